What follows belongs to an exercise in optimizing a design on an open flow for small area, a short achievable clock period and few clock cycles per item; a production flow would make more cautious choices. Only simulation tests tie the RTL to the original design; equivalence was not proved. Order is by start time. A run may have started before the one above it ended, and the first run may already hold edits. Not every run is shown, and edits may drop behaviour that the tests do not exercise. Power figures rest on the tool's default switching activity, not on a simulated workload.

==> design/flow/design.v <==
`default_nettype none
package mvm_pkg;
	localparam int ROWS   = 16;   
	localparam int COLS   = 16;   
	localparam int DATA_W = 8;
	localparam int ACC_W  = 16;   
	localparam int COL_AW = $clog2(COLS);
	localparam int ROW_AW = $clog2(ROWS);
	typedef logic signed [DATA_W-1:0] elem_t;
	typedef logic signed [ACC_W-1:0]  acc_t;
	typedef logic [COL_AW-1:0]        col_addr_t;
	typedef logic [ROW_AW-1:0]        row_addr_t;
	localparam col_addr_t LAST_COL = col_addr_t'(COLS - 1);
	localparam row_addr_t LAST_ROW = row_addr_t'(ROWS - 1);
	typedef struct packed {
		logic [ROWS-1:0] en;     
		col_addr_t       addr;   
	} matrix_wr_t;
	typedef struct packed {
		logic      clear;        
		logic      accumulate;   
		col_addr_t addr;         
	} mac_ctrl_t;
	typedef struct packed {
		logic      wr;     
		logic      rd;     
		row_addr_t addr;
	} result_ctrl_t;
endpackage
`default_nettype wire
`timescale 1ns/1ps
`default_nettype none
module word_ram #(
	parameter int WIDTH = 8
) (
	input  logic               clk,
	input  logic               wr_en,
	input  mvm_pkg::col_addr_t addr,
	input  logic [WIDTH-1:0]   wdata,
	output logic [WIDTH-1:0]   rdata
);
	logic [WIDTH-1:0] mem [mvm_pkg::COLS];
	always_ff @(posedge clk) begin
		rdata <= mem[addr];   
		if (wr_en) begin
			mem[addr] <= wdata;
		end
	end
endmodule
`default_nettype wire
`timescale 1ns/1ps
`default_nettype none
module mac_row (
	input  logic               clk,
	input  logic               wr_en,
	input  mvm_pkg::col_addr_t wr_addr,
	input  mvm_pkg::elem_t     data_in,
	input  mvm_pkg::mac_ctrl_t ctrl,
	input  mvm_pkg::elem_t     x_elem,
	output mvm_pkg::acc_t      acc
);
	mvm_pkg::elem_t     row_mem [mvm_pkg::COLS];
	mvm_pkg::col_addr_t addr;
	mvm_pkg::elem_t     row_elem;
	mvm_pkg::acc_t      product;
	assign addr = wr_en ? wr_addr : ctrl.addr;
	always_ff @(posedge clk) begin
		row_elem <= row_mem[addr];   
		if (wr_en) begin
			row_mem[addr] <= data_in;
		end
	end
	assign product = mvm_pkg::acc_t'(row_elem) * mvm_pkg::acc_t'(x_elem);
	always_ff @(posedge clk) begin
		if (ctrl.clear) begin
			acc <= '0;
		end else if (ctrl.accumulate) begin
			acc <= acc + product;   
		end
	end
endmodule
`default_nettype wire
`timescale 1ns/1ps
`default_nettype none
module result_store (
	input  logic                  clk,
	input  mvm_pkg::result_ctrl_t ctrl,
	input  mvm_pkg::acc_t [mvm_pkg::ROWS-1:0] acc,   
	output mvm_pkg::acc_t         data_out
);
	mvm_pkg::acc_t            wdata;
	logic [mvm_pkg::ACC_W-1:0] rdata;
	logic                     rd_q;
	mvm_pkg::acc_t            held;
	assign wdata = acc[ctrl.addr];
	word_ram #(
		.WIDTH(mvm_pkg::ACC_W)
	) y_ram_i (
		.clk  (clk),
		.wr_en(ctrl.wr),
		.addr (ctrl.addr),
		.wdata(wdata),
		.rdata(rdata)
	);
	always_ff @(posedge clk) begin
		rd_q <= ctrl.rd;   
		if (rd_q) begin
			held <= rdata;
		end
	end
	assign data_out = rd_q ? mvm_pkg::acc_t'(rdata) : held;
endmodule
`default_nettype wire
`timescale 1ns/1ps
`default_nettype none
module mvm_sequencer (
	input  logic                  clk,
	input  logic                  reset,
	input  logic                  load_matrix,
	input  logic                  load_vector,
	input  logic                  start,
	output mvm_pkg::matrix_wr_t   matrix_wr,
	output logic                  vec_wr_en,
	output mvm_pkg::col_addr_t    vec_addr,
	output mvm_pkg::mac_ctrl_t    mac_ctrl,
	output mvm_pkg::result_ctrl_t result_ctrl,
	output logic                  done
);
	typedef enum logic [2:0] {
		S_IDLE,
		S_MLOAD,
		S_VLOAD,
		S_CLEAR,
		S_ACCUM,
		S_WRITEBACK,
		S_READOUT
	} state_t;
	state_t             state;
	state_t             next_state;
	mvm_pkg::col_addr_t col_cnt;
	mvm_pkg::row_addr_t row_cnt;
	logic               acc_dly;
	logic               last_col;
	logic               last_row;
	logic               wb_write;
	assign last_col = (col_cnt == mvm_pkg::LAST_COL);
	assign last_row = (row_cnt == mvm_pkg::LAST_ROW);
	assign wb_write = (state == S_WRITEBACK) && !acc_dly;
	always_ff @(posedge clk) begin
		if (reset) begin
			state <= S_IDLE;
		end else begin
			state <= next_state;
		end
	end
	always_comb begin
		next_state = state;
		case (state)
			S_IDLE: begin
				if (start) begin   
					next_state = S_CLEAR;
				end else if (load_matrix) begin
					next_state = S_MLOAD;
				end else if (load_vector) begin
					next_state = S_VLOAD;
				end
			end
			S_MLOAD: begin
				if (last_col && last_row) begin
					next_state = S_IDLE;
				end
			end
			S_VLOAD: begin
				if (last_col) begin
					next_state = S_IDLE;
				end
			end
			S_CLEAR: begin
				next_state = S_ACCUM;
			end
			S_ACCUM: begin
				if (last_col) begin
					next_state = S_WRITEBACK;
				end
			end
			S_WRITEBACK: begin
				if (wb_write && last_row) begin
					next_state = S_READOUT;
				end
			end
			S_READOUT: begin
				if (last_row) begin
					next_state = S_IDLE;
				end
			end
			default: begin
				next_state = S_IDLE;
			end
		endcase
	end
	always_ff @(posedge clk) begin
		if (reset) begin
			col_cnt <= '0;
		end else if (state == S_MLOAD || state == S_VLOAD || state == S_ACCUM) begin
			col_cnt <= col_cnt + mvm_pkg::col_addr_t'(1);
		end else begin
			col_cnt <= '0;
		end
	end
	always_ff @(posedge clk) begin
		if (reset) begin
			row_cnt <= '0;
		end else begin
			case (state)
				S_MLOAD: begin
					if (last_col) begin
						row_cnt <= row_cnt + mvm_pkg::row_addr_t'(1);   
					end
				end
				S_WRITEBACK: begin
					if (wb_write) begin
						row_cnt <= row_cnt + mvm_pkg::row_addr_t'(1);
					end
				end
				S_READOUT: begin
					row_cnt <= row_cnt + mvm_pkg::row_addr_t'(1);
				end
				default: begin
					row_cnt <= '0;
				end
			endcase
		end
	end
	always_ff @(posedge clk) begin
		if (reset) begin
			acc_dly <= 1'b0;
		end else begin
			acc_dly <= (state == S_ACCUM);
		end
	end
	always_comb begin
		matrix_wr.en = '0;
		if (state == S_MLOAD) begin
			matrix_wr.en[row_cnt] = 1'b1;
		end
		matrix_wr.addr = col_cnt;
	end
	assign vec_wr_en = (state == S_VLOAD);
	assign vec_addr  = col_cnt;   
	assign mac_ctrl.clear      = (state == S_CLEAR);
	assign mac_ctrl.accumulate = acc_dly;
	assign mac_ctrl.addr       = col_cnt;
	assign result_ctrl.wr   = wb_write;
	assign result_ctrl.rd   = (state == S_READOUT);
	assign result_ctrl.addr = row_cnt;
	assign done = (state == S_READOUT) && (row_cnt == '0);
endmodule
`default_nettype wire
`timescale 1ns/1ps
`default_nettype none
module mvm_top (
	input  logic           clk,
	input  logic           reset,
	input  logic           load_matrix,
	input  logic           load_vector,
	input  logic           start,
	input  mvm_pkg::elem_t data_in,
	output logic           done,
	output mvm_pkg::acc_t  data_out
);
	mvm_pkg::matrix_wr_t   matrix_wr;
	logic                  vec_wr_en;
	mvm_pkg::col_addr_t    vec_addr;
	mvm_pkg::mac_ctrl_t    mac_ctrl;
	mvm_pkg::result_ctrl_t result_ctrl;
	mvm_pkg::elem_t        x_elem;
	mvm_pkg::acc_t [mvm_pkg::ROWS-1:0] acc;   
	mvm_sequencer seq_i (
		.clk        (clk),
		.reset      (reset),
		.load_matrix(load_matrix),
		.load_vector(load_vector),
		.start      (start),
		.matrix_wr  (matrix_wr),
		.vec_wr_en  (vec_wr_en),
		.vec_addr   (vec_addr),
		.mac_ctrl   (mac_ctrl),
		.result_ctrl(result_ctrl),
		.done       (done)
	);
	word_ram #(
		.WIDTH(mvm_pkg::DATA_W)
	) vec_ram_i (
		.clk  (clk),
		.wr_en(vec_wr_en),
		.addr (vec_addr),
		.wdata(data_in),
		.rdata(x_elem)
	);
	for (genvar r = 0; r < mvm_pkg::ROWS; r++) begin : g_row
		mac_row row_i (
			.clk    (clk),
			.wr_en  (matrix_wr.en[r]),
			.wr_addr(matrix_wr.addr),
			.data_in(data_in),
			.ctrl   (mac_ctrl),
			.x_elem (x_elem),
			.acc    (acc[r])
		);
	end
	result_store res_i (
		.clk     (clk),
		.ctrl    (result_ctrl),
		.acc     (acc),
		.data_out(data_out)
	);
endmodule
`default_nettype wire
==> design/flow/run.sh <==
#!/bin/bash
# synth_recipe.tcl (not shown) runs the flow's synth.tcl, then flattens the netlist and writes it again
# the make line also repeats each setting of config.mk as NAME=value (left out here)
make -C /OpenROAD-flow-scripts/flow DESIGN_CONFIG=/design/flow/config.mk WORK_HOME=/design/flow/orfs CLKGATE_MAP_FILE= SYNTH_SCRIPT=/design/flow/synth_recipe.tcl finish
==> design/flow/config.mk <==
export PLATFORM = sky130hd
export DESIGN_NAME = mvm_top
export DESIGN_NICKNAME = mvm_top
export VERILOG_FILES = /design/flow/design.v
export SDC_FILE = /design/flow/constraint.sdc
export NUM_CORES = 4
export LEC_CHECK = 0
export CAP_MARGIN = 20
export CORE_MARGIN = 2
export CORE_UTILIZATION = 40
export SLEW_MARGIN = 20
==> design/flow/constraint.sdc <==
create_clock -name core_clock -period 6.5 [get_ports {clk}]
set_input_delay 1.3000 -clock core_clock [delete_from_list [all_inputs] [get_ports {clk}]]
set_output_delay 1.3000 -clock core_clock [all_outputs]
set_load 0.01 [all_outputs]
==> results.toml, run 1 <==
[outcome]
status = "timing/DRC/antenna clean"

[setup_path]
reg2reg_slack_ns = 0.85
reg2reg_to = "g_row[7].row_i.acc[15]"
required_ns = 7.21
path_depth = 15
start_kind = "register"
crit-reg2reg-launch = "vec_ram_i.rdata[2]"
cp_slowest_cell = "dfxtp_4"
endpoint_kind = "register"
crit_type = "register to register"
cpMostUsedCell = "fa_1"
crit_family = "adder cells"
rr_worst_depth = 15
cp.arrival_ns = 6.36
crit_buf_inv = 2
slowest_delay_ns = 0.96
worst-path-max-fanout = 44
path_cells = "buf_4 > nand2_1 > fa_1 > fa_1 > inv_1 > fa_1 > fa_1 > fa_1 > ha_1 > o21ai_0 > o21ai_0 > nand2_1 > o221ai_1 > xnor2_1 > a21oi_1"

[cells_and_area]
register_area_sq_mm = 0.0822
fillers = 33400
areaGrowthSynthToFinish_pct = 10.6
fin_nets = 11700
multi_input_area_sq_mm = 0.0660
drive_gt1_share_pct = 14.9

[synth]
synth-edff-count = 2432
synth_xor_area_share_pct = 1.69
syn-cell-area_sq_mm = 0.154
synthAdderAreaFrac_pct = 19.6
async_flop_share_pct = 0
syn-instance-count = 9939
avgSynthCellArea_sq_um = 15.5
synth_largest_area_cell = "edfxtp_1"
seq_area_frac_synth_pct = 53.2
synth-seq-cells = 2885
synth.most_common_cell = "edfxtp_1"
synth_compound_area_share_pct = 2.14
yosys_warnings = 5
synthesis.nets = 11700
synth_simple_gate_area_share_pct = 5.76
synth_ff_type = "edfxtp_1"
synth_common_cells = "2432 x edfxtp_1, 1174 x inv_1, 1136 x fa_1, 840 x mux4_2, 645 x nor2_1"
synth_comb_area_leader = "adder cells"
synth_top_area_share_pct = 47.3
synth_mux_area_share_pct = 13.5
synth_cell_types = 66
yosys-top-cells-area = "edfxtp_1 47%, fa_1 15%, mux4_2 12%"

[cts]
clk_pin_slew_worst_paths_ns = 0.06
cts-hold-fix-buffers = 0
clock_path_buffers = 4
cts_tree = "built"
clk_latency_ns = 0.93
clockRootBuffer = "clkbuf_16"
cts_max_level = 5
clock-sinks = 2885
cts_made_buffers = 308
cts_resized = 0
post-cts-setup-buffers = 0

[place]
pre_cts_ws_ns = 0.932
io_buffers = 29
gp_congestion = 0.859
hpwl_mm = 261

[sta]
max_freq_mhz = 177
rsz0062_at_grt = "no"
slew_violations = 0
worst_pin_slew_ns = 1.19
relSlewSlack_pct = 20.8
finalHoldViolCount = 0
worst_slack_ns = 0.854
setup_viol = 0
finalCritPeriodShare_pct = 86.9
fin_crit_ns = 5.65
finalClockSkew_ns = 0.0694
final.setup.tns_ns = 0

[drt]
routedWlPerCell_microns = 25.2
drt-total-wl_mm = 386
first_pass_iters = 5
via_count = 82400
drc_errors = 0
drt_iter0_markers = 7583
antenna_left = 0
via_per_inst = 5.39

[floorplanning]
die_y_microns = 625
ioPinCount = 30
dieArea_sq_mm = 0.391
fp.coreArea_sq_mm = 0.385
initial_core_util_pct = 40.1
row_count = 228
die_w_microns = 625

[global_route]
overflow = 0
antenna_found_initial = 24
grt_pass1_wl_mm = 580
grt_pass1_vias = 87300
grt_use_total_pct = 19.9
grt_max_degree = 200

[worst_hold_path]
min_path_type = "register to register"
holdPathEnd = "res_i.held[13]"
whs_path_depth = 1
hold_path.startpoint = "res_i.y_ram_i.rdata[13]"

[flow_run]
max_cap_viol_count = 0
routing by layer:
metal / track usage (%) / share of wire (%) / vias up
met5: 0 / 0.0054 / -
met4: 6.08 / 3.3 / 4
met3: 3.05 / 6.0 / 523
met2: 31.9 / 47 / 2493
met1: 27.9 / 43 / 43900
li1: - / - / 35500
sequential cells by signal, indices dropped and copies added, names as in the netlist, named ones only:
signal,cells
vec_ram_i.rdata,8
seq_i.acc_dly,1
g_row.row_i.row_elem,128
res_i.rd_q,1
vec_ram_i.mem,128
g_row.row_i.acc,256
res_i.y_ram_i.rdata,16
seq_i.state,3
seq_i.col_cnt,4
res_i.held,16
g_row.row_i.row_mem,2048
res_i.y_ram_i.mem,256
seq_i.row_cnt,4
cell type report:
class | count | area share [%]
inverters | 1177 | 2.59
well taps | 5060 | 3.71
repair buffers | 161 | 0.973
clock buffers | 397 | 4.85
multi-input cells | 5449 | 38.6
flip-flops and latches | 2885 | 48.1
clock inverters | 173 | 1.12
diodes | 6 | 0.00879
cell usage in the layout (no fill, tap or decap), types with 19 or more instances in the layout:
cell type / instances
nand2b_1: 29
clkinv_2: 43
a21o_1: 52
a21oi_1: 130
buf_12: 24
mux2i_1: 167
o21bai_1: 52
clkbuf_16: 310
a211oi_1: 62
o21ai_0: 120
clkinv_1: 49
and3_1: 23
nand2_2: 21
inv_1: 1174
clkbuf_8: 19
xnor2_1: 234
clkdlybuf4s50_1: 21
fa_1: 1136
edfxtp_1: 2432
bufinv_16: 28
xor2_1: 58
nor3_1: 46
nand3_1: 24
ha_1: 600
nor2_1: 631
clkbuf_1: 68
dfxtp_1: 436
nand2_1: 487
and2_1: 517
mux4_2: 840
buf_4: 106
stage by stage:
step,hold slack (ns),cell area (sq um),utilization (%),instances
2_1_floorplan,0.474,154000,-,9939
3_3_place_gp,0.459,160000,41.7,14700
3_5_place_dp,0.461,160000,41.7,14700
4_1_cts,0.480,171000,44.3,15300
5_1_grt,0.489,171000,44.4,15300
6_report,0.477,171000,44.4,15300
cells by family (layout without fill, tap and decap cells):
family | count (synthesis) | after routing
mux | 1023 | 1023
compound gates | 518 | 518
other cells | 0 | 6
flops | 2885 | 2885
xor+xnor | 294 | 294
buf+inv | 1605 | 1908
simple gates | 1878 | 1878
fa+ha+maj | 1736 | 1736
worst reg2reg max path, stage by stage, from the launching register on:
cell and delay (ns):
dfxtp_4 0.96, buf_4 0.39, nand2_1 0.12, fa_1 0.54
fa_1 0.56, inv_1 0.05, fa_1 0.45, fa_1 0.52
fa_1 0.42, ha_1 0.35, o21ai_0 0.16, o21ai_0 0.34
nand2_1 0.16, o221ai_1 0.22, xnor2_1 0.15, a21oi_1 0.08
how the worst max path moves through the flow:
stage,to,slack (ns),from
6_report,g_row[7].row_i.acc[15],0.85,vec_ram_i.rdata[2]
5_1_grt,g_row[4].row_i.acc[13],0.61,vec_ram_i.rdata[0]
4_1_cts,g_row[7].row_i.acc[15],0.91,vec_ram_i.rdata[2]
3_5_place_dp,g_row[3].row_i.acc[13],0.93,vec_ram_i.rdata[0]
3_3_place_gp,g_row[6].row_i.acc[12],0.99,vec_ram_i.rdata[0]
2_1_floorplan,g_row[0].row_i.acc[15],1.05,vec_ram_i.rdata[7]
Testbench counts, summed over its fixed seeds: cycles 16,632, items 192.
Power of run 1 is left out: the tool's default activity adds up to more than one toggle a clock period on the data nets, which glitch-free logic cannot reach.
==> run 2, diff against run 1 <==
==> design/flow/design.v (replaced) <==
`default_nettype none
package mvm_pkg;
	localparam int ROWS   = 16;   
	localparam int COLS   = 16;   
	localparam int DATA_W = 8;
	localparam int ACC_W  = 16;   
	localparam int RING   = COLS + 1;   
	localparam int PH_W   = 5;    
	typedef logic signed [DATA_W-1:0] elem_t;
	typedef logic signed [ACC_W-1:0]  acc_t;
endpackage
`default_nettype wire
`timescale 1ns/1ps
`default_nettype none
module word_ram #(
	parameter int WIDTH = 8,
	parameter int DEPTH = 17
) (
	input  logic                         clk,
	input  logic                         ins,
	input  logic [WIDTH-1:0]             wdata,
	output logic [DEPTH-1:0][WIDTH-1:0]  slot
);
	always_ff @(posedge clk) begin
		slot[0] <= ins ? wdata : slot[DEPTH-1];
		for (int i = 1; i < DEPTH; i++) begin
			slot[i] <= slot[i-1];
		end
	end
endmodule
`default_nettype wire
`timescale 1ns/1ps
`default_nettype none
module mac_row #(
	parameter int TAP = 0
) (
	input  logic           clk,
	input  logic           ins,        
	input  mvm_pkg::elem_t data_q,
	input  logic           first,      
	input  mvm_pkg::elem_t x_op,       
	output mvm_pkg::acc_t  acc,
	output mvm_pkg::acc_t  acc_next
);
	logic [mvm_pkg::RING-1:0][mvm_pkg::DATA_W-1:0] slot;
	mvm_pkg::elem_t a_elem;
	word_ram #(
		.WIDTH(mvm_pkg::DATA_W),
		.DEPTH(mvm_pkg::RING)
	) ring_i (
		.clk  (clk),
		.ins  (ins),
		.wdata(data_q),
		.slot (slot)
	);
	assign a_elem = slot[TAP];
	assign acc_next = (first ? mvm_pkg::acc_t'(0) : acc)
		+ mvm_pkg::acc_t'(a_elem) * mvm_pkg::acc_t'(x_op);
	always_ff @(posedge clk) begin
		acc <= acc_next;
	end
endmodule
`default_nettype wire
`timescale 1ns/1ps
`default_nettype none
module result_store (
	input  logic                              clk,
	input  logic                              first,     
	input  mvm_pkg::acc_t                     acc0_next,
	input  mvm_pkg::acc_t [mvm_pkg::ROWS-1:0] acc,
	output mvm_pkg::acc_t                     data_out
);
	logic [3:0] rd_idx;
	always_ff @(posedge clk) begin
		rd_idx   <= first ? 4'd1 : rd_idx + 4'd1;
		data_out <= first ? acc0_next : acc[rd_idx];
	end
endmodule
`default_nettype wire
`timescale 1ns/1ps
`default_nettype none
module mvm_sequencer (
	input  logic                      clk,
	input  logic                      reset,
	input  logic                      load_matrix,
	input  logic                      load_vector,
	input  logic                      start,
	output logic [mvm_pkg::ROWS-1:0]  row_ins,    
	output logic                      vec_ins,    
	output logic [mvm_pkg::PH_W-1:0]  x_sel,      
	output logic                      x1_valid,   
	output logic                      x2_valid,
	output logic                      m_first,    
	output logic                      done
);
	localparam logic [mvm_pkg::PH_W-1:0] PH_LAST = mvm_pkg::PH_W'(mvm_pkg::RING - 1);
	logic [mvm_pkg::PH_W-1:0] ph;
	logic       m_act;
	logic [7:0] m_cnt;
	logic [3:0] v_cnt;
	logic       aligned;    
	logic       valid;      
	logic       fb_wait;
	logic       fb_run;
	logic       x2_first;
	logic       x2_fb_last;
	logic [5:0] x_sel_sum;
	logic [mvm_pkg::PH_W-1:0] x_sel_shift;
	assign x_sel_sum   = 6'(x_sel) + 6'(ph) + 6'd2;
	assign x_sel_shift = (x_sel_sum >= 6'd34) ? 5'(x_sel_sum - 6'd34)
		: (x_sel_sum >= 6'd17) ? 5'(x_sel_sum - 6'd17) : 5'(x_sel_sum);
	always_ff @(posedge clk) begin
		if (reset) begin
			ph <= '0;
		end else if (load_matrix) begin
			ph <= PH_LAST;
		end else begin
			ph <= (ph == PH_LAST) ? '0 : ph + 1'b1;
		end
	end
	always_ff @(posedge clk) begin
		if (reset) begin
			m_act <= 1'b0;
		end else if (load_matrix) begin
			m_act <= 1'b1;
		end else if (m_act && m_cnt == 8'hff) begin
			m_act <= 1'b0;
		end
		m_cnt <= load_matrix ? 8'd0 : m_cnt + 8'd1;
		for (int r = 0; r < mvm_pkg::ROWS; r++) begin
			row_ins[r] <= !reset && m_act && (m_cnt[7:4] == r[3:0]);
		end
	end
	always_ff @(posedge clk) begin
		if (reset) begin
			vec_ins <= 1'b0;
		end else if (load_vector) begin
			vec_ins <= 1'b1;
		end else if (v_cnt == 4'hf) begin
			vec_ins <= 1'b0;
		end
		v_cnt <= load_vector ? 4'd0 : v_cnt + 4'd1;
		if (load_vector) begin
			x_sel   <= PH_LAST - ph;
			aligned <= (ph == '0);
		end else if (load_matrix) begin
			x_sel   <= x_sel_shift;   
		end
	end
	always_ff @(posedge clk) begin
		if (reset) begin
			valid <= 1'b0;
		end else if (load_matrix) begin
			valid <= 1'b0;
		end else if (load_vector) begin
			valid <= (ph == '0);
		end else if (x2_fb_last) begin
			valid <= 1'b1;
		end
	end
	always_ff @(posedge clk) begin
		if (reset) begin
			fb_wait <= 1'b0;
			fb_run  <= 1'b0;
		end else begin
			if (start && !valid) begin
				if (ph == '0) begin
					fb_run <= 1'b1;
				end else begin
					fb_wait <= 1'b1;
				end
			end
			if (fb_wait && ph == '0) begin
				fb_wait <= 1'b0;
				fb_run  <= 1'b1;
			end
			if (fb_run && ph == PH_LAST) begin
				fb_run <= 1'b0;
			end
		end
	end
	assign x1_valid = (vec_ins && aligned) || fb_run;
	always_ff @(posedge clk) begin
		if (reset) begin
			x2_valid   <= 1'b0;
			x2_first   <= 1'b0;
			x2_fb_last <= 1'b0;
			m_first    <= 1'b0;
			done       <= 1'b0;
		end else begin
			x2_valid   <= x1_valid;
			x2_first   <= x1_valid && (ph == 5'd1);
			x2_fb_last <= fb_run && (ph == PH_LAST);
			m_first    <= x2_first;
			done       <= (start && valid) || x2_fb_last;
		end
	end
endmodule
`default_nettype wire
`timescale 1ns/1ps
`default_nettype none
module mvm_top (
	input  logic           clk,
	input  logic           reset,
	input  logic           load_matrix,
	input  logic           load_vector,
	input  logic           start,
	input  mvm_pkg::elem_t data_in,
	output logic           done,
	output mvm_pkg::acc_t  data_out
);
	logic [mvm_pkg::ROWS-1:0] row_ins;
	logic                     vec_ins;
	logic [mvm_pkg::PH_W-1:0] x_sel;
	logic                     x1_valid;
	logic                     x2_valid;
	logic                     m_first;
	mvm_pkg::elem_t           data_q;
	mvm_pkg::elem_t           x_r;
	mvm_pkg::elem_t           x_op;
	logic [mvm_pkg::RING-1:0][mvm_pkg::DATA_W-1:0] x_slot;
	mvm_pkg::acc_t [mvm_pkg::ROWS-1:0] acc;
	mvm_pkg::acc_t [mvm_pkg::ROWS-1:0] acc_next;
	mvm_sequencer seq_i (
		.clk        (clk),
		.reset      (reset),
		.load_matrix(load_matrix),
		.load_vector(load_vector),
		.start      (start),
		.row_ins    (row_ins),
		.vec_ins    (vec_ins),
		.x_sel      (x_sel),
		.x1_valid   (x1_valid),
		.x2_valid   (x2_valid),
		.m_first    (m_first),
		.done       (done)
	);
	word_ram #(
		.WIDTH(mvm_pkg::DATA_W),
		.DEPTH(mvm_pkg::RING)
	) vec_ring_i (
		.clk  (clk),
		.ins  (vec_ins),
		.wdata(data_in),
		.slot (x_slot)
	);
	always_ff @(posedge clk) begin
		data_q <= data_in;
		x_r    <= vec_ins ? data_in : x_slot[x_sel];
		x_op   <= x2_valid ? x_r : '0;
	end
	for (genvar r = 0; r < mvm_pkg::ROWS; r++) begin : g_row
		mac_row #(
			.TAP((r + 2) % mvm_pkg::RING)
		) row_i (
			.clk     (clk),
			.ins     (row_ins[r]),
			.data_q  (data_q),
			.first   (m_first),
			.x_op    (x_op),
			.acc     (acc[r]),
			.acc_next(acc_next[r])
		);
	end
	result_store res_i (
		.clk      (clk),
		.first    (done),
		.acc0_next(acc_next[0]),
		.acc      (acc),
		.data_out (data_out)
	);
endmodule
`default_nettype wire
==> run 2 against run 1 <==
  * Final cell count is 19% lower
  * Sequential share of layout area is 4.3 points lower
  * Critical path depth stayed put
  * Count of clock-buffer cells in the layout is 18 lower
  * Setup slack worse by 0.013 ns
  * Die area is 30% lower
  * Fmax is 0.22% lower
  * Wire length is 41% lower
  * First-iteration DRC count is 57% lower
==> results.toml, run 2 <==
[outcome]
status = "timing/DRC/antenna clean"

[power_and_ir_drop]
p_leak_nw = 55.4
ir_drop_uv = 187
power_density_mw_per_mm2 = 363

[floorplanning]
fp.coreArea_sq_mm = 0.268
initial_core_util_pct = 40.2
ioPinCount = 30
dieArea_sq_mm = 0.274
die_w_microns = 523
row_count = 190
die_y_microns = 523

[cts]
clock-sinks = 2661
cts-hold-fix-buffers = 0
cts_max_level = 5
cts_made_buffers = 284
clk_latency_ns = 0.95
cts_resized = 0
cts_tree = "built"
clk_pin_slew_worst_paths_ns = 0.06
clock_path_buffers = 4
post-cts-setup-buffers = 0
clockRootBuffer = "clkbuf_16"

[drt]
via_per_inst = 4.62
via_count = 57400
drt_iter0_markers = 3227
drc_errors = 0
drt-total-wl_mm = 226
first_pass_iters = 7
routedWlPerCell_microns = 18.2
antenna_left = 0

[setup_path]
path_cells = "buf_12 > and2_1 > inv_1 > fa_1 > inv_1 > fa_1 > fa_1 > fa_1 > fa_1 > ha_1 > o21ai_0 > nand2b_1 > a311oi_1 > nor2_1 > o311ai_0"
slowest_delay_ns = 0.70
crit_buf_inv = 3
cp_slowest_cell = "dfxtp_4"
crit_type = "register to register"
endpoint_kind = "register"
crit_family = "adder cells"
required_ns = 7.27
cp.arrival_ns = 6.43
cpMostUsedCell = "fa_1"
start_kind = "register"
worst-path-max-fanout = 34

[synth]
yosys_warnings = 20
synth_ff_type = "dfxtp_1"
synth_cell_types = 68
synth_top_area_share_pct = 49.3
avgSynthCellArea_sq_um = 12.7
async_flop_share_pct = 0
synth-seq-cells = 2661
seq_area_frac_synth_pct = 49.5
synth_common_cells = "2655 x dfxtp_1, 1160 x inv_1, 1137 x fa_1, 614 x ha_1, 543 x and2_1"
synth.most_common_cell = "dfxtp_1"
syn-cell-area_sq_mm = 0.108
yosys-top-cells-area = "dfxtp_1 49%, fa_1 21%, ha_1 7.1%"
synth-edff-count = 6
synthesis.nets = 10200
synth_largest_area_cell = "dfxtp_1"
syn-instance-count = 8458

[place]
io_buffers = 29
dp.cells = 11900
gp_congestion = 0.879
hpwl_mm = 166

[sta]
worst_pin_slew_ns = 1.06
finalClockSkew_ns = 0.0824
relSlewSlack_pct = 28.9
rsz0062_at_grt = "no"
finalHoldViolCount = 0
final.setup.tns_ns = 0
max_freq_mhz = 177
fin_crit_ns = 5.66
slew_violations = 0
finalCritPeriodShare_pct = 87.1
setup_viol = 0

[cells_and_area]
largest_reg_flops = 2176
layout_commonest_cell = "dfxtp_1"
fin_cells = 12400
areaGrowthSynthToFinish_pct = 13.1
fin_nets = 10400
regMostFlops = "g_row.row_i.ring_i.slot"
reg.largest.list = "g_row.row_i.ring_i.slot x2176, g_row.row_i.acc x256, vec_ring_i.slot x136"
most-common-layout-cells = "2636 x dfxtp_1, 1159 x inv_1, 1137 x fa_1"
drive_gt1_share_pct = 8.95

[global_route]
grt_use_total_pct = 17.1
overflow = 0
grt_max_degree = 71
grt_pass1_wl_mm = 362
grt_pass1_vias = 61500
antenna_found_initial = 25

[flow_run]
max_cap_viol_count = 0

[worst_hold_path]
min_path_type = "register to register"
## run 2: final timing paths
| kind | start | cells past startpoint | slack [ns] | end |
|---|---|---|---|---|
| worst max register to register | x_op[0] | 15 | 0.84 | g_row[10].row_i.acc[14] |
| worst min-delay path | g_row[10].row_i.ring_i.slot[106] | 0 | 0.26 | g_row[10].row_i.ring_i.slot[114] |
| worst max-delay path | x_op[0] | 15 | 0.84 | g_row[10].row_i.acc[14] |
| worst min register to register | g_row[10].row_i.ring_i.slot[106] | 0 | 0.26 | g_row[10].row_i.ring_i.slot[114] |
## run 2: kinds of logic (layout without fill, tap and decap cells)
logic type                 count (synthesis)  after routing  share of synthesized area, %
DFF                                     2661           2661                          49.5
buffers and inverters                   1371           1763                          4.84
other                                      0             12                             0
xor gates and xnor gates                 324            324                          2.63
AOI/OAI and AO/OA                        367            367                          2.32
adders and majority gates               1751           1751                          28.2
muxes                                    269            269                          4.12
and+or+nand+nor                         1715           1715                          8.39
## run 2: area by class of cell
| cell class | count | area (sq um) |
|---|---|---|
| Clock buffer | 379 | 8000 |
| Fill cell | 23900 | 146000 |
| Timing Repair Buffer | 117 | 1050 |
| Antenna cell | 12 | 30.0 |
| Clock inverter | 107 | 1430 |
| Sequential cell | 2661 | 53400 |
| Multi-Input combinational cell | 4426 | 49300 |
| Inverter | 1160 | 4360 |
| Tap cell | 3552 | 4440 |
## run 2: worst register-to-register path, cell delays in order (launching register included)
cell and delay, ns:
dfxtp_4 0.70, buf_12 0.34, and2_1 0.54, inv_1 0.13, fa_1 0.50, inv_1 0.05
fa_1 0.48, fa_1 0.57, fa_1 0.43, fa_1 0.44, ha_1 0.32, o21ai_0 0.09
nand2b_1 0.13, a311oi_1 0.38, nor2_1 0.13, o311ai_0 0.33
## run 2: per-layer routing
metal / global-route usage (%) / vias to the layer above / part of all wire (%)
met3: 2.59 / 382 / 4.5
met5: 0 / - / 0.0031
met2: 27.5 / 1069 / 46
met4: 5.61 / 2 / 3.1
li1: - / 26700 / -
met1: 23.8 / 29200 / 46
## run 2: stage by stage
| stage | power [W] | utilization [%] | setup WS (ns) | cell area, sq um | hold slack (ns) |
|---|---|---|---|---|---|
| floorplan | 0.0251 | - | 0.611 | 108000 | 0.310 |
| global placement | 0.0283 | 42.0 | 0.848 | 112000 | 0.310 |
| detailed placement | 0.0285 | 42.0 | 0.871 | 112000 | 0.312 |
| CTS | 0.0448 | 45.5 | 0.860 | 122000 | 0.257 |
| global route | 0.0466 | 45.5 | 0.427 | 122000 | 0.274 |
| finish | 0.0442 | 45.5 | 0.842 | 122000 | 0.263 |
## run 2: power by group
group | switching [W] | total [W] | internal, W
combinational | 0.00526 | 0.00961 | 0.00435
sequential | 0.00115 | 0.0184 | 0.0173
clock | 0.00636 | 0.0162 | 0.00982
total | 0.0128 | 0.0442 | 0.0315
Testbench counts for the RTL of run 2, summed over its fixed seeds: cycles 10,104, items 192.
==> run 3, diff against run 2 <==
--- a/design/flow/design.v
+++ b/design/flow/design.v
@@ -39,7 +39,11 @@
 	input  mvm_pkg::elem_t data_q,
 	input  logic           first,      
-	input  mvm_pkg::elem_t x_op,       
-	output mvm_pkg::acc_t  acc,
-	output mvm_pkg::acc_t  acc_next
+	input  logic [9:0]     xm1,        
+	input  logic [9:0]     xm2,        
+	input  logic [9:0]     xm3,
+	input  logic [9:0]     xn1,
+	input  logic [9:0]     xn2,
+	output mvm_pkg::acc_t  acc_s,      
+	output mvm_pkg::acc_t  acc_c
 );
 	logic [mvm_pkg::RING-1:0][mvm_pkg::DATA_W-1:0] slot;
@@ -55,8 +59,250 @@
 	);
 	assign a_elem = slot[TAP];
-	assign acc_next = (first ? mvm_pkg::acc_t'(0) : acc)
-		+ mvm_pkg::acc_t'(a_elem) * mvm_pkg::acc_t'(x_op);
+	logic [3:0][9:0] row;      
+	logic [3:0]      row_t9;   
+	logic [3:0][2:0] e;        
+	logic [15:0] s_g, c_g, s_next, c_next;
+	always_comb begin
+		for (int j = 0; j < 4; j++) begin
+			e[j][0] = a_elem[2*j] & ~a_elem[2*j+1];
+			e[j][1] = ~a_elem[2*j] & a_elem[2*j+1];
+			e[j][2] = a_elem[2*j] & a_elem[2*j+1];
+		end
+		for (int j = 0; j < 3; j++) begin
+			row[j]    = ({10{e[j][0]}} & xm1) | ({10{e[j][1]}} & xm2) | ({10{e[j][2]}} & xm3);
+			row_t9[j] = ~((e[j][0] & xm1[9]) | (e[j][1] & xm2[9]) | (e[j][2] & xm3[9]));
+		end
+		row[3]    = ({10{e[3][0]}} & xm1) | ({10{e[3][1]}} & xn2) | ({10{e[3][2]}} & xn1);
+		row_t9[3] = ~((e[3][0] & xm1[9]) | (e[3][1] & xn2[9]) | (e[3][2] & xn1[9]));
+	end
+	assign s_g = first ? 16'd0 : acc_s;
+	assign c_g = first ? 16'd0 : acc_c;
+	logic k1;
+	logic k2;
+	logic k3;
+	logic k4;
+	logic s5;
+	logic c6;
+	logic s7;
+	logic c8;
+	logic s9;
+	logic c10;
+	logic s11;
+	logic c12;
+	logic s13;
+	logic c14;
+	logic s15;
+	logic c16;
+	logic s17;
+	logic c18;
+	logic s19;
+	logic c20;
+	logic s21;
+	logic c22;
+	logic s23;
+	logic c24;
+	logic s25;
+	logic c26;
+	logic s27;
+	logic c28;
+	logic s29;
+	logic c30;
+	logic s31;
+	logic c32;
+	logic s33;
+	logic c34;
+	logic s35;
+	logic c36;
+	logic s37;
+	logic c38;
+	logic s39;
+	logic c40;
+	logic s41;
+	logic c42;
+	logic s43;
+	logic c44;
+	logic s45;
+	logic c46;
+	logic s47;
+	logic c48;
+	logic s49;
+	logic c50;
+	logic s51;
+	logic c52;
+	logic s53;
+	logic c54;
+	logic s55;
+	logic c56;
+	logic s57;
+	logic c58;
+	logic s59;
+	logic c60;
+	logic s61;
+	logic c62;
+	logic s63;
+	logic c64;
+	logic s65;
+	logic c66;
+	logic s67;
+	logic c68;
+	logic s69;
+	logic c70;
+	logic s71;
+	logic c72;
+	logic s73;
+	logic c74;
+	logic s75;
+	logic c76;
+	logic s77;
+	logic c78;
+	logic s79;
+	logic c80;
+	logic s81;
+	logic c82;
+	logic s83;
+	logic c84;
+	logic s85;
+	logic c86;
+	logic s87;
+	logic c88;
+	logic s89;
+	logic c90;
+	logic s91;
+	logic c92;
+	logic s93;
+	logic c94;
+	logic s95;
+	logic c96;
+	assign k1 = ~(row_t9[0]);
+	assign k2 = ~(row[1][8]);
+	assign k3 = ~(row[2][8]);
+	assign k4 = ~(row[3][8]);
+	assign s5 = (row[0][4]) ^ (row[1][2]);
+	assign c6 = (row[0][4]) & (row[1][2]);
+	assign s7 = (row[0][5]) ^ (row[1][3]) ^ (row[2][1]);
+	assign c8 = ((row[0][5]) & (row[1][3])) | ((row[0][5]) & (row[2][1])) | ((row[1][3]) & (row[2][1]));
+	assign s9 = (row[0][6]) ^ (row[1][4]) ^ (row[2][2]);
+	assign c10 = ((row[0][6]) & (row[1][4])) | ((row[0][6]) & (row[2][2])) | ((row[1][4]) & (row[2][2]));
+	assign s11 = (row[3][0]) ^ (s_g[6]);
+	assign c12 = (row[3][0]) & (s_g[6]);
+	assign s13 = (row[0][7]) ^ (row[1][5]) ^ (row[2][3]);
+	assign c14 = ((row[0][7]) & (row[1][5])) | ((row[0][7]) & (row[2][3])) | ((row[1][5]) & (row[2][3]));
+	assign s15 = (row[3][1]) ^ (s_g[7]) ^ (c_g[7]);
+	assign c16 = ((row[3][1]) & (s_g[7])) | ((row[3][1]) & (c_g[7])) | ((s_g[7]) & (c_g[7]));
+	assign s17 = (row[0][8]) ^ (row[1][6]) ^ (row[2][4]);
+	assign c18 = ((row[0][8]) & (row[1][6])) | ((row[0][8]) & (row[2][4])) | ((row[1][6]) & (row[2][4]));
+	assign s19 = (row[3][2]) ^ (s_g[8]) ^ (c_g[8]);
+	assign c20 = ((row[3][2]) & (s_g[8])) | ((row[3][2]) & (c_g[8])) | ((s_g[8]) & (c_g[8]));
+	assign s21 = (row[1][7]) ^ (row[2][5]) ^ (row[3][3]);
+	assign c22 = ((row[1][7]) & (row[2][5])) | ((row[1][7]) & (row[3][3])) | ((row[2][5]) & (row[3][3]));
+	assign s23 = (s_g[9]) ^ (c_g[9]) ^ (k1);
+	assign c24 = ((s_g[9]) & (c_g[9])) | ((s_g[9]) & (k1)) | ((c_g[9]) & (k1));
+	assign s25 = (row[2][6]) ^ (row[3][4]) ^ (s_g[10]);
+	assign c26 = ((row[2][6]) & (row[3][4])) | ((row[2][6]) & (s_g[10])) | ((row[3][4]) & (s_g[10]));
+	assign s27 = (c_g[10]) ^ ((row_t9[0])) ^ (k2);
+	assign c28 = ((c_g[10]) & ((row_t9[0]))) | ((c_g[10]) & (k2)) | (((row_t9[0])) & (k2));
+	assign s29 = (row_t9[1]) ^ (row[2][7]) ^ (row[3][5]);
+	assign c30 = ((row_t9[1]) & (row[2][7])) | ((row_t9[1]) & (row[3][5])) | ((row[2][7]) & (row[3][5]));
+	assign s31 = (s_g[11]) ^ (c_g[11]) ^ ((row[1][8]));
+	assign c32 = ((s_g[11]) & (c_g[11])) | ((s_g[11]) & ((row[1][8]))) | ((c_g[11]) & ((row[1][8])));
+	assign s33 = (row[3][6]) ^ (s_g[12]) ^ (c_g[12]);
+	assign c34 = ((row[3][6]) & (s_g[12])) | ((row[3][6]) & (c_g[12])) | ((s_g[12]) & (c_g[12]));
+	assign s35 = (row_t9[2]) ^ (row[3][7]) ^ (s_g[13]);
+	assign c36 = ((row_t9[2]) & (row[3][7])) | ((row_t9[2]) & (s_g[13])) | ((row[3][7]) & (s_g[13]));
+	assign s37 = (row[0][2]) ^ (row[1][0]);
+	assign c38 = (row[0][2]) & (row[1][0]);
+	assign s39 = (row[0][3]) ^ (row[1][1]) ^ (s_g[3]);
+	assign c40 = ((row[0][3]) & (row[1][1])) | ((row[0][3]) & (s_g[3])) | ((row[1][1]) & (s_g[3]));
+	assign s41 = (s5) ^ (row[2][0]) ^ (s_g[4]);
+	assign c42 = ((s5) & (row[2][0])) | ((s5) & (s_g[4])) | ((row[2][0]) & (s_g[4]));
+	assign s43 = (c6) ^ (s7) ^ (s_g[5]);
+	assign c44 = ((c6) & (s7)) | ((c6) & (s_g[5])) | ((s7) & (s_g[5]));
+	assign s45 = (c8) ^ (s9) ^ (s11);
+	assign c46 = ((c8) & (s9)) | ((c8) & (s11)) | ((s9) & (s11));
+	assign s47 = (c10) ^ (c12) ^ (s13);
+	assign c48 = ((c10) & (c12)) | ((c10) & (s13)) | ((c12) & (s13));
+	assign s49 = (c14) ^ (c16) ^ (s17);
+	assign c50 = ((c14) & (c16)) | ((c14) & (s17)) | ((c16) & (s17));
+	assign s51 = (c18) ^ (c20) ^ (s21);
+	assign c52 = ((c18) & (c20)) | ((c18) & (s21)) | ((c20) & (s21));
+	assign s53 = (c22) ^ (c24) ^ (s25);
+	assign c54 = ((c22) & (c24)) | ((c22) & (s25)) | ((c24) & (s25));
+	assign s55 = (c26) ^ (c28) ^ (s29);
+	assign c56 = ((c26) & (c28)) | ((c26) & (s29)) | ((c28) & (s29));
+	assign s57 = (c30) ^ (c32) ^ (s33);
+	assign c58 = ((c30) & (c32)) | ((c30) & (s33)) | ((c32) & (s33));
+	assign s59 = (c34) ^ (s35) ^ (c_g[13]);
+	assign c60 = ((c34) & (s35)) | ((c34) & (c_g[13])) | ((s35) & (c_g[13]));
+	assign s61 = (c36) ^ (s_g[14]) ^ (c_g[14]);
+	assign c62 = ((c36) & (s_g[14])) | ((c36) & (c_g[14])) | ((s_g[14]) & (c_g[14]));
+	assign s63 = (row_t9[3]) ^ (s_g[15]) ^ (c_g[15]);
+	assign c64 = ((row_t9[3]) & (s_g[15])) | ((row_t9[3]) & (c_g[15])) | ((s_g[15]) & (c_g[15]));
+	assign s65 = (row[0][0]) ^ (s_g[0]);
+	assign c66 = (row[0][0]) & (s_g[0]);
+	assign s67 = (row[0][1]) ^ (s_g[1]) ^ (c_g[1]);
+	assign c68 = ((row[0][1]) & (s_g[1])) | ((row[0][1]) & (c_g[1])) | ((s_g[1]) & (c_g[1]));
+	assign s69 = (s37) ^ (s_g[2]) ^ (c_g[2]);
+	assign c70 = ((s37) & (s_g[2])) | ((s37) & (c_g[2])) | ((s_g[2]) & (c_g[2]));
+	assign s71 = (c38) ^ (s39) ^ (c_g[3]);
+	assign c72 = ((c38) & (s39)) | ((c38) & (c_g[3])) | ((s39) & (c_g[3]));
+	assign s73 = (c40) ^ (s41) ^ (c_g[4]);
+	assign c74 = ((c40) & (s41)) | ((c40) & (c_g[4])) | ((s41) & (c_g[4]));
+	assign s75 = (c42) ^ (s43) ^ (c_g[5]);
+	assign c76 = ((c42) & (s43)) | ((c42) & (c_g[5])) | ((s43) & (c_g[5]));
+	assign s77 = (c44) ^ (s45) ^ (c_g[6]);
+	assign c78 = ((c44) & (s45)) | ((c44) & (c_g[6])) | ((s45) & (c_g[6]));
+	assign s79 = (c46) ^ (s47) ^ (s15);
+	assign c80 = ((c46) & (s47)) | ((c46) & (s15)) | ((s47) & (s15));
+	assign s81 = (c48) ^ (s49) ^ (s19);
+	assign c82 = ((c48) & (s49)) | ((c48) & (s19)) | ((s49) & (s19));
+	assign s83 = (c50) ^ (s51) ^ (s23);
+	assign c84 = ((c50) & (s51)) | ((c50) & (s23)) | ((s51) & (s23));
+	assign s85 = (c52) ^ (s53) ^ (s27);
+	assign c86 = ((c52) & (s53)) | ((c52) & (s27)) | ((s53) & (s27));
+	assign s87 = (c54) ^ (s55) ^ (s31);
+	assign c88 = ((c54) & (s55)) | ((c54) & (s31)) | ((s55) & (s31));
+	assign s89 = (c56) ^ (s57) ^ (k3);
+	assign c90 = ((c56) & (s57)) | ((c56) & (k3)) | ((s57) & (k3));
+	assign s91 = (c58) ^ (s59) ^ ((row[2][8]));
+	assign c92 = ((c58) & (s59)) | ((c58) & ((row[2][8]))) | ((s59) & ((row[2][8])));
+	assign s93 = (c60) ^ (s61) ^ (k4);
+	assign c94 = ((c60) & (s61)) | ((c60) & (k4)) | ((s61) & (k4));
+	assign s95 = (c62) ^ (s63) ^ ((row[3][8]));
+	assign c96 = ((c62) & (s63)) | ((c62) & ((row[3][8]))) | ((s63) & ((row[3][8])));
+	assign s_next[0] = s65;
+	assign s_next[1] = c66;
+	assign s_next[2] = c68;
+	assign s_next[3] = c70;
+	assign s_next[4] = c72;
+	assign s_next[5] = c74;
+	assign s_next[6] = c76;
+	assign s_next[7] = c78;
+	assign s_next[8] = c80;
+	assign s_next[9] = c82;
+	assign s_next[10] = c84;
+	assign s_next[11] = c86;
+	assign s_next[12] = c88;
+	assign s_next[13] = c90;
+	assign s_next[14] = c92;
+	assign s_next[15] = c94;
+	assign c_next[0] = c_g[0];
+	assign c_next[1] = s67;
+	assign c_next[2] = s69;
+	assign c_next[3] = s71;
+	assign c_next[4] = s73;
+	assign c_next[5] = s75;
+	assign c_next[6] = s77;
+	assign c_next[7] = s79;
+	assign c_next[8] = s81;
+	assign c_next[9] = s83;
+	assign c_next[10] = s85;
+	assign c_next[11] = s87;
+	assign c_next[12] = s89;
+	assign c_next[13] = s91;
+	assign c_next[14] = s93;
+	assign c_next[15] = s95;
 	always_ff @(posedge clk) begin
-		acc <= acc_next;
+		acc_s <= s_next;
+		acc_c <= c_next;
 	end
 endmodule
@@ -67,12 +313,14 @@
 	input  logic                              clk,
 	input  logic                              first,     
-	input  mvm_pkg::acc_t                     acc0_next,
-	input  mvm_pkg::acc_t [mvm_pkg::ROWS-1:0] acc,
+	input  mvm_pkg::acc_t [mvm_pkg::ROWS-1:0] acc_s,
+	input  mvm_pkg::acc_t [mvm_pkg::ROWS-1:0] acc_c,
 	output mvm_pkg::acc_t                     data_out
 );
 	logic [3:0] rd_idx;
+	logic [3:0] sel;
+	assign sel = first ? 4'd0 : rd_idx;
 	always_ff @(posedge clk) begin
-		rd_idx   <= first ? 4'd1 : rd_idx + 4'd1;
-		data_out <= first ? acc0_next : acc[rd_idx];
+		rd_idx   <= sel + 4'd1;
+		data_out <= acc_s[sel] + acc_c[sel];
 	end
 endmodule
@@ -89,6 +337,5 @@
 	output logic                      vec_ins,    
 	output logic [mvm_pkg::PH_W-1:0]  x_sel,      
-	output logic                      x1_valid,   
-	output logic                      x2_valid,
+	output logic                      x_valid,    
 	output logic                      m_first,    
 	output logic                      done
@@ -103,6 +350,5 @@
 	logic       fb_wait;
 	logic       fb_run;
-	logic       x2_first;
-	logic       x2_fb_last;
+	logic       m_fb_last;
 	logic [5:0] x_sel_sum;
 	logic [mvm_pkg::PH_W-1:0] x_sel_shift;
@@ -155,5 +401,5 @@
 		end else if (load_vector) begin
 			valid <= (ph == '0);
-		end else if (x2_fb_last) begin
+		end else if (m_fb_last) begin
 			valid <= 1'b1;
 		end
@@ -180,18 +426,14 @@
 		end
 	end
-	assign x1_valid = (vec_ins && aligned) || fb_run;
+	assign x_valid = (vec_ins && aligned) || fb_run;
 	always_ff @(posedge clk) begin
 		if (reset) begin
-			x2_valid   <= 1'b0;
-			x2_first   <= 1'b0;
-			x2_fb_last <= 1'b0;
-			m_first    <= 1'b0;
-			done       <= 1'b0;
+			m_first   <= 1'b0;
+			m_fb_last <= 1'b0;
+			done      <= 1'b0;
 		end else begin
-			x2_valid   <= x1_valid;
-			x2_first   <= x1_valid && (ph == 5'd1);
-			x2_fb_last <= fb_run && (ph == PH_LAST);
-			m_first    <= x2_first;
-			done       <= (start && valid) || x2_fb_last;
+			m_first   <= x_valid && (ph == 5'd1);
+			m_fb_last <= fb_run && (ph == PH_LAST);
+			done      <= (start && valid) || m_fb_last;
 		end
 	end
@@ -213,13 +455,13 @@
 	logic                     vec_ins;
 	logic [mvm_pkg::PH_W-1:0] x_sel;
-	logic                     x1_valid;
-	logic                     x2_valid;
+	logic                     x_valid;
 	logic                     m_first;
 	mvm_pkg::elem_t           data_q;
-	mvm_pkg::elem_t           x_r;
-	mvm_pkg::elem_t           x_op;
+	mvm_pkg::elem_t           x_src;
+	logic [9:0]               xm1, xm2, xm3, xn1, xn2;
+	logic [9:0]               x_ext;
 	logic [mvm_pkg::RING-1:0][mvm_pkg::DATA_W-1:0] x_slot;
-	mvm_pkg::acc_t [mvm_pkg::ROWS-1:0] acc;
-	mvm_pkg::acc_t [mvm_pkg::ROWS-1:0] acc_next;
+	mvm_pkg::acc_t [mvm_pkg::ROWS-1:0] acc_s;
+	mvm_pkg::acc_t [mvm_pkg::ROWS-1:0] acc_c;
 	mvm_sequencer seq_i (
 		.clk        (clk),
@@ -231,6 +473,5 @@
 		.vec_ins    (vec_ins),
 		.x_sel      (x_sel),
-		.x1_valid   (x1_valid),
-		.x2_valid   (x2_valid),
+		.x_valid    (x_valid),
 		.m_first    (m_first),
 		.done       (done)
@@ -247,10 +488,17 @@
 	always_ff @(posedge clk) begin
 		data_q <= data_in;
-		x_r    <= vec_ins ? data_in : x_slot[x_sel];
-		x_op   <= x2_valid ? x_r : '0;
 	end
+	assign x_src = vec_ins ? data_in : mvm_pkg::elem_t'(x_slot[x_sel]);
+	assign x_ext = 10'(x_src);
+	always_ff @(posedge clk) begin
+		xm1 <= x_valid ? x_ext : '0;
+		xn1 <= x_valid ? -x_ext : '0;
+		xm3 <= x_valid ? x_ext + (x_ext << 1) : '0;
+	end
+	assign xm2 = xm1 << 1;
+	assign xn2 = xn1 << 1;
 	for (genvar r = 0; r < mvm_pkg::ROWS; r++) begin : g_row
 		mac_row #(
-			.TAP((r + 2) % mvm_pkg::RING)
+			.TAP((r + 1) % mvm_pkg::RING)
 		) row_i (
 			.clk     (clk),
@@ -258,7 +506,11 @@
 			.data_q  (data_q),
 			.first   (m_first),
-			.x_op    (x_op),
-			.acc     (acc[r]),
-			.acc_next(acc_next[r])
+			.xm1     (xm1),
+			.xm2     (xm2),
+			.xm3     (xm3),
+			.xn1     (xn1),
+			.xn2     (xn2),
+			.acc_s   (acc_s[r]),
+			.acc_c   (acc_c[r])
 		);
 	end
@@ -266,6 +518,6 @@
 		.clk      (clk),
 		.first    (done),
-		.acc0_next(acc_next[0]),
-		.acc      (acc),
+		.acc_s    (acc_s),
+		.acc_c    (acc_c),
 		.data_out (data_out)
 	);
--- a/design/flow/config.mk
+++ b/design/flow/config.mk
@@ -6,4 +6,5 @@
 export NUM_CORES = 4
 export LEC_CHECK = 0
+export ABC_AREA = 1
 export CAP_MARGIN = 20
 export CORE_MARGIN = 2
==> run 3 against run 2 <==
  * Fmax rose by 29%
  * Largest power group unchanged
  * Count of clock-buffer cells in the layout rose by 17
  * Largest cell class unchanged
  * Total power rose by 9.5%
  * Worst hold slack improved by 0.0063 ns
  * Non-clock buffer count fell by 15
  * Wire length rose by 19%
  * Clock power rose by 6%
  * Synthesized cell count rose by 3.0%
  * Highest routed layer unchanged
  * First-iteration DRC count rose by 97%
  * Register-to-register slack improved by 1.3 ns
==> results.toml, run 3 <==
[outcome]
status = "timing/DRC/antenna clean"

[cts]
cts-hold-fix-buffers = 0
clk_latency_ns = 0.97
cts_tree = "built"
cts_max_level = 5
post-cts-setup-buffers = 0
cts_resized = 0
clock_path_buffers = 4
cts_made_buffers = 299
clk_pin_slew_worst_paths_ns = 0.07
clock-sinks = 2907
clockRootBuffer = "clkbuf_16"

[sta]
finalHoldViolCount = 0
slew_violations = 0
worst_pin_slew_ns = 1.22
finalClockSkew_ns = 0.0915
max_freq_mhz = 228
worst_slack_ns = 2.11
fin_crit_ns = 4.39
finalCritPeriodShare_pct = 67.5
final.setup.tns_ns = 0
relSlewSlack_pct = 19.0
rsz0062_at_grt = "no"
setup_viol = 0

[place]
gp_congestion = 0.977
pre_cts_ws_ns = 2.21
place_area_sq_mm = 0.100
hpwl_mm = 180
io_buffers = 29

[synth]
synth_cell_types = 41
synth_ff_type = "dfxtp_1"
yosys_warnings = 20
syn-instance-count = 8709
async_flop_share_pct = 0
avgSynthCellArea_sq_um = 11.1
yosys-top-cells-area = "dfxtp_1 60%, fa_1 13%, nand2_1 4.9%"
synthesis.nets = 9479
synth.most_common_cell = "dfxtp_1"
synth_top_area_share_pct = 60.1
syn-cell-area_sq_mm = 0.0966
seq_area_frac_synth_pct = 60.3
synth_common_cells = "2901 x dfxtp_1, 1260 x nand2_1, 1177 x inv_1, 643 x fa_1, 561 x nor2_1"
synth-edff-count = 6
synth_largest_area_cell = "dfxtp_1"
synth-seq-cells = 2907

[worst_hold_path]
hold_path.startpoint = "g_row[1].row_i.ring_i.slot[46]"
min_path_type = "register to register"
holdPathEnd = "g_row[1].row_i.ring_i.slot[54]"
whs_path_depth = 0

[drt]
first_pass_iters = 6
drt-total-wl_mm = 270
drt_iter0_markers = 6344
via_count = 61100
drc_errors = 0
antenna_left = 0
via_per_inst = 5.03
routedWlPerCell_microns = 22.2

[setup_path]
cp.arrival_ns = 5.22
crit_family = "simple AND/OR/NAND/NOR gates"
path_cells = "nand2_8 > buf_4 > nand2_1 > o211ai_1 > nand3_1 > nand3_1 > nand2_1 > inv_1 > ha_1 > fa_1 > nand3_1 > nand2_1 > nand2_1 > nand2_1 > o21ai_0 > o21ai_0 > nand3_1 > nand2_1 > nand2_1 > nand2_1"
slowest_delay_ns = 0.79
reg2reg_to = "res_i.data_out[11]"
crit-reg2reg-launch = "res_i.rd_idx[0]"
crit_buf_inv = 2
cp_slowest_cell = "dfxtp_4"
reg2reg_slack_ns = 2.11
worst-path-max-fanout = 136
start_kind = "register"
required_ns = 7.33
cpMostUsedCell = "nand2_1"
rr_worst_depth = 20
crit_type = "register to register"
endpoint_kind = "register"

[floorplanning]
initial_core_util_pct = 40.2
die_y_microns = 495
row_count = 180
fp.coreArea_sq_mm = 0.240
ioPinCount = 30
die_w_microns = 495
dieArea_sq_mm = 0.245

[global_route]
grt_pass1_vias = 61400
grt_busiest_layer = "met2"
grt_util_met2_pct = 32.5
antenna_found_initial = 21
grt_use_total_pct = 22.0
grt_max_degree = 137
grt_use_met3_pct = 5.30
overflow = 0
grt_use_met1_pct = 30.5
grt_pass1_wl_mm = 400

[cells_and_area]
most-common-layout-cells = "2885 x dfxtp_1, 1259 x nand2_1, 1160 x inv_1"
fillers = 21900
largest_reg_flops = 2176
areaGrowthSynthToFinish_pct = 13.8
drive_gt1_share_pct = 8.10
reg.largest.list = "g_row.row_i.ring_i.slot x2176, g_row.row_i.acc_s x256, g_row.row_i.acc_c x240"
layout_commonest_cell = "dfxtp_1"
final_core_util_pct = 45.7
postLayoutCellArea_sq_mm = 0.110
fin_nets = 9515
regMostFlops = "g_row.row_i.ring_i.slot"

[power_and_ir_drop]
ir_drop_uv = 265
power_w = 0.0484
power_density_mw_per_mm2 = 441
p_leak_nw = 47.7

[flow_run]
max_cap_viol_count = 0
-- run 3: worst max path at each step --
| stage | startpoint | to | slack (ns) | cells past startpoint |
|---|---|---|---|---|
| floorplan | data_in[0] | xm3[7] | 3.45 | 15 |
| global placement | res_i.rd_idx[0] | res_i.data_out[11] | 2.20 | 18 |
| detailed placement | res_i.rd_idx[0] | res_i.data_out[11] | 2.21 | 18 |
| CTS | res_i.rd_idx[0] | res_i.data_out[11] | 2.21 | 18 |
| global route | res_i.rd_idx[0] | res_i.data_out[11] | 1.77 | 19 |
| finish | res_i.rd_idx[0] | res_i.data_out[11] | 2.11 | 20 |
-- run 3: area by class of cell --
type | count | area [sq um] | share of cell area (%)
inverters | 1193 | 4500 | 4.09
repair buffers | 102 | 901 | 0.820
clock buffers | 396 | 8380 | 7.63
multi-input cells | 4242 | 32300 | 29.4
well taps | 3185 | 3990 | 3.63
clock inverters | 119 | 1530 | 1.40
flip-flops and latches | 2907 | 58300 | 53.0
diodes | 5 | 12.5 | 0.0114
-- run 3: cell families after synthesis --
| logic type | count (synthesis) | synth area share (%) |
|---|---|---|
| AO/OA/AOI/OAI | 1084 | 7.42 |
| XOR/XNOR | 67 | 0.615 |
| adder cells (fa/ha/maj) | 757 | 14.8 |
| buffers and inverters | 1560 | 6.27 |
| flip-flops | 2907 | 60.3 |
| multiplexers | 120 | 1.40 |
| AND/OR/NAND/NOR | 2214 | 9.17 |
-- run 3: where the power goes --
| group | internal [W] | total, W | switching, W | leakage [nW] |
|---|---|---|---|---|
| registers | 0.0192 | 0.0206 | 0.00147 | 23.6 |
| logic | 0.00321 | 0.0106 | 0.00742 | 19.2 |
| clock network | 0.0103 | 0.0172 | 0.00690 | 4.84 |
| total | 0.0326 | 0.0484 | 0.0158 | 47.7 |
-- run 3: per-layer routing --
layer / routed length [microns] / part of all wire [%]
met1: 118000 / 44
met2: 114000 / 42
met3: 24900 / 9.2
met4: 13200 / 4.9
met5: 13 / 0.0048
-- run 3: per-stage QoR --
| step | hold slack, ns | cells |
|---|---|---|
| floorplan | 0.310 | 8709 |
| CTS | 0.261 | 12100 |
| global placement | 0.310 | 11600 |
| finish | 0.269 | 12100 |
| global route | 0.268 | 12100 |
| detailed placement | 0.312 | 11600 |
Testbench counts for the RTL of run 3, summed over its fixed seeds: cycles 10,104, items 192.
==> run 4, diff against run 3 <==
--- a/design/flow/design.v
+++ b/design/flow/design.v
@@ -312,15 +312,23 @@
 module result_store (
 	input  logic                              clk,
-	input  logic                              first,     
+	input  logic                              rd_go,     
 	input  mvm_pkg::acc_t [mvm_pkg::ROWS-1:0] acc_s,
 	input  mvm_pkg::acc_t [mvm_pkg::ROWS-1:0] acc_c,
 	output mvm_pkg::acc_t                     data_out
 );
-	logic [3:0] rd_idx;
-	logic [3:0] sel;
-	assign sel = first ? 4'd0 : rd_idx;
+	logic [mvm_pkg::ROWS-1:0] rd_oh;   
+	mvm_pkg::acc_t            sel_s;
+	mvm_pkg::acc_t            sel_c;
+	always_comb begin
+		sel_s = '0;
+		sel_c = '0;
+		for (int r = 0; r < mvm_pkg::ROWS; r++) begin
+			sel_s |= acc_s[r] & {mvm_pkg::ACC_W{rd_oh[r]}};
+			sel_c |= acc_c[r] & {mvm_pkg::ACC_W{rd_oh[r]}};
+		end
+	end
 	always_ff @(posedge clk) begin
-		rd_idx   <= sel + 4'd1;
-		data_out <= acc_s[sel] + acc_c[sel];
+		rd_oh    <= rd_go ? mvm_pkg::ROWS'(1) : {rd_oh[mvm_pkg::ROWS-2:0], 1'b0};
+		data_out <= sel_s + sel_c;
 	end
 endmodule
@@ -339,4 +347,5 @@
 	output logic                      x_valid,    
 	output logic                      m_first,    
+	output logic                      rd_go,      
 	output logic                      done
 );
@@ -427,4 +436,5 @@
 	end
 	assign x_valid = (vec_ins && aligned) || fb_run;
+	assign rd_go   = !reset && ((start && valid) || m_fb_last);
 	always_ff @(posedge clk) begin
 		if (reset) begin
@@ -435,5 +445,5 @@
 			m_first   <= x_valid && (ph == 5'd1);
 			m_fb_last <= fb_run && (ph == PH_LAST);
-			done      <= (start && valid) || m_fb_last;
+			done      <= rd_go;
 		end
 	end
@@ -456,4 +466,5 @@
 	logic [mvm_pkg::PH_W-1:0] x_sel;
 	logic                     x_valid;
+	logic                     rd_go;
 	logic                     m_first;
 	mvm_pkg::elem_t           data_q;
@@ -475,4 +486,5 @@
 		.x_valid    (x_valid),
 		.m_first    (m_first),
+		.rd_go      (rd_go),
 		.done       (done)
 	);
@@ -517,5 +529,5 @@
 	result_store res_i (
 		.clk      (clk),
-		.first    (done),
+		.rd_go    (rd_go),
 		.acc_s    (acc_s),
 		.acc_c    (acc_c),
--- a/design/flow/config.mk
+++ b/design/flow/config.mk
@@ -9,4 +9,5 @@
 export CAP_MARGIN = 20
 export CORE_MARGIN = 2
-export CORE_UTILIZATION = 40
+export CORE_UTILIZATION = 50
+export SETUP_SLACK_MARGIN = 3.2
 export SLEW_MARGIN = 20
==> run 4 against run 3 <==
  * Still clean
  * Fmax rose by 32%
  * Wire length up 4.4%
  * Total power fell by 6.9%
  * Clock skew shrank 0.030 ns
  * Worst hold slack better by 0.024 ns
  * Final cell count fell by 7.7%
  * Combinational power shrank 27%
  * Global-route usage up 7.1 points
  * Sequential power barely moved
  * Die area is 21% lower
  * Critical path type unchanged
  * Critical endpoint is now res_i.data_out[15]
  * Highest routed layer unchanged
==> results.toml, run 4 <==
[cells_and_area]
drive_gt1_share_pct = 9.64
largest_reg_flops = 2176
regMostFlops = "g_row.row_i.ring_i.slot"
final_core_util_pct = 57.4
fin_cells = 11200
fillers = 15700
most-common-layout-cells = "2890 x dfxtp_1, 1198 x inv_1, 1019 x nand2_1"
fin_nets = 9252
areaGrowthSynthToFinish_pct = 14.2
layout_commonest_cell = "dfxtp_1"
reg.largest.list = "g_row.row_i.ring_i.slot x2176, g_row.row_i.acc_s x256, g_row.row_i.acc_c x240"

[synth]
synthesis.nets = 9117
synth_largest_area_cell = "dfxtp_1"
synth_cell_types = 52
synth_top_area_share_pct = 61.1
yosys-top-cells-area = "dfxtp_1 61%, fa_1 13%, inv_1 4.8%"
synth.most_common_cell = "dfxtp_1"
synth_common_cells = "2913 x dfxtp_1, 1218 x inv_1, 1021 x nand2_1, 643 x fa_1, 622 x nor2_1"
syn-instance-count = 8348
seq_area_frac_synth_pct = 61.3
async_flop_share_pct = 0
synth-edff-count = 6
yosys_warnings = 20
syn-cell-area_sq_mm = 0.0954
synth-seq-cells = 2919
synth_ff_type = "dfxtp_1"
avgSynthCellArea_sq_um = 11.4

[cts]
clockRootBuffer = "clkbuf_16"
cts_made_buffers = 300
cts_max_level = 5
clock-sinks = 2919
clk_latency_ns = 0.95
cts-hold-fix-buffers = 0
cts_tree = "built"
clk_pin_slew_worst_paths_ns = 0.06
clock_path_buffers = 4

[global_route]
antenna_found_initial = 31
overflow = 0
grt_max_degree = 85
grt_pass1_wl_mm = 407
grt_pass1_vias = 59300
grt_use_total_pct = 29.1

[setup_path]
cpMostUsedCell = "nand2_1"
cp_slowest_cell = "a221oi_1"
worst-path-max-fanout = 13
reg2reg_slack_ns = 3.16
rr_worst_depth = 12
endpoint_kind = "register"
start_kind = "register"
crit_type = "register to register"
reg2reg_to = "res_i.data_out[15]"
slowest_delay_ns = 0.71
crit_family = "compound AO/OA/AOI/OAI gates"
crit_buf_inv = 1
crit-reg2reg-launch = "res_i.rd_oh[8]"
required_ns = 7.32
path_cells = "buf_4 > nand2_1 > nand2_1 > a221oi_1 > nand4_1 > ha_1 > a21oi_1 > o21ai_0 > a21oi_1 > nand2_1 > nand3_1 > nand2_1"
cp.arrival_ns = 4.16

[drt]
drt_iter0_markers = 6420
first_pass_iters = 7
via_per_inst = 5.37
antenna_left = 0
drc_errors = 0
drt-total-wl_mm = 282
routedWlPerCell_microns = 25.1
via_count = 60200

[floorplanning]
die_y_microns = 441
row_count = 160
initial_core_util_pct = 50.3
fp.coreArea_sq_mm = 0.190
ioPinCount = 30
dieArea_sq_mm = 0.194
die_w_microns = 441

[sta]
finalCritPeriodShare_pct = 51.3
relSlewSlack_pct = 21.4
finalHoldViolCount = 0
finalClockSkew_ns = 0.0612
max_freq_mhz = 300
rsz0062_at_grt = "yes"
slew_violations = 0
fin_crit_ns = 3.34
worst_slack_ns = 3.16
worst_pin_slew_ns = 1.17
setup_viol = 0
final.setup.tns_ns = 0

[flow_run]
max_cap_viol_count = 0

[place]
gp_congestion = 1.12
hpwl_mm = 193
io_buffers = 29
dp.cells = 10700
pre_cts_ws_ns = 2.46

[worst_hold_path]
hold_path.startpoint = "g_row[13].row_i.ring_i.slot[64]"
min_path_type = "register to register"
holdPathEnd = "g_row[13].row_i.ring_i.slot[72]"
whs_path_depth = 0

[outcome]
status = "timing/DRC/antenna clean"

[power_and_ir_drop]
ir_drop_uv = 296
power_density_mw_per_mm2 = 414
p_leak_nw = 47.5
run 4: changes by cell type after synthesis, sizes merged, moves of 46 or more:
cell    change
nand2     -231
o21ai      -81
o22ai     +114
nor2       +71
o211ai     -67
buf        -74
nand3     -294
inv        +46
run 4: repair_timing:
item                                    in CTS  in global routing
resized for setup                           65                 82
hold endpoints to repair                     0                  0
endpoints found under the setup margin     351                 97
pin swaps                                    1                  7
setup buffers                                5                 26
gates cloned                                 3                  3
run 4: worst max-delay path by stage:
stage	startpoint	end	slack [ns]	depth (start not counted)
detailed placement	res_i.rd_oh[0]	res_i.data_out[11]	2.46	14
CTS	res_i.rd_oh[13]	res_i.data_out[11]	3.07	14
global placement	res_i.rd_oh[12]	res_i.data_out[11]	2.56	14
global route	res_i.rd_oh[5]	res_i.data_out[11]	3.09	12
floorplan	data_in[2]	xm3[8]	3.59	12
finish	res_i.rd_oh[8]	res_i.data_out[15]	3.16	12
run 4: kinds of logic after synthesis:
| kind of cell | after synthesis | share of synthesized area (%) |
|---|---|---|
| DFF | 2919 | 61.3 |
| muxes | 120 | 1.42 |
| xor gates and xnor gates | 63 | 0.586 |
| and+or+nand+nor | 1816 | 7.52 |
| adders and majority gates | 756 | 15.0 |
| AOI/OAI and AO/OA | 1118 | 7.93 |
| buffers and inverters | 1556 | 6.26 |
run 4: where the power goes:
part / switching (W) / leakage, nW / internal [W]
Sequential: 0.00114 / 23.7 / 0.0192
Clock: 0.00677 / 4.85 / 0.0102
Combinational: 0.00544 / 18.9 / 0.00231
Total: 0.0133 / 47.5 / 0.0317
run 4: layout make-up:
cell class,count,area (sq um),share of cell area (%)
Antenna cell,7,17.5,0.0161
Clock buffer,421,8730,8.01
Clock inverter,94,1100,1.01
Inverter,1246,4840,4.44
Multi-Input combinational cell,3873,31100,28.5
Sequential cell,2919,58500,53.7
Tap cell,2511,3140,2.88
Timing Repair Buffer,141,1520,1.39
Timing Repair inverter,2,16.3,0.0149
run 4: routing by layer:
layer | track usage, % | vias to the layer above | wire (microns)
met4 | 17.7 | 20 | 19700
met3 | 7.78 | 931 | 29000
met2 | 41.0 | 3355 | 115000
met5 | 0 | - | 149
met1 | 39.9 | 29200 | 117000
li1 | - | 26800 | -
run 4: through the flow:
stage	hold WS [ns]	area (sq um)	power, W
final	0.294	109000	0.0451
after global placement	0.310	98200	0.0277
after detailed placement	0.312	98200	0.0278
after global routing	0.297	109000	0.0468
after floorplan	0.310	95400	0.0244
after CTS	0.291	108000	0.0449
Testbench counts for the RTL of run 4, summed over its fixed seeds: cycles 10,104, items 192.
==> run 5, diff against run 4 <==
--- a/design/flow/config.mk
+++ b/design/flow/config.mk
@@ -6,5 +6,6 @@
 export NUM_CORES = 4
 export LEC_CHECK = 0
-export ABC_AREA = 1
+export ABC_AREA = 0
+export ABC_CLOCK_PERIOD_IN_PS = 3000
 export CAP_MARGIN = 20
 export CORE_MARGIN = 2
==> run 5 against run 4 <==
  * Critical endpoint is now res_i.data_out[9]
  * Total power down 7.8%
  * Critical path depth down 2
  * Flip-flop and latch count unchanged
  * Sequential power down 3%
  * Register-to-register slack about the same
  * Highest routed layer unchanged
  * Core utilization up 0.19 points
  * First-iteration DRC count down 13%
  * Non-clock buffer count up 50
==> results.toml, run 5 <==
[place]
pre_cts_ws_ns = 2.16
hpwl_mm = 188
gp_congestion = 1.03
io_buffers = 29

[drt]
drt_iter0_markers = 5606
wl_met1_mm = 121
first_pass_iters = 6
routedWlPerCell_microns = 27.3
via_count = 56800
via_per_inst = 5.44
wl_met2_mm = 120
met3_length_mm = 26.1
dr.max_layer_used = "met5"
drt-total-wl_mm = 285
antenna_left = 0
drc_errors = 0

[sta]
final.setup.tns_ns = 0
rsz0062_at_grt = "yes"
fin_crit_ns = 3.35
slew_violations = 0
relSlewSlack_pct = 24.9
finalHoldViolCount = 0
max_freq_mhz = 299
setup_viol = 0
worst_pin_slew_ns = 1.13
worst_slack_ns = 3.15
finalCritPeriodShare_pct = 51.5
finalClockSkew_ns = 0.0907

[synth]
synthesis.nets = 8370
synth.most_common_cell = "dfxtp_1"
synth_cell_types = 59
synth_top_area_share_pct = 59.2
yosys_warnings = 20
synth_ff_type = "dfxtp_1"
synth-edff-count = 6
syn-instance-count = 7601
avgSynthCellArea_sq_um = 13.0
synth_largest_area_cell = "dfxtp_1"
seq_area_frac_synth_pct = 59.4
synth-seq-cells = 2919
async_flop_share_pct = 0
syn-cell-area_sq_mm = 0.0985
yosys-top-cells-area = "dfxtp_1 59%, fa_1 13%, mux2_2 5.8%"
synth_common_cells = "2913 x dfxtp_1, 643 x fa_1, 618 x inv_1, 510 x mux2_2, 460 x nor2b_1"

[setup_path]
reg2reg_slack_ns = 3.15
crit_type = "register to register"
required_ns = 7.27
slowest_delay_ns = 0.47
reg2reg_to = "res_i.data_out[9]"
cp_slowest_cell = "ha_4"
cp.arrival_ns = 4.11
endpoint_kind = "register"
crit-reg2reg-launch = "res_i.rd_oh[5]"
rr_worst_depth = 10
crit_buf_inv = 1
crit_family = "compound AO/OA/AOI/OAI gates"
start_kind = "register"
worst-path-max-fanout = 31
path_cells = "buf_4 > a22o_1 > a221oi_1 > nand4_1 > ha_4 > o21a_1 > o31ai_4 > a211oi_1 > nor2_1 > xnor2_1"

[worst_hold_path]
whs_path_depth = 0
hold_path.startpoint = "g_row[7].row_i.ring_i.slot[45]"
min_path_type = "register to register"
holdPathEnd = "g_row[7].row_i.ring_i.slot[53]"

[power_and_ir_drop]
combPwrFrac_pct = 11.3
power_density_mw_per_mm2 = 369
p_sw_w = 0.0108
internal-power_w = 0.0307
p_leak_nw = 48.1
ir_drop_uv = 287
seqPwrFrac_pct = 47.4
netSwitchingFraction_pct = 26.1
clkPwrFrac_pct = 41.3

[global_route]
antenna_found_initial = 37
grt_max_degree = 141
grt_use_total_pct = 28.4
grt_pass1_wl_mm = 407
grt_pass1_vias = 56900
overflow = 0

[floorplanning]
dieArea_sq_mm = 0.201
ioPinCount = 30
fp.coreArea_sq_mm = 0.195
die_w_microns = 448
row_count = 162
die_y_microns = 448
initial_core_util_pct = 50.4

[cts]
clk_pin_slew_worst_paths_ns = 0.07
cts_made_buffers = 303
cts-hold-fix-buffers = 0
clock-sinks = 2919
clock_path_buffers = 4
clockRootBuffer = "clkbuf_16"
cts_tree = "built"
clk_latency_ns = 0.96
cts_max_level = 5

[cells_and_area]
most-common-layout-cells = "2844 x dfxtp_1, 642 x fa_1, 615 x inv_1"
layout_commonest_cell = "dfxtp_1"
areaGrowthSynthToFinish_pct = 14.3
fin_nets = 8348
reg.largest.list = "g_row.row_i.ring_i.slot x2176, g_row.row_i.acc_s x256, g_row.row_i.acc_c x240"
drive_gt1_share_pct = 17.3
fillers = 15800
largest_reg_flops = 2176
regMostFlops = "g_row.row_i.ring_i.slot"

[outcome]
status = "timing/DRC/antenna clean"

[flow_run]
max_cap_viol_count = 0
-- run 5: per-stage QoR --
step | utilization (%) | cells | total power, W | area, sq um | hold slack (ns)
finish | 57.6 | 10400 | 0.0416 | 113000 | 0.262
global route | 57.6 | 10400 | 0.0430 | 113000 | 0.260
CTS | 57.2 | 10400 | 0.0416 | 112000 | 0.262
detailed placement | 51.8 | 9851 | 0.0242 | 101000 | 0.312
global placement | 51.8 | 9851 | 0.0241 | 101000 | 0.309
floorplan | - | 7601 | 0.0222 | 98500 | 0.310
-- run 5: how the worst max path moves through the flow --
stage / cells past startpoint / startpoint / slack [ns] / end
after global routing: 15 / seq_i.x_sel[1] / 3.01 / xm3[7]
after CTS: 14 / seq_i.x_sel[1] / 3.14 / xm3[7]
after global placement: 15 / seq_i.x_sel[0] / 2.11 / xm3[7]
after detailed placement: 15 / seq_i.x_sel[0] / 2.16 / xm3[7]
final: 10 / res_i.rd_oh[5] / 3.15 / res_i.data_out[9]
after floorplan: 17 / seq_i.x_sel[0] / 3.14 / xm3[7]
-- run 5: layout make-up --
cell class                      instances  area [sq um]  area share [%]
Tap cell                             2624          3280            2.92
Clock buffer                          422          8820            7.83
Clock inverter                        105          1180            1.05
Multi-Input combinational cell       3546         36300            32.2
Timing Repair Buffer                  191          2070            1.83
Sequential cell                      2919         58600            52.1
Antenna cell                           14          35.0          0.0311
Inverter                              618          2330            2.07
-- run 5: cell families (layout without fill, tap and decap cells) --
family,Yosys count,count (layout),share of synthesized area [%]
multiplexers,571,571,6.78
flip-flops,2919,2919,59.4
XOR/XNOR,99,99,0.880
AND/OR/NAND/NOR,1131,1131,6.33
AO/OA/AOI/OAI,989,989,7.75
buffers and inverters,1136,1336,4.38
other,0,14,0
adder cells (fa/ha/maj),756,756,14.5
-- run 5: repair_timing --
item                       in CTS  in global routing
setup buffers                  25                 18
pin swaps                       8                 22
resized for setup              95                104
setup endpoints to repair     263                162
gates cloned                    0                  4
-- run 5: per-layer routing --
| metal | up-vias | global-route usage (%) |
|---|---|---|
| li1 | 24900 | - |
| met1 | 28400 | 39.3 |
| met2 | 2741 | 40.8 |
| met3 | 735 | 6.84 |
| met4 | 16 | 15.8 |
| met5 | - | 0 |
-- run 5: power by group through the flow --
stage,clock network (W),registers (W),logic [W]
after detailed placement,0,0.0202,0.00399
after floorplan,0,0.0192,0.00306
after global placement,0,0.0202,0.00393
after global routing,0.0183,0.0197,0.00501
after CTS,0.0175,0.0197,0.00432
final,0.0172,0.0197,0.00469
==> run 6, diff against run 5 <==
--- a/design/flow/config.mk
+++ b/design/flow/config.mk
@@ -11,4 +11,5 @@
 export CORE_MARGIN = 2
 export CORE_UTILIZATION = 50
-export SETUP_SLACK_MARGIN = 3.2
+export CTS_BUF_LIST = sky130_fd_sc_hd__clkbuf_4 sky130_fd_sc_hd__clkbuf_8
+export SETUP_SLACK_MARGIN = 3.3
 export SLEW_MARGIN = 20
==> run 6 against run 5 <==
  * Die area stayed put
  * Clock power is 8% lower
  * Critical path type unchanged
  * The layout now fails its checks (antenna rules)
  * Wire length is 0.21% higher
  * Global-route usage is 0.063 points higher
  * Via count is 2.4% higher
  * Largest power group unchanged
  * Count of clock-buffer cells in the layout is 274 higher
==> results.toml, run 6 <==
[cells_and_area]
largest_reg_flops = 2176
postLayoutCellArea_sq_mm = 0.112
regMostFlops = "g_row.row_i.ring_i.slot"
layout_commonest_cell = "dfxtp_1"
final_core_util_pct = 57.5
drive_gt1_share_pct = 20.7
reg.largest.list = "g_row.row_i.ring_i.slot x2176, g_row.row_i.acc_s x256, g_row.row_i.acc_c x240"
most-common-layout-cells = "2823 x dfxtp_1, 641 x fa_1, 614 x inv_1"
areaGrowthSynthToFinish_pct = 14.0
fin_cells = 10700
fin_nets = 8518

[floorplanning]
row_count = 162
fp.coreArea_sq_mm = 0.195
die_w_microns = 448
dieArea_sq_mm = 0.201
initial_core_util_pct = 50.4
die_y_microns = 448
ioPinCount = 30

[place]
dp.cells = 9862
gp_congestion = 1.06
place_area_sq_mm = 0.101
io_buffers = 29
hpwl_mm = 187

[setup_path]
worst-path-max-fanout = 3
cp.arrival_ns = 4.14
crit_start = "seq_i.x_sel[0]"
crit_type = "register to register"
start_kind = "register"
required_ns = 7.41
crit-reg2reg-launch = "seq_i.x_sel[0]"
endpoint_kind = "register"

[sta]
final.setup.tns_ns = 0
max_freq_mhz = 309
slew_violations = 0
finalClockSkew_ns = 0.110
setup_viol = 0
finalCritPeriodShare_pct = 49.7
rsz0062_at_grt = "yes"
worst_pin_slew_ns = 1.16
fin_crit_ns = 3.23
relSlewSlack_pct = 22.3
finalHoldViolCount = 0

[drt]
drc_errors = 0
drt-total-wl_mm = 286
routedWlPerCell_microns = 26.7
via_count = 58200
first_pass_iters = 9
drt_iter0_markers = 6663
via_per_inst = 5.43
antenna_left = 1

[cts]
cts_made_buffers = 448
clk_pin_slew_worst_paths_ns = 0.06
clk_latency_ns = 1.13
cts_tree = "built"
clock_path_buffers = 4
cts_max_level = 5
clockRootBuffer = "clkbuf_8"
cts-hold-fix-buffers = 0
clock-sinks = 2919

[synth]
synth_common_cells = "2913 x dfxtp_1, 643 x fa_1, 618 x inv_1, 510 x mux2_2, 460 x nor2b_1"
synth_ff_type = "dfxtp_1"
synth_cell_types = 59
async_flop_share_pct = 0
syn-cell-area_sq_mm = 0.0985
syn-instance-count = 7601
avgSynthCellArea_sq_um = 13.0
seq_area_frac_synth_pct = 59.4
yosys-top-cells-area = "dfxtp_1 59%, fa_1 13%, mux2_2 5.8%"
synth_largest_area_cell = "dfxtp_1"
synth-seq-cells = 2919
synth.most_common_cell = "dfxtp_1"
synth-edff-count = 6
yosys_warnings = 20
synth_top_area_share_pct = 59.2
synthesis.nets = 8370

[power_and_ir_drop]
p_leak_nw = 48.5
power_w = 0.0405
power_density_mw_per_mm2 = 360
ir_drop_uv = 292

[global_route]
grt_pass1_vias = 57900
grt_use_total_pct = 28.5
antenna_found_initial = 51
grt_max_degree = 134
grt_pass1_wl_mm = 408
overflow = 0

[outcome]
status = "finished with violations"
check-failures = "antenna rules"

[flow_run]
max_cap_viol_count = 0

[worst_hold_path]
hold_path.startpoint = "g_row[6].row_i.ring_i.slot[94]"
min_path_type = "register to register"
run 6: cell type report:
type	instances	area, sq um
sequential	2919	58700
timing repair buffer	216	2300
antenna	31	77.6
multi-input combinational	3546	36100
clock buffer	696	8720
clock inverter	77	810
tap	2624	3280
fill	16000	83100
inverter	618	2330
run 6: kinds of logic after synthesis:
family / count (synthesis) / synth area share [%]
AND/OR/NAND/NOR: 1131 / 6.33
buffers and inverters: 1136 / 4.38
multiplexers: 571 / 6.78
adder cells (fa/ha/maj): 756 / 14.5
flip-flops: 2919 / 59.4
XOR/XNOR: 99 / 0.880
AO/OA/AOI/OAI: 989 / 7.75
run 6: path summary, 6_finish.rpt:
path | to | slack [ns] | depth (start not counted)
max | xm3[7] | 3.27 | 17
min | g_row[6].row_i.ring_i.slot[102] | 0.25 | 0
max reg2reg | xm3[7] | 3.27 | 17
min reg2reg | g_row[6].row_i.ring_i.slot[102] | 0.25 | 0
run 6: worst max-delay path, stage by stage, from the launching register on:
cell	delay, ns
edfxtp_1	0.39
buf_4	0.16
buf_4	0.13
mux4_2	0.43
a211oi_2	0.21
a31oi_1	0.06
a222oi_1	0.29
buf_4	0.18
inv_1	0.05
ha_2	0.19
inv_2	0.06
fa_2	0.21
nor2b_2	0.06
o21ai_2	0.19
a21boi_2	0.09
o21ai_1	0.16
nor3b_2	0.18
nor3_1	0.06
run 6: metal layers:
layer,routed length (microns),track usage [%]
met2,118000,39.9
met4,18900,16.8
met5,89,0
met1,120000,38.6
met3,30000,8.88
run 6: power breakdown:
group	total (W)	internal (W)	leakage, nW	switching [W]
clock network	0.0159	0.00908	5.08	0.00678
logic	0.00497	0.00195	19.7	0.00301
registers	0.0196	0.0186	23.7	0.00107
total	0.0405	0.0296	48.5	0.0109
run 6: metrics by stage:
stage / hold slack, ns / setup slack (ns)
global placement: 0.310 / 2.19
finish: 0.249 / 3.27
detailed placement: 0.312 / 2.16
global route: 0.234 / 3.08
CTS: 0.236 / 3.16
floorplan: 0.310 / 3.14
run 6: timing repair:
| action | in CTS | in global routing |
|---|---|---|
| pin swaps | 2 | 12 |
| endpoints found under the setup margin | 340 | 168 |
| gates cloned | 4 | 0 |
| setup buffers | 32 | 25 |
| hold endpoints to repair | 0 | 0 |
| gates resized for setup | 146 | 93 |
==> run 7, diff against run 6 <==
--- a/design/flow/design.v
+++ b/design/flow/design.v
@@ -39,4 +39,5 @@
 	input  mvm_pkg::elem_t data_q,
 	input  logic           first,      
+	input  logic           live,       
 	input  logic [9:0]     xm1,        
 	input  logic [9:0]     xm2,        
@@ -71,15 +72,15 @@
 		for (int j = 0; j < 3; j++) begin
 			row[j]    = ({10{e[j][0]}} & xm1) | ({10{e[j][1]}} & xm2) | ({10{e[j][2]}} & xm3);
-			row_t9[j] = ~((e[j][0] & xm1[9]) | (e[j][1] & xm2[9]) | (e[j][2] & xm3[9]));
+			row_t9[j] = live & ~((e[j][0] & xm1[9]) | (e[j][1] & xm2[9]) | (e[j][2] & xm3[9]));
 		end
 		row[3]    = ({10{e[3][0]}} & xm1) | ({10{e[3][1]}} & xn2) | ({10{e[3][2]}} & xn1);
-		row_t9[3] = ~((e[3][0] & xm1[9]) | (e[3][1] & xn2[9]) | (e[3][2] & xn1[9]));
+		row_t9[3] = live & ~((e[3][0] & xm1[9]) | (e[3][1] & xn2[9]) | (e[3][2] & xn1[9]));
 	end
-	assign s_g = first ? 16'd0 : acc_s;
+	assign s_g = first ? 16'h6000 : acc_s;
 	assign c_g = first ? 16'd0 : acc_c;
-	logic k1;
-	logic k2;
-	logic k3;
-	logic k4;
+	logic s1;
+	logic c2;
+	logic s3;
+	logic c4;
 	logic s5;
 	logic c6;
@@ -170,136 +171,130 @@
 	logic s91;
 	logic c92;
-	logic s93;
-	logic c94;
-	logic s95;
-	logic c96;
-	assign k1 = ~(row_t9[0]);
-	assign k2 = ~(row[1][8]);
-	assign k3 = ~(row[2][8]);
-	assign k4 = ~(row[3][8]);
-	assign s5 = (row[0][4]) ^ (row[1][2]);
-	assign c6 = (row[0][4]) & (row[1][2]);
-	assign s7 = (row[0][5]) ^ (row[1][3]) ^ (row[2][1]);
-	assign c8 = ((row[0][5]) & (row[1][3])) | ((row[0][5]) & (row[2][1])) | ((row[1][3]) & (row[2][1]));
-	assign s9 = (row[0][6]) ^ (row[1][4]) ^ (row[2][2]);
-	assign c10 = ((row[0][6]) & (row[1][4])) | ((row[0][6]) & (row[2][2])) | ((row[1][4]) & (row[2][2]));
-	assign s11 = (row[3][0]) ^ (s_g[6]);
-	assign c12 = (row[3][0]) & (s_g[6]);
-	assign s13 = (row[0][7]) ^ (row[1][5]) ^ (row[2][3]);
-	assign c14 = ((row[0][7]) & (row[1][5])) | ((row[0][7]) & (row[2][3])) | ((row[1][5]) & (row[2][3]));
-	assign s15 = (row[3][1]) ^ (s_g[7]) ^ (c_g[7]);
-	assign c16 = ((row[3][1]) & (s_g[7])) | ((row[3][1]) & (c_g[7])) | ((s_g[7]) & (c_g[7]));
-	assign s17 = (row[0][8]) ^ (row[1][6]) ^ (row[2][4]);
-	assign c18 = ((row[0][8]) & (row[1][6])) | ((row[0][8]) & (row[2][4])) | ((row[1][6]) & (row[2][4]));
-	assign s19 = (row[3][2]) ^ (s_g[8]) ^ (c_g[8]);
-	assign c20 = ((row[3][2]) & (s_g[8])) | ((row[3][2]) & (c_g[8])) | ((s_g[8]) & (c_g[8]));
-	assign s21 = (row[1][7]) ^ (row[2][5]) ^ (row[3][3]);
-	assign c22 = ((row[1][7]) & (row[2][5])) | ((row[1][7]) & (row[3][3])) | ((row[2][5]) & (row[3][3]));
-	assign s23 = (s_g[9]) ^ (c_g[9]) ^ (k1);
-	assign c24 = ((s_g[9]) & (c_g[9])) | ((s_g[9]) & (k1)) | ((c_g[9]) & (k1));
-	assign s25 = (row[2][6]) ^ (row[3][4]) ^ (s_g[10]);
-	assign c26 = ((row[2][6]) & (row[3][4])) | ((row[2][6]) & (s_g[10])) | ((row[3][4]) & (s_g[10]));
-	assign s27 = (c_g[10]) ^ ((row_t9[0])) ^ (k2);
-	assign c28 = ((c_g[10]) & ((row_t9[0]))) | ((c_g[10]) & (k2)) | (((row_t9[0])) & (k2));
-	assign s29 = (row_t9[1]) ^ (row[2][7]) ^ (row[3][5]);
-	assign c30 = ((row_t9[1]) & (row[2][7])) | ((row_t9[1]) & (row[3][5])) | ((row[2][7]) & (row[3][5]));
-	assign s31 = (s_g[11]) ^ (c_g[11]) ^ ((row[1][8]));
-	assign c32 = ((s_g[11]) & (c_g[11])) | ((s_g[11]) & ((row[1][8]))) | ((c_g[11]) & ((row[1][8])));
-	assign s33 = (row[3][6]) ^ (s_g[12]) ^ (c_g[12]);
-	assign c34 = ((row[3][6]) & (s_g[12])) | ((row[3][6]) & (c_g[12])) | ((s_g[12]) & (c_g[12]));
-	assign s35 = (row_t9[2]) ^ (row[3][7]) ^ (s_g[13]);
-	assign c36 = ((row_t9[2]) & (row[3][7])) | ((row_t9[2]) & (s_g[13])) | ((row[3][7]) & (s_g[13]));
-	assign s37 = (row[0][2]) ^ (row[1][0]);
-	assign c38 = (row[0][2]) & (row[1][0]);
-	assign s39 = (row[0][3]) ^ (row[1][1]) ^ (s_g[3]);
-	assign c40 = ((row[0][3]) & (row[1][1])) | ((row[0][3]) & (s_g[3])) | ((row[1][1]) & (s_g[3]));
-	assign s41 = (s5) ^ (row[2][0]) ^ (s_g[4]);
-	assign c42 = ((s5) & (row[2][0])) | ((s5) & (s_g[4])) | ((row[2][0]) & (s_g[4]));
-	assign s43 = (c6) ^ (s7) ^ (s_g[5]);
-	assign c44 = ((c6) & (s7)) | ((c6) & (s_g[5])) | ((s7) & (s_g[5]));
-	assign s45 = (c8) ^ (s9) ^ (s11);
-	assign c46 = ((c8) & (s9)) | ((c8) & (s11)) | ((s9) & (s11));
-	assign s47 = (c10) ^ (c12) ^ (s13);
-	assign c48 = ((c10) & (c12)) | ((c10) & (s13)) | ((c12) & (s13));
-	assign s49 = (c14) ^ (c16) ^ (s17);
-	assign c50 = ((c14) & (c16)) | ((c14) & (s17)) | ((c16) & (s17));
-	assign s51 = (c18) ^ (c20) ^ (s21);
-	assign c52 = ((c18) & (c20)) | ((c18) & (s21)) | ((c20) & (s21));
-	assign s53 = (c22) ^ (c24) ^ (s25);
-	assign c54 = ((c22) & (c24)) | ((c22) & (s25)) | ((c24) & (s25));
-	assign s55 = (c26) ^ (c28) ^ (s29);
-	assign c56 = ((c26) & (c28)) | ((c26) & (s29)) | ((c28) & (s29));
-	assign s57 = (c30) ^ (c32) ^ (s33);
-	assign c58 = ((c30) & (c32)) | ((c30) & (s33)) | ((c32) & (s33));
-	assign s59 = (c34) ^ (s35) ^ (c_g[13]);
-	assign c60 = ((c34) & (s35)) | ((c34) & (c_g[13])) | ((s35) & (c_g[13]));
-	assign s61 = (c36) ^ (s_g[14]) ^ (c_g[14]);
-	assign c62 = ((c36) & (s_g[14])) | ((c36) & (c_g[14])) | ((s_g[14]) & (c_g[14]));
-	assign s63 = (row_t9[3]) ^ (s_g[15]) ^ (c_g[15]);
-	assign c64 = ((row_t9[3]) & (s_g[15])) | ((row_t9[3]) & (c_g[15])) | ((s_g[15]) & (c_g[15]));
-	assign s65 = (row[0][0]) ^ (s_g[0]);
-	assign c66 = (row[0][0]) & (s_g[0]);
-	assign s67 = (row[0][1]) ^ (s_g[1]) ^ (c_g[1]);
-	assign c68 = ((row[0][1]) & (s_g[1])) | ((row[0][1]) & (c_g[1])) | ((s_g[1]) & (c_g[1]));
-	assign s69 = (s37) ^ (s_g[2]) ^ (c_g[2]);
-	assign c70 = ((s37) & (s_g[2])) | ((s37) & (c_g[2])) | ((s_g[2]) & (c_g[2]));
-	assign s71 = (c38) ^ (s39) ^ (c_g[3]);
-	assign c72 = ((c38) & (s39)) | ((c38) & (c_g[3])) | ((s39) & (c_g[3]));
-	assign s73 = (c40) ^ (s41) ^ (c_g[4]);
-	assign c74 = ((c40) & (s41)) | ((c40) & (c_g[4])) | ((s41) & (c_g[4]));
-	assign s75 = (c42) ^ (s43) ^ (c_g[5]);
-	assign c76 = ((c42) & (s43)) | ((c42) & (c_g[5])) | ((s43) & (c_g[5]));
-	assign s77 = (c44) ^ (s45) ^ (c_g[6]);
-	assign c78 = ((c44) & (s45)) | ((c44) & (c_g[6])) | ((s45) & (c_g[6]));
-	assign s79 = (c46) ^ (s47) ^ (s15);
-	assign c80 = ((c46) & (s47)) | ((c46) & (s15)) | ((s47) & (s15));
-	assign s81 = (c48) ^ (s49) ^ (s19);
-	assign c82 = ((c48) & (s49)) | ((c48) & (s19)) | ((s49) & (s19));
-	assign s83 = (c50) ^ (s51) ^ (s23);
-	assign c84 = ((c50) & (s51)) | ((c50) & (s23)) | ((s51) & (s23));
-	assign s85 = (c52) ^ (s53) ^ (s27);
-	assign c86 = ((c52) & (s53)) | ((c52) & (s27)) | ((s53) & (s27));
-	assign s87 = (c54) ^ (s55) ^ (s31);
-	assign c88 = ((c54) & (s55)) | ((c54) & (s31)) | ((s55) & (s31));
-	assign s89 = (c56) ^ (s57) ^ (k3);
-	assign c90 = ((c56) & (s57)) | ((c56) & (k3)) | ((s57) & (k3));
-	assign s91 = (c58) ^ (s59) ^ ((row[2][8]));
-	assign c92 = ((c58) & (s59)) | ((c58) & ((row[2][8]))) | ((s59) & ((row[2][8])));
-	assign s93 = (c60) ^ (s61) ^ (k4);
-	assign c94 = ((c60) & (s61)) | ((c60) & (k4)) | ((s61) & (k4));
-	assign s95 = (c62) ^ (s63) ^ ((row[3][8]));
-	assign c96 = ((c62) & (s63)) | ((c62) & ((row[3][8]))) | ((s63) & ((row[3][8])));
-	assign s_next[0] = s65;
-	assign s_next[1] = c66;
-	assign s_next[2] = c68;
-	assign s_next[3] = c70;
-	assign s_next[4] = c72;
-	assign s_next[5] = c74;
-	assign s_next[6] = c76;
-	assign s_next[7] = c78;
-	assign s_next[8] = c80;
-	assign s_next[9] = c82;
-	assign s_next[10] = c84;
-	assign s_next[11] = c86;
-	assign s_next[12] = c88;
-	assign s_next[13] = c90;
-	assign s_next[14] = c92;
-	assign s_next[15] = c94;
+	logic t93;
+	assign s1 = (row[0][4]) ^ (row[1][2]);
+	assign c2 = (row[0][4]) & (row[1][2]);
+	assign s3 = (row[0][5]) ^ (row[1][3]) ^ (row[2][1]);
+	assign c4 = ((row[0][5]) & (row[1][3])) | ((row[0][5]) & (row[2][1])) | ((row[1][3]) & (row[2][1]));
+	assign s5 = (row[0][6]) ^ (row[1][4]) ^ (row[2][2]);
+	assign c6 = ((row[0][6]) & (row[1][4])) | ((row[0][6]) & (row[2][2])) | ((row[1][4]) & (row[2][2]));
+	assign s7 = (row[3][0]) ^ (s_g[6]);
+	assign c8 = (row[3][0]) & (s_g[6]);
+	assign s9 = (row[0][7]) ^ (row[1][5]) ^ (row[2][3]);
+	assign c10 = ((row[0][7]) & (row[1][5])) | ((row[0][7]) & (row[2][3])) | ((row[1][5]) & (row[2][3]));
+	assign s11 = (row[3][1]) ^ (s_g[7]) ^ (c_g[7]);
+	assign c12 = ((row[3][1]) & (s_g[7])) | ((row[3][1]) & (c_g[7])) | ((s_g[7]) & (c_g[7]));
+	assign s13 = (row[0][8]) ^ (row[1][6]) ^ (row[2][4]);
+	assign c14 = ((row[0][8]) & (row[1][6])) | ((row[0][8]) & (row[2][4])) | ((row[1][6]) & (row[2][4]));
+	assign s15 = (row[3][2]) ^ (s_g[8]) ^ (c_g[8]);
+	assign c16 = ((row[3][2]) & (s_g[8])) | ((row[3][2]) & (c_g[8])) | ((s_g[8]) & (c_g[8]));
+	assign s17 = (row_t9[0]) ^ (row[1][7]) ^ (row[2][5]);
+	assign c18 = ((row_t9[0]) & (row[1][7])) | ((row_t9[0]) & (row[2][5])) | ((row[1][7]) & (row[2][5]));
+	assign s19 = (row[3][3]) ^ (s_g[9]) ^ (c_g[9]);
+	assign c20 = ((row[3][3]) & (s_g[9])) | ((row[3][3]) & (c_g[9])) | ((s_g[9]) & (c_g[9]));
+	assign s21 = (row[1][8]) ^ (row[2][6]) ^ (row[3][4]);
+	assign c22 = ((row[1][8]) & (row[2][6])) | ((row[1][8]) & (row[3][4])) | ((row[2][6]) & (row[3][4]));
+	assign s23 = (s_g[10]) ^ (c_g[10]);
+	assign c24 = (s_g[10]) & (c_g[10]);
+	assign s25 = (row_t9[1]) ^ (row[2][7]) ^ (row[3][5]);
+	assign c26 = ((row_t9[1]) & (row[2][7])) | ((row_t9[1]) & (row[3][5])) | ((row[2][7]) & (row[3][5]));
+	assign s27 = (s_g[11]) ^ (c_g[11]);
+	assign c28 = (s_g[11]) & (c_g[11]);
+	assign s29 = (row[2][8]) ^ (row[3][6]) ^ (s_g[12]);
+	assign c30 = ((row[2][8]) & (row[3][6])) | ((row[2][8]) & (s_g[12])) | ((row[3][6]) & (s_g[12]));
+	assign s31 = (row_t9[2]) ^ (row[3][7]);
+	assign c32 = (row_t9[2]) & (row[3][7]);
+	assign s33 = (row[0][2]) ^ (row[1][0]);
+	assign c34 = (row[0][2]) & (row[1][0]);
+	assign s35 = (row[0][3]) ^ (row[1][1]) ^ (s_g[3]);
+	assign c36 = ((row[0][3]) & (row[1][1])) | ((row[0][3]) & (s_g[3])) | ((row[1][1]) & (s_g[3]));
+	assign s37 = (s1) ^ (row[2][0]) ^ (s_g[4]);
+	assign c38 = ((s1) & (row[2][0])) | ((s1) & (s_g[4])) | ((row[2][0]) & (s_g[4]));
+	assign s39 = (c2) ^ (s3) ^ (s_g[5]);
+	assign c40 = ((c2) & (s3)) | ((c2) & (s_g[5])) | ((s3) & (s_g[5]));
+	assign s41 = (c4) ^ (s5) ^ (s7);
+	assign c42 = ((c4) & (s5)) | ((c4) & (s7)) | ((s5) & (s7));
+	assign s43 = (c6) ^ (c8) ^ (s9);
+	assign c44 = ((c6) & (c8)) | ((c6) & (s9)) | ((c8) & (s9));
+	assign s45 = (c10) ^ (c12) ^ (s13);
+	assign c46 = ((c10) & (c12)) | ((c10) & (s13)) | ((c12) & (s13));
+	assign s47 = (c14) ^ (c16) ^ (s17);
+	assign c48 = ((c14) & (c16)) | ((c14) & (s17)) | ((c16) & (s17));
+	assign s49 = (c18) ^ (c20) ^ (s21);
+	assign c50 = ((c18) & (c20)) | ((c18) & (s21)) | ((c20) & (s21));
+	assign s51 = (c22) ^ (c24) ^ (s25);
+	assign c52 = ((c22) & (c24)) | ((c22) & (s25)) | ((c24) & (s25));
+	assign s53 = (c26) ^ (c28) ^ (s29);
+	assign c54 = ((c26) & (c28)) | ((c26) & (s29)) | ((c28) & (s29));
+	assign s55 = (c30) ^ (s31) ^ (s_g[13]);
+	assign c56 = ((c30) & (s31)) | ((c30) & (s_g[13])) | ((s31) & (s_g[13]));
+	assign s57 = (c32) ^ (row[3][8]) ^ (s_g[14]);
+	assign c58 = ((c32) & (row[3][8])) | ((c32) & (s_g[14])) | ((row[3][8]) & (s_g[14]));
+	assign s59 = (row_t9[3]) ^ (s_g[15]);
+	assign c60 = (row_t9[3]) & (s_g[15]);
+	assign s61 = (row[0][0]) ^ (s_g[0]);
+	assign c62 = (row[0][0]) & (s_g[0]);
+	assign s63 = (row[0][1]) ^ (s_g[1]) ^ (c_g[1]);
+	assign c64 = ((row[0][1]) & (s_g[1])) | ((row[0][1]) & (c_g[1])) | ((s_g[1]) & (c_g[1]));
+	assign s65 = (s33) ^ (s_g[2]) ^ (c_g[2]);
+	assign c66 = ((s33) & (s_g[2])) | ((s33) & (c_g[2])) | ((s_g[2]) & (c_g[2]));
+	assign s67 = (c34) ^ (s35) ^ (c_g[3]);
+	assign c68 = ((c34) & (s35)) | ((c34) & (c_g[3])) | ((s35) & (c_g[3]));
+	assign s69 = (c36) ^ (s37) ^ (c_g[4]);
+	assign c70 = ((c36) & (s37)) | ((c36) & (c_g[4])) | ((s37) & (c_g[4]));
+	assign s71 = (c38) ^ (s39) ^ (c_g[5]);
+	assign c72 = ((c38) & (s39)) | ((c38) & (c_g[5])) | ((s39) & (c_g[5]));
+	assign s73 = (c40) ^ (s41) ^ (c_g[6]);
+	assign c74 = ((c40) & (s41)) | ((c40) & (c_g[6])) | ((s41) & (c_g[6]));
+	assign s75 = (c42) ^ (s43) ^ (s11);
+	assign c76 = ((c42) & (s43)) | ((c42) & (s11)) | ((s43) & (s11));
+	assign s77 = (c44) ^ (s45) ^ (s15);
+	assign c78 = ((c44) & (s45)) | ((c44) & (s15)) | ((s45) & (s15));
+	assign s79 = (c46) ^ (s47) ^ (s19);
+	assign c80 = ((c46) & (s47)) | ((c46) & (s19)) | ((s47) & (s19));
+	assign s81 = (c48) ^ (s49) ^ (s23);
+	assign c82 = ((c48) & (s49)) | ((c48) & (s23)) | ((s49) & (s23));
+	assign s83 = (c50) ^ (s51) ^ (s27);
+	assign c84 = ((c50) & (s51)) | ((c50) & (s27)) | ((s51) & (s27));
+	assign s85 = (c52) ^ (s53) ^ (c_g[12]);
+	assign c86 = ((c52) & (s53)) | ((c52) & (c_g[12])) | ((s53) & (c_g[12]));
+	assign s87 = (c54) ^ (s55) ^ (c_g[13]);
+	assign c88 = ((c54) & (s55)) | ((c54) & (c_g[13])) | ((s55) & (c_g[13]));
+	assign s89 = (c56) ^ (s57) ^ (c_g[14]);
+	assign c90 = ((c56) & (s57)) | ((c56) & (c_g[14])) | ((s57) & (c_g[14]));
+	assign s91 = (c58) ^ (s59) ^ (c_g[15]);
+	assign c92 = ((c58) & (s59)) | ((c58) & (c_g[15])) | ((s59) & (c_g[15]));
+	assign t93 = (c90) ^ (s91);
+	assign s_next[0] = s61;
+	assign s_next[1] = c62;
+	assign s_next[2] = c64;
+	assign s_next[3] = c66;
+	assign s_next[4] = c68;
+	assign s_next[5] = c70;
+	assign s_next[6] = c72;
+	assign s_next[7] = c74;
+	assign s_next[8] = c76;
+	assign s_next[9] = c78;
+	assign s_next[10] = c80;
+	assign s_next[11] = c82;
+	assign s_next[12] = c84;
+	assign s_next[13] = c86;
+	assign s_next[14] = c88;
+	assign s_next[15] = t93;
 	assign c_next[0] = c_g[0];
-	assign c_next[1] = s67;
-	assign c_next[2] = s69;
-	assign c_next[3] = s71;
-	assign c_next[4] = s73;
-	assign c_next[5] = s75;
-	assign c_next[6] = s77;
-	assign c_next[7] = s79;
-	assign c_next[8] = s81;
-	assign c_next[9] = s83;
-	assign c_next[10] = s85;
-	assign c_next[11] = s87;
-	assign c_next[12] = s89;
-	assign c_next[13] = s91;
-	assign c_next[14] = s93;
-	assign c_next[15] = s95;
+	assign c_next[1] = s63;
+	assign c_next[2] = s65;
+	assign c_next[3] = s67;
+	assign c_next[4] = s69;
+	assign c_next[5] = s71;
+	assign c_next[6] = s73;
+	assign c_next[7] = s75;
+	assign c_next[8] = s77;
+	assign c_next[9] = s79;
+	assign c_next[10] = s81;
+	assign c_next[11] = s83;
+	assign c_next[12] = s85;
+	assign c_next[13] = s87;
+	assign c_next[14] = s89;
+	assign c_next[15] = '0;
 	always_ff @(posedge clk) begin
 		acc_s <= s_next;
@@ -347,4 +342,5 @@
 	output logic                      x_valid,    
 	output logic                      m_first,    
+	output logic                      m_live,     
 	output logic                      rd_go,      
 	output logic                      done
@@ -397,5 +393,5 @@
 		v_cnt <= load_vector ? 4'd0 : v_cnt + 4'd1;
 		if (load_vector) begin
-			x_sel   <= PH_LAST - ph;
+			x_sel   <= (ph == PH_LAST) ? PH_LAST : PH_LAST - 5'd1 - ph;
 			aligned <= (ph == '0);
 		end else if (load_matrix) begin
@@ -440,8 +436,10 @@
 		if (reset) begin
 			m_first   <= 1'b0;
+			m_live    <= 1'b0;
 			m_fb_last <= 1'b0;
 			done      <= 1'b0;
 		end else begin
 			m_first   <= x_valid && (ph == 5'd1);
+			m_live    <= x_valid;
 			m_fb_last <= fb_run && (ph == PH_LAST);
 			done      <= rd_go;
@@ -468,6 +466,8 @@
 	logic                     rd_go;
 	logic                     m_first;
+	logic                     m_live;
 	mvm_pkg::elem_t           data_q;
 	mvm_pkg::elem_t           x_src;
+	mvm_pkg::elem_t           x_ring_q;
 	logic [9:0]               xm1, xm2, xm3, xn1, xn2;
 	logic [9:0]               x_ext;
@@ -486,4 +486,5 @@
 		.x_valid    (x_valid),
 		.m_first    (m_first),
+		.m_live     (m_live),
 		.rd_go      (rd_go),
 		.done       (done)
@@ -501,5 +502,8 @@
 		data_q <= data_in;
 	end
-	assign x_src = vec_ins ? data_in : mvm_pkg::elem_t'(x_slot[x_sel]);
+	always_ff @(posedge clk) begin
+		x_ring_q <= mvm_pkg::elem_t'(x_slot[x_sel]);
+	end
+	assign x_src = vec_ins ? data_in : x_ring_q;
 	assign x_ext = 10'(x_src);
 	always_ff @(posedge clk) begin
@@ -518,4 +522,5 @@
 			.data_q  (data_q),
 			.first   (m_first),
+			.live    (m_live),
 			.xm1     (xm1),
 			.xm2     (xm2),
==> design/flow/config.mk (replaced) <==
export PLATFORM = sky130hd
export DESIGN_NAME = mvm_top
export DESIGN_NICKNAME = mvm_top
export VERILOG_FILES = /design/flow/design.v
export SDC_FILE = /design/flow/constraint.sdc
export NUM_CORES = 4
export LEC_CHECK = 0
export ABC_AREA = 1
export CAP_MARGIN = 20
export CORE_MARGIN = 2
export CORE_UTILIZATION = 50
export SETUP_SLACK_MARGIN = 3.4
export SLEW_MARGIN = 20
==> run 7 against run 6 <==
  * The run now finishes clean
  * Critical endpoint is now res_i.data_out[15]
  * Area after synthesis decreased by 4.4%
  * Core utilization increased by 0.57 points
  * Critical path depth decreased by 6
  * Synthesized cell count increased by 7.3%
  * Global-route usage increased by 1.1 points
  * Count of clock-buffer cells in the layout decreased by 282
  * Wire length increased by 0.45%
  * Register-to-register slack improved by 0.09 ns
  * Worst hold slack improved by 0.046 ns
  * Combinational power increased by 39%
  * Largest cell class unchanged
  * Sequential power increased by 3%
  * Cell area decreased by 3.1%
==> results.toml, run 7 <==
[outcome]
status = "timing/DRC/antenna clean"

[worst_hold_path]
min_path_type = "register to register"
hold_path.startpoint = "g_row[11].row_i.ring_i.slot[117]"
whs_path_depth = 0
holdPathEnd = "g_row[11].row_i.ring_i.slot[125]"

[synth]
synth.most_common_cell = "dfxtp_1"
synth_top_area_share_pct = 61.8
seq_area_frac_synth_pct = 62.0
syn-cell-area_sq_mm = 0.0942
synth_cell_types = 54
synth-edff-count = 6
synth_common_cells = "2906 x dfxtp_1, 1066 x inv_1, 946 x nand2_1, 619 x nor2_1, 595 x fa_1"
synth_largest_area_cell = "dfxtp_1"
syn-instance-count = 8158
yosys-top-cells-area = "dfxtp_1 62%, fa_1 13%, inv_1 4.2%"
avgSynthCellArea_sq_um = 11.5
synth-seq-cells = 2912
synthesis.nets = 8925
synth_ff_type = "dfxtp_1"
yosys_warnings = 20
async_flop_share_pct = 0

[cells_and_area]
fillers = 15500
layout_commonest_cell = "dfxtp_1"
most-common-layout-cells = "2852 x dfxtp_1, 1041 x inv_1, 936 x nand2_1"
areaGrowthSynthToFinish_pct = 15.5
reg.largest.list = "g_row.row_i.ring_i.slot x2176, g_row.row_i.acc_s x256, g_row.row_i.acc_c x224"
fin_nets = 9079
regMostFlops = "g_row.row_i.ring_i.slot"
final_core_util_pct = 58.0
largest_reg_flops = 2176
drive_gt1_share_pct = 11.4

[flow_run]
max_cap_viol_count = 0

[global_route]
grt_pass1_wl_mm = 408
grt_max_degree = 93
grt_pass1_vias = 59300
grt_use_total_pct = 29.5
antenna_found_initial = 22
overflow = 0

[cts]
clk_latency_ns = 0.94
clockRootBuffer = "clkbuf_16"
clock_path_buffers = 4
cts_tree = "built"
clock-sinks = 2912
cts_made_buffers = 297
cts-hold-fix-buffers = 0
cts_max_level = 5
clk_pin_slew_worst_paths_ns = 0.06

[floorplanning]
dieArea_sq_mm = 0.192
die_y_microns = 438
ioPinCount = 30
fp.coreArea_sq_mm = 0.187
die_w_microns = 438
initial_core_util_pct = 50.2
row_count = 159

[power_and_ir_drop]
power_density_mw_per_mm2 = 405
netSwitchingFraction_pct = 28.4
internal-power_w = 0.0315
p_leak_nw = 46.7
combPwrFrac_pct = 15.7
seqPwrFrac_pct = 45.6
ir_drop_uv = 306
clkPwrFrac_pct = 38.7
p_sw_w = 0.0125

[place]
gp_congestion = 1.07
io_buffers = 29
pre_cts_ws_ns = 2.40
hpwl_mm = 187

[setup_path]
reg2reg_slack_ns = 3.36
path_cells = "buf_4 > nand2_1 > nand2_1 > a221oi_1 > nand3_1 > ha_1 > a21oi_1 > nand2_1 > nor2_1 > nand2_1 > xor2_1"
reg2reg_to = "res_i.data_out[15]"
endpoint_kind = "register"
crit-reg2reg-launch = "res_i.rd_oh[13]"
slowest_delay_ns = 0.60
crit_family = "simple AND/OR/NAND/NOR gates"
cp_slowest_cell = "a221oi_1"
cpMostUsedCell = "nand2_1"
required_ns = 7.26
crit_type = "register to register"
crit_buf_inv = 1
rr_worst_depth = 11
cp.arrival_ns = 3.90
worst-path-max-fanout = 19
start_kind = "register"

[sta]
fin_crit_ns = 3.14
slew_violations = 0
worst_slack_ns = 3.36
finalCritPeriodShare_pct = 48.4
finalClockSkew_ns = 0.0503
finalHoldViolCount = 0
max_freq_mhz = 318
rsz0062_at_grt = "yes"
whs_ns = 0.296
relSlewSlack_pct = 18.5
setup_viol = 0
final.setup.tns_ns = 0
worst_pin_slew_ns = 1.22

[drt]
via_count = 60100
routedWlPerCell_microns = 26.1
drt-total-wl_mm = 287
drc_errors = 0
first_pass_iters = 8
drt_iter0_markers = 7256
via_per_inst = 5.46
antenna_left = 0
-- run 7: area by class of cell --
class                   instances  area (sq um)  area share (%)
clock buffers                 414          8740            8.04
inverters                    1085          4250            3.91
repair inverters                1          5.00         0.00460
multi-input cells            3841         30900            28.5
repair buffers                174          2080            1.91
flip-flops and latches       2912         58500            53.8
clock inverters                91          1110            1.02
diodes                          8          20.0          0.0184
well taps                    2495          3120            2.87
-- run 7: worst max path at each step --
stage / start / end / slack, ns / depth (start not counted)
finish: res_i.rd_oh[13] / res_i.data_out[15] / 3.36 / 11
global placement: xm1[4] / g_row[8].row_i.acc_c[5] / 2.45 / 8
floorplan: data_in[1] / xm3[7] / 3.73 / 13
global route: res_i.rd_oh[0] / res_i.data_out[15] / 3.27 / 14
CTS: xm3[5] / g_row[9].row_i.acc_c[9] / 3.39 / 8
detailed placement: xm1[4] / g_row[12].row_i.acc_c[5] / 2.40 / 8
-- run 7: stage by stage --
stage | instance area, sq um | std cells | power (W)
after floorplan | 94200 | 8158 | 0.0238
after global placement | 96900 | 10400 | 0.0264
after detailed placement | 96900 | 10400 | 0.0266
after CTS | 108000 | 11000 | 0.0439
after global routing | 109000 | 11000 | 0.0457
final | 109000 | 11000 | 0.0441
-- run 7: logic make-up after synthesis --
kind of cell / count (synthesis) / synth area share [%]
adder cells (fa/ha/maj): 754 / 14.8
XOR/XNOR: 64 / 0.595
multiplexers: 120 / 1.44
buffers and inverters: 1405 / 5.79
flip-flops: 2912 / 62.0
AND/OR/NAND/NOR: 1706 / 7.15
AO/OA/AOI/OAI: 1197 / 8.29
-- run 7: routing by layer --
| metal | global-route usage [%] | vias to the layer above | routed length [microns] |
|---|---|---|---|
| met5 | 0 | - | 50 |
| met4 | 16.5 | 8 | 19200 |
| met3 | 8.51 | 953 | 32500 |
| met2 | 41.8 | 3390 | 116000 |
| met1 | 40.5 | 29300 | 119000 |
| li1 | - | 26500 | - |
-- run 7: power by group through the flow --
stage	Sequential, W	Combinational (W)	Clock, W
2_1_floorplan	0.0199	0.00384	0
3_3_place_gp	0.0206	0.00581	0
3_5_place_dp	0.0206	0.00599	0
4_1_cts	0.0201	0.00644	0.0173
5_1_grt	0.0202	0.00744	0.0181
6_report	0.0201	0.00692	0.0171
-- run 7: what timing repair did --
item	CTS	global route
gates cloned	4	6
gates resized for setup	163	177
pin swaps	2	16
setup buffers	27	29
endpoints found under the setup margin	381	206
Testbench counts for the RTL of run 7, summed over its fixed seeds: cycles 10,104, items 192.
==> run 8, diff against run 7 <==
--- a/design/flow/design.v
+++ b/design/flow/design.v
@@ -171,129 +171,133 @@
 	logic s91;
 	logic c92;
-	logic t93;
-	assign s1 = (row[0][4]) ^ (row[1][2]);
-	assign c2 = (row[0][4]) & (row[1][2]);
-	assign s3 = (row[0][5]) ^ (row[1][3]) ^ (row[2][1]);
-	assign c4 = ((row[0][5]) & (row[1][3])) | ((row[0][5]) & (row[2][1])) | ((row[1][3]) & (row[2][1]));
-	assign s5 = (row[0][6]) ^ (row[1][4]) ^ (row[2][2]);
-	assign c6 = ((row[0][6]) & (row[1][4])) | ((row[0][6]) & (row[2][2])) | ((row[1][4]) & (row[2][2]));
-	assign s7 = (row[3][0]) ^ (s_g[6]);
-	assign c8 = (row[3][0]) & (s_g[6]);
-	assign s9 = (row[0][7]) ^ (row[1][5]) ^ (row[2][3]);
-	assign c10 = ((row[0][7]) & (row[1][5])) | ((row[0][7]) & (row[2][3])) | ((row[1][5]) & (row[2][3]));
-	assign s11 = (row[3][1]) ^ (s_g[7]) ^ (c_g[7]);
-	assign c12 = ((row[3][1]) & (s_g[7])) | ((row[3][1]) & (c_g[7])) | ((s_g[7]) & (c_g[7]));
-	assign s13 = (row[0][8]) ^ (row[1][6]) ^ (row[2][4]);
-	assign c14 = ((row[0][8]) & (row[1][6])) | ((row[0][8]) & (row[2][4])) | ((row[1][6]) & (row[2][4]));
-	assign s15 = (row[3][2]) ^ (s_g[8]) ^ (c_g[8]);
-	assign c16 = ((row[3][2]) & (s_g[8])) | ((row[3][2]) & (c_g[8])) | ((s_g[8]) & (c_g[8]));
-	assign s17 = (row_t9[0]) ^ (row[1][7]) ^ (row[2][5]);
-	assign c18 = ((row_t9[0]) & (row[1][7])) | ((row_t9[0]) & (row[2][5])) | ((row[1][7]) & (row[2][5]));
-	assign s19 = (row[3][3]) ^ (s_g[9]) ^ (c_g[9]);
-	assign c20 = ((row[3][3]) & (s_g[9])) | ((row[3][3]) & (c_g[9])) | ((s_g[9]) & (c_g[9]));
-	assign s21 = (row[1][8]) ^ (row[2][6]) ^ (row[3][4]);
-	assign c22 = ((row[1][8]) & (row[2][6])) | ((row[1][8]) & (row[3][4])) | ((row[2][6]) & (row[3][4]));
-	assign s23 = (s_g[10]) ^ (c_g[10]);
-	assign c24 = (s_g[10]) & (c_g[10]);
-	assign s25 = (row_t9[1]) ^ (row[2][7]) ^ (row[3][5]);
-	assign c26 = ((row_t9[1]) & (row[2][7])) | ((row_t9[1]) & (row[3][5])) | ((row[2][7]) & (row[3][5]));
-	assign s27 = (s_g[11]) ^ (c_g[11]);
-	assign c28 = (s_g[11]) & (c_g[11]);
-	assign s29 = (row[2][8]) ^ (row[3][6]) ^ (s_g[12]);
-	assign c30 = ((row[2][8]) & (row[3][6])) | ((row[2][8]) & (s_g[12])) | ((row[3][6]) & (s_g[12]));
-	assign s31 = (row_t9[2]) ^ (row[3][7]);
-	assign c32 = (row_t9[2]) & (row[3][7]);
-	assign s33 = (row[0][2]) ^ (row[1][0]);
-	assign c34 = (row[0][2]) & (row[1][0]);
-	assign s35 = (row[0][3]) ^ (row[1][1]) ^ (s_g[3]);
-	assign c36 = ((row[0][3]) & (row[1][1])) | ((row[0][3]) & (s_g[3])) | ((row[1][1]) & (s_g[3]));
-	assign s37 = (s1) ^ (row[2][0]) ^ (s_g[4]);
-	assign c38 = ((s1) & (row[2][0])) | ((s1) & (s_g[4])) | ((row[2][0]) & (s_g[4]));
-	assign s39 = (c2) ^ (s3) ^ (s_g[5]);
-	assign c40 = ((c2) & (s3)) | ((c2) & (s_g[5])) | ((s3) & (s_g[5]));
-	assign s41 = (c4) ^ (s5) ^ (s7);
-	assign c42 = ((c4) & (s5)) | ((c4) & (s7)) | ((s5) & (s7));
-	assign s43 = (c6) ^ (c8) ^ (s9);
-	assign c44 = ((c6) & (c8)) | ((c6) & (s9)) | ((c8) & (s9));
-	assign s45 = (c10) ^ (c12) ^ (s13);
-	assign c46 = ((c10) & (c12)) | ((c10) & (s13)) | ((c12) & (s13));
-	assign s47 = (c14) ^ (c16) ^ (s17);
-	assign c48 = ((c14) & (c16)) | ((c14) & (s17)) | ((c16) & (s17));
-	assign s49 = (c18) ^ (c20) ^ (s21);
-	assign c50 = ((c18) & (c20)) | ((c18) & (s21)) | ((c20) & (s21));
-	assign s51 = (c22) ^ (c24) ^ (s25);
-	assign c52 = ((c22) & (c24)) | ((c22) & (s25)) | ((c24) & (s25));
-	assign s53 = (c26) ^ (c28) ^ (s29);
-	assign c54 = ((c26) & (c28)) | ((c26) & (s29)) | ((c28) & (s29));
-	assign s55 = (c30) ^ (s31) ^ (s_g[13]);
-	assign c56 = ((c30) & (s31)) | ((c30) & (s_g[13])) | ((s31) & (s_g[13]));
-	assign s57 = (c32) ^ (row[3][8]) ^ (s_g[14]);
-	assign c58 = ((c32) & (row[3][8])) | ((c32) & (s_g[14])) | ((row[3][8]) & (s_g[14]));
-	assign s59 = (row_t9[3]) ^ (s_g[15]);
-	assign c60 = (row_t9[3]) & (s_g[15]);
-	assign s61 = (row[0][0]) ^ (s_g[0]);
-	assign c62 = (row[0][0]) & (s_g[0]);
-	assign s63 = (row[0][1]) ^ (s_g[1]) ^ (c_g[1]);
-	assign c64 = ((row[0][1]) & (s_g[1])) | ((row[0][1]) & (c_g[1])) | ((s_g[1]) & (c_g[1]));
-	assign s65 = (s33) ^ (s_g[2]) ^ (c_g[2]);
-	assign c66 = ((s33) & (s_g[2])) | ((s33) & (c_g[2])) | ((s_g[2]) & (c_g[2]));
-	assign s67 = (c34) ^ (s35) ^ (c_g[3]);
-	assign c68 = ((c34) & (s35)) | ((c34) & (c_g[3])) | ((s35) & (c_g[3]));
-	assign s69 = (c36) ^ (s37) ^ (c_g[4]);
-	assign c70 = ((c36) & (s37)) | ((c36) & (c_g[4])) | ((s37) & (c_g[4]));
-	assign s71 = (c38) ^ (s39) ^ (c_g[5]);
-	assign c72 = ((c38) & (s39)) | ((c38) & (c_g[5])) | ((s39) & (c_g[5]));
-	assign s73 = (c40) ^ (s41) ^ (c_g[6]);
-	assign c74 = ((c40) & (s41)) | ((c40) & (c_g[6])) | ((s41) & (c_g[6]));
-	assign s75 = (c42) ^ (s43) ^ (s11);
-	assign c76 = ((c42) & (s43)) | ((c42) & (s11)) | ((s43) & (s11));
-	assign s77 = (c44) ^ (s45) ^ (s15);
-	assign c78 = ((c44) & (s45)) | ((c44) & (s15)) | ((s45) & (s15));
-	assign s79 = (c46) ^ (s47) ^ (s19);
-	assign c80 = ((c46) & (s47)) | ((c46) & (s19)) | ((s47) & (s19));
-	assign s81 = (c48) ^ (s49) ^ (s23);
-	assign c82 = ((c48) & (s49)) | ((c48) & (s23)) | ((s49) & (s23));
-	assign s83 = (c50) ^ (s51) ^ (s27);
-	assign c84 = ((c50) & (s51)) | ((c50) & (s27)) | ((s51) & (s27));
-	assign s85 = (c52) ^ (s53) ^ (c_g[12]);
-	assign c86 = ((c52) & (s53)) | ((c52) & (c_g[12])) | ((s53) & (c_g[12]));
-	assign s87 = (c54) ^ (s55) ^ (c_g[13]);
-	assign c88 = ((c54) & (s55)) | ((c54) & (c_g[13])) | ((s55) & (c_g[13]));
-	assign s89 = (c56) ^ (s57) ^ (c_g[14]);
-	assign c90 = ((c56) & (s57)) | ((c56) & (c_g[14])) | ((s57) & (c_g[14]));
-	assign s91 = (c58) ^ (s59) ^ (c_g[15]);
-	assign c92 = ((c58) & (s59)) | ((c58) & (c_g[15])) | ((s59) & (c_g[15]));
-	assign t93 = (c90) ^ (s91);
-	assign s_next[0] = s61;
-	assign s_next[1] = c62;
-	assign s_next[2] = c64;
-	assign s_next[3] = c66;
-	assign s_next[4] = c68;
-	assign s_next[5] = c70;
-	assign s_next[6] = c72;
-	assign s_next[7] = c74;
-	assign s_next[8] = c76;
-	assign s_next[9] = c78;
-	assign s_next[10] = c80;
-	assign s_next[11] = c82;
-	assign s_next[12] = c84;
-	assign s_next[13] = c86;
-	assign s_next[14] = c88;
-	assign s_next[15] = t93;
-	assign c_next[0] = c_g[0];
-	assign c_next[1] = s63;
-	assign c_next[2] = s65;
-	assign c_next[3] = s67;
-	assign c_next[4] = s69;
-	assign c_next[5] = s71;
-	assign c_next[6] = s73;
-	assign c_next[7] = s75;
-	assign c_next[8] = s77;
-	assign c_next[9] = s79;
-	assign c_next[10] = s81;
-	assign c_next[11] = s83;
-	assign c_next[12] = s85;
-	assign c_next[13] = s87;
-	assign c_next[14] = s89;
+	logic s93;
+	logic c94;
+	logic t95;
+	assign s1 = (s_g[0]) ^ (row[0][0]);
+	assign c2 = (s_g[0]) & (row[0][0]);
+	assign s3 = (s_g[4]) ^ (c_g[4]);
+	assign c4 = (s_g[4]) & (c_g[4]);
+	assign s5 = (s_g[5]) ^ (c_g[5]) ^ (row[0][5]);
+	assign c6 = ((s_g[5]) & (c_g[5])) | ((s_g[5]) & (row[0][5])) | ((c_g[5]) & (row[0][5]));
+	assign s7 = (s_g[6]) ^ (c_g[6]) ^ (row[0][6]);
+	assign c8 = ((s_g[6]) & (c_g[6])) | ((s_g[6]) & (row[0][6])) | ((c_g[6]) & (row[0][6]));
+	assign s9 = (row[1][4]) ^ (row[2][2]);
+	assign c10 = (row[1][4]) & (row[2][2]);
+	assign s11 = (s_g[7]) ^ (c_g[7]) ^ (row[0][7]);
+	assign c12 = ((s_g[7]) & (c_g[7])) | ((s_g[7]) & (row[0][7])) | ((c_g[7]) & (row[0][7]));
+	assign s13 = (row[1][5]) ^ (row[2][3]) ^ (row[3][1]);
+	assign c14 = ((row[1][5]) & (row[2][3])) | ((row[1][5]) & (row[3][1])) | ((row[2][3]) & (row[3][1]));
+	assign s15 = (s_g[8]) ^ (c_g[8]) ^ (row[0][8]);
+	assign c16 = ((s_g[8]) & (c_g[8])) | ((s_g[8]) & (row[0][8])) | ((c_g[8]) & (row[0][8]));
+	assign s17 = (row[1][6]) ^ (row[2][4]) ^ (row[3][2]);
+	assign c18 = ((row[1][6]) & (row[2][4])) | ((row[1][6]) & (row[3][2])) | ((row[2][4]) & (row[3][2]));
+	assign s19 = (s_g[9]) ^ (c_g[9]) ^ (row_t9[0]);
+	assign c20 = ((s_g[9]) & (c_g[9])) | ((s_g[9]) & (row_t9[0])) | ((c_g[9]) & (row_t9[0]));
+	assign s21 = (row[1][7]) ^ (row[2][5]) ^ (row[3][3]);
+	assign c22 = ((row[1][7]) & (row[2][5])) | ((row[1][7]) & (row[3][3])) | ((row[2][5]) & (row[3][3]));
+	assign s23 = (s_g[10]) ^ (c_g[10]) ^ (row[1][8]);
+	assign c24 = ((s_g[10]) & (c_g[10])) | ((s_g[10]) & (row[1][8])) | ((c_g[10]) & (row[1][8]));
+	assign s25 = (row[2][6]) ^ (row[3][4]);
+	assign c26 = (row[2][6]) & (row[3][4]);
+	assign s27 = (s_g[11]) ^ (c_g[11]) ^ (row_t9[1]);
+	assign c28 = ((s_g[11]) & (c_g[11])) | ((s_g[11]) & (row_t9[1])) | ((c_g[11]) & (row_t9[1]));
+	assign s29 = (row[2][7]) ^ (row[3][5]);
+	assign c30 = (row[2][7]) & (row[3][5]);
+	assign s31 = (s_g[12]) ^ (c_g[12]) ^ (row[2][8]);
+	assign c32 = ((s_g[12]) & (c_g[12])) | ((s_g[12]) & (row[2][8])) | ((c_g[12]) & (row[2][8]));
+	assign s33 = (s_g[13]) ^ (c_g[13]);
+	assign c34 = (s_g[13]) & (c_g[13]);
+	assign s35 = (c2) ^ (s_g[1]);
+	assign c36 = (c2) & (s_g[1]);
+	assign s37 = (s_g[2]) ^ (c_g[2]) ^ (row[0][2]);
+	assign c38 = ((s_g[2]) & (c_g[2])) | ((s_g[2]) & (row[0][2])) | ((c_g[2]) & (row[0][2]));
+	assign s39 = (s_g[3]) ^ (c_g[3]) ^ (row[0][3]);
+	assign c40 = ((s_g[3]) & (c_g[3])) | ((s_g[3]) & (row[0][3])) | ((c_g[3]) & (row[0][3]));
+	assign s41 = (s3) ^ (row[0][4]) ^ (row[1][2]);
+	assign c42 = ((s3) & (row[0][4])) | ((s3) & (row[1][2])) | ((row[0][4]) & (row[1][2]));
+	assign s43 = (c4) ^ (s5) ^ (row[1][3]);
+	assign c44 = ((c4) & (s5)) | ((c4) & (row[1][3])) | ((s5) & (row[1][3]));
+	assign s45 = (c6) ^ (s7) ^ (s9);
+	assign c46 = ((c6) & (s7)) | ((c6) & (s9)) | ((s7) & (s9));
+	assign s47 = (c8) ^ (c10) ^ (s11);
+	assign c48 = ((c8) & (c10)) | ((c8) & (s11)) | ((c10) & (s11));
+	assign s49 = (c12) ^ (c14) ^ (s15);
+	assign c50 = ((c12) & (c14)) | ((c12) & (s15)) | ((c14) & (s15));
+	assign s51 = (c16) ^ (c18) ^ (s19);
+	assign c52 = ((c16) & (c18)) | ((c16) & (s19)) | ((c18) & (s19));
+	assign s53 = (c20) ^ (c22) ^ (s23);
+	assign c54 = ((c20) & (c22)) | ((c20) & (s23)) | ((c22) & (s23));
+	assign s55 = (c24) ^ (c26) ^ (s27);
+	assign c56 = ((c24) & (c26)) | ((c24) & (s27)) | ((c26) & (s27));
+	assign s57 = (c28) ^ (c30) ^ (s31);
+	assign c58 = ((c28) & (c30)) | ((c28) & (s31)) | ((c30) & (s31));
+	assign s59 = (c32) ^ (s33) ^ (row_t9[2]);
+	assign c60 = ((c32) & (s33)) | ((c32) & (row_t9[2])) | ((s33) & (row_t9[2]));
+	assign s61 = (c34) ^ (s_g[14]) ^ (c_g[14]);
+	assign c62 = ((c34) & (s_g[14])) | ((c34) & (c_g[14])) | ((s_g[14]) & (c_g[14]));
+	assign s63 = (s_g[15]) ^ (c_g[15]);
+	assign c64 = (s_g[15]) & (c_g[15]);
+	assign s65 = (s35) ^ (c_g[1]);
+	assign c66 = (s35) & (c_g[1]);
+	assign s67 = (c36) ^ (s37) ^ (row[1][0]);
+	assign c68 = ((c36) & (s37)) | ((c36) & (row[1][0])) | ((s37) & (row[1][0]));
+	assign s69 = (c38) ^ (s39) ^ (row[1][1]);
+	assign c70 = ((c38) & (s39)) | ((c38) & (row[1][1])) | ((s39) & (row[1][1]));
+	assign s71 = (c40) ^ (s41) ^ (row[2][0]);
+	assign c72 = ((c40) & (s41)) | ((c40) & (row[2][0])) | ((s41) & (row[2][0]));
+	assign s73 = (c42) ^ (s43) ^ (row[2][1]);
+	assign c74 = ((c42) & (s43)) | ((c42) & (row[2][1])) | ((s43) & (row[2][1]));
+	assign s75 = (c44) ^ (s45) ^ (row[3][0]);
+	assign c76 = ((c44) & (s45)) | ((c44) & (row[3][0])) | ((s45) & (row[3][0]));
+	assign s77 = (c46) ^ (s47) ^ (s13);
+	assign c78 = ((c46) & (s47)) | ((c46) & (s13)) | ((s47) & (s13));
+	assign s79 = (c48) ^ (s49) ^ (s17);
+	assign c80 = ((c48) & (s49)) | ((c48) & (s17)) | ((s49) & (s17));
+	assign s81 = (c50) ^ (s51) ^ (s21);
+	assign c82 = ((c50) & (s51)) | ((c50) & (s21)) | ((s51) & (s21));
+	assign s83 = (c52) ^ (s53) ^ (s25);
+	assign c84 = ((c52) & (s53)) | ((c52) & (s25)) | ((s53) & (s25));
+	assign s85 = (c54) ^ (s55) ^ (s29);
+	assign c86 = ((c54) & (s55)) | ((c54) & (s29)) | ((s55) & (s29));
+	assign s87 = (c56) ^ (s57) ^ (row[3][6]);
+	assign c88 = ((c56) & (s57)) | ((c56) & (row[3][6])) | ((s57) & (row[3][6]));
+	assign s89 = (c58) ^ (s59) ^ (row[3][7]);
+	assign c90 = ((c58) & (s59)) | ((c58) & (row[3][7])) | ((s59) & (row[3][7]));
+	assign s91 = (c60) ^ (s61) ^ (row[3][8]);
+	assign c92 = ((c60) & (s61)) | ((c60) & (row[3][8])) | ((s61) & (row[3][8]));
+	assign s93 = (c62) ^ (s63) ^ (row_t9[3]);
+	assign c94 = ((c62) & (s63)) | ((c62) & (row_t9[3])) | ((s63) & (row_t9[3]));
+	assign t95 = (c92) ^ (s93);
+	assign s_next[0] = s1;
+	assign s_next[1] = s65;
+	assign s_next[2] = c66;
+	assign s_next[3] = c68;
+	assign s_next[4] = c70;
+	assign s_next[5] = c72;
+	assign s_next[6] = c74;
+	assign s_next[7] = c76;
+	assign s_next[8] = c78;
+	assign s_next[9] = c80;
+	assign s_next[10] = c82;
+	assign s_next[11] = c84;
+	assign s_next[12] = c86;
+	assign s_next[13] = c88;
+	assign s_next[14] = c90;
+	assign s_next[15] = t95;
+	assign c_next[0] = '0;
+	assign c_next[1] = row[0][1];
+	assign c_next[2] = s67;
+	assign c_next[3] = s69;
+	assign c_next[4] = s71;
+	assign c_next[5] = s73;
+	assign c_next[6] = s75;
+	assign c_next[7] = s77;
+	assign c_next[8] = s79;
+	assign c_next[9] = s81;
+	assign c_next[10] = s83;
+	assign c_next[11] = s85;
+	assign c_next[12] = s87;
+	assign c_next[13] = s89;
+	assign c_next[14] = s91;
 	assign c_next[15] = '0;
 	always_ff @(posedge clk) begin
--- a/design/flow/config.mk
+++ b/design/flow/config.mk
@@ -10,4 +10,6 @@
 export CORE_MARGIN = 2
 export CORE_UTILIZATION = 50
+export CTS_CLUSTER_DIAMETER = 80
+export CTS_CLUSTER_SIZE = 26
 export SETUP_SLACK_MARGIN = 3.4
 export SLEW_MARGIN = 20
==> run 8 against run 7 <==
  * First-iteration DRC count decreased by 13%
  * Worst hold slack improved by 0.012 ns
  * Final cell count decreased by 2.1%
  * Critical path depth increased by 3
  * Sequential power about the same
  * Count of clock-buffer cells in the layout decreased by 250
  * Non-clock buffer count decreased by 13
  * Setup slack improved by 0.027 ns
  * Global-route usage decreased by 0.64 points
  * Synthesized cell count increased by 0.78%
  * Fmax increased by 0.88%
  * Largest cell class unchanged
==> results.toml, run 8 <==
[synth]
syn-cell-area_sq_mm = 0.0944
synth_ff_type = "dfxtp_1"
seq_area_frac_synth_pct = 61.8
synthesis.nets = 9005
synth-seq-cells = 2912
synth.most_common_cell = "dfxtp_1"
async_flop_share_pct = 0
syn-instance-count = 8222
avgSynthCellArea_sq_um = 11.5
synth_common_cells = "2906 x dfxtp_1, 1107 x inv_1, 1013 x nand2_1, 653 x nor2_1, 595 x fa_1"
synth_largest_area_cell = "dfxtp_1"
synth_top_area_share_pct = 61.6
yosys_warnings = 20
synth-edff-count = 6
synth_cell_types = 51
yosys-top-cells-area = "dfxtp_1 62%, fa_1 13%, inv_1 4.4%"

[setup_path]
reg2reg_to = "res_i.data_out[10]"
endpoint_kind = "register"
crit-reg2reg-launch = "res_i.rd_oh[12]"
reg2reg_slack_ns = 3.38
worst-path-max-fanout = 20
crit_start = "res_i.rd_oh[12]"
start_kind = "register"
cp.arrival_ns = 3.86
rr_worst_depth = 14
crit_type = "register to register"
required_ns = 7.24

[cts]
clock-sinks = 2912
cts_made_buffers = 155
clk_pin_slew_worst_paths_ns = 0.09
clockRootBuffer = "clkbuf_16"
cts-hold-fix-buffers = 0
cts_tree = "built"
clk_latency_ns = 0.87
clock_path_buffers = 3
cts_max_level = 4

[global_route]
grt_use_total_pct = 28.9
overflow = 0
grt_pass1_vias = 57500
grt_pass1_wl_mm = 400
antenna_found_initial = 25
grt_max_degree = 126

[sta]
worst_slack_ns = 3.38
finalClockSkew_ns = 0.0386
relSlewSlack_pct = 18.0
final.setup.tns_ns = 0
finalHoldViolCount = 0
setup_viol = 0
rsz0062_at_grt = "yes"
max_freq_mhz = 321
finalCritPeriodShare_pct = 47.9
worst_pin_slew_ns = 1.23
fin_crit_ns = 3.12
slew_violations = 0

[power_and_ir_drop]
power_density_mw_per_mm2 = 371
ir_drop_uv = 310
p_leak_nw = 44.5

[floorplanning]
die_y_microns = 438
fp.coreArea_sq_mm = 0.188
initial_core_util_pct = 50.3
ioPinCount = 30
row_count = 159
dieArea_sq_mm = 0.192
die_w_microns = 438

[drt]
via_count = 58800
antenna_left = 0
via_per_inst = 5.44
drt_iter0_markers = 6328
routedWlPerCell_microns = 25.8
drt-total-wl_mm = 279
drc_errors = 0
first_pass_iters = 7

[place]
io_buffers = 29
pre_cts_ws_ns = 2.44
hpwl_mm = 189
gp_congestion = 1.08

[outcome]
status = "timing/DRC/antenna clean"

[cells_and_area]
regMostFlops = "g_row.row_i.ring_i.slot"
layout_commonest_cell = "dfxtp_1"
fin_nets = 9011
largest_reg_flops = 2176
drive_gt1_share_pct = 7.28
most-common-layout-cells = "2875 x dfxtp_1, 1081 x inv_1, 1010 x nand2_1"
reg.largest.list = "g_row.row_i.ring_i.slot x2176, g_row.row_i.acc_s x256, g_row.row_i.acc_c x224"
areaGrowthSynthToFinish_pct = 9.39

[flow_run]
max_cap_viol_count = 0

[worst_hold_path]
whs_path_depth = 0
holdPathEnd = "g_row[6].row_i.ring_i.slot[114]"
hold_path.startpoint = "g_row[6].row_i.ring_i.slot[106]"
min_path_type = "register to register"
==> run 8: routing by layer <==
layer	global-route usage [%]	vias to the layer above	wire [microns]
met5	0.273	-	152
met4	13.7	14	15600
met3	7.29	783	28400
met2	41.6	3120	116000
met1	40.7	28700	119000
li1	-	26200	-
==> run 8: metrics by stage <==
stage / area [sq um] / total power, W / std cells / util (%) / hold slack (ns)
finish: 103000 / 0.0383 / 10800 / 55.0 / 0.307
global route: 103000 / 0.0400 / 10800 / 55.0 / 0.322
CTS: 103000 / 0.0382 / 10700 / 54.6 / 0.313
detailed placement: 97200 / 0.0275 / 10500 / 51.8 / 0.312
global placement: 97200 / 0.0273 / 10500 / 51.8 / 0.310
floorplan: 94400 / 0.0243 / 8222 / - / 0.310
==> run 8: layout make-up <==
| class | instances | area, sq um |
|---|---|---|
| multi-input cells | 3875 | 30800 |
| clock inverters | 52 | 761 |
| inverters | 1122 | 4330 |
| clock buffers | 164 | 4030 |
| repair buffers | 161 | 1790 |
| flip-flops and latches | 2912 | 58400 |
| repair inverters | 1 | 5.00 |
| well taps | 2495 | 3120 |
| diodes | 10 | 25.0 |
| fillers | 16000 | 84300 |
==> run 8: worst max-delay path by stage <==
| stage | endpoint | slack (ns) | cells past startpoint |
|---|---|---|---|
| floorplan | g_row[6].row_i.acc_s[15] | 3.69 | 12 |
| global placement | res_i.data_out[11] | 2.33 | 15 |
| detailed placement | g_row[4].row_i.acc_c[9] | 2.44 | 9 |
| CTS | g_row[4].row_i.acc_c[9] | 3.29 | 9 |
| global route | res_i.data_out[10] | 3.33 | 14 |
| finish | res_i.data_out[10] | 3.38 | 14 |
==> run 8: cell families (layout without fill, tap and decap cells) <==
family / count (synthesis) / after routing / synth area share [%]
flip-flops: 2912 / 2912 / 61.8
AND/OR/NAND/NOR: 1814 / 1814 / 7.53
buffers and inverters: 1435 / 1500 / 5.82
AO/OA/AOI/OAI: 1108 / 1108 / 7.87
adder cells (fa/ha/maj): 770 / 770 / 14.9
multiplexers: 120 / 120 / 1.43
XOR/XNOR: 63 / 63 / 0.585
other: 0 / 10 / 0
==> run 8: critical path: stages (launching register included) <==
cell	delay (ns)
dfxtp_1	0.32
buf_4	0.28
clkinvlp_4	0.20
buf_4	0.18
o22ai_1	0.54
a21oi_1	0.13
nand4_1	0.19
ha_1	0.32
nand2_1	0.10
nand2_1	0.08
a21oi_2	0.20
o21ai_1	0.12
nand2_1	0.10
nand2_1	0.07
xor2_1	0.16
==> run 8: where the power goes <==
group,total (W),internal (W),leakage [nW],switching (W)
registers,0.0202,0.0191,23.7,0.00118
logic,0.00730,0.00229,18.5,0.00502
clock network,0.0107,0.00476,2.34,0.00599
total,0.0383,0.0261,44.5,0.0122
==> run 8: what timing repair did <==
| item | in CTS | in global routing |
|---|---|---|
| gates cloned | 1 | 7 |
| resized for setup | 92 | 85 |
| setup endpoints to repair | 338 | 107 |
| setup buffers | 15 | 29 |
| pin swaps | 2 | 8 |
Testbench counts for the RTL of run 8, summed over its fixed seeds: cycles 10,104, items 192.
==> run 9, diff against run 8 <==
--- a/design/flow/config.mk
+++ b/design/flow/config.mk
@@ -10,6 +10,6 @@
 export CORE_MARGIN = 2
 export CORE_UTILIZATION = 50
-export CTS_CLUSTER_DIAMETER = 80
-export CTS_CLUSTER_SIZE = 26
-export SETUP_SLACK_MARGIN = 3.4
+export CTS_CLUSTER_DIAMETER = 100
+export CTS_CLUSTER_SIZE = 24
+export SETUP_SLACK_MARGIN = 3.6
 export SLEW_MARGIN = 20
==> run 9 against run 8 <==
  * Cell area increased by 1.5%
  * Wire length is 4.9% higher
  * Setup slack better by 0.12 ns
  * Die area did not move
  * Final cell count grew 0.51%
  * Sequential power is essentially flat
  * First-iteration DRC count is 11% higher
  * Total power decreased by 0.88%
  * Worst hold slack worse by 0.0092 ns
  * Core utilization is 0.85 points higher
  * Synthesized cell count stayed put
  * Via count up 1.4%
==> results.toml, run 9 <==
[place]
gp_congestion = 1.08
hpwl_mm = 189
io_buffers = 29

[cells_and_area]
regMostFlops = "g_row.row_i.ring_i.slot"
areaGrowthSynthToFinish_pct = 11.1
layout_commonest_cell = "dfxtp_1"
multi_input_area_sq_mm = 0.0314
register_area_sq_mm = 0.0585
fin_nets = 9083
fillers = 15800
most-common-layout-cells = "2855 x dfxtp_1, 1076 x inv_1, 997 x nand2_1"
reg.largest.list = "g_row.row_i.ring_i.slot x2176, g_row.row_i.acc_s x256, g_row.row_i.acc_c x224"
largest_reg_flops = 2176
drive_gt1_share_pct = 9.68

[global_route]
grt_pass1_vias = 57900
grt_use_met1_pct = 41.1
antenna_found_initial = 27
grt_use_total_pct = 29.5
grt_use_met3_pct = 8.28
grt_util_met2_pct = 42.0
overflow = 0
grt_pass1_wl_mm = 407
grt_max_degree = 78
grt_busiest_layer = "met2"

[drt]
antenna_left = 0
drt_iter0_markers = 6993
first_pass_iters = 9
drt-total-wl_mm = 293
via_count = 59600
via_per_inst = 5.49
drc_errors = 0
routedWlPerCell_microns = 27.0

[synth]
synth_top_area_share_pct = 61.6
synthesis.nets = 9005
synth_common_cells = "2906 x dfxtp_1, 1107 x inv_1, 1013 x nand2_1, 653 x nor2_1, 595 x fa_1"
syn-instance-count = 8222
synth_cell_types = 51
yosys-top-cells-area = "dfxtp_1 62%, fa_1 13%, inv_1 4.4%"
synth-seq-cells = 2912
async_flop_share_pct = 0
avgSynthCellArea_sq_um = 11.5
synth_largest_area_cell = "dfxtp_1"
synth_ff_type = "dfxtp_1"
synth.most_common_cell = "dfxtp_1"
seq_area_frac_synth_pct = 61.8
synth-edff-count = 6
yosys_warnings = 20
syn-cell-area_sq_mm = 0.0944

[floorplanning]
die_w_microns = 438
row_count = 159
fp.coreArea_sq_mm = 0.188
initial_core_util_pct = 50.3
dieArea_sq_mm = 0.192
ioPinCount = 30
die_y_microns = 438

[power_and_ir_drop]
p_sw_w = 0.0121
internal-power_w = 0.0258
clkPwrFrac_pct = 26.3
power_density_mw_per_mm2 = 362
combPwrFrac_pct = 20.3
netSwitchingFraction_pct = 32.0
power_w = 0.0380
ir_drop_uv = 299
seqPwrFrac_pct = 53.4
p_leak_nw = 45.1

[cts]
cts-hold-fix-buffers = 0
cts_tree = "built"
clk_pin_slew_worst_paths_ns = 0.11
clock_path_buffers = 3
clock-sinks = 2912
clockRootBuffer = "clkbuf_16"
cts_max_level = 4
clk_latency_ns = 0.90
cts_made_buffers = 145

[setup_path]
crit_family = "compound AO/OA/AOI/OAI gates"
cp_slowest_cell = "a211oi_1"
cp.arrival_ns = 3.74
endpoint_kind = "register"
crit_type = "register to register"
start_kind = "register"
worst-path-max-fanout = 9
required_ns = 7.24
path_cells = "clkinvlp_4 > o22ai_1 > a211oi_1 > nand4_1 > ha_4 > nand2_1 > inv_1 > a21oi_4 > buf_6 > buf_4 > xnor2_1"
slowest_delay_ns = 0.53
crit_buf_inv = 4

[worst_hold_path]
min_path_type = "register to register"

[sta]
slew_violations = 0
fin_crit_ns = 3.00
setup_viol = 0
relSlewSlack_pct = 21.2
finalClockSkew_ns = 0.0645
finalCritPeriodShare_pct = 46.1
worst_pin_slew_ns = 1.18
rsz0062_at_grt = "yes"
max_freq_mhz = 334
final.setup.tns_ns = 0
finalHoldViolCount = 0

[outcome]
status = "timing/DRC/antenna clean"

[flow_run]
max_cap_viol_count = 0
-- run 9: worst paths after layout --
kind / start / depth (start not counted) / to / slack, ns
setup / recovery: res_i.rd_oh[2] / 11 / res_i.data_out[6] / 3.50
hold reg to reg: g_row[9].row_i.ring_i.slot[104] / 0 / g_row[9].row_i.ring_i.slot[112] / 0.30
hold / removal: g_row[9].row_i.ring_i.slot[104] / 0 / g_row[9].row_i.ring_i.slot[112] / 0.30
setup reg to reg: res_i.rd_oh[2] / 11 / res_i.data_out[6] / 3.50
-- run 9: power by group through the flow --
stage	Sequential (W)	Combinational, W	Clock (W)
finish	0.0203	0.00771	0.00999
global route	0.0203	0.00852	0.0108
CTS	0.0202	0.00728	0.0102
detailed placement	0.0206	0.00688	0
global placement	0.0206	0.00669	0
floorplan	0.0198	0.00450	0
-- run 9: per-layer routing --
| metal | share of wire (%) | routed length [microns] |
|---|---|---|
| met5 | 0.028 | 81 |
| met1 | 41 | 121000 |
| met2 | 41 | 119000 |
| met3 | 12 | 34400 |
| met4 | 6.2 | 18000 |
-- run 9: logic make-up after synthesis --
group	after synthesis	synth area share (%)
DFF	2912	61.8
and+or+nand+nor	1814	7.53
buffers and inverters	1435	5.82
AOI/OAI and AO/OA	1108	7.87
adders and majority gates	770	14.9
muxes	120	1.43
xor gates and xnor gates	63	0.585
-- run 9: timing repair --
action,in CTS,in global routing
pin swaps,16,45
setup buffers,50,47
endpoints found under the setup margin,381,161
gates resized for setup,216,226
gates cloned,11,27
-- run 9: stage by stage --
step           cells  utilization (%)  hold WS [ns]  area (sq um)  worst slack [ns]
2_1_floorplan   8222                -         0.310         94400              3.69
3_3_place_gp   10500             51.8         0.310         97200              2.33
3_5_place_dp   10500             51.8         0.312         97200              2.44
4_1_cts        10800             54.9         0.299        103000              3.58
5_1_grt        10800             55.9         0.308        105000              3.45
6_report       10800             55.9         0.298        105000              3.50
-- run 9: area by class of cell --
cell class,instances,area share [%]
sequential,2912,55.8
multi-input combinational,3875,30.0
inverter,1122,4.17
clock buffer,152,3.53
timing repair buffer,241,3.03
tap,2495,2.98
clock inverter,32,0.476
antenna,15,0.0358
timing repair inverter,3,0.0274
==> run 10, diff against run 9 <==
--- a/design/flow/config.mk
+++ b/design/flow/config.mk
@@ -6,5 +6,6 @@
 export NUM_CORES = 4
 export LEC_CHECK = 0
-export ABC_AREA = 1
+export ABC_AREA = 0
+export ABC_CLOCK_PERIOD_IN_PS = 3000
 export CAP_MARGIN = 20
 export CORE_MARGIN = 2
@@ -12,4 +13,4 @@
 export CTS_CLUSTER_DIAMETER = 100
 export CTS_CLUSTER_SIZE = 24
-export SETUP_SLACK_MARGIN = 3.6
+export SETUP_SLACK_MARGIN = 3.4
 export SLEW_MARGIN = 20
==> run 10 against run 9 <==
  * Worst hold slack improved by 0.0099 ns
  * Via count down 8.3%
  * Setup slack worse by 0.099 ns
  * Area after synthesis rose by 3.7%
  * Synthesized cell count down 8.7%
  * First-iteration DRC count decreased by 25%
  * Global-route usage is 2.1 points lower
  * Count of clock-buffer cells in the layout increased by 7
  * Clock power about the same
  * Die area is 3.7% higher
  * Cell area up 2.3%
  * Register-to-register slack got worse by 0.099 ns
  * Critical path type unchanged
  * Largest cell class unchanged
==> results.toml, run 10 <==
[synth]
synth_ff_type = "dfxtp_1"
syn-cell-area_sq_mm = 0.0979
async_flop_share_pct = 0
synth_cell_types = 65
synth-seq-cells = 2912
yosys-top-cells-area = "dfxtp_1 59%, fa_1 12%, mux2_2 5.7%"
synthesis.nets = 8293
syn-instance-count = 7510
yosys_warnings = 20
synth.most_common_cell = "dfxtp_1"
synth_compound_area_share_pct = 6.99
avgSynthCellArea_sq_um = 13.0
synth_common_cells = "2906 x dfxtp_1, 595 x fa_1, 538 x inv_1, 495 x mux2_2, 487 x nor2b_1"
seq_area_frac_synth_pct = 59.6
synth_largest_area_cell = "dfxtp_1"
synthAdderAreaFrac_pct = 14.4
synth-edff-count = 6
synth_simple_gate_area_share_pct = 6.47
synth_mux_area_share_pct = 7.74
synth_xor_area_share_pct = 0.707
synth_top_area_share_pct = 59.4
synth_comb_area_leader = "adder cells"

[cells_and_area]
regMostFlops = "g_row.row_i.ring_i.slot"
fin_nets = 8178
most-common-layout-cells = "2805 x dfxtp_1, 593 x fa_1, 538 x inv_1"
layout_commonest_cell = "dfxtp_1"
reg.largest.list = "g_row.row_i.ring_i.slot x2176, g_row.row_i.acc_s x256, g_row.row_i.acc_c x224"
drive_gt1_share_pct = 15.3
areaGrowthSynthToFinish_pct = 9.55
largest_reg_flops = 2176
fillers = 16100

[flow_run]
max_cap_viol_count = 0

[drt]
via_per_inst = 5.42
first_pass_iters = 7
drt-total-wl_mm = 275
antenna_left = 0
routedWlPerCell_microns = 27.4
drc_errors = 0
drt_iter0_markers = 5260
via_count = 54600

[global_route]
grt_use_total_pct = 27.4
overflow = 0
antenna_found_initial = 29
grt_pass1_wl_mm = 389
grt_pass1_vias = 53900
grt_max_degree = 165

[sta]
final.setup.tns_ns = 0
finalHoldViolCount = 0
fin_crit_ns = 3.10
max_freq_mhz = 323
relSlewSlack_pct = 26.5
slew_violations = 0
finalClockSkew_ns = 0.0525
rsz0062_at_grt = "yes"
setup_viol = 0
worst_pin_slew_ns = 1.10
finalCritPeriodShare_pct = 47.6

[cts]
clk_pin_slew_worst_paths_ns = 0.11
cts_made_buffers = 147
cts_max_level = 4
cts_tree = "built"
clockRootBuffer = "clkbuf_16"
clock-sinks = 2912
cts-hold-fix-buffers = 0
clock_path_buffers = 3
clk_latency_ns = 0.88

[setup_path]
cp.arrival_ns = 3.88
path_cells = "buf_12 > buf_12 > a22o_1 > a221oi_1 > nand4_1 > ha_4 > nor2b_2 > o211ai_1 > a31oi_2 > a21o_4 > a31oi_4 > xnor2_1"
worst-path-max-fanout = 10
cp_slowest_cell = "dfxtp_4"
slowest_delay_ns = 0.37
crit_type = "register to register"
required_ns = 7.28
start_kind = "register"
cpMostUsedCell = "buf_12"
endpoint_kind = "register"

[power_and_ir_drop]
power_density_mw_per_mm2 = 328
ir_drop_uv = 299
p_leak_nw = 45.5
power_w = 0.0352

[place]
hpwl_mm = 178
io_buffers = 29
gp_congestion = 0.969

[floorplanning]
dieArea_sq_mm = 0.199
ioPinCount = 30
row_count = 162
fp.coreArea_sq_mm = 0.195
die_y_microns = 446
die_w_microns = 446
initial_core_util_pct = 50.3

[worst_hold_path]
min_path_type = "register to register"

[outcome]
status = "timing/DRC/antenna clean"
## run 10: worst max-delay path: cells and delay by family, from the launching register on
kind / cells / cell delay (ns)
AOI/OAI and AO/OA: 6 / 1.55
and+or+nand+nor: 2 / 0.37
buffers and inverters: 2 / 0.28
xor gates and xnor gates: 1 / 0.14
adders and majority gates: 1 / 0.29
DFF: 1 / 0.37
## run 10: cell type report
class | count | area (sq um) | share of cell area (%)
diodes | 10 | 25.0 | 0.0233
clock buffers | 159 | 3800 | 3.54
clock inverters | 30 | 422 | 0.393
inverters | 546 | 2050 | 1.91
multi-input cells | 3561 | 36300 | 33.8
flip-flops and latches | 2912 | 58600 | 54.6
well taps | 2624 | 3280 | 3.06
repair buffers | 227 | 2830 | 2.64
## run 10: through the flow
stage / worst slack [ns] / util, % / area [sq um] / instances / hold WS, ns
detailed placement: 2.59 / 51.6 / 100000 / 9779 / 0.312
global placement: 2.46 / 51.6 / 100000 / 9779 / 0.309
finish: 3.40 / 55.0 / 107000 / 10100 / 0.308
global route: 3.34 / 55.0 / 107000 / 10100 / 0.317
floorplan: 3.44 / - / 97900 / 7510 / 0.310
CTS: 3.39 / 54.4 / 106000 / 10000 / 0.308
## run 10: path summary, 6_finish.rpt
kind                                                     start  slack [ns]  cells after the start                        endpoint
worst max-delay path                           res_i.rd_oh[10]        3.40                     12              res_i.data_out[15]
worst min register to register  g_row[6].row_i.ring_i.slot[55]        0.31                      0  g_row[6].row_i.ring_i.slot[63]
worst max register to register                 res_i.rd_oh[10]        3.40                     12              res_i.data_out[15]
worst min-delay path            g_row[6].row_i.ring_i.slot[55]        0.31                      0  g_row[6].row_i.ring_i.slot[63]
## run 10: kinds of logic after synthesis
family                     count (synthesis)
DFF                                     2912
and+or+nand+nor                         1178
buffers and inverters                   1037
AOI/OAI and AO/OA                        899
adders and majority gates                770
muxes                                    635
xor gates and xnor gates                  79
## run 10: report_power, final
| group | total (W) | switching, W | internal (W) |
|---|---|---|---|
| registers | 0.0199 | 0.00122 | 0.0187 |
| logic | 0.00528 | 0.00311 | 0.00217 |
| clock network | 0.00996 | 0.00566 | 0.00430 |
| total | 0.0352 | 0.0100 | 0.0252 |
## run 10: routing by layer
layer / share of wire [%] / routed length (microns) / track usage [%]
met5: 0.017 / 47 / 0
met4: 6.5 / 17800 / 15.5
met3: 8.1 / 22300 / 5.67
met2: 43 / 117000 / 39.9
met1: 43 / 118000 / 38.1
## run 10: timing repair
| item | CTS | global route |
|---|---|---|
| setup buffers | 33 | 42 |
| cloned | 11 | 5 |
| hold endpoints to repair | 0 | 0 |
| gates resized for setup | 197 | 131 |
| pin swaps | 8 | 28 |
| setup endpoints to repair | 335 | 174 |
==> run 11, diff against run 10 <==
--- a/design/flow/design.v
+++ b/design/flow/design.v
@@ -312,4 +312,5 @@
 	input  logic                              clk,
 	input  logic                              rd_go,     
+	input  logic                              first,     
 	input  mvm_pkg::acc_t [mvm_pkg::ROWS-1:0] acc_s,
 	input  mvm_pkg::acc_t [mvm_pkg::ROWS-1:0] acc_c,
@@ -319,8 +320,10 @@
 	mvm_pkg::acc_t            sel_s;
 	mvm_pkg::acc_t            sel_c;
+	mvm_pkg::acc_t            pre_s;
+	mvm_pkg::acc_t            pre_c;
 	always_comb begin
 		sel_s = '0;
 		sel_c = '0;
-		for (int r = 0; r < mvm_pkg::ROWS; r++) begin
+		for (int r = 1; r < mvm_pkg::ROWS; r++) begin
 			sel_s |= acc_s[r] & {mvm_pkg::ACC_W{rd_oh[r]}};
 			sel_c |= acc_c[r] & {mvm_pkg::ACC_W{rd_oh[r]}};
@@ -328,6 +331,8 @@
 	end
 	always_ff @(posedge clk) begin
-		rd_oh    <= rd_go ? mvm_pkg::ROWS'(1) : {rd_oh[mvm_pkg::ROWS-2:0], 1'b0};
-		data_out <= sel_s + sel_c;
+		rd_oh    <= rd_go ? mvm_pkg::ROWS'(2) : {rd_oh[mvm_pkg::ROWS-2:0], 1'b0};
+		pre_s    <= sel_s;
+		pre_c    <= sel_c;
+		data_out <= (first ? acc_s[0] : pre_s) + (first ? acc_c[0] : pre_c);
 	end
 endmodule
@@ -539,4 +544,5 @@
 		.clk      (clk),
 		.rd_go    (rd_go),
+		.first    (done),
 		.acc_s    (acc_s),
 		.acc_c    (acc_c),
--- a/design/flow/config.mk
+++ b/design/flow/config.mk
@@ -6,6 +6,5 @@
 export NUM_CORES = 4
 export LEC_CHECK = 0
-export ABC_AREA = 0
-export ABC_CLOCK_PERIOD_IN_PS = 3000
+export ABC_AREA = 1
 export CAP_MARGIN = 20
 export CORE_MARGIN = 2
@@ -13,4 +12,4 @@
 export CTS_CLUSTER_DIAMETER = 100
 export CTS_CLUSTER_SIZE = 24
-export SETUP_SLACK_MARGIN = 3.4
+export SETUP_SLACK_MARGIN = 3.7
 export SLEW_MARGIN = 20
==> run 11 against run 10 <==
  * Still clean on timing, DRC and antenna
  * Flip-flop and latch count is 29 higher
  * Setup slack better by 0.062 ns
  * Via count increased by 12%
  * Critical path depth grew 1
  * Clock skew shrank 0.0057 ns
  * First-iteration DRC count up 33%
  * Non-clock buffer count rose by 63
  * Die area down 2.3%
  * Critical path type unchanged
  * Critical endpoint is now g_row[8].row_i.acc_c[8]
==> results.toml, run 11 <==
[synth]
synth_largest_area_cell = "dfxtp_1"
avgSynthCellArea_sq_um = 11.4
async_flop_share_pct = 0
synth_mux_area_share_pct = 1.58
synth_comb_area_leader = "adder cells"
seq_area_frac_synth_pct = 61.6
syn-instance-count = 8378
synthAdderAreaFrac_pct = 14.7
synth_ff_type = "dfxtp_1"
synth_cell_types = 46
synth_simple_gate_area_share_pct = 6.84
synth_xor_area_share_pct = 0.614
syn-cell-area_sq_mm = 0.0956
synthesis.nets = 9161
synth-edff-count = 6
yosys-top-cells-area = "dfxtp_1 61%, fa_1 12%, inv_1 4.9%"
synth_compound_area_share_pct = 8.19
synth_top_area_share_pct = 61.4
synth-seq-cells = 2941
synth_common_cells = "2935 x dfxtp_1, 1252 x inv_1, 830 x nand2_1, 721 x nor2_1, 595 x fa_1"
yosys_warnings = 20
synth.most_common_cell = "dfxtp_1"

[floorplanning]
die_w_microns = 441
ioPinCount = 30
fp.coreArea_sq_mm = 0.190
die_y_microns = 441
initial_core_util_pct = 50.3
row_count = 160
dieArea_sq_mm = 0.195

[setup_path]
cp_slowest_cell = "fa_1"
path_cells = "buf_6 > buf_8 > buf_12 > buf_12 > buf_8 > buf_16 > o21ai_2 > o21ai_2 > fa_1 > inv_1 > fa_1 > inv_2 > fa_1"
start_kind = "register"
worst-path-max-fanout = 6
endpoint_kind = "register"
crit_type = "register to register"
cp.arrival_ns = 3.79
required_ns = 7.25
cpMostUsedCell = "fa_1"
slowest_delay_ns = 0.55

[power_and_ir_drop]
power_density_mw_per_mm2 = 362
ir_drop_uv = 260
p_leak_nw = 46.1

[cts]
clk_pin_slew_worst_paths_ns = 0.11
clockRootBuffer = "clkbuf_16"
clk_latency_ns = 0.87
cts_max_level = 4
clock-sinks = 2941
cts_made_buffers = 144
cts-hold-fix-buffers = 0
cts_tree = "built"
clock_path_buffers = 3

[flow_run]
max_cap_viol_count = 0

[cells_and_area]
regMostFlops = "g_row.row_i.ring_i.slot"
drive_gt1_share_pct = 14.8
fin_nets = 9271
reg.largest.list = "g_row.row_i.ring_i.slot x2176, g_row.row_i.acc_s x256, g_row.row_i.acc_c x224"
largest_reg_flops = 2176
postLayoutCellArea_sq_mm = 0.109
most-common-layout-cells = "2854 x dfxtp_1, 1110 x inv_1, 810 x nand2_1"
fillers = 15900
layout_commonest_cell = "dfxtp_1"
areaGrowthSynthToFinish_pct = 13.5
fin_cells = 11000

[place]
dp.cells = 10700
gp_congestion = 1.01
place_area_sq_mm = 0.0983
io_buffers = 29
hpwl_mm = 175

[global_route]
grt_max_degree = 68
antenna_found_initial = 30
grt_pass1_wl_mm = 405
overflow = 0
grt_use_total_pct = 29.0
grt_pass1_vias = 58800

[sta]
finalClockSkew_ns = 0.0468
whs_ns = 0.298
max_freq_mhz = 330
relSlewSlack_pct = 16.8
slew_violations = 0
final.setup.tns_ns = 0
finalHoldViolCount = 0
rsz0062_at_grt = "yes"
worst_pin_slew_ns = 1.25
setup_viol = 0
finalCritPeriodShare_pct = 46.7
fin_crit_ns = 3.03

[drt]
drc_errors = 0
first_pass_iters = 6
drt-total-wl_mm = 291
routedWlPerCell_microns = 26.3
antenna_left = 0
via_per_inst = 5.53
via_count = 61000
drt_iter0_markers = 6977

[worst_hold_path]
min_path_type = "register to register"

[outcome]
status = "timing/DRC/antenna clean"
-- run 11: kinds of logic after synthesis --
| kind of cell | after synthesis |
|---|---|
| flip-flops | 2941 |
| multiplexers | 135 |
| adder cells (fa/ha/maj) | 770 |
| AO/OA/AOI/OAI | 1199 |
| XOR/XNOR | 67 |
| buffers and inverters | 1591 |
| AND/OR/NAND/NOR | 1675 |
-- run 11: area by class of cell --
class / count / area [sq um] / share of cell area, %
clock buffer: 150 / 3630 / 3.34
timing repair inverter: 2 / 17.5 / 0.0161
sequential: 2941 / 59100 / 54.5
antenna: 14 / 35.0 / 0.0323
multi-input combinational: 3846 / 32600 / 30.1
clock inverter: 29 / 455 / 0.420
inverter: 1263 / 4960 / 4.57
tap: 2511 / 3140 / 2.90
timing repair buffer: 290 / 4550 / 4.19
-- run 11: power breakdown --
group / internal (W) / switching [W] / leakage (nW)
logic: 0.00323 / 0.00609 / 20.2
clock network: 0.00423 / 0.00567 / 1.99
registers: 0.0193 / 0.000770 / 23.9
total: 0.0268 / 0.0125 / 46.1
-- run 11: critical path, delay by kind of cell, from the launching register on --
kind            cells  cell delay [ns]
flops               1             0.41
fa+ha+maj           3             1.47
compound gates      2             0.15
buf+inv             8             0.89
-- run 11: per-layer routing --
layer  wire length [microns]  global-route usage (%)
met5                      69                       0
met1                  116000                    39.3
met3                   35100                    8.54
met2                  119000                    41.2
met4                   20900                    16.8
-- run 11: per-stage QoR --
stage,setup slack (ns),total power [W],util [%]
final,3.47,0.0393,57.1
after global routing,3.41,0.0410,57.0
after floorplan,3.72,0.0250,-
after detailed placement,2.27,0.0279,51.7
after global placement,2.30,0.0276,51.7
after CTS,3.50,0.0386,55.7
-- run 11: timing repair --
item                                    CTS  global route
resized for setup                       613           479
gates cloned                             32            27
endpoints found under the setup margin  472           291
pin swaps                               143           239
setup buffers                            90            48
-- run 11: path summary, 6_finish.rpt --
check	start	end	slack, ns	cells past startpoint
worst min-delay path	g_row[3].row_i.ring_i.slot[26]	g_row[3].row_i.ring_i.slot[34]	0.30	0
worst max-delay path	xm1[7]	g_row[8].row_i.acc_c[8]	3.47	13
worst min register to register	g_row[3].row_i.ring_i.slot[26]	g_row[3].row_i.ring_i.slot[34]	0.30	0
worst max register to register	xm1[7]	g_row[8].row_i.acc_c[8]	3.47	13
Testbench counts for the RTL of run 11, summed over its fixed seeds: cycles 10,104, items 192.
==> run 12, diff against run 11 <==
--- a/design/flow/config.mk
+++ b/design/flow/config.mk
@@ -12,4 +12,4 @@
 export CTS_CLUSTER_DIAMETER = 100
 export CTS_CLUSTER_SIZE = 24
-export SETUP_SLACK_MARGIN = 3.7
+export SETUP_SLACK_MARGIN = 3.6
 export SLEW_MARGIN = 20
==> run 12 against run 11 <==
  * Sequential share of layout area is 1.6 points higher
  * Register-to-register slack hardly changed
  * Global-route usage is 0.86 points lower
  * Synthesized cell count stayed put
  * Setup slack worse by 0.0019 ns
  * Combinational power is 9.9% lower
  * Largest power group unchanged
==> results.toml, run 12 <==
[synth]
synth.most_common_cell = "dfxtp_1"
synth_common_cells = "2935 x dfxtp_1, 1252 x inv_1, 830 x nand2_1, 721 x nor2_1, 595 x fa_1"
yosys_warnings = 20
synth_cell_types = 46
seq_area_frac_synth_pct = 61.6
synth-seq-cells = 2941
synth_top_area_share_pct = 61.4
synthesis.nets = 9161
yosys-top-cells-area = "dfxtp_1 61%, fa_1 12%, inv_1 4.9%"
avgSynthCellArea_sq_um = 11.4
synth-edff-count = 6
synth_largest_area_cell = "dfxtp_1"
syn-cell-area_sq_mm = 0.0956
synth_ff_type = "dfxtp_1"
syn-instance-count = 8378
async_flop_share_pct = 0

[setup_path]
crit_type = "register to register"
worst-path-max-fanout = 22
required_ns = 7.15
slowest_delay_ns = 0.67
rr_worst_depth = 5
endpoint_kind = "register"
cp_slowest_cell = "inv_1"
path_cells = "buf_4 > inv_1 > o221ai_1 > a211oi_2 > nand4_1"
start_kind = "register"
cp.arrival_ns = 3.69

[floorplanning]
initial_core_util_pct = 50.3
row_count = 160
ioPinCount = 30
fp.coreArea_sq_mm = 0.190
die_w_microns = 441
dieArea_sq_mm = 0.195
die_y_microns = 441

[cells_and_area]
regMostFlops = "g_row.row_i.ring_i.slot"
final_core_util_pct = 55.4
register_area_sq_mm = 0.0591
areaGrowthSynthToFinish_pct = 10.2
largest_reg_flops = 2176
most-common-layout-cells = "2872 x dfxtp_1, 1212 x inv_1, 829 x nand2_1"
fillers = 16200
layout_commonest_cell = "dfxtp_1"
multi_input_area_sq_mm = 0.0313
reg.largest.list = "g_row.row_i.ring_i.slot x2176, g_row.row_i.acc_s x256, g_row.row_i.acc_c x224"
drive_gt1_share_pct = 9.03
fin_nets = 9175

[drt]
routedWlPerCell_microns = 25.6
drc_errors = 0
first_pass_iters = 13
via_per_inst = 5.46
antenna_left = 0
drt_iter0_markers = 6719
drt-total-wl_mm = 280
via_count = 59700

[worst_hold_path]
min_path_type = "register to register"
whs_path_depth = 0

[cts]
cts_max_level = 4
cts_made_buffers = 144
cts_tree = "built"
clock_path_buffers = 3
clk_pin_slew_worst_paths_ns = 0.11
clockRootBuffer = "clkbuf_16"
clock-sinks = 2941
clk_latency_ns = 0.87

[place]
io_buffers = 29
hpwl_mm = 175
gp_congestion = 1.01

[global_route]
grt_pass1_vias = 58100
antenna_found_initial = 28
grt_max_degree = 104
overflow = 0
grt_pass1_wl_mm = 395
grt_use_total_pct = 28.1

[power_and_ir_drop]
power_w = 0.0384
p_leak_nw = 45.4
power_density_mw_per_mm2 = 364
ir_drop_uv = 260

[sta]
max_freq_mhz = 329
final.setup.tns_ns = 0
finalCritPeriodShare_pct = 46.7
fin_crit_ns = 3.04
slew_violations = 0
relSlewSlack_pct = 18.0
finalClockSkew_ns = 0.0476
rsz0062_at_grt = "yes"
finalHoldViolCount = 0
whs_ns = 0.299
worst_pin_slew_ns = 1.23
setup_viol = 0

[outcome]
status = "timing/DRC/antenna clean"

[flow_run]
max_cap_viol_count = 0
-- run 12: repair_timing --
action | 4_1_cts | 5_1_grt
gates resized for setup | 245 | 233
cloned | 16 | 17
endpoints found under the setup margin | 465 | 196
pin swaps | 26 | 81
hold buffers | 0 | 0
setup buffers | 47 | 21
-- run 12: worst paths after layout --
| path | startpoint | slack (ns) | end |
|---|---|---|---|
| hold / removal | g_row[2].row_i.ring_i.slot[23] | 0.30 | g_row[2].row_i.ring_i.slot[31] |
| setup reg to reg | res_i.rd_oh[6] | 3.46 | res_i.pre_c[2] |
| setup / recovery | res_i.rd_oh[6] | 3.46 | res_i.pre_c[2] |
| hold reg to reg | g_row[2].row_i.ring_i.slot[23] | 0.30 | g_row[2].row_i.ring_i.slot[31] |
-- run 12: layout make-up --
type	instances	area share [%]
sequential	2941	56.0
multi-input combinational	3846	29.7
inverter	1263	4.63
clock buffer	150	3.44
tap	2511	2.98
timing repair buffer	195	2.74
clock inverter	29	0.432
antenna	11	0.0261
timing repair inverter	1	0.00831
-- run 12: report_power, final --
group / internal (W) / switching [W]
combinational: 0.00273 / 0.00567
sequential: 0.0193 / 0.000778
clock: 0.00423 / 0.00567
-- run 12: per-stage QoR --
stage	instance area [sq um]	setup slack (ns)	cells
3_3_place_gp	98300	2.30	10700
3_5_place_dp	98300	2.27	10700
5_1_grt	105000	3.49	10900
6_report	105000	3.46	10900
4_1_cts	104000	3.55	10900
2_1_floorplan	95600	3.72	8378
-- run 12: logic make-up (layout without fill, tap and decap cells) --
| family | after synthesis | count (layout) | synth area share [%] |
|---|---|---|---|
| AND/OR/NAND/NOR | 1675 | 1675 | 6.84 |
| XOR/XNOR | 67 | 67 | 0.614 |
| buffers and inverters | 1591 | 1638 | 6.39 |
| flip-flops | 2941 | 2941 | 61.6 |
| AO/OA/AOI/OAI | 1199 | 1199 | 8.19 |
| adder cells (fa/ha/maj) | 770 | 770 | 14.7 |
| multiplexers | 135 | 135 | 1.58 |
| other | 0 | 11 | 0 |
-- run 12: worst max-delay path, delay by kind of cell, from the launching register on --
family / cells / cell delay, ns
simple gates: 1 / 0.32
flops: 1 / 0.31
buf+inv: 2 / 0.86
compound gates: 2 / 1.30
-- run 12: layer usage --
metal  GRT usage [%]  part of all wire [%]
met4            15.2                   6.7
met5               0                 0.033
met3            8.23                    12
met1            38.2                    41
met2            40.4                    41
==> run 13, diff against run 12 <==
--- a/design/flow/design.v
+++ b/design/flow/design.v
@@ -312,5 +312,4 @@
 	input  logic                              clk,
 	input  logic                              rd_go,     
-	input  logic                              first,     
 	input  mvm_pkg::acc_t [mvm_pkg::ROWS-1:0] acc_s,
 	input  mvm_pkg::acc_t [mvm_pkg::ROWS-1:0] acc_c,
@@ -320,10 +319,8 @@
 	mvm_pkg::acc_t            sel_s;
 	mvm_pkg::acc_t            sel_c;
-	mvm_pkg::acc_t            pre_s;
-	mvm_pkg::acc_t            pre_c;
 	always_comb begin
 		sel_s = '0;
 		sel_c = '0;
-		for (int r = 1; r < mvm_pkg::ROWS; r++) begin
+		for (int r = 0; r < mvm_pkg::ROWS; r++) begin
 			sel_s |= acc_s[r] & {mvm_pkg::ACC_W{rd_oh[r]}};
 			sel_c |= acc_c[r] & {mvm_pkg::ACC_W{rd_oh[r]}};
@@ -331,8 +328,6 @@
 	end
 	always_ff @(posedge clk) begin
-		rd_oh    <= rd_go ? mvm_pkg::ROWS'(2) : {rd_oh[mvm_pkg::ROWS-2:0], 1'b0};
-		pre_s    <= sel_s;
-		pre_c    <= sel_c;
-		data_out <= (first ? acc_s[0] : pre_s) + (first ? acc_c[0] : pre_c);
+		rd_oh    <= rd_go ? mvm_pkg::ROWS'(1) : {rd_oh[mvm_pkg::ROWS-2:0], 1'b0};
+		data_out <= sel_s + sel_c;
 	end
 endmodule
@@ -544,5 +539,4 @@
 		.clk      (clk),
 		.rd_go    (rd_go),
-		.first    (done),
 		.acc_s    (acc_s),
 		.acc_c    (acc_c),
--- a/design/flow/config.mk
+++ b/design/flow/config.mk
@@ -9,5 +9,5 @@
 export CAP_MARGIN = 20
 export CORE_MARGIN = 2
-export CORE_UTILIZATION = 50
+export CORE_UTILIZATION = 56
 export CTS_CLUSTER_DIAMETER = 100
 export CTS_CLUSTER_SIZE = 24
==> run 13 against run 12 <==
  * Count of clock-buffer cells in the layout is 2 lower
  * Via count up 0.98%
  * Global-route usage is 4.8 points higher
  * Synthesized cell count decreased by 1.9%
  * Cell area is 1.7% lower
  * Combinational power is 7.5% lower
  * Critical endpoint is now res_i.data_out[10]
  * Highest routed layer unchanged
==> results.toml, run 13 <==
[outcome]
status = "timing/DRC/antenna clean"

[cts]
cts-hold-fix-buffers = 0
clock-sinks = 2912
clk_latency_ns = 0.87
cts_max_level = 4
clk_pin_slew_worst_paths_ns = 0.11
clock_path_buffers = 3
clockRootBuffer = "clkbuf_16"
cts_tree = "built"
cts_made_buffers = 140

[cells_and_area]
most-common-layout-cells = "2850 x dfxtp_1, 1070 x inv_1, 998 x nand2_1"
largest_reg_flops = 2176
fin_nets = 9043
layout_commonest_cell = "dfxtp_1"
regMostFlops = "g_row.row_i.ring_i.slot"
postLayoutCellArea_sq_mm = 0.104
areaGrowthSynthToFinish_pct = 9.80
drive_gt1_share_pct = 8.89
reg.largest.list = "g_row.row_i.ring_i.slot x2176, g_row.row_i.acc_s x256, g_row.row_i.acc_c x224"

[synth]
synth_cell_types = 51
synth.most_common_cell = "dfxtp_1"
synth-seq-cells = 2912
async_flop_share_pct = 0
seq_area_frac_synth_pct = 61.8
synth_largest_area_cell = "dfxtp_1"
synth_common_cells = "2906 x dfxtp_1, 1107 x inv_1, 1013 x nand2_1, 653 x nor2_1, 595 x fa_1"
syn-instance-count = 8222
yosys_warnings = 20
synth_top_area_share_pct = 61.6
synthesis.nets = 9005
yosys-top-cells-area = "dfxtp_1 62%, fa_1 13%, inv_1 4.4%"
syn-cell-area_sq_mm = 0.0944
avgSynthCellArea_sq_um = 11.5
synth_ff_type = "dfxtp_1"
synth-edff-count = 6

[setup_path]
cp.arrival_ns = 3.75
endpoint_kind = "register"
worst-path-max-fanout = 15
crit_type = "register to register"
start_kind = "register"
required_ns = 7.23

[sta]
final.setup.tns_ns = 0
relSlewSlack_pct = 17.7
max_freq_mhz = 332
finalCritPeriodShare_pct = 46.4
rsz0062_at_grt = "yes"
finalHoldViolCount = 0
worst_pin_slew_ns = 1.23
fin_crit_ns = 3.01
finalClockSkew_ns = 0.0575
setup_viol = 0
slew_violations = 0

[power_and_ir_drop]
power_density_mw_per_mm2 = 362
ir_drop_uv = 288
p_leak_nw = 44.7

[drt]
via_per_inst = 5.74
drt-total-wl_mm = 294
via_count = 60300
antenna_left = 0
drc_errors = 0
drt_iter0_markers = 7280
routedWlPerCell_microns = 28.0
first_pass_iters = 9

[global_route]
antenna_found_initial = 29
grt_pass1_vias = 57600
grt_use_total_pct = 32.9
overflow = 0
grt_pass1_wl_mm = 406
grt_max_degree = 66

[place]
hpwl_mm = 188
io_buffers = 29
gp_congestion = 1.14
place_area_sq_mm = 0.0969

[floorplanning]
initial_core_util_pct = 56.4
dieArea_sq_mm = 0.172
row_count = 150
ioPinCount = 30
die_y_microns = 415
fp.coreArea_sq_mm = 0.167
die_w_microns = 415

[flow_run]
max_cap_viol_count = 0

[worst_hold_path]
min_path_type = "register to register"
[run 13: cell types whose count changed in the layout (fill, tap and decap cells not counted), moves of 16 or more]
cell / previous run / this run
fa_2: 39 / 22
o21ai_0: 180 / 139
fa_1: 556 / 573
dfxtp_1: 2872 / 2850
nor2_1: 662 / 612
a21oi_1: 286 / 255
a221oi_1: 43 / 19
nand2_1: 829 / 998
inv_1: 1212 / 1070
diode_2: 11 / 27
[run 13: worst max-delay path, cell delays in order, from the launching register on]
cell and delay [ns]:
dfxtp_1 0.35, buf_4 0.22, nand2_1 0.16, nand4_1 0.25, or4_1 0.58, ha_1 0.38
a21oi_1 0.19, nand2_2 0.11, a21oi_2 0.18, o21ai_0 0.15, nand2_1 0.09, nand2_1 0.07
xor2_1 0.15
[run 13: cells by family (layout without fill, tap and decap cells)]
group / Yosys count / after routing / synth area share, %
compound gates: 1108 / 1108 / 7.87
xor+xnor: 63 / 63 / 0.585
fa+ha+maj: 770 / 770 / 14.9
buf+inv: 1435 / 1499 / 5.82
flops: 2912 / 2912 / 61.8
mux: 120 / 120 / 1.43
other cells: 0 / 27 / 0
simple gates: 1814 / 1814 / 7.53
[run 13: final timing paths]
check                                       start                               to  slack, ns  cells past startpoint
hold / removal    g_row[11].row_i.ring_i.slot[71]  g_row[11].row_i.ring_i.slot[79]       0.30                      0
setup / recovery                   res_i.rd_oh[1]               res_i.data_out[10]       3.49                     12
setup reg to reg                   res_i.rd_oh[1]               res_i.data_out[10]       3.49                     12
hold reg to reg   g_row[11].row_i.ring_i.slot[71]  g_row[11].row_i.ring_i.slot[79]       0.30                      0
[run 13: timing repair]
item,in CTS,in global routing
pin swaps,13,39
cloned,10,22
resized for setup,175,221
endpoints found under the setup margin,361,162
setup buffers,35,34
[run 13: area by class of cell]
class,count,area (sq um)
sequential,2912,58500
clock inverter,20,318
inverter,1122,4350
timing repair buffer,209,2940
tap,2204,2760
antenna,27,67.6
fill,13400,63600
multi-input combinational,3875,31200
clock buffer,148,3560
[run 13: stage by stage]
step | std cells | setup slack (ns) | total power (W) | hold slack [ns] | util (%)
floorplan | 8222 | 3.69 | 0.0243 | 0.310 | -
global placement | 10200 | 2.71 | 0.0273 | 0.310 | 57.9
detailed placement | 10200 | 2.77 | 0.0275 | 0.312 | 57.9
CTS | 10400 | 3.55 | 0.0372 | 0.297 | 61.0
global route | 10500 | 3.44 | 0.0391 | 0.302 | 61.9
finish | 10500 | 3.49 | 0.0375 | 0.297 | 62.0
[run 13: per-layer routing]
layer / vias up / share of wire [%] / track usage [%]
met1: 29200 / 40 / 45.1
met2: 3798 / 40 / 46.7
met3: 1115 / 12 / 9.38
met5: - / 0.047 / 0
met4: 14 / 7.6 / 18.9
li1: 26200 / - / -
[run 13: power breakdown]
| part | switching (W) | internal [W] | leakage (nW) |
|---|---|---|---|
| logic | 0.00530 | 0.00247 | 19.1 |
| registers | 0.00117 | 0.0191 | 23.7 |
| clock network | 0.00551 | 0.00401 | 1.89 |
| total | 0.0120 | 0.0256 | 44.7 |
Testbench counts for the RTL of run 13, summed over its fixed seeds: cycles 10,104, items 192.
==> run 14, diff against run 13 <==
--- a/design/flow/config.mk
+++ b/design/flow/config.mk
@@ -9,7 +9,8 @@
 export CAP_MARGIN = 20
 export CORE_MARGIN = 2
-export CORE_UTILIZATION = 56
+export CORE_UTILIZATION = 50
 export CTS_CLUSTER_DIAMETER = 100
 export CTS_CLUSTER_SIZE = 24
 export SETUP_SLACK_MARGIN = 3.6
 export SLEW_MARGIN = 20
+export TNS_END_PERCENT = 10
==> run 14 against run 13 <==
  * Register-to-register slack worse by 0.099 ns
  * Flip-flop and latch count did not move
  * Clock skew up 0.0073 ns
  * Clock power up 5%
  * Core utilization shrank 6.6 points
  * Sequential share of layout area is 0.13 points lower
  * Wire length fell by 2.7%
  * Count of clock-buffer cells in the layout is 4 higher
==> results.toml, run 14 <==
[setup_path]
required_ns = 7.25
worst-path-max-fanout = 26
start_kind = "register"
cp.arrival_ns = 3.86
endpoint_kind = "register"
crit_type = "register to register"

[cells_and_area]
fin_nets = 9044
reg.largest.list = "g_row.row_i.ring_i.slot x2176, g_row.row_i.acc_s x256, g_row.row_i.acc_c x224"
regMostFlops = "g_row.row_i.ring_i.slot"
most-common-layout-cells = "2873 x dfxtp_1, 1079 x inv_1, 1001 x nand2_1"
areaGrowthSynthToFinish_pct = 10.0
final_core_util_pct = 55.4
drive_gt1_share_pct = 8.29
layout_commonest_cell = "dfxtp_1"
fin_cells = 10800
largest_reg_flops = 2176

[synth]
synth_top_area_share_pct = 61.6
synth_mux_area_share_pct = 1.43
synth_xor_area_share_pct = 0.585
syn-cell-area_sq_mm = 0.0944
async_flop_share_pct = 0
seq_area_frac_synth_pct = 61.8
synth_cell_types = 51
yosys_warnings = 20
synth_common_cells = "2906 x dfxtp_1, 1107 x inv_1, 1013 x nand2_1, 653 x nor2_1, 595 x fa_1"
synth-seq-cells = 2912
syn-instance-count = 8222
synth_ff_type = "dfxtp_1"
synthAdderAreaFrac_pct = 14.9
synthesis.nets = 9005
synth_comb_area_leader = "adder cells"
avgSynthCellArea_sq_um = 11.5
synth_simple_gate_area_share_pct = 7.53
synth-edff-count = 6
yosys-top-cells-area = "dfxtp_1 62%, fa_1 13%, inv_1 4.4%"
synth.most_common_cell = "dfxtp_1"
synth_largest_area_cell = "dfxtp_1"
synth_compound_area_share_pct = 7.87

[sta]
worst_slack_ns = 3.39
rsz0062_at_grt = "yes"
finalClockSkew_ns = 0.0648
max_freq_mhz = 321
finalCritPeriodShare_pct = 47.9
relSlewSlack_pct = 20.8
setup_viol = 0
slew_violations = 0
worst_pin_slew_ns = 1.19
final.setup.tns_ns = 0
finalHoldViolCount = 0
fin_crit_ns = 3.11

[global_route]
grt_max_degree = 78
grt_pass1_wl_mm = 405
overflow = 0
antenna_found_initial = 21
grt_pass1_vias = 57500
grt_use_total_pct = 29.3

[cts]
cts_tree = "built"
clock-sinks = 2912
cts_max_level = 4
cts_made_buffers = 145
clk_pin_slew_worst_paths_ns = 0.10
clk_latency_ns = 0.90
clock_path_buffers = 3
clockRootBuffer = "clkbuf_16"

[place]
dp.cells = 10500
hpwl_mm = 189
gp_congestion = 1.08
io_buffers = 29
pre_cts_ws_ns = 2.44

[floorplanning]
initial_core_util_pct = 50.3
row_count = 159
die_y_microns = 438
ioPinCount = 30
die_w_microns = 438
fp.coreArea_sq_mm = 0.188
dieArea_sq_mm = 0.192

[worst_hold_path]
min_path_type = "register to register"

[power_and_ir_drop]
p_leak_nw = 44.7
ir_drop_uv = 312
power_density_mw_per_mm2 = 364

[drt]
first_pass_iters = 6
drc_errors = 0
drt-total-wl_mm = 286
antenna_left = 0
via_count = 59100
drt_iter0_markers = 6394
via_per_inst = 5.47
routedWlPerCell_microns = 26.5

[outcome]
status = "timing/DRC/antenna clean"

[flow_run]
max_cap_viol_count = 0
run 14: cell counts after synthesis:
Identical to the previous run, type by type.
run 14: metal layers:
metal | wire [microns] | track usage (%) | part of all wire [%] | up-vias
li1 | - | - | - | 26200
met1 | 121000 | 41.3 | 42 | 29000
met2 | 118000 | 41.8 | 41 | 3184
met3 | 30500 | 7.68 | 11 | 771
met4 | 16400 | 14.5 | 5.7 | 4
met5 | 23 | 0 | 0.0080 | -
run 14: logic make-up (layout without fill, tap and decap cells):
kind of cell / after synthesis / count (layout)
adders and majority gates: 770 / 770
AOI/OAI and AO/OA: 1108 / 1108
buffers and inverters: 1435 / 1511
xor gates and xnor gates: 63 / 63
and+or+nand+nor: 1814 / 1814
DFF: 2912 / 2912
other: 0 / 11
muxes: 120 / 120
run 14: where the power goes:
part / internal (W) / total, W / switching, W
Clock: 0.00428 / 0.0100 / 0.00571
Sequential: 0.0191 / 0.0203 / 0.00120
Combinational: 0.00239 / 0.00753 / 0.00514
Total: 0.0257 / 0.0378 / 0.0121
run 14: what timing repair did:
action                                 CTS  global route
setup buffers                           22            52
pin swaps                                2            42
gates resized for setup                123           177
hold buffers                             0             0
cloned                                   8            14
setup endpoints to repair              381           250
endpoints found under the hold margin    0             0
run 14: worst max-delay path, cell delays in order (launching register included):
cell,delay (ns)
dfxtp_2,0.37
clkinv_4,0.27
buf_6,0.44
o221ai_1,0.24
fa_1,0.53
inv_1,0.06
fa_1,0.51
inv_1,0.05
fa_1,0.46
run 14: area by class of cell:
type,instances,area [sq um]
Fill cell,15900,83800
Sequential cell,2912,58400
Multi-Input combinational cell,3875,31200
Inverter,1122,4350
Clock buffer,152,3700
Tap cell,2495,3120
Timing Repair Buffer,202,2480
Clock inverter,32,499
Antenna cell,11,27.5
Timing Repair inverter,3,18.8
run 14: worst paths after layout:
kind | startpoint | endpoint | slack, ns | cells past startpoint
max | xm1[4] | g_row[3].row_i.acc_c[5] | 3.39 | 8
min | g_row[14].row_i.ring_i.slot[50] | g_row[14].row_i.ring_i.slot[58] | 0.30 | 0
max reg2reg | xm1[4] | g_row[3].row_i.acc_c[5] | 3.39 | 8
min reg2reg | g_row[14].row_i.ring_i.slot[50] | g_row[14].row_i.ring_i.slot[58] | 0.30 | 0
run 14: metrics by stage:
step / hold slack, ns / area [sq um] / power, W
2_1_floorplan: 0.310 / 94400 / 0.0243
3_3_place_gp: 0.310 / 97200 / 0.0273
3_5_place_dp: 0.312 / 97200 / 0.0275
4_1_cts: 0.299 / 102000 / 0.0376
5_1_grt: 0.308 / 104000 / 0.0395
6_report: 0.297 / 104000 / 0.0378
==> run 15, diff against run 14 <==
--- a/design/flow/config.mk
+++ b/design/flow/config.mk
@@ -9,8 +9,7 @@
 export CAP_MARGIN = 20
 export CORE_MARGIN = 2
-export CORE_UTILIZATION = 50
+export CORE_UTILIZATION = 60
 export CTS_CLUSTER_DIAMETER = 100
 export CTS_CLUSTER_SIZE = 24
 export SETUP_SLACK_MARGIN = 3.6
 export SLEW_MARGIN = 20
-export TNS_END_PERCENT = 10
==> run 15 against run 14 <==
  * Global-route usage grew 4.0 points
  * Critical path depth grew 2
  * Largest power group unchanged
  * Die area shrank 17%
  * Core utilization grew 11 points
  * Sequential share of layout area grew 0.20 points
  * Setup slack gained 0.17 ns
  * Area after synthesis is the same
  * Cell area shrank 0.24%
  * Critical path type unchanged
  * Sequential power is essentially flat
==> results.toml, run 15 <==
[outcome]
status = "timing/DRC/antenna clean"

[floorplanning]
dieArea_sq_mm = 0.161
ioPinCount = 30
fp.coreArea_sq_mm = 0.156
die_y_microns = 401
row_count = 145
initial_core_util_pct = 60.4
die_w_microns = 401

[global_route]
grt_pass1_wl_mm = 389
grt_use_total_pct = 33.3
antenna_found_initial = 16
overflow = 0
grt_max_degree = 90
grt_pass1_vias = 57900

[sta]
rsz0062_at_grt = "yes"
fin_crit_ns = 2.94
whs_ns = 0.309
max_freq_mhz = 340
finalHoldViolCount = 0
relSlewSlack_pct = 20.7
finalCritPeriodShare_pct = 45.2
slew_violations = 0
worst_pin_slew_ns = 1.19
final.setup.tns_ns = 0
finalClockSkew_ns = 0.0584
setup_viol = 0

[cells_and_area]
register_area_sq_mm = 0.0585
regMostFlops = "g_row.row_i.ring_i.slot"
multi_input_area_sq_mm = 0.0313
most-common-layout-cells = "2834 x dfxtp_1, 1077 x inv_1, 987 x nand2_1"
layout_commonest_cell = "dfxtp_1"
fillers = 12000
largest_reg_flops = 2176
areaGrowthSynthToFinish_pct = 9.75
reg.largest.list = "g_row.row_i.ring_i.slot x2176, g_row.row_i.acc_s x256, g_row.row_i.acc_c x224"
drive_gt1_share_pct = 9.05
final_core_util_pct = 66.3
fin_nets = 9032

[synth]
syn-instance-count = 8222
synth_compound_area_share_pct = 7.87
synth_simple_gate_area_share_pct = 7.53
avgSynthCellArea_sq_um = 11.5
synth_common_cells = "2906 x dfxtp_1, 1107 x inv_1, 1013 x nand2_1, 653 x nor2_1, 595 x fa_1"
synth_xor_area_share_pct = 0.585
synth_top_area_share_pct = 61.6
synthAdderAreaFrac_pct = 14.9
async_flop_share_pct = 0
yosys-top-cells-area = "dfxtp_1 62%, fa_1 13%, inv_1 4.4%"
synth_ff_type = "dfxtp_1"
synth_mux_area_share_pct = 1.43
synth_cell_types = 51
synth-seq-cells = 2912
synthesis.nets = 9005
synth_comb_area_leader = "adder cells"
synth.most_common_cell = "dfxtp_1"
seq_area_frac_synth_pct = 61.8
syn-cell-area_sq_mm = 0.0944
synth-edff-count = 6
synth_largest_area_cell = "dfxtp_1"
yosys_warnings = 20

[power_and_ir_drop]
power_w = 0.0373
p_leak_nw = 44.7
ir_drop_uv = 305
power_density_mw_per_mm2 = 360

[place]
gp_congestion = 1.08
io_buffers = 29
hpwl_mm = 178

[worst_hold_path]
hold_path.startpoint = "g_row[6].row_i.ring_i.slot[24]"
whs_path_depth = 0
min_path_type = "register to register"

[setup_path]
endpoint_kind = "register"
start_kind = "register"
crit-reg2reg-launch = "res_i.rd_oh[4]"
cp.arrival_ns = 3.65
crit_start = "res_i.rd_oh[4]"
required_ns = 7.21
worst-path-max-fanout = 20
crit_type = "register to register"
rr_worst_depth = 10
reg2reg_slack_ns = 3.56

[drt]
via_per_inst = 5.80
first_pass_iters = 7
drt-total-wl_mm = 278
via_count = 60000
drt_iter0_markers = 7870
drc_errors = 0
routedWlPerCell_microns = 26.9
antenna_left = 0

[cts]
clk_latency_ns = 0.85
cts_max_level = 4
clk_pin_slew_worst_paths_ns = 0.11
cts_made_buffers = 140
clock-sinks = 2912
clock_path_buffers = 3
cts_tree = "built"
clockRootBuffer = "clkbuf_16"
cts-hold-fix-buffers = 0

[flow_run]
max_cap_viol_count = 0
[run 15: final timing paths]
check	endpoint
setup / recovery	res_i.data_out[13]
hold reg to reg	g_row[6].row_i.ring_i.slot[32]
hold / removal	g_row[6].row_i.ring_i.slot[32]
setup reg to reg	res_i.data_out[13]
[run 15: per-stage QoR]
| stage | cell area (sq um) | instances | setup WS [ns] |
|---|---|---|---|
| finish | 104000 | 10300 | 3.56 |
| global route | 104000 | 10300 | 3.53 |
| CTS | 102000 | 10300 | 3.45 |
| detailed placement | 96600 | 10100 | 2.74 |
| global placement | 96600 | 10100 | 2.80 |
| floorplan | 94400 | 8222 | 3.69 |
[run 15: critical path: stages, from the launching register on]
cell and delay [ns]:
dfxtp_4 0.58, clkinvlp_4 0.32, o21ai_0 0.41, a221oi_1 0.14
o2111ai_1 0.22, ha_1 0.37, a21oi_1 0.23, o21ai_0 0.17
nand3_1 0.10, o2111ai_1 0.12, xor2_1 0.17
[run 15: kinds of logic (layout without fill, tap and decap cells)]
family,count (synthesis),after routing
DFF,2912,2912
and+or+nand+nor,1814,1814
buffers and inverters,1435,1489
AOI/OAI and AO/OA,1108,1108
adders and majority gates,770,770
muxes,120,120
xor gates and xnor gates,63,63
other,0,11
[run 15: where the power goes]
part	leakage, nW	internal, W	switching (W)
clock	1.94	0.00407	0.00558
combinational	19.1	0.00248	0.00510
sequential	23.7	0.0191	0.00103
[run 15: metal layers]
metal | vias to the layer above | track usage, % | part of all wire [%]
met5 | - | 0 | 0.0047
met4 | 2 | 18.0 | 7.4
met3 | 1074 | 11.1 | 14
met2 | 3952 | 46.4 | 40
met1 | 28800 | 46.0 | 39
li1 | 26200 | - | -
[run 15: final cells by class]
| type | instances | share of cell area [%] |
|---|---|---|
| timing repair buffer | 198 | 2.72 |
| clock buffer | 152 | 3.47 |
| tap | 2058 | 2.49 |
| multi-input combinational | 3875 | 30.2 |
| clock inverter | 17 | 0.412 |
| inverter | 1122 | 4.21 |
| sequential | 2912 | 56.5 |
| antenna | 11 | 0.0266 |
[run 15: repair_timing]
item | CTS | global route
gates cloned | 8 | 22
setup buffers | 34 | 33
resized for setup | 215 | 242
endpoints found under the setup margin | 383 | 199
pin swaps | 10 | 39

what the ideal ports hide:
No port has a modelled driver above. Below, the same layouts with a new extraction and two added sets of constraints. Step 1 (the two cells are an assumption about what drives the block):
set clk [get_ports {clk}]
set_driving_cell -lib_cell sky130_fd_sc_hd__clkbuf_16 $clk
set_driving_cell -lib_cell sky130_fd_sc_hd__buf_2 [delete_from_list [all_inputs] $clk]
Step 2 moves the port delays by t, midway between the first and last clock arrival at a register: inputs arrive t later, outputs are due t later. That takes back most of the time a late clock gives input paths. Slacks: ideal / step 1 / step 2; pairs: ideal / step 1.
| run | t, ns | slack for setup (ns) | worst setup path at the end |
|---|---|---|---|
| run 1 | 1.006 | 0.854 / 0.854 / 0.854 | register to register |
| run 2 | 1.006 | 0.842 / 0.842 / 0.842 | register to register |
| run 3 | 1.018 | 2.110 / 2.110 / 2.110 | register to register |
| run 4 | 1.018 | 3.163 / 3.163 / 2.778 | input to register |
| run 5 | 1.004 | 3.153 / 3.153 / 2.628 | input to register |
| run 6 | 1.160 | 3.269 / 3.269 / 2.659 | input to register |
| run 7 | 1.002 | 3.356 / 3.356 / 2.731 | input to register |
| run 8 | 0.931 | 3.384 / 3.384 / 2.965 | input to register |
| run 9 | 0.941 | 3.502 / 3.502 / 2.956 | input to register |
| run 10 | 0.946 | 3.404 / 3.404 / 2.747 | input to register |
| run 11 | 0.938 | 3.466 / 3.466 / 2.888 | input to register |
| run 12 | 0.939 | 3.464 / 3.464 / 2.875 | input to register |
| run 13 | 0.927 | 3.486 / 3.486 / 2.905 | input to register |
| run 14 | 0.944 | 3.387 / 3.356 / 2.900 | input to register |
| run 15 | 0.910 | 3.560 / 3.560 / 2.913 | input to register |
The setup slack of run 10, which loses most, moves by 0.000 ns with the drivers and by -0.657 ns with both steps.
